Source: an optimization exercise on an open RTL-to-GDS flow (aim: small area, a short achievable clock period and few clock cycles per item). Production flows keep margins and buffers that such runs may drop.
At most, simulation tests tie the RTL to the original design; equivalence was not proved.
The runs stand in the order in which they began. Some may have run side by side, so a run need not build on the results above it, and the first need not be the original design.
The series may have gaps, and a smaller design here may also do less where the tests do not look.
Function not checked in runs 2, 5 to 7, 10, 11 and 13 to 15: the RTL went through the layout flow alone.
No activity file was given, so power comes from the tool's default toggle rates.

===== run.sh =====
#!/bin/bash
# synth_recipe.tcl (not shown) runs the flow's synth.tcl, then flattens the netlist and writes it again
# the make line also repeats each setting of config.mk as NAME=value (left out here)
make -C /OpenROAD-flow-scripts/flow DESIGN_CONFIG=/design/flow/config.mk WORK_HOME=/design/flow/orfs CLKGATE_MAP_FILE= SYNTH_SCRIPT=/design/flow/synth_recipe.tcl finish

===== config.mk =====
export PLATFORM = sky130hd
export DESIGN_NAME = rtc_seconds_to_calendar
export DESIGN_NICKNAME = rtc_seconds_to_calendar
export VERILOG_FILES = /design/flow/design.v
export SDC_FILE = /design/flow/constraint.sdc
export NUM_CORES = 4
export LEC_CHECK = 0
export CAP_MARGIN = 20
export CORE_MARGIN = 2
export CORE_UTILIZATION = 40
export PLACE_DENSITY = 0.6
export SLEW_MARGIN = 20

===== constraint.sdc =====
create_clock -name core_clock -period 7.5 [get_ports {clk}]
set_input_delay 1.5000 -clock core_clock [delete_from_list [all_inputs] [get_ports {clk}]]
set_output_delay 1.5000 -clock core_clock [all_outputs]
set_load 0.01 [all_outputs]

===== design.v =====
`timescale 1ns / 1ps
package rsc_pkg;
  localparam logic OP_CONVERT = 1'b0;
  localparam logic OP_SET     = 1'b1;
  localparam int unsigned SEC_PER_MIN   = 60;
  localparam int unsigned SEC_PER_HOUR  = 3600;
  localparam int unsigned HOURS_PER_DAY = 24;
  localparam int unsigned LAST_HOUR     = 23;
  localparam int unsigned MONTHS        = 12;
  localparam logic [28:0] HOUR_MUL   = 29'd305419897;
  localparam logic [18:0] DAY_MUL    = 19'd349526;
  localparam logic [10:0] MIN_MUL    = 11'd1093;
  localparam logic [11:0] INV25       = 12'd3113;
  localparam logic [11:0] DIV25_LIMIT = 12'd163;
  typedef struct packed {
    logic        operation;
    logic [31:0] counter_value;
    logic [13:0] set_year;
    logic [3:0]  set_month;
    logic [4:0]  set_day;
    logic [4:0]  set_hour;
    logic [5:0]  set_minute;
    logic [5:0]  set_second;
  } cmd_t;
  typedef struct packed {
    logic [13:0] cur_year;
    logic [3:0]  cur_month;
    logic [4:0]  cur_day;
    logic [4:0]  cur_hour;
    logic [5:0]  cur_minute;
    logic [5:0]  cur_second;
    logic [16:0] counter_load;
  } res_t;
  typedef struct packed {
    logic        operation;
    logic [13:0] set_year;
    logic [3:0]  set_month;
    logic [4:0]  set_day;
    logic [4:0]  set_hour;
    logic [5:0]  set_minute;
    logic [5:0]  set_second;
    logic [16:0] load;
    logic [4:0]  hour;
    logic [5:0]  minute;
    logic [11:0] rest;
  } split_t;
  function automatic logic is_leap(input logic [13:0] year);
    logic [11:0] residue;
    logic        div25;
    residue = year[13:2] * INV25;
    div25   = (residue <= DIV25_LIMIT);
    is_leap = (year[1:0] == 2'd0) && (!div25 || (year[3:2] == 2'd0));
  endfunction
  function automatic logic [4:0] month_days(input logic [13:0] year, input logic [3:0] month);
    logic [4:0] days;
    case (month)
      4'd2: begin
        days = is_leap(year) ? 5'd29 : 5'd28;
      end
      4'd4, 4'd6, 4'd9, 4'd11: begin
        days = 5'd30;
      end
      default: begin
        days = 5'd31;
      end
    endcase
    month_days = days;
  endfunction
endpackage
`timescale 1ns / 1ps
module rsc_split (
  input  logic          clk,
  input  logic          rst,
  input  logic          cmd_valid,
  output logic          cmd_stall,
  input  rsc_pkg::cmd_t cmd,
  output logic          split_valid,
  input  logic          split_stall,
  output rsc_pkg::split_t split
);
  logic        s0_valid;
  rsc_pkg::cmd_t        s0;
  logic        s1_valid;
  rsc_pkg::cmd_t        s1;
  logic [20:0] s1_q;
  logic [16:0] s1_load;
  logic        s2_valid;
  rsc_pkg::cmd_t        s2;
  logic [16:0] s2_load;
  logic [11:0] s2_rest;
  logic [15:0] s2_hq;
  logic [4:0]  s2_q5;
  logic        s0_free;
  logic        s1_free;
  logic        s2_free;
  logic        s3_free;
  logic [56:0] q_prod;
  logic [16:0] load_next;
  logic [11:0] rest_next;
  logic [36:0] hq_prod;
  logic [20:0] min_prod;
  logic [5:0]  minute_next;
  logic [4:0]  hour_next;
  assign s3_free   = !split_valid || !split_stall;
  assign s2_free   = !s2_valid || s3_free;
  assign s1_free   = !s1_valid || s2_free;
  assign s0_free   = !s0_valid || s1_free;
  assign cmd_stall = !s0_free;
  always_comb begin
    q_prod    = 57'(s0.counter_value[31:4]) * 57'(rsc_pkg::HOUR_MUL);
    load_next = 17'(s0.set_hour) * 17'(rsc_pkg::SEC_PER_HOUR)
              + 17'(s0.set_minute) * 17'(rsc_pkg::SEC_PER_MIN)
              + 17'(s0.set_second);
  end
  always_comb begin
    rest_next = 12'(s1.counter_value - 32'(s1_q) * 32'(rsc_pkg::SEC_PER_HOUR));
    hq_prod   = 37'(s1_q[20:3]) * 37'(rsc_pkg::DAY_MUL);
  end
  always_comb begin
    min_prod    = 21'(s2_rest[11:2]) * 21'(rsc_pkg::MIN_MUL);
    minute_next = min_prod[19:14];
    hour_next   = s2_q5 - 5'(s2_hq * 16'(rsc_pkg::HOURS_PER_DAY));
  end
  always_ff @(posedge clk) begin
    if (rst) begin
      s0_valid    <= 1'b0;
      s1_valid    <= 1'b0;
      s2_valid    <= 1'b0;
      split_valid <= 1'b0;
    end else begin
      if (s0_free) s0_valid <= cmd_valid;
      if (s1_free) s1_valid <= s0_valid;
      if (s2_free) s2_valid <= s1_valid;
      if (s3_free) split_valid <= s2_valid;
    end
  end
  always_ff @(posedge clk) begin
    if (s0_free) begin
      s0 <= cmd;
    end
    if (s1_free) begin
      s1      <= s0;
      s1_q    <= q_prod[56:36];
      s1_load <= load_next;
    end
    if (s2_free) begin
      s2      <= s1;
      s2_load <= s1_load;
      s2_rest <= rest_next;
      s2_hq   <= hq_prod[35:20];
      s2_q5   <= s1_q[4:0];
    end
    if (s3_free) begin
      split.operation  <= s2.operation;
      split.set_year   <= s2.set_year;
      split.set_month  <= s2.set_month;
      split.set_day    <= s2.set_day;
      split.set_hour   <= s2.set_hour;
      split.set_minute <= s2.set_minute;
      split.set_second <= s2.set_second;
      split.load       <= s2_load;
      split.hour       <= hour_next;
      split.minute     <= minute_next;
      split.rest       <= s2_rest;
    end
  end
endmodule
`timescale 1ns / 1ps
module rsc_date (
  input  logic            clk,
  input  logic            rst,
  input  logic            split_valid,
  output logic            split_stall,
  input  rsc_pkg::split_t split,
  output logic            res_valid,
  input  logic            res_stall,
  output rsc_pkg::res_t   res
);
  logic [13:0] date_year;
  logic [3:0]  date_month;
  logic [4:0]  date_day;
  logic [4:0]  time_hour;
  logic [5:0]  time_minute;
  logic [5:0]  time_second;
  logic [4:0]  last_hour;
  logic [13:0] date_year_next;
  logic [3:0]  date_month_next;
  logic [4:0]  date_day_next;
  logic [4:0]  time_hour_next;
  logic [5:0]  time_minute_next;
  logic [5:0]  time_second_next;
  logic [4:0]  last_hour_next;
  logic        take;
  logic [5:0]  second;
  logic [5:0]  day_inc;
  logic [4:0]  month_inc;
  assign split_stall = res_valid && res_stall;
  assign take        = split_valid && !split_stall;
  always_comb begin
    second           = 6'(split.rest - 12'(split.minute) * 12'(rsc_pkg::SEC_PER_MIN));
    day_inc          = 6'(date_day) + 6'd1;
    month_inc        = 5'(date_month) + 5'd1;
    date_year_next   = date_year;
    date_month_next  = date_month;
    date_day_next    = date_day;
    time_hour_next   = time_hour;
    time_minute_next = time_minute;
    time_second_next = time_second;
    last_hour_next   = last_hour;
    if (split.operation == rsc_pkg::OP_SET) begin
      date_year_next   = split.set_year;
      date_month_next  = split.set_month;
      date_day_next    = split.set_day;
      time_hour_next   = split.set_hour;
      time_minute_next = split.set_minute;
      time_second_next = split.set_second;
    end else begin
      time_hour_next   = split.hour;
      time_minute_next = split.minute;
      time_second_next = second;
      if (date_year != 14'd0) begin
        if ((split.hour == 5'd0) && (last_hour == 5'(rsc_pkg::LAST_HOUR))) begin
          if (day_inc > {1'b0, rsc_pkg::month_days(date_year, date_month)}) begin
            date_day_next = 5'd1;
            if (month_inc > 5'(rsc_pkg::MONTHS)) begin
              date_month_next = 4'd1;
              date_year_next  = date_year + 14'd1;
            end else begin
              date_month_next = month_inc[3:0];
            end
          end else begin
            date_day_next = day_inc[4:0];
          end
        end
        last_hour_next = split.hour;
      end
    end
  end
  always_ff @(posedge clk) begin
    if (rst) begin
      date_year   <= '0;
      date_month  <= '0;
      date_day    <= '0;
      time_hour   <= '0;
      time_minute <= '0;
      time_second <= '0;
      last_hour   <= '0;
      res_valid   <= 1'b0;
    end else begin
      if (take) begin
        date_year   <= date_year_next;
        date_month  <= date_month_next;
        date_day    <= date_day_next;
        time_hour   <= time_hour_next;
        time_minute <= time_minute_next;
        time_second <= time_second_next;
        last_hour   <= last_hour_next;
      end
      if (!split_stall) res_valid <= split_valid;
    end
  end
  always_ff @(posedge clk) begin
    if (take) begin
      res.cur_year     <= date_year_next;
      res.cur_month    <= date_month_next;
      res.cur_day      <= date_day_next;
      res.cur_hour     <= time_hour_next;
      res.cur_minute   <= time_minute_next;
      res.cur_second   <= time_second_next;
      res.counter_load <= (split.operation == rsc_pkg::OP_SET) ? split.load : 17'd0;
    end
  end
endmodule
`timescale 1ns / 1ps
module rtc_seconds_to_calendar (
  input  logic          clk,
  input  logic          rst,
  input  logic          cmd_valid,
  output logic          cmd_stall,
  input  logic [72:0]   cmd,
  output logic          res_valid,
  input  logic          res_stall,
  output logic [56:0]   res
);
  logic   split_valid;
  logic   split_stall;
  rsc_pkg::split_t split;
  rsc_pkg::cmd_t   cmd_s;
  rsc_pkg::res_t   res_s;
  assign cmd_s = cmd;
  assign res   = res_s;
  rsc_split u_split (
    .clk         (clk),
    .rst         (rst),
    .cmd_valid   (cmd_valid),
    .cmd_stall   (cmd_stall),
    .cmd         (cmd_s),
    .split_valid (split_valid),
    .split_stall (split_stall),
    .split       (split)
  );
  rsc_date u_date (
    .clk         (clk),
    .rst         (rst),
    .split_valid (split_valid),
    .split_stall (split_stall),
    .split       (split),
    .res_valid   (res_valid),
    .res_stall   (res_stall),
    .res         (res_s)
  );
endmodule

==> results.yml, run 1 <==
final_layout:
  area_growth_pct: 13.1
  final_common_cell: "inv_1"
  final_cells: 4072
  nets: 3956
  drive_gt1_share_pct: 4.75
  layout_common_cells: "709 x inv_1, 559 x ha_1, 371 x fa_1"
grt:
  grt_usage_pct: 18.2
  gr-total-overflow: 0
  grt_pass1_wl_mm: 120
  antenna_found_initial: 3
  grt_pass1_vias: 21546
  grt_max_degree: 80
yosys:
  synth-edff-count: 367
  syn_nets: 3776
  synth-seq-cells: 400
  ys.warnings.count: 2
  syn_avg_cell_area_sq_um: 12.1
  netlist_area_sq_mm: 0.0335
  synthArstFlopShare_pct: 0
  postSynthCellCount: 2769
  synth_seq_area_share_pct: 34.9
  synth_cell_types: 72
  synthFlopType: "edfxtp_1"
route:
  drt.antenna.violating_nets: 0
  wirelength_mm: 76.3
  drc: 0
  vias: 19692
  viasPerCell: 4.84
  route.detailed.wl_per_inst_um: 18.7
  first_iter_violations: 837
  first_pass_iters: 5
min_path:
  hp-class: "reg -> reg"
  hold_path_depth: 0
  worstHoldStart: "u_split.s0[40]"
  hold_end: "u_split.s1[40]"
floorplanning:
  row_count: 106
  die_y_um: 293
  initial_utilization_pct: 40.2
  core_area_sq_mm: 0.0833
  die_area_sq_mm: 0.0860
  ioPinCount: 136
  die_x_um: 293
clocking:
  clock_latency_ns: 0.60
  cts_root_buf: "clkbuf_16"
  clockBufferDepth: 3
  cts_tree: "built"
  cts_setup_buffers: 0
  holdBufCountCts: 0
  numCtsBuffers: 48
  htree_levels: 2
  cts_sinks: 400
  cts_resized: 0
  clkSlewWorstSetupHoldPaths_ns: 0.06
sta:
  tns_ns: 0
  max_freq_mhz: 143
  fin_skew_ns: 0.0218
  period_minus_slack_ns: 7.00
  maxSlewHeadroom_pct: 30.1
  period_share_pct: 93.3
  setup_viol: 0
  rsz0062_at_grt: "false"
  tightest_slew_ns: 1.05
  drv_slew: 0
  hold_violations: 0
worst_setup_path:
  worst_path_max_delay_cell: "fa_1"
  rr_startpoint: "u_split.s0[52]"
  worst-setup-path-type: "reg -> reg"
  path_buf_inv: 6
  arrival_ns: 7.33
  required_ns: 7.84
  slowest_delay_ns: 0.54
  r2r_cells: 22
  path_delay_family: "adder cells"
  worstSetupStartpointType: "flop"
  path_cells: "inv_1, ha_1, inv_1, fa_1, fa_1, inv_1, fa_1, inv_1, fa_1, fa_1, inv_1, fa_1, inv_1, ha_1, nand3_2, nor4_4, nand3_2, a2111oi_4, o31ai_4, o41ai_4, o21ai_1, xnor2_1"
  cp_max_fo: 7
  rr_endpoint: "u_split.s1_q[20]"
  end_kind: "flop"
  regToRegSetupSlack_ns: 0.50
placement:
  port_buffers: 135
  dp_hpwl_mm: 62.4
  dp_cells: 3979
  gp_congestion: 0.895
run_status:
  outcome: "no timing/DRC/antenna violations"
flow_run:
  cap_violations: 0
[synth_stat cells (all sizes together), types with 22 or more instances]
master / count / share of area (%)
a21oi: 83 / 1.3
and2: 25 / 0.47
clkbuf: 27 / 0.30
dfxtp: 33 / 2.0
nor2: 71 / 0.82
xor2: 29 / 0.78
nand4: 22 / 0.41
fa: 371 / 22
o21ai: 53 / 0.79
nand2: 77 / 0.86
xnor2: 77 / 2.0
ha: 559 / 21
inv: 711 / 8.0
edfxtp: 367 / 33
a21o: 36 / 0.81
[cells by family (layout without fill, tap and decap cells)]
group / after synthesis / count (layout) / synth area share [%]
AND/OR/NAND/NOR: 291 / 291 / 4.42
adder cells (fa/ha/maj): 930 / 930 / 43.1
XOR/XNOR: 106 / 106 / 2.80
flip-flops: 400 / 400 / 34.9
AO/OA/AOI/OAI: 271 / 271 / 5.48
multiplexers: 28 / 28 / 0.909
buffers and inverters: 743 / 963 / 8.37
other: 0 / 3 / 0
[metrics by stage]
| stage | hold WS [ns] | setup slack [ns] | utilization (%) | instance area, sq um |
|---|---|---|---|---|
| after global placement | 0.401 | 0.540 | 43.5 | 36200 |
| after global routing | 0.411 | 0.0899 | 45.4 | 37900 |
| final | 0.412 | 0.503 | 45.4 | 37900 |
| after floorplan | 0.400 | 0.892 | - | 33500 |
| after detailed placement | 0.405 | 0.490 | 43.5 | 36200 |
| after CTS | 0.412 | 0.448 | 45.4 | 37800 |
[how the worst max path moves through the flow]
stage	from	end	cells past startpoint
final	u_split.s0[52]	u_split.s1_q[20]	22
after global routing	u_split.s0[52]	u_split.s1_q[20]	22
after CTS	u_split.s0[52]	u_split.s1_q[20]	22
after detailed placement	u_split.s0[52]	u_split.s1_q[20]	22
after global placement	u_split.s0[52]	u_split.s1_q[20]	22
after floorplan	u_split.s0[70]	u_split.s1_q[20]	20
[flip-flops by register name (all words and copies together) (netlist names)]
| name | flops |
|---|---|
| u_split.s0 | 73 |
| u_split.split | 73 |
| u_date.res | 57 |
| u_split.s1 | 51 |
| u_split.s2 | 39 |
| u_split.s1_q | 21 |
| u_split.s1_load | 17 |
| u_split.s2_load | 17 |
| u_date.date_year | 14 |
| u_split.s2_rest | 12 |
| u_date.date_day | 5 |
| u_date.last_hour | 5 |
| u_split.s2_q5 | 5 |
| u_date.date_month | 4 |
| u_split.s2_hq | 2 |
| u_date.res_valid | 1 |
| u_split.s0_valid | 1 |
| u_split.s1_valid | 1 |
| u_split.s2_valid | 1 |
| u_split.split_valid | 1 |
[routing by layer]
| layer | GRT usage (%) | part of all wire, % | up-vias |
|---|---|---|---|
| met1 | 23.0 | 44 | 9810 |
| met2 | 32.2 | 50 | 321 |
| met3 | 2.61 | 3.8 | 114 |
| li1 | - | - | 9447 |
| met5 | 0 | 0 | - |
| met4 | 5.53 | 2.9 | 0 |
[final cells by class]
type / instances / area (sq um)
diodes: 3 / 7.51
clock buffers: 60 / 1280
clock inverters: 30 / 308
fillers: 7613 / 45400
inverters: 711 / 2670
multi-input cells: 1626 / 19000
flip-flops and latches: 400 / 11700
well taps: 1080 / 1350
repair buffers: 162 / 1550
Testbench counts, summed over its fixed seeds: cycles 32,040, items 32,000.
Power of run 1 is left out: the tool's default activity adds up to more than one toggle a clock period on the data nets, which glitch-free logic cannot reach.
==> run 2, diff against run 1 <==
==> design.v (replaced) <==
`timescale 1ns / 1ps
package rsc_pkg;
  localparam logic OP_CONVERT = 1'b0;
  localparam logic OP_SET     = 1'b1;
endpackage
`timescale 1ns / 1ps
module rsc_split (
  input  logic [27:0] x,
  output logic [11:0] ys,
  output logic [11:0] yc
);
  wire rs0 = x[0] ^ x[11] ^ x[16];
  wire rc0 = (x[0] & x[11]) | (x[0] & x[16]) | (x[11] & x[16]);
  wire rs1 = x[1] ^ x[10] ^ x[11];
  wire rc1 = (x[1] & x[10]) | (x[1] & x[11]) | (x[10] & x[11]);
  wire rs2 = x[2] ^ x[11];
  wire rc2 = x[2] & x[11];
  wire rs3 = x[3] ^ x[14];
  wire rc3 = x[3] & x[14];
  wire rs4 = x[4] ^ x[11];
  wire rc4 = x[4] & x[11];
  wire rs5 = x[5] ^ x[14];
  wire rc5 = x[5] & x[14];
  wire rs6 = x[20] ^ x[26] ^ x[27];
  wire rc6 = (x[20] & x[26]) | (x[20] & x[27]) | (x[26] & x[27]);
  wire rs7 = rs0 ^ x[9];
  wire rn0 = ~x[9];
  wire rc7 = rs0 & rn0;
  wire rs8 = x[17] ^ rc0 ^ rs1;
  wire rc8 = (x[17] & rc0) | (x[17] & rs1) | (rc0 & rs1);
  wire rs9 = x[9] ^ x[12] ^ x[15];
  wire rc9 = (x[9] & x[12]) | (x[9] & x[15]) | (x[12] & x[15]);
  wire rs10 = x[19] ^ x[22];
  wire rc10 = x[19] | x[22];
  wire rs11 = x[18] ^ x[20] ^ x[27];
  wire rc11 = (x[18] & x[20]) | (x[18] & x[27]) | (x[20] & x[27]);
  wire rn1 = ~x[13];
  wire rs12 = rc1 ^ rs2 ^ rn1;
  wire rc12 = (rc1 & rs2) | (rc1 & rn1) | (rs2 & rn1);
  wire rs13 = x[16] ^ x[23] ^ x[24];
  wire rc13 = (x[16] & x[23]) | (x[16] & x[24]) | (x[23] & x[24]);
  wire rs14 = x[20] ^ x[26] ^ rc2;
  wire rc14 = (x[20] & x[26]) | (x[20] & rc2) | (x[26] & rc2);
  wire rn2 = ~rs3;
  wire rs15 = rn2 ^ x[10] ^ x[17];
  wire rc15 = (rn2 & x[10]) | (rn2 & x[17]) | (x[10] & x[17]);
  wire rs16 = x[19] ^ x[21] ^ x[25];
  wire rc16 = (x[19] & x[21]) | (x[19] & x[25]) | (x[21] & x[25]);
  wire rs17 = x[14] ^ rc3 ^ rs4;
  wire rc17 = (x[14] & rc3) | (x[14] & rs4) | (rc3 & rs4);
  wire rs18 = x[12] ^ x[15] ^ x[18];
  wire rc18 = (x[12] & x[15]) | (x[12] & x[18]) | (x[15] & x[18]);
  wire rs19 = x[19] ^ x[22] ^ x[27];
  wire rc19 = (x[19] & x[22]) | (x[19] & x[27]) | (x[22] & x[27]);
  wire rs20 = x[20] ^ rc4 ^ rs5;
  wire rc20 = (x[20] & rc4) | (x[20] & rs5) | (rc4 & rs5);
  wire rs21 = x[9] ^ x[13] ^ x[15];
  wire rc21 = (x[9] & x[13]) | (x[9] & x[15]) | (x[13] & x[15]);
  wire rs22 = x[19] ^ x[23] ^ x[24];
  wire rc22 = (x[19] & x[23]) | (x[19] & x[24]) | (x[23] & x[24]);
  wire rs23 = x[6] ^ x[12] ^ x[16];
  wire rc23 = (x[6] & x[12]) | (x[6] & x[16]) | (x[12] & x[16]);
  wire rn3 = ~x[10];
  wire rs24 = x[27] ^ rc5 ^ rn3;
  wire rc24 = (x[27] & rc5) | (x[27] & rn3) | (rc5 & rn3);
  wire rs25 = x[21] ^ x[25] ^ x[26];
  wire rc25 = (x[21] & x[25]) | (x[21] & x[26]) | (x[25] & x[26]);
  wire rs26 = x[7] ^ x[13] ^ x[14];
  wire rc26 = (x[7] & x[13]) | (x[7] & x[14]) | (x[13] & x[14]);
  wire rs27 = x[17] ^ x[24] ^ rn0;
  wire rc27 = (x[17] & x[24]) | (x[17] & rn0) | (x[24] & rn0);
  wire rs28 = x[19] ^ x[22];
  wire rc28 = x[19] | x[22];
  wire rs29 = x[8] ^ x[18] ^ x[20];
  wire rc29 = (x[8] & x[18]) | (x[8] & x[20]) | (x[18] & x[20]);
  wire rn4 = ~x[25];
  wire rs30 = rn4 ^ x[10] ^ x[15];
  wire rc30 = (rn4 & x[10]) | (rn4 & x[15]) | (x[10] & x[15]);
  wire rs31 = x[23] ^ x[26];
  wire rc31 = x[23] | x[26];
  wire rn5 = ~rs6;
  wire rs32 = rn5 ^ x[15] ^ x[19];
  wire rc32 = (rn5 & x[15]) | (rn5 & x[19]) | (x[15] & x[19]);
  wire rs33 = rc6 ^ rc7 ^ rs8;
  wire rc33 = (rc6 & rc7) | (rc6 & rs8) | (rc7 & rs8);
  wire rs34 = rs10 ^ x[25];
  wire rc34 = rs10 & rn4;
  wire rs35 = rc8 ^ rs11 ^ rs12;
  wire rc35 = (rc8 & rs11) | (rc8 & rs12) | (rs11 & rs12);
  wire rs36 = rc9 ^ rc10 ^ rs13;
  wire rc36 = (rc9 & rc10) | (rc9 & rs13) | (rc10 & rs13);
  wire rs37 = rc11 ^ rc12 ^ rs14;
  wire rc37 = (rc11 & rc12) | (rc11 & rs14) | (rc12 & rs14);
  wire rs38 = rc13 ^ rs15 ^ rs16;
  wire rc38 = (rc13 & rs15) | (rc13 & rs16) | (rs15 & rs16);
  wire rn6 = ~rc15;
  wire rs39 = rc14 ^ rs17 ^ rn6;
  wire rc39 = (rc14 & rs17) | (rc14 & rn6) | (rs17 & rn6);
  wire rs40 = rc16 ^ rs18 ^ rs19;
  wire rc40 = (rc16 & rs18) | (rc16 & rs19) | (rs18 & rs19);
  wire rn7 = ~rc18;
  wire rs41 = rc17 ^ rs20 ^ rn7;
  wire rc41 = (rc17 & rs20) | (rc17 & rn7) | (rs20 & rn7);
  wire rs42 = rc19 ^ rs21 ^ rs22;
  wire rc42 = (rc19 & rs21) | (rc19 & rs22) | (rs21 & rs22);
  wire rs43 = rc20 ^ rs23 ^ rs24;
  wire rc43 = (rc20 & rs23) | (rc20 & rs24) | (rs23 & rs24);
  wire rs44 = rc21 ^ rc22 ^ rs25;
  wire rc44 = (rc21 & rc22) | (rc21 & rs25) | (rc22 & rs25);
  wire rs45 = rc23 ^ rc24 ^ rs26;
  wire rc45 = (rc23 & rc24) | (rc23 & rs26) | (rc24 & rs26);
  wire rn8 = ~rc25;
  wire rs46 = rs27 ^ rs28 ^ rn8;
  wire rc46 = (rs27 & rs28) | (rs27 & rn8) | (rs28 & rn8);
  wire rs47 = rc26 ^ rc27 ^ rs29;
  wire rc47 = (rc26 & rc27) | (rc26 & rs29) | (rc27 & rs29);
  wire rn9 = ~rs31;
  wire rs48 = rn9 ^ rc28 ^ rs30;
  wire rc48 = (rn9 & rc28) | (rn9 & rs30) | (rc28 & rs30);
  wire rs49 = rc29 ^ rc30;
  wire rn10 = ~rc30;
  wire rc49 = rc29 & rn10;
  wire rs50 = x[21] ^ x[24];
  wire rc50 = x[21] | x[24];
  wire rn11 = ~rs33;
  wire rs51 = rn11 ^ rs9 ^ rc32;
  wire rc51 = (rn11 & rs9) | (rn11 & rc32) | (rs9 & rc32);
  wire rs52 = rc33 ^ rc34 ^ rs35;
  wire rc52 = (rc33 & rc34) | (rc33 & rs35) | (rc34 & rs35);
  wire rn12 = ~rc36;
  wire rs53 = rc35 ^ rs37 ^ rn12;
  wire rc53 = (rc35 & rs37) | (rc35 & rn12) | (rs37 & rn12);
  wire rn13 = ~rc38;
  wire rs54 = rc37 ^ rs39 ^ rn13;
  wire rc54 = (rc37 & rs39) | (rc37 & rn13) | (rs39 & rn13);
  wire rn14 = ~rc40;
  wire rs55 = rc39 ^ rs41 ^ rn14;
  wire rc55 = (rc39 & rs41) | (rc39 & rn14) | (rs41 & rn14);
  wire rn15 = ~rc42;
  wire rs56 = rc41 ^ rs43 ^ rn15;
  wire rc56 = (rc41 & rs43) | (rc41 & rn15) | (rs43 & rn15);
  wire rs57 = rc43 ^ rs45 ^ rs46;
  wire rc57 = (rc43 & rs45) | (rc43 & rs46) | (rs45 & rs46);
  wire rs58 = rc45 ^ rc46 ^ rs47;
  wire rc58 = (rc45 & rc46) | (rc45 & rs47) | (rc46 & rs47);
  wire rn16 = ~rc47;
  wire rs59 = rn16 ^ rc31 ^ rc48;
  wire rc59 = (rn16 & rc31) | (rn16 & rc48) | (rc31 & rc48);
  wire rs60 = rs50 ^ rs7;
  wire rn17 = ~rs7;
  wire rc60 = rs50 & rn17;
  wire rs61 = rs34 ^ rc50 ^ rs51;
  wire rc61 = (rs34 & rc50) | (rs34 & rs51) | (rc50 & rs51);
  wire rn18 = ~rs52;
  wire rs62 = rn18 ^ rs36 ^ rc51;
  wire rc62 = (rn18 & rs36) | (rn18 & rc51) | (rs36 & rc51);
  wire rn19 = ~rs38;
  wire rs63 = rc52 ^ rs53 ^ rn19;
  wire rc63 = (rc52 & rs53) | (rc52 & rn19) | (rs53 & rn19);
  wire rn20 = ~rs40;
  wire rs64 = rc53 ^ rs54 ^ rn20;
  wire rc64 = (rc53 & rs54) | (rc53 & rn20) | (rs54 & rn20);
  wire rn21 = ~rs42;
  wire rs65 = rc54 ^ rs55 ^ rn21;
  wire rc65 = (rc54 & rs55) | (rc54 & rn21) | (rs55 & rn21);
  wire rn22 = ~rs44;
  wire rs66 = rc55 ^ rs56 ^ rn22;
  wire rc66 = (rc55 & rs56) | (rc55 & rn22) | (rs56 & rn22);
  wire rn23 = ~rc44;
  wire rs67 = rc56 ^ rs57 ^ rn23;
  wire rc67 = (rc56 & rs57) | (rc56 & rn23) | (rs57 & rn23);
  wire rn24 = ~rs48;
  wire rs68 = rc57 ^ rs58 ^ rn24;
  wire rc68 = (rc57 & rs58) | (rc57 & rn24) | (rs58 & rn24);
  wire rn25 = ~rc58;
  wire rs69 = rn25 ^ rs49 ^ rs59;
  wire rc69 = (rn25 & rs49) | (rn25 & rs59) | (rs49 & rs59);
  wire rs70 = rc49 ^ rc59;
  wire rn26 = ~rc59;
  wire rc70 = rc49 & rn26;
  assign ys = {rc70, ~rc69, rc68, rc67, rc66, rc65, rc64, rc63, ~rc62, ~rc61, rc60, ~rs32};
  assign yc = {1'b0, ~rs70, ~rs69, rs68, rs67, rs66, rs65, rs64, rs63, ~rs62, ~rs61, ~rs60};
endmodule
module rsc_mod15 (
  input  logic [31:0] v,
  output logic [3:0]  n
);
  wire ms0 = v[2] ^ v[6] ^ v[10];
  wire mc0 = (v[2] & v[6]) | (v[2] & v[10]) | (v[6] & v[10]);
  wire ms1 = v[3] ^ v[7] ^ v[11];
  wire mc1 = (v[3] & v[7]) | (v[3] & v[11]) | (v[7] & v[11]);
  wire ms2 = v[15] ^ v[19] ^ v[23];
  wire mc2 = (v[15] & v[19]) | (v[15] & v[23]) | (v[19] & v[23]);
  wire ms3 = v[4] ^ v[8] ^ v[12];
  wire mc3 = (v[4] & v[8]) | (v[4] & v[12]) | (v[8] & v[12]);
  wire ms4 = v[16] ^ v[20] ^ v[24];
  wire mc4 = (v[16] & v[20]) | (v[16] & v[24]) | (v[20] & v[24]);
  wire ms5 = v[5] ^ v[9] ^ v[13];
  wire mc5 = (v[5] & v[9]) | (v[5] & v[13]) | (v[9] & v[13]);
  wire ms6 = v[17] ^ v[21] ^ v[25];
  wire mc6 = (v[17] & v[21]) | (v[17] & v[25]) | (v[21] & v[25]);
  wire ms7 = v[14] ^ v[18] ^ v[22];
  wire mc7 = (v[14] & v[18]) | (v[14] & v[22]) | (v[18] & v[22]);
  wire ms8 = v[26] ^ v[30] ^ ms0;
  wire mc8 = (v[26] & v[30]) | (v[26] & ms0) | (v[30] & ms0);
  wire ms9 = v[27] ^ v[31] ^ mc0;
  wire mc9 = (v[27] & v[31]) | (v[27] & mc0) | (v[31] & mc0);
  wire ms10 = v[28] ^ mc1 ^ mc2;
  wire mc10 = (v[28] & mc1) | (v[28] & mc2) | (mc1 & mc2);
  wire ms11 = v[29] ^ mc3 ^ mc4;
  wire mc11 = (v[29] & mc3) | (v[29] & mc4) | (mc3 & mc4);
  wire ms12 = mc5 ^ mc6 ^ ms7;
  wire mc12 = (mc5 & mc6) | (mc5 & ms7) | (mc6 & ms7);
  wire ms13 = ms1 ^ ms2 ^ mc7;
  wire mc13 = (ms1 & ms2) | (ms1 & mc7) | (ms2 & mc7);
  wire ms14 = ms3 ^ ms4 ^ mc9;
  wire mc14 = (ms3 & ms4) | (ms3 & mc9) | (ms4 & mc9);
  wire ms15 = ms5 ^ ms6 ^ mc10;
  wire mc15 = (ms5 & ms6) | (ms5 & mc10) | (ms6 & mc10);
  wire ms16 = ms8 ^ mc11 ^ ms12;
  wire mc16 = (ms8 & mc11) | (ms8 & ms12) | (mc11 & ms12);
  wire ms17 = mc8 ^ ms9 ^ mc12;
  wire mc17 = (mc8 & ms9) | (mc8 & mc12) | (ms9 & mc12);
  wire ms18 = ms10 ^ mc13 ^ ms14;
  wire mc18 = (ms10 & mc13) | (ms10 & ms14) | (mc13 & ms14);
  wire ms19 = ms11 ^ mc14 ^ ms15;
  wire mc19 = (ms11 & mc14) | (ms11 & ms15) | (mc14 & ms15);
  wire ms20 = mc15 ^ ms16 ^ mc19;
  wire mc20 = (mc15 & ms16) | (mc15 & mc19) | (ms16 & mc19);
  wire ms21 = ms13 ^ mc16 ^ ms17;
  wire mc21 = (ms13 & mc16) | (ms13 & ms17) | (mc16 & ms17);
  wire ms22 = mc17 ^ ms18 ^ mc21;
  wire mc22 = (mc17 & ms18) | (mc17 & mc21) | (ms18 & mc21);
  wire ms23 = mc18 ^ ms19 ^ mc22;
  wire mc23 = (mc18 & ms19) | (mc18 & mc22) | (ms19 & mc22);
  logic [3:0] na, nb;
  logic [4:0] s;
  assign na = {ms23, ms22, mc20, ms20};
  assign nb = {1'b0, 1'b0, ms21, mc23};
  assign s = {1'b0, na} + {1'b0, nb};
  always_comb begin
    case (s)
      5'd0: n = 4'd0;
      5'd1: n = 4'd1;
      5'd2: n = 4'd2;
      5'd3: n = 4'd3;
      5'd4: n = 4'd4;
      5'd5: n = 4'd5;
      5'd6: n = 4'd6;
      5'd7: n = 4'd7;
      5'd8: n = 4'd8;
      5'd9: n = 4'd9;
      5'd10: n = 4'd10;
      5'd11: n = 4'd11;
      5'd12: n = 4'd12;
      5'd13: n = 4'd13;
      5'd14: n = 4'd14;
      5'd15: n = 4'd0;
      5'd16: n = 4'd1;
      5'd17: n = 4'd2;
      5'd18: n = 4'd3;
      5'd19: n = 4'd4;
      5'd20: n = 4'd5;
      5'd21: n = 4'd6;
      5'd22: n = 4'd7;
      5'd23: n = 4'd8;
      5'd24: n = 4'd9;
      5'd25: n = 4'd10;
      5'd26: n = 4'd11;
      5'd27: n = 4'd12;
      5'd28: n = 4'd13;
      5'd29: n = 4'd14;
      5'd30: n = 4'd0;
      default: n = 4'd0;
    endcase
  end
endmodule
module rsc_tabs (
  input  logic [11:0] y,
  input  logic [2:0]  d,
  output logic [4:0]  kb,
  output logic [4:0]  hour,
  output logic        hour0,
  output logic        hour23
);
  logic [17:0] e;
  wire t1 = (y[11] | (y[10] | (y[9] | (y[8] | (y[7] & (y[6] & (y[5] & (y[4] | (y[3] | (y[2] | (y[1] | (y[0] & 1'b1))))))))))));
  wire t2 = (y[11] | (y[10] | (y[9] | (y[8] & (y[7] & (y[6] & (y[5] | (y[4] | (y[3] | (y[2] | (y[1] & (y[0] | 1'b1))))))))))));
  wire t3 = (y[11] | (y[10] | (y[9] & (y[8] | (y[7] & (y[6] | (y[5] & (y[4] | (y[3] | (y[2] | (y[1] & (y[0] & 1'b1))))))))))));
  wire t4 = (y[11] | (y[10] | (y[9] & (y[8] & (y[7] & (y[6] | (y[5] | (y[4] | (y[3] | (y[2] & (y[1] | (y[0] | 1'b1))))))))))));
  wire t5 = (y[11] | (y[10] & (y[9] | (y[8] | (y[7] | (y[6] & (y[5] & (y[4] | (y[3] | (y[2] & (y[1] | (y[0] & 1'b1))))))))))));
  wire t6 = (y[11] | (y[10] & (y[9] | (y[8] & (y[7] | (y[6] & (y[5] | (y[4] | (y[3] | (y[2] & (y[1] & (y[0] | 1'b1))))))))))));
  wire t7 = (y[11] | (y[10] & (y[9] & (y[8] | (y[7] | (y[6] | (y[5] & (y[4] | (y[3] | (y[2] & (y[1] & (y[0] & 1'b1))))))))))));
  wire t8 = (y[11] | (y[10] & (y[9] & (y[8] & (y[7] | (y[6] | (y[5] | (y[4] | (y[3] & (y[2] | (y[1] | (y[0] | 1'b1))))))))))));
  wire t9 = (y[11] | (y[10] & (y[9] & (y[8] & (y[7] & (y[6] & (y[5] & (y[4] | (y[3] & (y[2] | (y[1] | (y[0] & 1'b1))))))))))));
  wire t10 = (y[11] & (y[10] | (y[9] | (y[8] | (y[7] & (y[6] & (y[5] | (y[4] | (y[3] & (y[2] | (y[1] & (y[0] | 1'b1))))))))))));
  wire t11 = (y[11] & (y[10] | (y[9] | (y[8] & (y[7] & (y[6] | (y[5] & (y[4] | (y[3] & (y[2] | (y[1] & (y[0] & 1'b1))))))))))));
  wire t12 = (y[11] & (y[10] | (y[9] & (y[8] | (y[7] & (y[6] | (y[5] | (y[4] | (y[3] & (y[2] & (y[1] | (y[0] | 1'b1))))))))))));
  wire t13 = (y[11] & (y[10] | (y[9] & (y[8] & (y[7] | (y[6] & (y[5] & (y[4] | (y[3] & (y[2] & (y[1] | (y[0] & 1'b1))))))))))));
  wire t14 = (y[11] & (y[10] & (y[9] | (y[8] | (y[7] | (y[6] & (y[5] | (y[4] | (y[3] & (y[2] & (y[1] & (y[0] | 1'b1))))))))))));
  wire t15 = (y[11] & (y[10] & (y[9] | (y[8] & (y[7] | (y[6] | (y[5] & (y[4] | (y[3] & (y[2] & (y[1] & (y[0] & 1'b1))))))))))));
  wire t16 = (y[11] & (y[10] & (y[9] & (y[8] | (y[7] | (y[6] | (y[5] | (y[4] & (y[3] | (y[2] | (y[1] | (y[0] | 1'b1))))))))))));
  wire t17 = (y[11] & (y[10] & (y[9] & (y[8] | (y[7] & (y[6] & (y[5] & (y[4] & (y[3] | (y[2] | (y[1] | (y[0] & 1'b1))))))))))));
  assign e[0] = 1'b1 & ~t1;
  assign e[1] = t1 & ~t2;
  assign e[2] = t2 & ~t3;
  assign e[3] = t3 & ~t4;
  assign e[4] = t4 & ~t5;
  assign e[5] = t5 & ~t6;
  assign e[6] = t6 & ~t7;
  assign e[7] = t7 & ~t8;
  assign e[8] = t8 & ~t9;
  assign e[9] = t9 & ~t10;
  assign e[10] = t10 & ~t11;
  assign e[11] = t11 & ~t12;
  assign e[12] = t12 & ~t13;
  assign e[13] = t13 & ~t14;
  assign e[14] = t14 & ~t15;
  assign e[15] = t15 & ~t16;
  assign e[16] = t16 & ~t17;
  assign e[17] = t17;
  assign kb[0] = e[1] | e[3] | e[5] | e[7] | e[9] | e[11] | e[13] | e[15] | e[17];
  assign kb[1] = e[2] | e[3] | e[6] | e[7] | e[10] | e[11] | e[14] | e[15];
  assign kb[2] = e[4] | e[5] | e[6] | e[7] | e[12] | e[13] | e[14] | e[15];
  assign kb[3] = e[8] | e[9] | e[10] | e[11] | e[12] | e[13] | e[14] | e[15];
  assign kb[4] = e[16] | e[17];
  always_comb begin
    case ({kb, d})
      8'd0: hour = 5'd0;
      8'd1: hour = 5'd9;
      8'd2: hour = 5'd18;
      8'd3: hour = 5'd3;
      8'd4: hour = 5'd12;
      8'd5: hour = 5'd21;
      8'd6: hour = 5'd6;
      8'd7: hour = 5'd15;
      8'd8: hour = 5'd1;
      8'd9: hour = 5'd10;
      8'd10: hour = 5'd19;
      8'd11: hour = 5'd4;
      8'd12: hour = 5'd13;
      8'd13: hour = 5'd22;
      8'd14: hour = 5'd7;
      8'd15: hour = 5'd16;
      8'd16: hour = 5'd2;
      8'd17: hour = 5'd11;
      8'd18: hour = 5'd20;
      8'd19: hour = 5'd5;
      8'd20: hour = 5'd14;
      8'd21: hour = 5'd23;
      8'd22: hour = 5'd8;
      8'd23: hour = 5'd17;
      8'd24: hour = 5'd3;
      8'd25: hour = 5'd12;
      8'd26: hour = 5'd21;
      8'd27: hour = 5'd6;
      8'd28: hour = 5'd15;
      8'd29: hour = 5'd0;
      8'd30: hour = 5'd9;
      8'd31: hour = 5'd18;
      8'd32: hour = 5'd4;
      8'd33: hour = 5'd13;
      8'd34: hour = 5'd22;
      8'd35: hour = 5'd7;
      8'd36: hour = 5'd16;
      8'd37: hour = 5'd1;
      8'd38: hour = 5'd10;
      8'd39: hour = 5'd19;
      8'd40: hour = 5'd5;
      8'd41: hour = 5'd14;
      8'd42: hour = 5'd23;
      8'd43: hour = 5'd8;
      8'd44: hour = 5'd17;
      8'd45: hour = 5'd2;
      8'd46: hour = 5'd11;
      8'd47: hour = 5'd20;
      8'd48: hour = 5'd6;
      8'd49: hour = 5'd15;
      8'd50: hour = 5'd0;
      8'd51: hour = 5'd9;
      8'd52: hour = 5'd18;
      8'd53: hour = 5'd3;
      8'd54: hour = 5'd12;
      8'd55: hour = 5'd21;
      8'd56: hour = 5'd7;
      8'd57: hour = 5'd16;
      8'd58: hour = 5'd1;
      8'd59: hour = 5'd10;
      8'd60: hour = 5'd19;
      8'd61: hour = 5'd4;
      8'd62: hour = 5'd13;
      8'd63: hour = 5'd22;
      8'd64: hour = 5'd8;
      8'd65: hour = 5'd17;
      8'd66: hour = 5'd2;
      8'd67: hour = 5'd11;
      8'd68: hour = 5'd20;
      8'd69: hour = 5'd5;
      8'd70: hour = 5'd14;
      8'd71: hour = 5'd23;
      8'd72: hour = 5'd9;
      8'd73: hour = 5'd18;
      8'd74: hour = 5'd3;
      8'd75: hour = 5'd12;
      8'd76: hour = 5'd21;
      8'd77: hour = 5'd6;
      8'd78: hour = 5'd15;
      8'd79: hour = 5'd0;
      8'd80: hour = 5'd10;
      8'd81: hour = 5'd19;
      8'd82: hour = 5'd4;
      8'd83: hour = 5'd13;
      8'd84: hour = 5'd22;
      8'd85: hour = 5'd7;
      8'd86: hour = 5'd16;
      8'd87: hour = 5'd1;
      8'd88: hour = 5'd11;
      8'd89: hour = 5'd20;
      8'd90: hour = 5'd5;
      8'd91: hour = 5'd14;
      8'd92: hour = 5'd23;
      8'd93: hour = 5'd8;
      8'd94: hour = 5'd17;
      8'd95: hour = 5'd2;
      8'd96: hour = 5'd12;
      8'd97: hour = 5'd21;
      8'd98: hour = 5'd6;
      8'd99: hour = 5'd15;
      8'd100: hour = 5'd0;
      8'd101: hour = 5'd9;
      8'd102: hour = 5'd18;
      8'd103: hour = 5'd3;
      8'd104: hour = 5'd13;
      8'd105: hour = 5'd22;
      8'd106: hour = 5'd7;
      8'd107: hour = 5'd16;
      8'd108: hour = 5'd1;
      8'd109: hour = 5'd10;
      8'd110: hour = 5'd19;
      8'd111: hour = 5'd4;
      8'd112: hour = 5'd14;
      8'd113: hour = 5'd23;
      8'd114: hour = 5'd8;
      8'd115: hour = 5'd17;
      8'd116: hour = 5'd2;
      8'd117: hour = 5'd11;
      8'd118: hour = 5'd20;
      8'd119: hour = 5'd5;
      8'd120: hour = 5'd15;
      8'd121: hour = 5'd0;
      8'd122: hour = 5'd9;
      8'd123: hour = 5'd18;
      8'd124: hour = 5'd3;
      8'd125: hour = 5'd12;
      8'd126: hour = 5'd21;
      8'd127: hour = 5'd6;
      8'd128: hour = 5'd16;
      8'd129: hour = 5'd1;
      8'd130: hour = 5'd10;
      8'd131: hour = 5'd19;
      8'd132: hour = 5'd4;
      8'd133: hour = 5'd13;
      8'd134: hour = 5'd22;
      8'd135: hour = 5'd7;
      8'd136: hour = 5'd17;
      8'd137: hour = 5'd2;
      8'd138: hour = 5'd11;
      8'd139: hour = 5'd20;
      8'd140: hour = 5'd5;
      8'd141: hour = 5'd14;
      8'd142: hour = 5'd23;
      8'd143: hour = 5'd8;
      default: hour = 5'd0;
    endcase
  end
  assign hour0 = (e[0] & (d == 3'd0)) | (e[3] & (d == 3'd5)) | (e[6] & (d == 3'd2)) | (e[9] & (d == 3'd7)) | (e[12] & (d == 3'd4)) | (e[15] & (d == 3'd1));
  assign hour23 = (e[2] & (d == 3'd5)) | (e[5] & (d == 3'd2)) | (e[8] & (d == 3'd7)) | (e[11] & (d == 3'd4)) | (e[14] & (d == 3'd1)) | (e[17] & (d == 3'd6));
endmodule
`timescale 1ns / 1ps
module rsc_date (
  input  logic [13:0] year,
  input  logic [3:0]  month,
  input  logic [4:0]  day,
  output logic [13:0] adv_year,
  output logic [3:0]  adv_month,
  output logic [4:0]  adv_day
);
  logic [11:0] w;
  logic [6:0]  r25;
  logic        div25;
  logic        leap;
  logic        last_day;
  always_comb begin
    w     = year[13:2];
    r25   = 7'(w[0]) + {w[1], 1'b0} + {w[2], 2'b0} + {w[3], 3'b0} + {w[4], 4'b0}
          + 7'({3{w[5]}}) + {w[6], w[6], w[6], 1'b0} + 7'({2{w[7]}}) + {w[8], w[8], 1'b0}
          + {w[9], w[9], 2'b0} + {w[10], w[10], 3'b0} + {w[11], 1'b0, w[11], w[11], w[11]};
    div25 = (r25 == 7'd0) || (r25 == 7'd25) || (r25 == 7'd50) || (r25 == 7'd75)
         || (r25 == 7'd100);
    leap  = (year[1:0] == 2'd0) && (!div25 || (year[3:2] == 2'd0));
    case (month)
      4'd2:                    last_day = (day[4:2] == 3'b111) && (day[1:0] != 2'd0 || !leap);
      4'd4, 4'd6, 4'd9, 4'd11: last_day = (day[4:1] == 4'b1111);
      default:                 last_day = (day == 5'd31);
    endcase
    adv_year  = year;
    adv_month = month;
    adv_day   = day + 5'd1;
    if (last_day) begin
      adv_day = 5'd1;
      if (month[3] && month[2]) begin
        adv_month = 4'd1;
        adv_year  = year + 14'd1;
      end else begin
        adv_month = month + 4'd1;
      end
    end
  end
endmodule
`timescale 1ns / 1ps
module rtc_seconds_to_calendar (
  input  logic          clk,
  input  logic          rst,
  input  logic          cmd_valid,
  output logic          cmd_stall,
  input  logic [72:0]   cmd,
  output logic          res_valid,
  input  logic          res_stall,
  output logic [56:0]   res
);
  logic [31:0] v;
  logic [11:0] ys, yc;
  logic [3:0]  n1;
  logic [39:0] conv_d;
  assign v = cmd[71:40];
  rsc_split u_split (
    .x  (v[31:4]),
    .ys (ys),
    .yc (yc)
  );
  rsc_mod15 u_mod15 (
    .v (v),
    .n (n1)
  );
  assign conv_d = {5'd0, n1, yc, ys, v[6:4], v[3:0]};
  logic        p1_valid;
  logic        p1_op;
  logic [39:0] p1_d;
  assign cmd_stall = res_valid && res_stall;
  always_ff @(posedge clk) begin
    if (rst) begin
      p1_valid <= 1'b0;
    end else if (!cmd_stall) begin
      p1_valid <= cmd_valid;
    end
  end
  always_ff @(posedge clk) begin
    if (!cmd_stall) begin
      p1_op <= cmd[72];
      p1_d  <= (cmd[72] == rsc_pkg::OP_SET) ? cmd[39:0] : conv_d;
    end
  end
  logic [3:0]  p1_vlo;
  logic [2:0]  p1_x3;
  logic [11:0] y;
  logic [3:0]  n;
  logic [2:0]  d;
  logic [4:0]  kb;
  logic [4:0]  c_hour;
  logic        hour0;
  logic        hour23;
  logic [5:0]  pm;
  logic [5:0]  c_minute;
  logic [5:0]  c_second;
  assign p1_vlo = p1_d[3:0];
  assign p1_x3  = p1_d[6:4];
  always_comb begin
    y  = p1_d[18:7] + p1_d[30:19];
    n  = p1_d[34:31];
    d  = p1_x3 - y[2:0];
  end
  rsc_tabs u_tabs (
    .y      (y),
    .d      (d),
    .kb     (kb),
    .hour   (c_hour),
    .hour0  (hour0),
    .hour23 (hour23)
  );
  always_comb begin
    c_second = {n, p1_vlo[1:0]};
    pm       = {n[1:0], n} - {p1_vlo[3:2], 2'b00, p1_vlo[3:2]} - {y[3:0], 2'b00};
    c_minute = {pm[5:2] + kb[3:0], pm[1:0]};
  end
  logic [13:0] year;
  logic [3:0]  month;
  logic [4:0]  day;
  logic        last23;
  logic [13:0] adv_year;
  logic [3:0]  adv_month;
  logic [4:0]  adv_day;
  logic [4:0]  r_hour;
  logic [5:0]  r_minute;
  logic [5:0]  r_second;
  logic [16:0] r_load;
  logic        take;
  logic        live;
  logic [16:0] set_load;
  rsc_date u_date (
    .year      (year),
    .month     (month),
    .day       (day),
    .adv_year  (adv_year),
    .adv_month (adv_month),
    .adv_day   (adv_day)
  );
  assign take = p1_valid && !cmd_stall;
  assign live = (year != 14'd0);
  assign set_load = 17'(p1_d[16:12]) * 17'd3600 + 17'(p1_d[11:6]) * 17'd60 + 17'(p1_d[5:0]);
  always_ff @(posedge clk) begin
    if (rst) begin
      res_valid <= 1'b0;
      year      <= '0;
      month     <= '0;
      day       <= '0;
      last23    <= 1'b0;
    end else begin
      if (!cmd_stall) res_valid <= p1_valid;
      if (take) begin
        if (p1_op == rsc_pkg::OP_SET) begin
          year  <= p1_d[39:26];
          month <= p1_d[25:22];
          day   <= p1_d[21:17];
        end else if (live) begin
          if (hour0 && last23) begin
            year  <= adv_year;
            month <= adv_month;
            day   <= adv_day;
          end
          last23 <= hour23;
        end
      end
    end
  end
  always_ff @(posedge clk) begin
    if (!cmd_stall) begin
      if (p1_op == rsc_pkg::OP_SET) begin
        r_hour   <= p1_d[16:12];
        r_minute <= p1_d[11:6];
        r_second <= p1_d[5:0];
        r_load   <= set_load;
      end else begin
        r_hour   <= c_hour;
        r_minute <= c_minute;
        r_second <= c_second;
        r_load   <= '0;
      end
    end
  end
  assign res = {year, month, day, r_hour, r_minute, r_second, r_load};
endmodule
==> run 2 against run 1 <==
  * Critical path depth down 4
  * Global-route usage up 1.7 points
  * Count of clock-buffer cells in the layout down 49
  * Synthesized cell count down 57%
  * Maximum frequency up 14%
  * Register-to-register slack better by 0.83 ns
  * Flip-flop and latch count down 299
  * Critical path type unchanged
  * Die area down 65%
  * Setup slack better by 0.83 ns
  * Clock skew down 0.0052 ns
==> results.yml, run 2 <==
run_status:
  outcome: "no timing/DRC/antenna violations"
final_layout:
  layout_common_cells: "197 x inv_1, 134 x clkdlybuf4s50_1, 115 x fa_1, 115 x ha_1, 75 x edfxtp_1"
  top_register: "p1_d"
  area_growth_pct: 17.5
  largest_reg_flops: 40
  drive_gt1_share_pct: 6.00
  final_common_cell: "inv_1"
  fin_area_sq_mm: 0.0135
  nets: 1603
  top_regs: "p1_d x40, r_load x17, year x14"
  fin_util_pct: 47.4
clocking:
  cts_setup_buffers: 0
  clockBufferDepth: 2
  clkSlewWorstSetupHoldPaths_ns: 0.08
  clock_latency_ns: 0.35
  cts_root_buf: "clkbuf_16"
  cts_resized: 0
  holdBufCountCts: 0
  htree_levels: 3
  cts_sinks: 101
  cts_tree: "built"
  numCtsBuffers: 9
worst_setup_path:
  end_kind: "flop"
  cpMostUsedCell: "fa_1"
  regToRegSetupSlack_ns: 1.34
  arrival_ns: 6.41
  path_cells: "fa_1, fa_1, inv_1, fa_1, inv_1, ha_1, a21o_1, a21oi_1, xor2_1, nand4_1, o41ai_1, a32oi_1, o211ai_1, a41oi_1, nor2_1, nor2_1, a21o_1, a221o_1"
  path_delay_family: "adder cells"
  slowest_delay_ns: 0.80
  cp_max_fo: 12
  worst_path_max_delay_cell: "nor2_1"
  worstSetupStartpointType: "flop"
  required_ns: 7.75
  path_buf_inv: 2
  worst-setup-path-type: "reg -> reg"
yosys:
  synth_area_leaders: "fa_1 20%, edfxtp_1 20%, ha_1 13%"
  synth-seq-cells: 101
  netlist_area_sq_mm: 0.0115
  synthFlopType: "edfxtp_1"
  ys.warnings.count: 4
  synth-edff-count: 75
  synth_cell_types: 86
  syn_avg_cell_area_sq_um: 9.77
  synth_seq_area_share_pct: 24.1
  syn_nets: 1485
  synth_most_common_cell: "inv_1"
  synth_top_cells_by_count: "197 x inv_1, 115 x fa_1, 115 x ha_1"
  postSynthCellCount: 1178
  synthArstFlopShare_pct: 0
  synth_area_leader_cell: "fa_1"
  yosysTopAreaCellShare_pct: 20.0
placement:
  gp_congestion: 0.881
  dpl-instance-area_sq_mm: 0.0132
  dp_hpwl_mm: 24.1
  pre_cts_slack_ns: 1.10
  port_buffers: 135
route:
  first_pass_iters: 8
  drt.antenna.violating_nets: 0
  route.detailed.wl_per_inst_um: 17.5
  drc: 0
  vias: 8847
  viasPerCell: 5.24
  first_iter_violations: 531
  wirelength_mm: 29.5
floorplanning:
  die_y_um: 174
  initial_utilization_pct: 40.3
  die_area_sq_mm: 0.0301
  ioPinCount: 136
  row_count: 62
  die_x_um: 174
  core_area_sq_mm: 0.0285
sta:
  tns_ns: 0
  setup_viol: 0
  max_freq_mhz: 162
  fin_skew_ns: 0.0166
  hold_violations: 0
  period_minus_slack_ns: 6.16
  timing.final.ws_setup_ns: 1.34
  drv_slew: 0
  rsz0062_at_grt: "false"
  maxSlewHeadroom_pct: 38.1
  tightest_slew_ns: 0.928
  period_share_pct: 82.2
flow_run:
  cap_violations: 0
min_path:
  hp-class: "reg -> reg"
grt:
  gr-total-overflow: 0
  grt_max_degree: 71
  antenna_found_initial: 5
  grt_pass1_wl_mm: 47.8
  grt_pass1_vias: 8972
  grt_usage_pct: 19.9
[run 2: cell count changes in the layout (fill, tap and decap cells not counted), sizes merged, moves of 21 or more]
cell,before,now
clkbuf,60,11
xnor2,77,40
ha,559,115
a21oi,83,53
edfxtp,367,75
inv,715,199
buf,27,6
fa,371,115
[run 2: final timing paths]
path / from / to / depth (start not counted)
worst max-delay path: year[8] / year[6] / 18
worst min-delay path: p1_d[1] / r_second[1] / 0
worst max register to register: year[8] / year[6] / 18
worst min register to register: p1_d[1] / r_second[1] / 0
[run 2: stage by stage]
step,instances,hold WS (ns)
finish,1689,0.455
floorplan,1178,0.418
CTS,1685,0.456
detailed placement,1669,0.440
global route,1685,0.476
global placement,1669,0.423
[run 2: cell type report]
| type | count | area, sq um |
|---|---|---|
| tap | 384 | 480 |
| antenna | 4 | 10.0 |
| multi-input combinational | 846 | 7860 |
| clock inverter | 5 | 35.0 |
| fill | 2755 | 15000 |
| inverter | 198 | 743 |
| timing repair buffer | 140 | 1380 |
| clock buffer | 11 | 243 |
| sequential | 101 | 2770 |
[run 2: logic make-up (layout without fill, tap and decap cells)]
family	Yosys count	after routing	share of synthesized area, %
buffers and inverters	231	354	7.69
XOR/XNOR	52	52	3.96
adder cells (fa/ha/maj)	230	230	32.5
flip-flops	101	101	24.1
other	0	4	0
multiplexers	52	52	4.85
AO/OA/AOI/OAI	250	250	15.4
AND/OR/NAND/NOR	262	262	11.5
[run 2: layer usage]
metal  up-vias  routed length (um)  track usage (%)
li1       4334                   -                -
met1      4283               13600             27.5
met2       212               14000             33.1
met3        16                1540             3.51
met4         2                 301             3.68
met5         -                   9                0
Power of run 2 is left out for the same reason.
==> run 3, diff against run 2 <==
--- a/design.v
+++ b/design.v
@@ -482,7 +482,5 @@
   input  logic [3:0]  month,
   input  logic [4:0]  day,
-  output logic [13:0] adv_year,
-  output logic [3:0]  adv_month,
-  output logic [4:0]  adv_day
+  output logic        last_day
 );
   logic [11:0] w;
@@ -490,5 +488,4 @@
   logic        div25;
   logic        leap;
-  logic        last_day;
   always_comb begin
     w     = year[13:2];
@@ -504,16 +501,4 @@
       default:                 last_day = (day == 5'd31);
     endcase
-    adv_year  = year;
-    adv_month = month;
-    adv_day   = day + 5'd1;
-    if (last_day) begin
-      adv_day = 5'd1;
-      if (month[3] && month[2]) begin
-        adv_month = 4'd1;
-        adv_year  = year + 14'd1;
-      end else begin
-        adv_month = month + 4'd1;
-      end
-    end
   end
 endmodule
@@ -597,25 +582,29 @@
   logic [4:0]  day;
   logic        last23;
-  logic [13:0] adv_year;
-  logic [3:0]  adv_month;
-  logic [4:0]  adv_day;
+  logic        last_day;
+  logic        src_last_day;
+  logic        take;
+  logic        take_set;
+  logic        live;
+  logic        advance;
+  logic [16:0] set_load;
   logic [4:0]  r_hour;
   logic [5:0]  r_minute;
   logic [5:0]  r_second;
   logic [16:0] r_load;
-  logic        take;
-  logic        live;
-  logic [16:0] set_load;
+  assign take     = p1_valid && !cmd_stall;
+  assign take_set = take && (p1_op == rsc_pkg::OP_SET);
+  assign live     = (year != 14'd0);
+  assign advance  = live && last23 && last_day && hour0;
+  assign set_load = (17'(p1_d[16:12]) << 12) - (17'(p1_d[16:12]) << 9) + (17'(p1_d[16:12]) << 4) + (17'(p1_d[11:6]) << 6) - (17'(p1_d[11:6]) << 2) + 17'(p1_d[5:0]);
   rsc_date u_date (
-    .year      (year),
-    .month     (month),
-    .day       (day),
-    .adv_year  (adv_year),
-    .adv_month (adv_month),
-    .adv_day   (adv_day)
+    .year     (take_set ? p1_d[39:26] : year),
+    .month    (take_set ? p1_d[25:22] : month),
+    .day      (take_set ? p1_d[21:17] : day),
+    .last_day (src_last_day)
   );
-  assign take = p1_valid && !cmd_stall;
-  assign live = (year != 14'd0);
-  assign set_load = 17'(p1_d[16:12]) * 17'd3600 + 17'(p1_d[11:6]) * 17'd60 + 17'(p1_d[5:0]);
+  always_ff @(posedge clk) begin
+    last_day <= src_last_day;
+  end
   always_ff @(posedge clk) begin
     if (rst) begin
@@ -632,11 +621,17 @@
           month <= p1_d[25:22];
           day   <= p1_d[21:17];
-        end else if (live) begin
-          if (hour0 && last23) begin
-            year  <= adv_year;
-            month <= adv_month;
-            day   <= adv_day;
+        end else begin
+          if (advance) begin
+            day <= 5'd1;
+            if (month[3] && month[2]) begin
+              month <= 4'd1;
+              year  <= year + 14'd1;
+            end else begin
+              month <= month + 4'd1;
+            end
+          end else if (live && last23 && hour0) begin
+            day <= day + 5'd1;
           end
-          last23 <= hour23;
+          if (live) last23 <= hour23;
         end
       end
==> run 3 against run 2 <==
  * Maximum frequency fell by 5.1%
  * Cell area is 2.5% lower
  * Setup slack got worse by 0.33 ns
  * Count of clock-buffer cells in the layout decreased by 2
  * Cell count shrank 0.30%
  * Clock skew decreased by 0.0072 ns
  * Worst hold slack worse by 0.0045 ns
  * Flip-flop and latch count rose by 1
  * First-iteration DRC count grew 28%
  * Register-to-register slack better by 0.35 ns
==> results.yml, run 3 <==
route:
  vias: 8815
  drt.antenna.violating_nets: 0
  wirelength_mm: 29.4
  drc: 0
  first_iter_violations: 680
  route.detailed.wl_per_inst_um: 17.5
  viasPerCell: 5.23
  first_pass_iters: 5
yosys:
  netlist_area_sq_mm: 0.0112
  synth_top_cells_by_count: "205 x inv_1, 105 x fa_1, 90 x ha_1, 90 x nand2_1, 75 x edfxtp_1"
  syn_avg_cell_area_sq_um: 9.46
  syn_nets: 1459
  ys.warnings.count: 4
  synth_most_common_cell: "inv_1"
  synth_area_leaders: "edfxtp_1 20%, fa_1 19%, ha_1 10%"
  synth_cell_types: 86
  synthFlopType: "edfxtp_1"
  synth_seq_area_share_pct: 24.9
  synthArstFlopShare_pct: 0
  synth-seq-cells: 102
  postSynthCellCount: 1187
  synth-edff-count: 75
  yosysTopAreaCellShare_pct: 20.1
  synth_area_leader_cell: "edfxtp_1"
floorplanning:
  initial_utilization_pct: 40.5
  ioPinCount: 136
  die_x_um: 172
  row_count: 61
  die_area_sq_mm: 0.0294
  core_area_sq_mm: 0.0277
  die_y_um: 172
worst_setup_path:
  path_delay_family: "adder cells"
  worst-setup-path-type: "in -> reg"
  path_buf_inv: 4
  path_cells: "clkdlybuf4s50_1, nand2_4, nand2_1, nor2_1, buf_4, nand2_1, nand2_1, fa_1, fa_1, inv_1, fa_1, inv_1, ha_1, a21o_1, a21oi_1, xnor2_1, or4b_2, a21oi_1, a21oi_1, a21oi_1, o21ai_0, a222oi_1"
  end_kind: "flop"
  arrival_ns: 6.75
  cpMostUsedCell: "a21oi_1"
  cp_max_fo: 12
  worst_path_max_delay_cell: "or4b_2"
  required_ns: 7.75
  worstSetupStartpointType: "input port"
  slowest_delay_ns: 0.66
grt:
  gr-total-overflow: 0
  grt_pass1_wl_mm: 47.0
  antenna_found_initial: 0
  grt_max_degree: 78
  grt_pass1_vias: 8751
  grt_usage_pct: 20.6
sta:
  period_minus_slack_ns: 6.50
  period_share_pct: 86.6
  tightest_slew_ns: 1.05
  hold_violations: 0
  setup_viol: 0
  fin_skew_ns: 0.00937
  rsz0062_at_grt: "false"
  maxSlewHeadroom_pct: 29.7
  max_freq_mhz: 154
  drv_slew: 0
  timing.final.ws_setup_ns: 1.00
  tns_ns: 0
final_layout:
  largest_reg_flops: 40
  layout_common_cells: "205 x inv_1, 133 x clkdlybuf4s50_1, 105 x fa_1"
  top_regs: "p1_d x40, r_load x17, year x14"
  nFillCells: 2594
  nets: 1573
  diodes: 0
  final_cells: 1684
  top_register: "p1_d"
  area_growth_pct: 17.6
  drive_gt1_share_pct: 6.51
  final_common_cell: "inv_1"
clocking:
  holdBufCountCts: 0
  clkSlewWorstSetupHoldPaths_ns: 0.08
  cts_resized: 0
  numCtsBuffers: 9
  cts_tree: "built"
  clockBufferDepth: 2
  htree_levels: 3
  cts_sinks: 102
  cts_setup_buffers: 0
  cts_root_buf: "clkbuf_16"
  clock_latency_ns: 0.36
placement:
  dp_cells: 1668
  port_buffers: 135
  dp_hpwl_mm: 23.8
  gp_congestion: 0.956
  pre_cts_slack_ns: 0.658
min_path:
  hp-class: "reg -> reg"
run_status:
  outcome: "no timing/DRC/antenna violations"
flow_run:
  cap_violations: 0
## run 3: logic make-up (layout without fill, tap and decap cells)
| logic type | Yosys count | after routing | share of synthesized area [%] |
|---|---|---|---|
| simple gates | 309 | 309 | 14.0 |
| buf+inv | 247 | 366 | 8.75 |
| compound gates | 233 | 233 | 14.7 |
| fa+ha+maj | 195 | 195 | 28.8 |
| flops | 102 | 102 | 24.9 |
| mux | 57 | 57 | 5.53 |
| xor+xnor | 44 | 44 | 3.43 |
## run 3: path summary, 6_finish.rpt
check             from          end  slack [ns]  cells after the start
max          res_stall     last_day        1.00                     22
max reg2reg   p1_d[19]  r_minute[5]        1.69                     21
min            p1_d[1]  r_second[1]        0.45                      0
min reg2reg    p1_d[1]  r_second[1]        0.45                      0
## run 3: per-layer routing
metal  share of wire, %  wire [um]  vias to the layer above  track usage [%]
li1                   -          -                     4317                -
met1                 48      14100                     4232             30.4
met2                 46      13400                      241             32.1
met3                4.9       1430                       25             2.28
met4                1.7        491                        0             5.16
met5                  0          0                        -                0
## run 3: area by class of cell
type	instances	area (sq um)	share of cell area [%]
Multi-Input combinational cell	838	7460	56.5
Clock buffer	9	225	1.71
Tap cell	378	473	3.58
Sequential cell	102	2790	21.2
Clock inverter	7	62.6	0.474
Inverter	205	769	5.83
Timing Repair Buffer	145	1420	10.7
## run 3: per-stage QoR
step                      cell area, sq um  util (%)  hold slack (ns)
after global routing                 13200      47.6            0.481
after detailed placement             12900      46.6            0.434
final                                13200      47.6            0.450
after global placement               12900      46.6            0.435
after CTS                            13200      47.6            0.455
after floorplan                      11200         -            0.417
Testbench counts for the RTL of run 3, summed over its fixed seeds: cycles 32,016, items 32,000.
Power of run 3 is not shown: the default activity estimate is doubtful for this run.
==> run 4, diff against run 3 <==
--- a/config.mk
+++ b/config.mk
@@ -6,7 +6,9 @@
 export NUM_CORES = 4
 export LEC_CHECK = 0
+export ABC_CLOCK_PERIOD_IN_PS = 4000
 export CAP_MARGIN = 20
 export CORE_MARGIN = 2
 export CORE_UTILIZATION = 40
 export PLACE_DENSITY = 0.6
+export SETUP_SLACK_MARGIN = 3.0
 export SLEW_MARGIN = 20
==> run 4 against run 3 <==
  * Cell count increased by 3.1%
  * Register-to-register slack better by 0.59 ns
  * Utilization up 3.7 points
  * Routed wire length grew 5.3%
  * Clock skew grew 0.0063 ns
  * Critical path depth up 1
  * Via count increased by 3.9%
  * Cell area increased by 7.8%
  * Synthesized cell count unchanged
  * Maximum frequency grew 18%
  * Count of clock-buffer cells in the layout stayed put
  * Critical endpoint unchanged
==> results.yml, run 4 <==
worst_setup_path:
  required_ns: 7.76
  worst-setup-path-type: "in -> reg"
  path_buf_inv: 6
  regToRegSetupSlack_ns: 2.28
  slowest_delay_ns: 0.52
  cpMostUsedCell: "a21oi_2"
  path_cells: "buf_4, nand2_8, nand2_8, nor2_4, buf_6, nand2_1, and2_4, inv_2, fa_1, inv_1, fa_2, fa_1, inv_1, ha_2, inv_2, fa_2, nand2b_4, or4b_4, a21oi_2, a21oi_2, a21oi_2, o21ai_1, a222oi_1"
  arrival_ns: 5.76
  rr_startpoint: "p1_op"
  cp_max_fo: 5
  path_delay_family: "adder cells"
  worst_path_max_delay_cell: "fa_1"
  worstSetupStartpointType: "input port"
  end_kind: "flop"
  rr_endpoint: "last_day"
  r2r_cells: 21
clocking:
  clkSlewWorstSetupHoldPaths_ns: 0.08
  htree_levels: 3
  cts_sinks: 102
  cts_root_buf: "clkbuf_16"
  cts_tree: "built"
  holdBufCountCts: 0
  clockBufferDepth: 2
  numCtsBuffers: 9
  clock_latency_ns: 0.36
sta:
  drv_slew: 0
  max_freq_mhz: 182
  setup_viol: 0
  period_share_pct: 73.4
  fin_skew_ns: 0.0156
  hold_violations: 0
  tns_ns: 0
  tightest_slew_ns: 1.07
  maxSlewHeadroom_pct: 28.6
  rsz0062_at_grt: "true"
  period_minus_slack_ns: 5.51
route:
  first_iter_violations: 783
  highest_layer: "met5"
  drt.antenna.violating_nets: 0
  met2_length_mm: 14.5
  wirelength_mm: 31.0
  vias: 9156
  first_pass_iters: 6
  met3_length_mm: 1.46
  viasPerCell: 5.27
  drc: 0
  route.detailed.wl_per_inst_um: 17.8
  wl_met1_mm: 14.3
yosys:
  synthArstFlopShare_pct: 0
  synth_most_common_cell: "inv_1"
  yosysTopAreaCellShare_pct: 20.1
  synth-seq-cells: 102
  postSynthCellCount: 1187
  synth_seq_area_share_pct: 24.9
  netlist_area_sq_mm: 0.0112
  ys.warnings.count: 4
  synth_area_leaders: "edfxtp_1 20%, fa_1 19%, ha_1 10%"
  synth_top_cells_by_count: "205 x inv_1, 105 x fa_1, 90 x ha_1, 90 x nand2_1, 75 x edfxtp_1"
  synth-edff-count: 75
  syn_nets: 1459
  synth_area_leader_cell: "edfxtp_1"
  synthFlopType: "edfxtp_1"
  synth_cell_types: 86
  syn_avg_cell_area_sq_um: 9.46
min_path:
  worstHoldStart: "p1_d[1]"
  hold_end: "r_second[1]"
  hp-class: "reg -> reg"
  hold_path_depth: 0
final_layout:
  largest_reg_flops: 40
  top_register: "p1_d"
  top_regs: "p1_d x40, r_load x17, year x14"
  diodes: 0
  layout_common_cells: "188 x inv_1, 107 x clkdlybuf4s50_1, 92 x fa_1"
  drive_gt1_share_pct: 18.9
  area_growth_pct: 26.7
  final_common_cell: "inv_1"
  nets: 1625
grt:
  antenna_found_initial: 1
  grt_pass1_vias: 8836
  grt_usage_pct: 21.2
  gr-total-overflow: 0
  grt_pass1_wl_mm: 48.0
  grt_max_degree: 50
floorplanning:
  row_count: 61
  initial_utilization_pct: 40.5
  die_y_um: 172
  ioPinCount: 136
  die_area_sq_mm: 0.0294
  die_x_um: 172
  core_area_sq_mm: 0.0277
placement:
  port_buffers: 135
  dp_hpwl_mm: 24.3
  gp_congestion: 0.940
run_status:
  outcome: "no timing/DRC/antenna violations"
flow_run:
  cap_violations: 0
run 4: cell counts after synthesis:
No cell type changed its count.
run 4: cell type report:
type                    instances  area, sq um
fillers                      2558        13500
multi-input cells             841         8060
flip-flops and latches        102         2790
repair buffers                194         1830
inverters                     205          772
well taps                     378          473
clock buffers                   9          225
clock inverters                 7         62.6
run 4: routing by layer:
layer / global-route usage (%) / vias up
li1: - / 4423
met1: 29.4 / 4423
met2: 34.5 / 272
met3: 3.15 / 36
met4: 6.04 / 2
met5: 0 / -
run 4: what timing repair did:
| item | 4_1_cts | 5_1_grt |
|---|---|---|
| endpoints found under the setup margin | 47 | 15 |
| pin swaps | 50 | 40 |
| setup buffers | 32 | 18 |
| cloned | 2 | 2 |
| endpoints found under the hold margin | 0 | 0 |
| resized for setup | 139 | 55 |
run 4: worst max path at each step:
stage | cells after the start | end | startpoint | slack [ns]
floorplan | 22 | last_day | res_stall | 1.45
global placement | 21 | last_day | res_stall | 1.02
detailed placement | 21 | last_day | res_stall | 0.93
CTS | 23 | last_day | res_stall | 1.97
global route | 20 | last_day | res_stall | 1.78
finish | 23 | last_day | res_stall | 1.99
run 4: cells by family (layout without fill, tap and decap cells):
| group | after synthesis | count (layout) | synth area share (%) |
|---|---|---|---|
| compound gates | 233 | 233 | 14.7 |
| xor+xnor | 44 | 45 | 3.43 |
| fa+ha+maj | 195 | 195 | 28.8 |
| buf+inv | 247 | 415 | 8.75 |
| flops | 102 | 102 | 24.9 |
| mux | 57 | 57 | 5.53 |
| simple gates | 309 | 311 | 14.0 |
run 4: worst register-to-register path: cells and delay by family (launching register included):
kind / cells / cell delay [ns]
AO/OA/AOI/OAI: 5 / 0.62
adder cells (fa/ha/maj): 5 / 1.87
buffers and inverters: 6 / 0.66
flip-flops: 1 / 0.79
AND/OR/NAND/NOR: 5 / 1.16
run 4: per-stage QoR:
step | setup WS, ns | util [%] | cell area, sq um | cells | hold slack [ns]
after global routing | 1.78 | 51.3 | 14200 | 1736 | 0.471
after CTS | 1.97 | 49.8 | 13800 | 1716 | 0.469
after global placement | 1.02 | 47.2 | 13100 | 1666 | 0.446
final | 1.99 | 51.3 | 14200 | 1736 | 0.463
after floorplan | 1.45 | - | 11400 | 1187 | 0.417
after detailed placement | 0.928 | 47.2 | 13100 | 1666 | 0.448
Power of run 4 is not shown: the default activity estimate is doubtful for this run.
==> run 5, diff against run 4 <==
--- a/design.v
+++ b/design.v
@@ -184,5 +184,6 @@
 module rsc_mod15 (
   input  logic [31:0] v,
-  output logic [3:0]  n
+  output logic [3:0]  na,
+  output logic [3:0]  nb
 );
   wire ms0 = v[2] ^ v[6] ^ v[10];
@@ -234,8 +235,13 @@
   wire ms23 = mc18 ^ ms19 ^ mc22;
   wire mc23 = (mc18 & ms19) | (mc18 & mc22) | (ms19 & mc22);
-  logic [3:0] na, nb;
-  logic [4:0] s;
   assign na = {ms23, ms22, mc20, ms20};
   assign nb = {1'b0, 1'b0, ms21, mc23};
+endmodule
+module rsc_mod15_fin (
+  input  logic [3:0] na,
+  input  logic [3:0] nb,
+  output logic [3:0] n
+);
+  logic [4:0] s;
   assign s = {1'b0, na} + {1'b0, nb};
   always_comb begin
@@ -280,5 +286,4 @@
   input  logic [2:0]  d,
   output logic [4:0]  kb,
-  output logic [4:0]  hour,
   output logic        hour0,
   output logic        hour23
@@ -325,4 +330,12 @@
   assign kb[3] = e[8] | e[9] | e[10] | e[11] | e[12] | e[13] | e[14] | e[15];
   assign kb[4] = e[16] | e[17];
+  assign hour0 = (e[0] & (d == 3'd0)) | (e[3] & (d == 3'd5)) | (e[6] & (d == 3'd2)) | (e[9] & (d == 3'd7)) | (e[12] & (d == 3'd4)) | (e[15] & (d == 3'd1));
+  assign hour23 = (e[2] & (d == 3'd5)) | (e[5] & (d == 3'd2)) | (e[8] & (d == 3'd7)) | (e[11] & (d == 3'd4)) | (e[14] & (d == 3'd1)) | (e[17] & (d == 3'd6));
+endmodule
+module rsc_hour (
+  input  logic [4:0] kb,
+  input  logic [2:0] d,
+  output logic [4:0] hour
+);
   always_comb begin
     case ({kb, d})
@@ -474,6 +487,4 @@
     endcase
   end
-  assign hour0 = (e[0] & (d == 3'd0)) | (e[3] & (d == 3'd5)) | (e[6] & (d == 3'd2)) | (e[9] & (d == 3'd7)) | (e[12] & (d == 3'd4)) | (e[15] & (d == 3'd1));
-  assign hour23 = (e[2] & (d == 3'd5)) | (e[5] & (d == 3'd2)) | (e[8] & (d == 3'd7)) | (e[11] & (d == 3'd4)) | (e[14] & (d == 3'd1)) | (e[17] & (d == 3'd6));
 endmodule
 `timescale 1ns / 1ps
@@ -514,68 +525,92 @@
   output logic [56:0]   res
 );
-  logic [31:0] v;
+  logic        p0_valid, p1_valid, p2_valid;
+  logic        p0_op, p1_op, p2_op;
+  logic [39:0] p0_d, p1_d, p2_d;
+  assign cmd_stall = res_valid && res_stall;
+  always_ff @(posedge clk) begin
+    if (rst) begin
+      p0_valid  <= 1'b0;
+      p1_valid  <= 1'b0;
+      p2_valid  <= 1'b0;
+      res_valid <= 1'b0;
+    end else if (!cmd_stall) begin
+      p0_valid  <= cmd_valid;
+      p1_valid  <= p0_valid;
+      p2_valid  <= p1_valid;
+      res_valid <= p2_valid;
+    end
+  end
+  always_ff @(posedge clk) begin
+    if (!cmd_stall) begin
+      p0_op <= cmd[72];
+      p0_d  <= (cmd[72] == rsc_pkg::OP_SET) ? cmd[39:0] : {8'd0, cmd[71:40]};
+    end
+  end
   logic [11:0] ys, yc;
-  logic [3:0]  n1;
-  logic [39:0] conv_d;
-  assign v = cmd[71:40];
+  logic [3:0]  na, nb;
   rsc_split u_split (
-    .x  (v[31:4]),
+    .x  (p0_d[31:4]),
     .ys (ys),
     .yc (yc)
   );
   rsc_mod15 u_mod15 (
-    .v (v),
-    .n (n1)
+    .v  (p0_d[31:0]),
+    .na (na),
+    .nb (nb)
   );
-  assign conv_d = {5'd0, n1, yc, ys, v[6:4], v[3:0]};
-  logic        p1_valid;
-  logic        p1_op;
-  logic [39:0] p1_d;
-  assign cmd_stall = res_valid && res_stall;
-  always_ff @(posedge clk) begin
-    if (rst) begin
-      p1_valid <= 1'b0;
-    end else if (!cmd_stall) begin
-      p1_valid <= cmd_valid;
-    end
-  end
   always_ff @(posedge clk) begin
     if (!cmd_stall) begin
-      p1_op <= cmd[72];
-      p1_d  <= (cmd[72] == rsc_pkg::OP_SET) ? cmd[39:0] : conv_d;
+      p1_op <= p0_op;
+      p1_d  <= (p0_op == rsc_pkg::OP_SET) ? p0_d : {1'b0, nb, na, yc, ys, p0_d[6:0]};
     end
   end
-  logic [3:0]  p1_vlo;
-  logic [2:0]  p1_x3;
   logic [11:0] y;
-  logic [3:0]  n;
   logic [2:0]  d;
+  logic [3:0]  n;
   logic [4:0]  kb;
-  logic [4:0]  c_hour;
   logic        hour0;
   logic        hour23;
   logic [5:0]  pm;
-  logic [5:0]  c_minute;
-  logic [5:0]  c_second;
-  assign p1_vlo = p1_d[3:0];
-  assign p1_x3  = p1_d[6:4];
-  always_comb begin
-    y  = p1_d[18:7] + p1_d[30:19];
-    n  = p1_d[34:31];
-    d  = p1_x3 - y[2:0];
-  end
+  assign y = p1_d[18:7] + p1_d[30:19];
+  assign d = p1_d[6:4] - y[2:0];
+  rsc_mod15_fin u_fin (
+    .na (p1_d[34:31]),
+    .nb (p1_d[38:35]),
+    .n  (n)
+  );
   rsc_tabs u_tabs (
     .y      (y),
     .d      (d),
     .kb     (kb),
-    .hour   (c_hour),
     .hour0  (hour0),
     .hour23 (hour23)
   );
-  always_comb begin
-    c_second = {n, p1_vlo[1:0]};
-    pm       = {n[1:0], n} - {p1_vlo[3:2], 2'b00, p1_vlo[3:2]} - {y[3:0], 2'b00};
-    c_minute = {pm[5:2] + kb[3:0], pm[1:0]};
+  assign pm = {n[1:0], n} - {p1_d[3:2], 2'b00, p1_d[3:2]} - {y[3:0], 2'b00};
+  always_ff @(posedge clk) begin
+    if (!cmd_stall) begin
+      p2_op <= p1_op;
+      p2_d  <= (p1_op == rsc_pkg::OP_SET) ? p1_d
+             : {18'd0, hour23, hour0, kb, d, pm, n, p1_d[1:0]};
+    end
   end
+  logic [4:0]  c_kb;
+  logic [2:0]  c_d;
+  logic [4:0]  c_hour;
+  logic [5:0]  c_minute;
+  logic [5:0]  c_second;
+  logic        c_hour0;
+  logic        c_hour23;
+  assign c_second = p2_d[5:0];
+  assign c_d      = p2_d[14:12];
+  assign c_kb     = p2_d[19:15];
+  assign c_hour0  = p2_d[20];
+  assign c_hour23 = p2_d[21];
+  assign c_minute = {p2_d[11:8] + c_kb[3:0], p2_d[7:6]};
+  rsc_hour u_hour (
+    .kb   (c_kb),
+    .d    (c_d),
+    .hour (c_hour)
+  );
   logic [13:0] year;
   logic [3:0]  month;
@@ -584,6 +619,6 @@
   logic        last_day;
   logic        src_last_day;
+  logic        is_set;
   logic        take;
-  logic        take_set;
   logic        live;
   logic        advance;
@@ -593,46 +628,43 @@
   logic [5:0]  r_second;
   logic [16:0] r_load;
-  assign take     = p1_valid && !cmd_stall;
-  assign take_set = take && (p1_op == rsc_pkg::OP_SET);
+  assign is_set   = (p2_op == rsc_pkg::OP_SET);
+  assign take     = p2_valid && !cmd_stall;
   assign live     = (year != 14'd0);
-  assign advance  = live && last23 && last_day && hour0;
-  assign set_load = (17'(p1_d[16:12]) << 12) - (17'(p1_d[16:12]) << 9) + (17'(p1_d[16:12]) << 4) + (17'(p1_d[11:6]) << 6) - (17'(p1_d[11:6]) << 2) + 17'(p1_d[5:0]);
+  assign advance  = live && last23 && last_day && c_hour0;
+  assign set_load = (17'(p2_d[16:12]) << 12) - (17'(p2_d[16:12]) << 9) + (17'(p2_d[16:12]) << 4)
+                  + (17'(p2_d[11:6]) << 6) - (17'(p2_d[11:6]) << 2) + 17'(p2_d[5:0]);
   rsc_date u_date (
-    .year     (take_set ? p1_d[39:26] : year),
-    .month    (take_set ? p1_d[25:22] : month),
-    .day      (take_set ? p1_d[21:17] : day),
+    .year     ((p2_valid && is_set) ? p2_d[39:26] : year),
+    .month    ((p2_valid && is_set) ? p2_d[25:22] : month),
+    .day      ((p2_valid && is_set) ? p2_d[21:17] : day),
     .last_day (src_last_day)
   );
   always_ff @(posedge clk) begin
-    last_day <= src_last_day;
+    if (!cmd_stall) last_day <= src_last_day;
   end
   always_ff @(posedge clk) begin
     if (rst) begin
-      res_valid <= 1'b0;
-      year      <= '0;
-      month     <= '0;
-      day       <= '0;
-      last23    <= 1'b0;
-    end else begin
-      if (!cmd_stall) res_valid <= p1_valid;
-      if (take) begin
-        if (p1_op == rsc_pkg::OP_SET) begin
-          year  <= p1_d[39:26];
-          month <= p1_d[25:22];
-          day   <= p1_d[21:17];
-        end else begin
-          if (advance) begin
-            day <= 5'd1;
-            if (month[3] && month[2]) begin
-              month <= 4'd1;
-              year  <= year + 14'd1;
-            end else begin
-              month <= month + 4'd1;
-            end
-          end else if (live && last23 && hour0) begin
-            day <= day + 5'd1;
+      year   <= '0;
+      month  <= '0;
+      day    <= '0;
+      last23 <= 1'b0;
+    end else if (take) begin
+      if (is_set) begin
+        year  <= p2_d[39:26];
+        month <= p2_d[25:22];
+        day   <= p2_d[21:17];
+      end else begin
+        if (advance) begin
+          day <= 5'd1;
+          if (month[3] && month[2]) begin
+            month <= 4'd1;
+            year  <= year + 14'd1;
+          end else begin
+            month <= month + 4'd1;
           end
-          if (live) last23 <= hour23;
+        end else if (live && last23 && c_hour0) begin
+          day <= day + 5'd1;
         end
+        if (live) last23 <= c_hour23;
       end
     end
@@ -640,8 +672,8 @@
   always_ff @(posedge clk) begin
     if (!cmd_stall) begin
-      if (p1_op == rsc_pkg::OP_SET) begin
-        r_hour   <= p1_d[16:12];
-        r_minute <= p1_d[11:6];
-        r_second <= p1_d[5:0];
+      if (is_set) begin
+        r_hour   <= p2_d[16:12];
+        r_minute <= p2_d[11:6];
+        r_second <= p2_d[5:0];
         r_load   <= set_load;
       end else begin
--- a/config.mk
+++ b/config.mk
@@ -6,9 +6,9 @@
 export NUM_CORES = 4
 export LEC_CHECK = 0
-export ABC_CLOCK_PERIOD_IN_PS = 4000
+export ABC_CLOCK_PERIOD_IN_PS = 3000
 export CAP_MARGIN = 20
 export CORE_MARGIN = 2
 export CORE_UTILIZATION = 40
 export PLACE_DENSITY = 0.6
-export SETUP_SLACK_MARGIN = 3.0
+export SETUP_SLACK_MARGIN = 4.2
 export SLEW_MARGIN = 20
==> run 5 against run 4 <==
  * Still clean on timing, DRC and antenna
  * Routed wire length rose by 27%
  * Count of clock-buffer cells in the layout rose by 8
  * Global-route usage fell by 0.30 points
==> results.yml, run 5 <==
run_status:
  outcome: "no timing/DRC/antenna violations"
yosys:
  synth_seq_area_share_pct: 37.2
  synth_fa_ha_area_share_pct: 21.9
  synth_top_cells_by_count: "185 x inv_1, 158 x edfxtp_1, 112 x nor2_1"
  syn_nets: 1632
  yosysTopAreaCellShare_pct: 32.7
  synth_area_leaders: "edfxtp_1 33%, fa_1 14%, ha_1 7.7%"
  synthSimpleGateAreaFrac_pct: 11.0
  netlist_area_sq_mm: 0.0145
  synth_cell_types: 93
  synthXorXnorAreaFrac_pct: 3.17
  synthArstFlopShare_pct: 0
  syn_avg_cell_area_sq_um: 10.7
  synth-edff-count: 158
  synth_area_leader_cell: "edfxtp_1"
  ys.warnings.count: 4
  postSynthCellCount: 1362
  synth_comb_area_leader: "adder cells"
  synth-seq-cells: 191
  synth_compound_area_share_pct: 13.3
  synthFlopType: "edfxtp_1"
  synth_most_common_cell: "inv_1"
  synthMuxAreaShare_pct: 7.30
final_layout:
  diodes: 0
  final_common_cell: "edfxtp_1"
  fin_area_sq_mm: 0.0195
  top_regs: "p0_d x40, p1_d x40, p2_d x40"
  seq_area_sq_mm: 0.00541
  multi_input_area_sq_mm: 0.00952
  area_growth_pct: 34.3
  nets: 1909
  drive_gt1_share_pct: 30.3
  layout_common_cells: "158 x edfxtp_1, 154 x inv_1, 132 x buf_4"
  nFillCells: 3087
sta:
  tns_ns: 0
  tightest_slew_ns: 0.863
  fin_skew_ns: 0.0120
  period_share_pct: 59.7
  hold_violations: 0
  whs_ns: 0.421
  maxSlewHeadroom_pct: 42.5
  drv_slew: 0
  max_freq_mhz: 223
  rsz0062_at_grt: "true"
  timing.final.ws_setup_ns: 3.02
  period_minus_slack_ns: 4.48
  setup_viol: 0
route:
  viasPerCell: 5.37
  met3_length_mm: 1.86
  drc: 0
  first_pass_iters: 7
  vias: 11345
  wl_met1_mm: 17.0
  first_iter_violations: 813
  met2_length_mm: 19.4
  route.detailed.wl_per_inst_um: 18.6
  wirelength_mm: 39.4
  drt.antenna.violating_nets: 0
  highest_layer: "met4"
worst_setup_path:
  cpMostUsedCell: "fa_2"
  worstSetupStartpointType: "flop"
  rr_endpoint: "last_day"
  arrival_ns: 4.80
  path_cells: "buf_6, nand2_8, mux2_4, fa_2, inv_2, fa_2, fa_1, inv_1, ha_2, fa_2, xor2_2, or3_1, a211oi_2, a41oi_1, nor2_1, a21oi_2, a21oi_1, o21a_1"
  path_delay_family: "adder cells"
  worst_path_max_delay_cell: "fa_2"
  regToRegSetupSlack_ns: 3.02
  path_buf_inv: 3
  required_ns: 7.83
  worst-setup-path-type: "reg -> reg"
  r2r_cells: 18
  slowest_delay_ns: 0.54
  rr_startpoint: "p2_op"
  cp_max_fo: 6
  end_kind: "flop"
clocking:
  cts_root_buf: "clkbuf_16"
  clockBufferDepth: 2
  clkSlewWorstSetupHoldPaths_ns: 0.08
  clock_latency_ns: 0.45
  cts_tree: "built"
  htree_levels: 4
  numCtsBuffers: 17
  cts_sinks: 191
floorplanning:
  ioPinCount: 136
  die_area_sq_mm: 0.0379
  row_count: 69
  die_y_um: 195
  core_area_sq_mm: 0.0357
  initial_utilization_pct: 40.8
  die_x_um: 195
placement:
  dp_hpwl_mm: 27.7
  port_buffers: 135
  gp_congestion: 0.947
  pre_cts_slack_ns: 2.46
  dpl-instance-area_sq_mm: 0.0166
min_path:
  hp-class: "reg -> reg"
  hold_end: "p2_d[1]"
  worstHoldStart: "p1_d[1]"
  hold_path_depth: 0
grt:
  grt_pass1_vias: 11449
  gr-total-overflow: 0
  grt_usage_pct: 20.9
  antenna_found_initial: 0
  grt_pass1_wl_mm: 61.8
  grt_max_degree: 71
flow_run:
  cap_violations: 0
[run 5: changes by cell type after synthesis, sizes merged, moves of 13 or more]
cell	delta
nand3	-21
inv	-20
edfxtp	+83
a21oi	+22
nand2	-18
mux2	+43
nor2	+59
a31oi	-13
and2	+16
[run 5: worst max-delay path by stage]
stage | start | to | slack, ns | cells after the start
2_1_floorplan | p2_op | last_day | 3.05 | 20
3_3_place_gp | res_stall | cmd_stall | 2.50 | 4
3_5_place_dp | res_stall | cmd_stall | 2.46 | 4
4_1_cts | p2_op | last_day | 3.11 | 18
5_1_grt | p2_op | last_day | 2.86 | 19
6_report | p2_op | last_day | 3.02 | 18
[run 5: cell families after synthesis]
family,after synthesis
compound gates,274
xor+xnor,50
fa+ha+maj,193
buf+inv,232
flops,191
mux,96
simple gates,326
[run 5: what timing repair did]
| item | CTS | global route |
|---|---|---|
| setup buffers | 116 | 39 |
| pin swaps | 97 | 63 |
| endpoints found under the setup margin | 122 | 39 |
| resized for setup | 159 | 94 |
| hold buffers | 0 | 0 |
| gates cloned | 5 | 1 |
[run 5: layer usage]
| layer | vias to the layer above | track usage [%] |
|---|---|---|
| li1 | 5353 | - |
| met1 | 5571 | 27.1 |
| met2 | 344 | 35.4 |
| met3 | 77 | 3.37 |
| met4 | 0 | 7.44 |
| met5 | - | 0.128 |
[run 5: final cells by class]
class	count	area share, %
Clock buffer	17	2.18
Clock inverter	15	0.789
Inverter	186	3.66
Multi-Input combinational cell	945	48.8
Sequential cell	191	27.7
Tap cell	461	2.96
Timing Repair Buffer	298	13.9
[run 5: stage by stage]
stage / util (%) / std cells
after global placement: 46.5 / 1920
after floorplan: - / 1362
after detailed placement: 46.5 / 1920
after global routing: 54.7 / 2113
final: 54.7 / 2113
after CTS: 52.9 / 2073
Power of run 5 is left out: the tool's default activity adds up to more than one toggle a clock period on the data nets, which glitch-free logic cannot reach.
==> run 6, diff against run 5 <==
--- a/design.v
+++ b/design.v
@@ -244,41 +244,8 @@
 );
   logic [4:0] s;
+  logic [3:0] t;
   assign s = {1'b0, na} + {1'b0, nb};
-  always_comb begin
-    case (s)
-      5'd0: n = 4'd0;
-      5'd1: n = 4'd1;
-      5'd2: n = 4'd2;
-      5'd3: n = 4'd3;
-      5'd4: n = 4'd4;
-      5'd5: n = 4'd5;
-      5'd6: n = 4'd6;
-      5'd7: n = 4'd7;
-      5'd8: n = 4'd8;
-      5'd9: n = 4'd9;
-      5'd10: n = 4'd10;
-      5'd11: n = 4'd11;
-      5'd12: n = 4'd12;
-      5'd13: n = 4'd13;
-      5'd14: n = 4'd14;
-      5'd15: n = 4'd0;
-      5'd16: n = 4'd1;
-      5'd17: n = 4'd2;
-      5'd18: n = 4'd3;
-      5'd19: n = 4'd4;
-      5'd20: n = 4'd5;
-      5'd21: n = 4'd6;
-      5'd22: n = 4'd7;
-      5'd23: n = 4'd8;
-      5'd24: n = 4'd9;
-      5'd25: n = 4'd10;
-      5'd26: n = 4'd11;
-      5'd27: n = 4'd12;
-      5'd28: n = 4'd13;
-      5'd29: n = 4'd14;
-      5'd30: n = 4'd0;
-      default: n = 4'd0;
-    endcase
-  end
+  assign t = s[3:0] + {3'd0, s[4]};
+  assign n = (t == 4'd15) ? 4'd0 : t;
 endmodule
 module rsc_tabs (
@@ -338,173 +305,44 @@
   output logic [4:0] hour
 );
+  logic [4:0] nine_d;
+  logic [5:0] s;
   always_comb begin
-    case ({kb, d})
-      8'd0: hour = 5'd0;
-      8'd1: hour = 5'd9;
-      8'd2: hour = 5'd18;
-      8'd3: hour = 5'd3;
-      8'd4: hour = 5'd12;
-      8'd5: hour = 5'd21;
-      8'd6: hour = 5'd6;
-      8'd7: hour = 5'd15;
-      8'd8: hour = 5'd1;
-      8'd9: hour = 5'd10;
-      8'd10: hour = 5'd19;
-      8'd11: hour = 5'd4;
-      8'd12: hour = 5'd13;
-      8'd13: hour = 5'd22;
-      8'd14: hour = 5'd7;
-      8'd15: hour = 5'd16;
-      8'd16: hour = 5'd2;
-      8'd17: hour = 5'd11;
-      8'd18: hour = 5'd20;
-      8'd19: hour = 5'd5;
-      8'd20: hour = 5'd14;
-      8'd21: hour = 5'd23;
-      8'd22: hour = 5'd8;
-      8'd23: hour = 5'd17;
-      8'd24: hour = 5'd3;
-      8'd25: hour = 5'd12;
-      8'd26: hour = 5'd21;
-      8'd27: hour = 5'd6;
-      8'd28: hour = 5'd15;
-      8'd29: hour = 5'd0;
-      8'd30: hour = 5'd9;
-      8'd31: hour = 5'd18;
-      8'd32: hour = 5'd4;
-      8'd33: hour = 5'd13;
-      8'd34: hour = 5'd22;
-      8'd35: hour = 5'd7;
-      8'd36: hour = 5'd16;
-      8'd37: hour = 5'd1;
-      8'd38: hour = 5'd10;
-      8'd39: hour = 5'd19;
-      8'd40: hour = 5'd5;
-      8'd41: hour = 5'd14;
-      8'd42: hour = 5'd23;
-      8'd43: hour = 5'd8;
-      8'd44: hour = 5'd17;
-      8'd45: hour = 5'd2;
-      8'd46: hour = 5'd11;
-      8'd47: hour = 5'd20;
-      8'd48: hour = 5'd6;
-      8'd49: hour = 5'd15;
-      8'd50: hour = 5'd0;
-      8'd51: hour = 5'd9;
-      8'd52: hour = 5'd18;
-      8'd53: hour = 5'd3;
-      8'd54: hour = 5'd12;
-      8'd55: hour = 5'd21;
-      8'd56: hour = 5'd7;
-      8'd57: hour = 5'd16;
-      8'd58: hour = 5'd1;
-      8'd59: hour = 5'd10;
-      8'd60: hour = 5'd19;
-      8'd61: hour = 5'd4;
-      8'd62: hour = 5'd13;
-      8'd63: hour = 5'd22;
-      8'd64: hour = 5'd8;
-      8'd65: hour = 5'd17;
-      8'd66: hour = 5'd2;
-      8'd67: hour = 5'd11;
-      8'd68: hour = 5'd20;
-      8'd69: hour = 5'd5;
-      8'd70: hour = 5'd14;
-      8'd71: hour = 5'd23;
-      8'd72: hour = 5'd9;
-      8'd73: hour = 5'd18;
-      8'd74: hour = 5'd3;
-      8'd75: hour = 5'd12;
-      8'd76: hour = 5'd21;
-      8'd77: hour = 5'd6;
-      8'd78: hour = 5'd15;
-      8'd79: hour = 5'd0;
-      8'd80: hour = 5'd10;
-      8'd81: hour = 5'd19;
-      8'd82: hour = 5'd4;
-      8'd83: hour = 5'd13;
-      8'd84: hour = 5'd22;
-      8'd85: hour = 5'd7;
-      8'd86: hour = 5'd16;
-      8'd87: hour = 5'd1;
-      8'd88: hour = 5'd11;
-      8'd89: hour = 5'd20;
-      8'd90: hour = 5'd5;
-      8'd91: hour = 5'd14;
-      8'd92: hour = 5'd23;
-      8'd93: hour = 5'd8;
-      8'd94: hour = 5'd17;
-      8'd95: hour = 5'd2;
-      8'd96: hour = 5'd12;
-      8'd97: hour = 5'd21;
-      8'd98: hour = 5'd6;
-      8'd99: hour = 5'd15;
-      8'd100: hour = 5'd0;
-      8'd101: hour = 5'd9;
-      8'd102: hour = 5'd18;
-      8'd103: hour = 5'd3;
-      8'd104: hour = 5'd13;
-      8'd105: hour = 5'd22;
-      8'd106: hour = 5'd7;
-      8'd107: hour = 5'd16;
-      8'd108: hour = 5'd1;
-      8'd109: hour = 5'd10;
-      8'd110: hour = 5'd19;
-      8'd111: hour = 5'd4;
-      8'd112: hour = 5'd14;
-      8'd113: hour = 5'd23;
-      8'd114: hour = 5'd8;
-      8'd115: hour = 5'd17;
-      8'd116: hour = 5'd2;
-      8'd117: hour = 5'd11;
-      8'd118: hour = 5'd20;
-      8'd119: hour = 5'd5;
-      8'd120: hour = 5'd15;
-      8'd121: hour = 5'd0;
-      8'd122: hour = 5'd9;
-      8'd123: hour = 5'd18;
-      8'd124: hour = 5'd3;
-      8'd125: hour = 5'd12;
-      8'd126: hour = 5'd21;
-      8'd127: hour = 5'd6;
-      8'd128: hour = 5'd16;
-      8'd129: hour = 5'd1;
-      8'd130: hour = 5'd10;
-      8'd131: hour = 5'd19;
-      8'd132: hour = 5'd4;
-      8'd133: hour = 5'd13;
-      8'd134: hour = 5'd22;
-      8'd135: hour = 5'd7;
-      8'd136: hour = 5'd17;
-      8'd137: hour = 5'd2;
-      8'd138: hour = 5'd11;
-      8'd139: hour = 5'd20;
-      8'd140: hour = 5'd5;
-      8'd141: hour = 5'd14;
-      8'd142: hour = 5'd23;
-      8'd143: hour = 5'd8;
-      default: hour = 5'd0;
+    case (d)
+      3'd0: nine_d = 5'd0;
+      3'd1: nine_d = 5'd9;
+      3'd2: nine_d = 5'd18;
+      3'd3: nine_d = 5'd3;
+      3'd4: nine_d = 5'd12;
+      3'd5: nine_d = 5'd21;
+      3'd6: nine_d = 5'd6;
+      3'd7: nine_d = 5'd15;
+      default: nine_d = 5'd0;
     endcase
+    s = {1'b0, kb} + {1'b0, nine_d};
+    hour = (s >= 6'd24) ? 5'(s - 6'd24) : s[4:0];
   end
 endmodule
 `timescale 1ns / 1ps
 module rsc_date (
-  input  logic [13:0] year,
-  input  logic [3:0]  month,
-  input  logic [4:0]  day,
-  output logic        last_day
+  input  logic [11:0] w,
+  output logic [6:0]  r25
 );
-  logic [11:0] w;
-  logic [6:0]  r25;
-  logic        div25;
-  logic        leap;
+  assign r25 = 7'(w[0]) + {w[1], 1'b0} + {w[2], 2'b0} + {w[3], 3'b0} + {w[4], 4'b0}
+             + 7'({3{w[5]}}) + {w[6], w[6], w[6], 1'b0} + 7'({2{w[7]}}) + {w[8], w[8], 1'b0}
+             + {w[9], w[9], 2'b0} + {w[10], w[10], 3'b0} + {w[11], 1'b0, w[11], w[11], w[11]};
+endmodule
+module rsc_last_day (
+  input  logic [3:0] year_lo,
+  input  logic [6:0] r25,
+  input  logic [3:0] month,
+  input  logic [4:0] day,
+  output logic       leap,
+  output logic       last_day
+);
+  logic div25;
   always_comb begin
-    w     = year[13:2];
-    r25   = 7'(w[0]) + {w[1], 1'b0} + {w[2], 2'b0} + {w[3], 3'b0} + {w[4], 4'b0}
-          + 7'({3{w[5]}}) + {w[6], w[6], w[6], 1'b0} + 7'({2{w[7]}}) + {w[8], w[8], 1'b0}
-          + {w[9], w[9], 2'b0} + {w[10], w[10], 3'b0} + {w[11], 1'b0, w[11], w[11], w[11]};
     div25 = (r25 == 7'd0) || (r25 == 7'd25) || (r25 == 7'd50) || (r25 == 7'd75)
          || (r25 == 7'd100);
-    leap  = (year[1:0] == 2'd0) && (!div25 || (year[3:2] == 2'd0));
+    leap  = (year_lo[1:0] == 2'd0) && (!div25 || (year_lo[3:2] == 2'd0));
     case (month)
       4'd2:                    last_day = (day[4:2] == 3'b111) && (day[1:0] != 2'd0 || !leap);
@@ -618,5 +456,4 @@
   logic        last23;
   logic        last_day;
-  logic        src_last_day;
   logic        is_set;
   logic        take;
@@ -632,14 +469,48 @@
   assign live     = (year != 14'd0);
   assign advance  = live && last23 && last_day && c_hour0;
+  always_comb begin
+    case (month)
+      4'd2:                    last_day = (day[4:2] == 3'b111) && (day[1:0] != 2'd0 || !leap);
+      4'd4, 4'd6, 4'd9, 4'd11: last_day = (day[4:1] == 4'b1111);
+      default:                 last_day = (day == 5'd31);
+    endcase
+  end
   assign set_load = (17'(p2_d[16:12]) << 12) - (17'(p2_d[16:12]) << 9) + (17'(p2_d[16:12]) << 4)
                   + (17'(p2_d[11:6]) << 6) - (17'(p2_d[11:6]) << 2) + 17'(p2_d[5:0]);
-  rsc_date u_date (
-    .year     ((p2_valid && is_set) ? p2_d[39:26] : year),
-    .month    ((p2_valid && is_set) ? p2_d[25:22] : month),
-    .day      ((p2_valid && is_set) ? p2_d[21:17] : day),
-    .last_day (src_last_day)
+  logic [6:0]  r25_src;
+  logic [6:0]  r25;
+  logic        year_new;
+  logic        leap;
+  logic        set_leap;
+  logic        cur_leap;
+  rsc_date u_r25 (
+    .w   ((p1_valid && p1_op == rsc_pkg::OP_SET) ? p1_d[39:28] : year[13:2]),
+    .r25 (r25_src)
+  );
+  rsc_last_day u_set_leap (
+    .year_lo  (p2_d[29:26]),
+    .r25      (r25),
+    .month    (p2_d[25:22]),
+    .day      (p2_d[21:17]),
+    .leap     (set_leap),
+    .last_day ()
   );
+  rsc_last_day u_cur_leap (
+    .year_lo  (year[3:0]),
+    .r25      (r25),
+    .month    (month),
+    .day      (day),
+    .leap     (cur_leap),
+    .last_day ()
+  );
+  always_ff @(posedge clk) begin
+    if (!cmd_stall) begin
+      r25 <= r25_src;
+      if (p2_valid && is_set) leap <= set_leap;
+      else if (!year_new) leap <= cur_leap;
+    end
+  end
   always_ff @(posedge clk) begin
-    if (!cmd_stall) last_day <= src_last_day;
+    if (!cmd_stall) year_new <= take && (is_set || advance);
   end
   always_ff @(posedge clk) begin
--- a/config.mk
+++ b/config.mk
@@ -11,4 +11,4 @@
 export CORE_UTILIZATION = 40
 export PLACE_DENSITY = 0.6
-export SETUP_SLACK_MARGIN = 4.2
+export SETUP_SLACK_MARGIN = 4.0
 export SLEW_MARGIN = 20
==> run 6 against run 5 <==
  * Still clean
  * Utilization shrank 3.9 points
  * Setup slack gained 0.75 ns
  * Area after synthesis shrank 1.0%
  * Routed wire length shrank 7.6%
  * Global-route usage shrank 1.4 points
  * Via count shrank 9.6%
  * Register-to-register slack gained 0.75 ns
  * Sequential share of layout area grew 3.6 points
  * Synthesized cell count shrank 4.3%
  * First-iteration DRC count shrank 21%
==> results.yml, run 6 <==
sta:
  tightest_slew_ns: 0.773
  maxSlewHeadroom_pct: 48.5
  period_minus_slack_ns: 3.72
  fin_skew_ns: 0.0179
  max_freq_mhz: 269
  rsz0062_at_grt: "true"
  hold_violations: 0
  setup_viol: 0
  tns_ns: 0
  drv_slew: 0
  period_share_pct: 49.6
yosys:
  syn_avg_cell_area_sq_um: 11.0
  synthMuxAreaShare_pct: 6.59
  netlist_area_sq_mm: 0.0144
  synth_comb_area_leader: "adder cells"
  synth_area_leaders: "edfxtp_1 35%, fa_1 15%, ha_1 8.4%"
  synth_cell_types: 82
  synth_top_cells_by_count: "202 x inv_1, 166 x edfxtp_1, 105 x fa_1"
  synthSimpleGateAreaFrac_pct: 10.6
  syn_nets: 1583
  synthXorXnorAreaFrac_pct: 2.84
  yosysTopAreaCellShare_pct: 34.7
  synth_compound_area_share_pct: 11.2
  synth-edff-count: 166
  synth_fa_ha_area_share_pct: 23.1
  synth_most_common_cell: "inv_1"
  synthArstFlopShare_pct: 0
  ys.warnings.count: 3
  synth_area_leader_cell: "edfxtp_1"
  synthFlopType: "edfxtp_1"
  synth_seq_area_share_pct: 39.3
  postSynthCellCount: 1304
  synth-seq-cells: 199
clocking:
  cts_sinks: 199
  cts_tree: "built"
  holdBufCountCts: 0
  clkSlewWorstSetupHoldPaths_ns: 0.07
  numCtsBuffers: 17
  htree_levels: 4
  clockBufferDepth: 2
  cts_root_buf: "clkbuf_16"
  clock_latency_ns: 0.46
grt:
  antenna_found_initial: 0
  grt_pass1_vias: 10252
  use_met3_pct: 3.03
  grt_max_degree: 59
  busiest_layer: "met2"
  met1_usage_pct: 25.3
  grt_pass1_wl_mm: 56.5
  grt_usage_pct: 19.5
  use_met2_pct: 32.5
  gr-total-overflow: 0
route:
  viasPerCell: 5.23
  vias: 10256
  drc: 0
  first_iter_violations: 645
  route.detailed.wl_per_inst_um: 18.6
  drt.antenna.violating_nets: 0
  wirelength_mm: 36.4
  first_pass_iters: 5
floorplanning:
  initial_utilization_pct: 40.5
  die_x_um: 194
  core_area_sq_mm: 0.0355
  ioPinCount: 136
  die_area_sq_mm: 0.0375
  die_y_um: 194
  row_count: 69
final_layout:
  layout_common_cells: "187 x inv_1, 166 x edfxtp_1, 131 x clkdlybuf4s50_1"
  top_regs: "p0_d x40, p1_d x40, p2_d x40"
  area_growth_pct: 25.3
  diodes: 0
  drive_gt1_share_pct: 20.1
  final_common_cell: "inv_1"
  nFillCells: 3149
  nets: 1765
worst_setup_path:
  worstSetupStartpointType: "flop"
  arrival_ns: 3.93
  worst-setup-path-type: "reg -> reg"
  cp_max_fo: 6
  end_kind: "flop"
  required_ns: 7.71
min_path:
  hp-class: "reg -> reg"
placement:
  gp_congestion: 0.948
  port_buffers: 135
  dp_hpwl_mm: 26.8
run_status:
  outcome: "no timing/DRC/antenna violations"
flow_run:
  cap_violations: 0
## run 6: changes by cell type after synthesis, moves of 9 or more
cell | before | now
o211ai_1 | 11 | 2
nor2_1 | 112 | 62
a21oi_1 | 71 | 59
and2_1 | 36 | 45
inv_1 | 185 | 202
nor3_1 | 22 | 39
## run 6: final timing paths
check / end / cells after the start / slack, ns / from
worst max-delay path: r25[6] / 13 / 3.78 / p1_op
worst min-delay path: p2_d[0] / 0 / 0.42 / p1_d[0]
worst max register to register: r25[6] / 13 / 3.78 / p1_op
worst min register to register: p2_d[0] / 0 / 0.42 / p1_d[0]
## run 6: area by class of cell
| class | instances | area (sq um) | share of cell area [%] |
|---|---|---|---|
| flip-flops and latches | 199 | 5650 | 31.3 |
| clock inverters | 14 | 150 | 0.833 |
| multi-input cells | 865 | 8550 | 47.5 |
| clock buffers | 18 | 429 | 2.38 |
| well taps | 461 | 577 | 3.20 |
| repair buffers | 200 | 1900 | 10.5 |
| inverters | 203 | 764 | 4.24 |
## run 6: cells by family after synthesis
logic type	after synthesis
muxes	86
adders and majority gates	202
AOI/OAI and AO/OA	234
xor gates and xnor gates	44
buffers and inverters	243
and+or+nand+nor	296
DFF	199
## run 6: layer usage
| metal | vias to the layer above | wire length, um |
|---|---|---|
| met3 | 67 | 1590 |
| met1 | 4989 | 15800 |
| met5 | - | 0 |
| met2 | 280 | 17700 |
| met4 | 0 | 1330 |
| li1 | 4920 | - |
## run 6: repair_timing
item                       CTS  global route
cloned                       5             0
setup endpoints to repair   94            41
setup buffers               34            24
pin swaps                   28            32
gates resized for setup     80            62
## run 6: worst max-delay path, cell delays in order, from the launching register on
cell and delay [ns]:
edfxtp_1 0.43, buf_12 0.17, nand2_8 0.10, mux2_4 0.35, fa_1 0.56, fa_1 0.43
fa_1 0.51, ha_2 0.19, inv_2 0.04, fa_2 0.34, inv_2 0.05, a21o_1 0.13
a21oi_2 0.06, xnor2_1 0.11
## run 6: stage by stage
stage / util [%] / area, sq um / setup WS, ns / cells / hold WS [ns]
after floorplan: - / 14500 / 3.63 / 1304 / 0.400
after global placement: 45.8 / 16300 / 2.63 / 1865 / 0.403
after detailed placement: 45.8 / 16300 / 2.57 / 1865 / 0.406
after CTS: 49.4 / 17500 / 3.77 / 1936 / 0.423
after global routing: 50.8 / 18000 / 3.66 / 1960 / 0.426
final: 50.8 / 18000 / 3.78 / 1960 / 0.420
Power of run 6 is not shown: the default activity estimate is doubtful for this run.
==> run 7, diff against run 6 <==
--- a/config.mk
+++ b/config.mk
@@ -11,4 +11,3 @@
 export CORE_UTILIZATION = 40
 export PLACE_DENSITY = 0.6
-export SETUP_SLACK_MARGIN = 4.0
 export SLEW_MARGIN = 20
==> run 7 against run 6 <==
  * Critical path depth is 1 higher
  * Maximum frequency is 18% lower
  * Clock skew is 0.0067 ns lower
  * First-iteration DRC count is 13% lower
  * Utilization is 3.6 points lower
  * Global-route usage is 1.2 points lower
  * Non-clock buffer count is 60 lower
  * Worst hold slack better by 0.0030 ns
  * Routed wire length is 9.0% lower
  * Area after synthesis stayed put
  * Critical path type unchanged
  * Critical endpoint unchanged
==> results.yml, run 7 <==
run_status:
  outcome: "no timing/DRC/antenna violations"
sta:
  period_minus_slack_ns: 4.53
  whs_ns: 0.423
  fin_skew_ns: 0.0113
  hold_violations: 0
  setup_viol: 0
  tns_ns: 0
  drv_slew: 0
  maxSlewHeadroom_pct: 29.9
  tightest_slew_ns: 1.04
  max_freq_mhz: 221
  rsz0062_at_grt: "false"
  period_share_pct: 60.4
yosys:
  ys.warnings.count: 3
  synth_area_leader_cell: "edfxtp_1"
  synth_most_common_cell: "inv_1"
  postSynthCellCount: 1304
  synth_seq_area_share_pct: 39.3
  synth_area_leaders: "edfxtp_1 35%, fa_1 15%, ha_1 8.4%"
  synth-edff-count: 166
  syn_avg_cell_area_sq_um: 11.0
  synthArstFlopShare_pct: 0
  synth_top_cells_by_count: "202 x inv_1, 166 x edfxtp_1, 105 x fa_1"
  synth_cell_types: 82
  synthFlopType: "edfxtp_1"
  yosysTopAreaCellShare_pct: 34.7
  syn_nets: 1583
  synth-seq-cells: 199
  netlist_area_sq_mm: 0.0144
grt:
  grt_usage_pct: 18.3
  antenna_found_initial: 1
  gr-total-overflow: 0
  grt_max_degree: 87
  grt_pass1_wl_mm: 53.9
  grt_pass1_vias: 10052
worst_setup_path:
  rr_endpoint: "r25[6]"
  worst-setup-path-type: "reg -> reg"
  worstSetupStartpointType: "flop"
  cp-startpoint: "p1_op"
  required_ns: 7.71
  regToRegSetupSlack_ns: 2.97
  worst_setup_path_endpoint: "r25[6]"
  cp_max_fo: 53
  r2r_cells: 14
  end_kind: "flop"
  rr_startpoint: "p1_op"
  arrival_ns: 4.74
final_layout:
  diodes: 0
  nets: 1702
  top_regs: "p0_d x40, p1_d x40, p2_d x40"
  final_common_cell: "inv_1"
  layout_common_cells: "202 x inv_1, 166 x edfxtp_1, 133 x clkdlybuf4s50_1"
  fin_util_pct: 47.2
  drive_gt1_share_pct: 9.40
  fin_area_sq_mm: 0.0168
  nFillCells: 3266
  area_growth_pct: 16.5
route:
  first_pass_iters: 7
  first_iter_violations: 562
  viasPerCell: 5.24
  route.detailed.wl_per_inst_um: 17.4
  wirelength_mm: 33.1
  drt.antenna.violating_nets: 0
  drc: 0
  vias: 9934
placement:
  dpl-instance-area_sq_mm: 0.0162
  dp_hpwl_mm: 26.0
  port_buffers: 135
  gp_congestion: 0.920
floorplanning:
  die_y_um: 194
  row_count: 69
  die_area_sq_mm: 0.0375
  ioPinCount: 136
  initial_utilization_pct: 40.5
  core_area_sq_mm: 0.0355
  die_x_um: 194
clocking:
  holdBufCountCts: 0
  clockBufferDepth: 2
  htree_levels: 4
  numCtsBuffers: 17
  clkSlewWorstSetupHoldPaths_ns: 0.08
  cts_tree: "built"
  cts_root_buf: "clkbuf_16"
  cts_setup_buffers: 0
  clock_latency_ns: 0.46
  cts_resized: 0
  cts_sinks: 199
flow_run:
  cap_violations: 0
min_path:
  hp-class: "reg -> reg"
run 7: changes by cell type in the layout (fill, tap and decap cells not counted), sizes merged:
cell / previous run / this run
buf: 66 / 7
nand2: 69 / 66
bufbuf: 2 / 0
clkdlybuf4s50: 131 / 133
clkinv: 6 / 4
inv: 206 / 208
bufinv: 2 / 1
clkbuf: 19 / 18
clkinvlp: 3 / 4
run 7: worst max-delay path: stages, from the launching register on:
cell	delay, ns
edfxtp_1	0.32
buf_4	0.40
nand2_1	0.45
mux2i_1	0.48
inv_1	0.11
fa_1	0.48
fa_1	0.52
fa_1	0.55
ha_1	0.17
inv_1	0.05
fa_1	0.39
inv_1	0.07
a21o_1	0.10
a21oi_1	0.07
xnor2_1	0.13
run 7: cell type report:
type | instances | area [sq um] | share of cell area [%]
inverter | 203 | 762 | 4.55
clock inverter | 14 | 143 | 0.852
clock buffer | 18 | 429 | 2.56
multi-input combinational | 862 | 7820 | 46.7
tap | 461 | 577 | 3.44
timing repair buffer | 140 | 1380 | 8.23
sequential | 199 | 5650 | 33.7
run 7: worst min-delay path by stage:
| stage | startpoint | to | depth (start not counted) |
|---|---|---|---|
| after floorplan | p0_d[0] | p1_d[0] | 0 |
| after global placement | p1_d[0] | p2_d[0] | 0 |
| after detailed placement | p0_d[0] | p1_d[0] | 0 |
| after CTS | p0_d[0] | p1_d[0] | 0 |
| after global routing | p0_d[0] | p1_d[0] | 0 |
| final | p1_d[0] | p2_d[0] | 0 |
run 7: logic make-up after synthesis:
family                   Yosys count  synth area share [%]
adder cells (fa/ha/maj)          202                  23.1
XOR/XNOR                          44                  2.84
buffers and inverters            243                  6.45
multiplexers                      86                  6.59
AND/OR/NAND/NOR                  296                  10.6
AO/OA/AOI/OAI                    234                  11.2
flip-flops                       199                  39.3
run 7: through the flow:
step	setup WS (ns)	instances
6_report	2.97	1897
5_1_grt	2.62	1897
4_1_cts	2.94	1897
3_5_place_dp	2.94	1865
3_3_place_gp	2.98	1865
2_1_floorplan	1.70	1304
run 7: metal layers:
layer  part of all wire [%]  vias to the layer above  global-route usage, %
li1                       -                     4791                      -
met5                      0                        -                      0
met4                    3.3                        0                   7.41
met3                    4.5                       60                   2.94
met2                     46                      264                   29.5
met1                     46                     4819                   24.6
Power of run 7 is not shown: the default activity estimate is doubtful for this run.
==> run 8, diff against run 7 <==
--- a/design.v
+++ b/design.v
@@ -365,6 +365,13 @@
   logic        p0_valid, p1_valid, p2_valid;
   logic        p0_op, p1_op, p2_op;
-  logic [39:0] p0_d, p1_d, p2_d;
-  assign cmd_stall = res_valid && res_stall;
+  logic [31:0] p0_d;
+  logic [38:0] p1_d;
+  logic [21:0] p2_d;
+  logic [39:0] set_d;
+  logic        hold;
+  logic        set_busy;
+  assign hold      = res_valid && res_stall;
+  assign set_busy  = (p0_valid && p0_op == rsc_pkg::OP_SET) || (p1_valid && p1_op == rsc_pkg::OP_SET);
+  assign cmd_stall = hold || (cmd[72] == rsc_pkg::OP_SET && set_busy);
   always_ff @(posedge clk) begin
     if (rst) begin
@@ -373,6 +380,6 @@
       p2_valid  <= 1'b0;
       res_valid <= 1'b0;
-    end else if (!cmd_stall) begin
-      p0_valid  <= cmd_valid;
+    end else if (!hold) begin
+      p0_valid  <= cmd_valid && !cmd_stall;
       p1_valid  <= p0_valid;
       p2_valid  <= p1_valid;
@@ -381,7 +388,10 @@
   end
   always_ff @(posedge clk) begin
-    if (!cmd_stall) begin
+    if (!hold) begin
       p0_op <= cmd[72];
-      p0_d  <= (cmd[72] == rsc_pkg::OP_SET) ? cmd[39:0] : {8'd0, cmd[71:40]};
+      p0_d  <= cmd[71:40];
+    end
+    if (cmd_valid && !cmd_stall && cmd[72] == rsc_pkg::OP_SET) begin
+      set_d <= cmd[39:0];
     end
   end
@@ -399,7 +409,7 @@
   );
   always_ff @(posedge clk) begin
-    if (!cmd_stall) begin
+    if (!hold) begin
       p1_op <= p0_op;
-      p1_d  <= (p0_op == rsc_pkg::OP_SET) ? p0_d : {1'b0, nb, na, yc, ys, p0_d[6:0]};
+      p1_d  <= {nb, na, yc, ys, p0_d[6:0]};
     end
   end
@@ -427,8 +437,7 @@
   assign pm = {n[1:0], n} - {p1_d[3:2], 2'b00, p1_d[3:2]} - {y[3:0], 2'b00};
   always_ff @(posedge clk) begin
-    if (!cmd_stall) begin
+    if (!hold) begin
       p2_op <= p1_op;
-      p2_d  <= (p1_op == rsc_pkg::OP_SET) ? p1_d
-             : {18'd0, hour23, hour0, kb, d, pm, n, p1_d[1:0]};
+      p2_d  <= {hour23, hour0, kb, d, pm, n, p1_d[1:0]};
     end
   end
@@ -466,5 +475,5 @@
   logic [16:0] r_load;
   assign is_set   = (p2_op == rsc_pkg::OP_SET);
-  assign take     = p2_valid && !cmd_stall;
+  assign take     = p2_valid && !hold;
   assign live     = (year != 14'd0);
   assign advance  = live && last23 && last_day && c_hour0;
@@ -476,6 +485,6 @@
     endcase
   end
-  assign set_load = (17'(p2_d[16:12]) << 12) - (17'(p2_d[16:12]) << 9) + (17'(p2_d[16:12]) << 4)
-                  + (17'(p2_d[11:6]) << 6) - (17'(p2_d[11:6]) << 2) + 17'(p2_d[5:0]);
+  assign set_load = (17'(set_d[16:12]) << 12) - (17'(set_d[16:12]) << 9) + (17'(set_d[16:12]) << 4)
+                  + (17'(set_d[11:6]) << 6) - (17'(set_d[11:6]) << 2) + 17'(set_d[5:0]);
   logic [6:0]  r25_src;
   logic [6:0]  r25;
@@ -485,12 +494,12 @@
   logic        cur_leap;
   rsc_date u_r25 (
-    .w   ((p1_valid && p1_op == rsc_pkg::OP_SET) ? p1_d[39:28] : year[13:2]),
+    .w   ((p1_valid && p1_op == rsc_pkg::OP_SET) ? set_d[39:28] : year[13:2]),
     .r25 (r25_src)
   );
   rsc_last_day u_set_leap (
-    .year_lo  (p2_d[29:26]),
+    .year_lo  (set_d[29:26]),
     .r25      (r25),
-    .month    (p2_d[25:22]),
-    .day      (p2_d[21:17]),
+    .month    (set_d[25:22]),
+    .day      (set_d[21:17]),
     .leap     (set_leap),
     .last_day ()
@@ -505,5 +514,5 @@
   );
   always_ff @(posedge clk) begin
-    if (!cmd_stall) begin
+    if (!hold) begin
       r25 <= r25_src;
       if (p2_valid && is_set) leap <= set_leap;
@@ -512,5 +521,5 @@
   end
   always_ff @(posedge clk) begin
-    if (!cmd_stall) year_new <= take && (is_set || advance);
+    if (!hold) year_new <= take && (is_set || advance);
   end
   always_ff @(posedge clk) begin
@@ -522,7 +531,7 @@
     end else if (take) begin
       if (is_set) begin
-        year  <= p2_d[39:26];
-        month <= p2_d[25:22];
-        day   <= p2_d[21:17];
+        year  <= set_d[39:26];
+        month <= set_d[25:22];
+        day   <= set_d[21:17];
       end else begin
         if (advance) begin
@@ -542,9 +551,9 @@
   end
   always_ff @(posedge clk) begin
-    if (!cmd_stall) begin
+    if (!hold) begin
       if (is_set) begin
-        r_hour   <= p2_d[16:12];
-        r_minute <= p2_d[11:6];
-        r_second <= p2_d[5:0];
+        r_hour   <= set_d[16:12];
+        r_minute <= set_d[11:6];
+        r_second <= set_d[5:0];
         r_load   <= set_load;
       end else begin
--- a/config.mk
+++ b/config.mk
@@ -6,8 +6,9 @@
 export NUM_CORES = 4
 export LEC_CHECK = 0
-export ABC_CLOCK_PERIOD_IN_PS = 3000
+export ABC_CLOCK_PERIOD_IN_PS = 2800
 export CAP_MARGIN = 20
 export CORE_MARGIN = 2
 export CORE_UTILIZATION = 40
 export PLACE_DENSITY = 0.6
+export SETUP_SLACK_MARGIN = 4.3
 export SLEW_MARGIN = 20
==> run 8 against run 7 <==
  * Still clean
  * Die area fell by 5.2%
  * Maximum frequency up 24%
  * Critical path depth is the same
  * Global-route usage shrank 0.63 points
  * Clock skew increased by 0.014 ns
  * Cell count down 1.5%
  * Register-to-register slack improved by 0.86 ns
  * Cell area rose by 5.1%
  * Non-clock buffer count grew 58
  * Sequential share of layout area is 0.098 points higher
  * Utilization is 5.3 points higher
  * Area after synthesis decreased by 5.3%
  * Highest routed layer unchanged
==> results.yml, run 8 <==
grt:
  busiest_layer: "met2"
  grt_pass1_vias: 9666
  use_met2_pct: 30.1
  use_met3_pct: 3.20
  antenna_found_initial: 0
  gr-total-overflow: 0
  grt_pass1_wl_mm: 49.8
  grt_usage_pct: 17.6
  met1_usage_pct: 23.2
  grt_max_degree: 72
final_layout:
  final_cells: 1868
  diodes: 0
  layout_common_cells: "188 x inv_1, 176 x edfxtp_1, 131 x clkdlybuf4s50_1"
  area_growth_pct: 29.3
  largest_reg_flops: 40
  top_regs: "set_d x40, p1_d x36, p0_d x32"
  nFillCells: 2893
  fin_util_pct: 52.5
  top_register: "set_d"
  nets: 1677
  drive_gt1_share_pct: 18.7
  fin_area_sq_mm: 0.0176
  final_common_cell: "inv_1"
worst_setup_path:
  rr_startpoint: "p1_op"
  required_ns: 7.79
  r2r_cells: 14
  rr_endpoint: "r25[6]"
  regToRegSetupSlack_ns: 3.84
  worstSetupStartpointType: "flop"
  end_kind: "flop"
  arrival_ns: 3.95
  worst-setup-path-type: "reg -> reg"
  cp_max_fo: 7
yosys:
  synth_comb_area_leader: "adder cells"
  synth-edff-count: 176
  syn_avg_cell_area_sq_um: 11.3
  synthXorXnorAreaFrac_pct: 2.77
  synth_area_leaders: "edfxtp_1 39%, fa_1 15%, ha_1 8.6%"
  netlist_area_sq_mm: 0.0136
  synthSimpleGateAreaFrac_pct: 9.71
  postSynthCellCount: 1203
  synthMuxAreaShare_pct: 2.32
  syn_nets: 1479
  synth_compound_area_share_pct: 10.8
  yosysTopAreaCellShare_pct: 38.8
  synth_area_leader_cell: "edfxtp_1"
  synthFlopType: "edfxtp_1"
  synth_most_common_cell: "inv_1"
  synth_top_cells_by_count: "207 x inv_1, 176 x edfxtp_1, 105 x fa_1"
  synth_seq_area_share_pct: 43.7
  synth_cell_types: 80
  synth_fa_ha_area_share_pct: 24.1
  synth-seq-cells: 209
  ys.warnings.count: 3
  synthArstFlopShare_pct: 0
clocking:
  holdBufCountCts: 0
  htree_levels: 1
  cts_sinks: 209
  clockBufferDepth: 3
  clkSlewWorstSetupHoldPaths_ns: 0.06
  numCtsBuffers: 25
  clock_latency_ns: 0.54
  cts_root_buf: "clkbuf_16"
  cts_tree: "built"
floorplanning:
  die_y_um: 189
  initial_utilization_pct: 40.6
  row_count: 67
  core_area_sq_mm: 0.0335
  die_area_sq_mm: 0.0355
  ioPinCount: 136
  die_x_um: 189
min_path:
  hp-class: "reg -> reg"
  hold_path_depth: 0
  hold_end: "p2_d[0]"
  worstHoldStart: "p1_d[0]"
placement:
  dp_cells: 1759
  gp_congestion: 0.897
  dp_hpwl_mm: 21.9
  dpl-instance-area_sq_mm: 0.0157
  port_buffers: 135
route:
  drc: 0
  viasPerCell: 5.07
  first_iter_violations: 555
  drt.antenna.violating_nets: 0
  route.detailed.wl_per_inst_um: 16.6
  vias: 9478
  wirelength_mm: 31.0
  first_pass_iters: 5
run_status:
  outcome: "no timing/DRC/antenna violations"
sta:
  fin_skew_ns: 0.0254
  maxSlewHeadroom_pct: 45.2
  rsz0062_at_grt: "true"
  drv_slew: 0
  tns_ns: 0
  period_minus_slack_ns: 3.66
  tightest_slew_ns: 0.812
  setup_viol: 0
  hold_violations: 0
  max_freq_mhz: 273
  period_share_pct: 48.9
flow_run:
  cap_violations: 0
## run 8: changes by cell type in the layout (fill, tap and decap cells not counted), moves of 22 or more
cell	delta
buf_4	+45
and2_1	-39
nor3_1	-28
mux2_2	-60
o21ai_0	-24
ha_1	-22
## run 8: area by class of cell
type | count | area, sq um | share of cell area, %
well taps | 448 | 561 | 3.18
inverters | 208 | 810 | 4.60
multi-input cells | 757 | 7530 | 42.8
repair inverters | 2 | 32.5 | 0.185
clock inverters | 10 | 106 | 0.604
clock buffers | 36 | 697 | 3.96
flip-flops and latches | 209 | 5950 | 33.8
repair buffers | 198 | 1920 | 10.9
## run 8: routing by layer
layer / share of wire [%] / up-vias
met5: 0 / -
met4: 2.3 / 0
met3: 5.4 / 51
met2: 48 / 267
met1: 44 / 4593
li1: - / 4567
## run 8: worst max path at each step
stage	depth (start not counted)	end	start
after global routing	14	r25[6]	p1_op
after detailed placement	9	year[2]	res_stall
after floorplan	14	r25[6]	p1_op
final	14	r25[6]	p1_op
after CTS	14	r25[6]	p1_op
after global placement	5	cmd_stall	res_stall
## run 8: cells by family (layout without fill, tap and decap cells)
kind of cell / count (synthesis) / count (layout)
compound gates: 218 / 218
xor+xnor: 43 / 43
fa+ha+maj: 199 / 199
buf+inv: 237 / 454
flops: 209 / 209
mux: 30 / 30
simple gates: 267 / 267
## run 8: critical path, stage by stage, from the launching register on
cell      delay, ns
edfxtp_1       0.45
nand2_8        0.14
buf_12         0.16
mux2i_4        0.18
fa_1           0.57
inv_2          0.04
fa_1           0.46
fa_1           0.50
ha_2           0.19
inv_2          0.04
fa_2           0.33
inv_1          0.06
a21o_1         0.12
a21oi_2        0.06
xnor2_1        0.12
## run 8: through the flow
stage	hold WS, ns	worst slack (ns)
finish	0.417	3.84
global route	0.424	3.71
CTS	0.419	3.81
detailed placement	0.405	3.07
global placement	0.405	3.11
floorplan	0.400	3.99
## run 8: timing repair
item | CTS | global route
resized for setup | 64 | 69
pin swaps | 42 | 58
cloned | 2 | 0
setup buffers | 34 | 27
setup endpoints to repair | 44 | 31
Testbench counts for the RTL of run 8, summed over its fixed seeds: cycles 32,174, items 32,000.
Power of run 8 is not shown: the default activity estimate is doubtful for this run.
==> run 9, diff against run 8 <==
--- a/config.mk
+++ b/config.mk
@@ -6,9 +6,9 @@
 export NUM_CORES = 4
 export LEC_CHECK = 0
-export ABC_CLOCK_PERIOD_IN_PS = 2800
+export ABC_CLOCK_PERIOD_IN_PS = 3000
 export CAP_MARGIN = 20
 export CORE_MARGIN = 2
 export CORE_UTILIZATION = 40
 export PLACE_DENSITY = 0.6
-export SETUP_SLACK_MARGIN = 4.3
+export SETUP_SLACK_MARGIN = 4.0
 export SLEW_MARGIN = 20
==> run 9 against run 8 <==
  * Setup slack improved by 0.019 ns
  * Maximum frequency rose by 0.53%
  * Cell count fell by 1.1%
  * First-iteration DRC count shrank 2.7%
  * Critical endpoint unchanged
  * Largest cell class unchanged
==> results.yml, run 9 <==
final_layout:
  drive_gt1_share_pct: 13.9
  layout_common_cells: "200 x inv_1, 176 x edfxtp_1, 132 x clkdlybuf4s50_1"
  multi_input_area_sq_mm: 0.00728
  largest_reg_flops: 40
  diodes: 0
  fin_area_sq_mm: 0.0171
  nets: 1657
  final_common_cell: "inv_1"
  top_regs: "set_d x40, p1_d x36, p0_d x32"
  final_cells: 1848
  top_register: "set_d"
  nFillCells: 2956
  seq_area_sq_mm: 0.00595
  area_growth_pct: 25.4
sta:
  setup_viol: 0
  max_freq_mhz: 274
  tightest_slew_ns: 1.03
  period_minus_slack_ns: 3.65
  maxSlewHeadroom_pct: 31.5
  rsz0062_at_grt: "true"
  hold_violations: 0
  tns_ns: 0
  fin_skew_ns: 0.0132
  period_share_pct: 48.6
  drv_slew: 0
floorplanning:
  die_y_um: 189
  ioPinCount: 136
  core_area_sq_mm: 0.0335
  initial_utilization_pct: 40.6
  die_x_um: 189
  row_count: 67
  die_area_sq_mm: 0.0355
worst_setup_path:
  required_ns: 7.79
  path_cells: "nand2_8, buf_12, mux2i_4, fa_1, inv_1, fa_1, fa_1, ha_2, inv_2, fa_2, inv_1, a21o_1, a21oi_2, xnor2_1"
  cp-startpoint: "p1_op"
  r2r_cells: 14
  path_buf_inv: 4
  worstSetupStartpointType: "flop"
  rr_startpoint: "p1_op"
  regToRegSetupSlack_ns: 3.85
  arrival_ns: 3.94
  end_kind: "flop"
  slowest_delay_ns: 0.53
  rr_endpoint: "r25[6]"
  path_delay_family: "adder cells"
  worst-setup-path-type: "reg -> reg"
  worst_path_max_delay_cell: "fa_1"
  cpMostUsedCell: "fa_1"
  cp_max_fo: 7
yosys:
  yosysTopAreaCellShare_pct: 38.8
  synth_most_common_cell: "inv_1"
  syn_nets: 1479
  syn_avg_cell_area_sq_um: 11.3
  postSynthCellCount: 1203
  synth_top_cells_by_count: "207 x inv_1, 176 x edfxtp_1, 105 x fa_1"
  synthFlopType: "edfxtp_1"
  synthArstFlopShare_pct: 0
  synth_seq_area_share_pct: 43.7
  synth_area_leaders: "edfxtp_1 39%, fa_1 15%, ha_1 8.6%"
  ys.warnings.count: 3
  synth_area_leader_cell: "edfxtp_1"
  synth-seq-cells: 209
  synth-edff-count: 176
  netlist_area_sq_mm: 0.0136
  synth_cell_types: 80
clocking:
  clock_latency_ns: 0.54
  cts_root_buf: "clkbuf_16"
  cts_tree: "built"
  cts_sinks: 209
  clkSlewWorstSetupHoldPaths_ns: 0.06
  htree_levels: 1
  clockBufferDepth: 3
  holdBufCountCts: 0
  numCtsBuffers: 25
route:
  wirelength_mm: 29.8
  first_iter_violations: 540
  met2_length_mm: 14.4
  highest_layer: "met4"
  wl_met1_mm: 13.1
  drc: 0
  met3_length_mm: 1.34
  drt.antenna.violating_nets: 0
  viasPerCell: 5.01
  vias: 9267
  first_pass_iters: 4
  route.detailed.wl_per_inst_um: 16.1
min_path:
  worstHoldStart: "p1_d[0]"
  hold_end: "p2_d[0]"
  hold_path_depth: 0
  hp-class: "reg -> reg"
placement:
  dp_hpwl_mm: 21.7
  gp_congestion: 0.849
  dpl-instance-area_sq_mm: 0.0155
  port_buffers: 135
  dp_cells: 1761
grt:
  grt_max_degree: 73
  grt_usage_pct: 16.9
  gr-total-overflow: 0
  grt_pass1_vias: 9396
  grt_pass1_wl_mm: 48.0
  antenna_found_initial: 0
flow_run:
  cap_violations: 0
run_status:
  outcome: "no timing/DRC/antenna violations"
-- run 9: repair_timing --
| action | in CTS | in global routing |
|---|---|---|
| hold endpoints to repair | 0 | 0 |
| setup endpoints to repair | 27 | 24 |
| gates cloned | 1 | 0 |
| resized for setup | 45 | 61 |
| pin swaps | 27 | 33 |
| setup buffers | 21 | 19 |
-- run 9: kinds of logic after synthesis --
family,synth area share (%)
buf+inv,6.67
simple gates,9.71
compound gates,10.8
fa+ha+maj,24.1
xor+xnor,2.77
mux,2.32
flops,43.7
-- run 9: worst max path at each step --
stage,slack [ns],end,cells after the start
floorplan,3.95,r25[6],14
global placement,3.13,cmd_stall,5
detailed placement,3.08,year[7],8
CTS,3.73,r25[6],14
global route,3.72,r25[6],14
finish,3.85,r25[6],14
-- run 9: final cells by class --
class	count	share of cell area, %
clock buffer	32	3.82
clock inverter	14	0.564
inverter	208	4.73
multi-input combinational	757	42.6
sequential	209	34.8
tap	448	3.28
timing repair buffer	179	10.0
timing repair inverter	1	0.0953
-- run 9: layer usage --
layer | global-route usage [%] | up-vias
li1 | - | 4524
met1 | 22.4 | 4491
met2 | 28.6 | 197
met3 | 2.50 | 55
met4 | 5.44 | 0
met5 | 0 | -
-- run 9: worst reg2reg max path: stages, from the launching register on --
cell and delay, ns:
edfxtp_1 0.48, nand2_8 0.16, buf_12 0.14, mux2i_4 0.26, fa_1 0.45, inv_1 0.08
fa_1 0.43, fa_1 0.53, ha_2 0.19, inv_2 0.04, fa_2 0.33, inv_1 0.06
a21o_1 0.12, a21oi_2 0.05, xnor2_1 0.12
-- run 9: stage by stage --
stage | setup slack, ns | hold WS, ns | util [%]
after CTS | 3.73 | 0.426 | 49.6
final | 3.85 | 0.428 | 50.9
after global placement | 3.13 | 0.407 | 46.4
after floorplan | 3.95 | 0.400 | -
after global routing | 3.72 | 0.444 | 50.9
after detailed placement | 3.08 | 0.408 | 46.4
Power of run 9 is not shown: the default activity estimate is doubtful for this run.
==> run 10, diff against run 9 <==
--- a/design.v
+++ b/design.v
@@ -183,69 +183,32 @@
 endmodule
 module rsc_mod15 (
-  input  logic [31:0] v,
-  output logic [3:0]  na,
-  output logic [3:0]  nb
-);
-  wire ms0 = v[2] ^ v[6] ^ v[10];
-  wire mc0 = (v[2] & v[6]) | (v[2] & v[10]) | (v[6] & v[10]);
-  wire ms1 = v[3] ^ v[7] ^ v[11];
-  wire mc1 = (v[3] & v[7]) | (v[3] & v[11]) | (v[7] & v[11]);
-  wire ms2 = v[15] ^ v[19] ^ v[23];
-  wire mc2 = (v[15] & v[19]) | (v[15] & v[23]) | (v[19] & v[23]);
-  wire ms3 = v[4] ^ v[8] ^ v[12];
-  wire mc3 = (v[4] & v[8]) | (v[4] & v[12]) | (v[8] & v[12]);
-  wire ms4 = v[16] ^ v[20] ^ v[24];
-  wire mc4 = (v[16] & v[20]) | (v[16] & v[24]) | (v[20] & v[24]);
-  wire ms5 = v[5] ^ v[9] ^ v[13];
-  wire mc5 = (v[5] & v[9]) | (v[5] & v[13]) | (v[9] & v[13]);
-  wire ms6 = v[17] ^ v[21] ^ v[25];
-  wire mc6 = (v[17] & v[21]) | (v[17] & v[25]) | (v[21] & v[25]);
-  wire ms7 = v[14] ^ v[18] ^ v[22];
-  wire mc7 = (v[14] & v[18]) | (v[14] & v[22]) | (v[18] & v[22]);
-  wire ms8 = v[26] ^ v[30] ^ ms0;
-  wire mc8 = (v[26] & v[30]) | (v[26] & ms0) | (v[30] & ms0);
-  wire ms9 = v[27] ^ v[31] ^ mc0;
-  wire mc9 = (v[27] & v[31]) | (v[27] & mc0) | (v[31] & mc0);
-  wire ms10 = v[28] ^ mc1 ^ mc2;
-  wire mc10 = (v[28] & mc1) | (v[28] & mc2) | (mc1 & mc2);
-  wire ms11 = v[29] ^ mc3 ^ mc4;
-  wire mc11 = (v[29] & mc3) | (v[29] & mc4) | (mc3 & mc4);
-  wire ms12 = mc5 ^ mc6 ^ ms7;
-  wire mc12 = (mc5 & mc6) | (mc5 & ms7) | (mc6 & ms7);
-  wire ms13 = ms1 ^ ms2 ^ mc7;
-  wire mc13 = (ms1 & ms2) | (ms1 & mc7) | (ms2 & mc7);
-  wire ms14 = ms3 ^ ms4 ^ mc9;
-  wire mc14 = (ms3 & ms4) | (ms3 & mc9) | (ms4 & mc9);
-  wire ms15 = ms5 ^ ms6 ^ mc10;
-  wire mc15 = (ms5 & ms6) | (ms5 & mc10) | (ms6 & mc10);
-  wire ms16 = ms8 ^ mc11 ^ ms12;
-  wire mc16 = (ms8 & mc11) | (ms8 & ms12) | (mc11 & ms12);
-  wire ms17 = mc8 ^ ms9 ^ mc12;
-  wire mc17 = (mc8 & ms9) | (mc8 & mc12) | (ms9 & mc12);
-  wire ms18 = ms10 ^ mc13 ^ ms14;
-  wire mc18 = (ms10 & mc13) | (ms10 & ms14) | (mc13 & ms14);
-  wire ms19 = ms11 ^ mc14 ^ ms15;
-  wire mc19 = (ms11 & mc14) | (ms11 & ms15) | (mc14 & ms15);
-  wire ms20 = mc15 ^ ms16 ^ mc19;
-  wire mc20 = (mc15 & ms16) | (mc15 & mc19) | (ms16 & mc19);
-  wire ms21 = ms13 ^ mc16 ^ ms17;
-  wire mc21 = (ms13 & mc16) | (ms13 & ms17) | (mc16 & ms17);
-  wire ms22 = mc17 ^ ms18 ^ mc21;
-  wire mc22 = (mc17 & ms18) | (mc17 & mc21) | (ms18 & mc21);
-  wire ms23 = mc18 ^ ms19 ^ mc22;
-  wire mc23 = (mc18 & ms19) | (mc18 & mc22) | (ms19 & mc22);
-  assign na = {ms23, ms22, mc20, ms20};
-  assign nb = {1'b0, 1'b0, ms21, mc23};
-endmodule
-module rsc_mod15_fin (
-  input  logic [3:0] na,
-  input  logic [3:0] nb,
-  output logic [3:0] n
+  input  logic [11:0] y,
+  input  logic [1:0]  v32,
+  output logic [3:0]  n
 );
+  wire ms0 = y[2] ^ y[6] ^ y[10];
+  wire mc0 = (y[2] & y[6]) | (y[2] & y[10]) | (y[6] & y[10]);
+  wire ms1 = y[3] ^ y[7] ^ y[11];
+  wire mc1 = (y[3] & y[7]) | (y[3] & y[11]) | (y[7] & y[11]);
+  wire ms2 = y[0] ^ y[4] ^ y[8];
+  wire mc2 = (y[0] & y[4]) | (y[0] & y[8]) | (y[4] & y[8]);
+  wire ms3 = y[1] ^ y[5] ^ y[9];
+  wire mc3 = (y[1] & y[5]) | (y[1] & y[9]) | (y[5] & y[9]);
+  wire ms4 = v32[0] ^ ms0 ^ mc3;
+  wire mc4 = (v32[0] & ms0) | (v32[0] & mc3) | (ms0 & mc3);
+  wire ms5 = v32[1] ^ mc0 ^ ms1;
+  wire mc5 = (v32[1] & mc0) | (v32[1] & ms1) | (mc0 & ms1);
+  wire ms6 = mc1 ^ ms2 ^ mc5;
+  wire mc6 = (mc1 & ms2) | (mc1 & mc5) | (ms2 & mc5);
+  wire ms7 = mc2 ^ ms3 ^ mc6;
+  wire mc7 = (mc2 & ms3) | (mc2 & mc6) | (ms3 & mc6);
+  logic [3:0] na, nb;
   logic [4:0] s;
-  logic [3:0] t;
+  logic [3:0] u;
+  assign na = {ms7, ms6, mc4, ms4};
+  assign nb = {1'b0, 1'b0, ms5, mc7};
   assign s = {1'b0, na} + {1'b0, nb};
-  assign t = s[3:0] + {3'd0, s[4]};
-  assign n = (t == 4'd15) ? 4'd0 : t;
+  assign u = s[3:0] + {3'd0, s[4]};
+  assign n = (u == 4'd15) ? 4'd0 : u;
 endmodule
 module rsc_tabs (
@@ -366,6 +329,6 @@
   logic        p0_op, p1_op, p2_op;
   logic [31:0] p0_d;
-  logic [38:0] p1_d;
-  logic [21:0] p2_d;
+  logic [30:0] p1_d;
+  logic [22:0] p2_d;
   logic [39:0] set_d;
   logic        hold;
@@ -397,5 +360,4 @@
   end
   logic [11:0] ys, yc;
-  logic [3:0]  na, nb;
   rsc_split u_split (
     .x  (p0_d[31:4]),
@@ -403,13 +365,8 @@
     .yc (yc)
   );
-  rsc_mod15 u_mod15 (
-    .v  (p0_d[31:0]),
-    .na (na),
-    .nb (nb)
-  );
   always_ff @(posedge clk) begin
     if (!hold) begin
       p1_op <= p0_op;
-      p1_d  <= {nb, na, yc, ys, p0_d[6:0]};
+      p1_d  <= {yc, ys, p0_d[6:0]};
     end
   end
@@ -420,11 +377,10 @@
   logic        hour0;
   logic        hour23;
-  logic [5:0]  pm;
   assign y = p1_d[18:7] + p1_d[30:19];
   assign d = p1_d[6:4] - y[2:0];
-  rsc_mod15_fin u_fin (
-    .na (p1_d[34:31]),
-    .nb (p1_d[38:35]),
-    .n  (n)
+  rsc_mod15 u_mod15 (
+    .y   (y),
+    .v32 (p1_d[3:2]),
+    .n   (n)
   );
   rsc_tabs u_tabs (
@@ -435,9 +391,8 @@
     .hour23 (hour23)
   );
-  assign pm = {n[1:0], n} - {p1_d[3:2], 2'b00, p1_d[3:2]} - {y[3:0], 2'b00};
   always_ff @(posedge clk) begin
     if (!hold) begin
       p2_op <= p1_op;
-      p2_d  <= {hour23, hour0, kb, d, pm, n, p1_d[1:0]};
+      p2_d  <= {hour23, hour0, kb, d, y[3:0], n, p1_d[3:0]};
     end
   end
@@ -449,10 +404,18 @@
   logic        c_hour0;
   logic        c_hour23;
-  assign c_second = p2_d[5:0];
+  logic [3:0]  c_n;
+  logic [1:0]  c_v32;
+  logic [3:0]  c_y;
+  logic [5:0]  c_m17;
+  assign c_v32    = p2_d[3:2];
+  assign c_n      = p2_d[7:4];
+  assign c_y      = p2_d[11:8];
   assign c_d      = p2_d[14:12];
   assign c_kb     = p2_d[19:15];
   assign c_hour0  = p2_d[20];
   assign c_hour23 = p2_d[21];
-  assign c_minute = {p2_d[11:8] + c_kb[3:0], p2_d[7:6]};
+  assign c_second = {c_n, p2_d[1:0]};
+  assign c_m17    = {c_n[1:0], c_n} - {c_v32, 2'b00, c_v32};
+  assign c_minute = {c_m17[5:2] + c_kb[3:0] - c_y, c_m17[1:0]};
   rsc_hour u_hour (
     .kb   (c_kb),
@@ -493,8 +456,15 @@
   logic        set_leap;
   logic        cur_leap;
-  rsc_date u_r25 (
-    .w   ((p1_valid && p1_op == rsc_pkg::OP_SET) ? set_d[39:28] : year[13:2]),
-    .r25 (r25_src)
+  logic [6:0]  r25_set;
+  logic [6:0]  r25_cur;
+  rsc_date u_r25_set (
+    .w   (set_d[39:28]),
+    .r25 (r25_set)
+  );
+  rsc_date u_r25_cur (
+    .w   (year[13:2]),
+    .r25 (r25_cur)
   );
+  assign r25_src = (p1_valid && p1_op == rsc_pkg::OP_SET) ? r25_set : r25_cur;
   rsc_last_day u_set_leap (
     .year_lo  (set_d[29:26]),
==> run 10 against run 9 <==
  * Utilization is essentially flat
  * Die area shrank 1.4%
  * Cell area shrank 0.70%
  * Routed wire length shrank 0.74%
  * Critical path type unchanged
  * Register-to-register slack lost 1.4 ns
  * Largest cell class unchanged
==> results.yml, run 10 <==
route:
  drt.antenna.violating_nets: 0
  route.detailed.wl_per_inst_um: 16.2
  vias: 9235
  wirelength_mm: 29.6
  viasPerCell: 5.05
  drc: 0
  first_pass_iters: 5
  first_iter_violations: 420
final_layout:
  layout_common_cells: "170 x edfxtp_1, 169 x inv_1, 132 x clkdlybuf4s50_1"
  fin_util_pct: 50.9
  final_common_cell: "edfxtp_1"
  diodes: 0
  drive_gt1_share_pct: 15.3
  nets: 1647
  top_register: "set_d"
  final_cells: 1829
  top_regs: "set_d x40, p0_d x32, p1_d x30"
  area_growth_pct: 26.3
  largest_reg_flops: 40
yosys:
  synth-seq-cells: 203
  syn_avg_cell_area_sq_um: 11.5
  syn_nets: 1456
  ys.warnings.count: 3
  postSynthCellCount: 1172
  synthFlopType: "edfxtp_1"
  synth_top_cells_by_count: "177 x inv_1, 170 x edfxtp_1, 104 x fa_1"
  synth-edff-count: 170
  synth_area_leaders: "edfxtp_1 38%, fa_1 16%, ha_1 9.6%"
  synth_cell_types: 83
  netlist_area_sq_mm: 0.0134
  synth_area_leader_cell: "edfxtp_1"
  synth_seq_area_share_pct: 42.9
  synth_most_common_cell: "inv_1"
  synthArstFlopShare_pct: 0
  yosysTopAreaCellShare_pct: 38.0
clocking:
  holdBufCountCts: 0
  clkSlewWorstSetupHoldPaths_ns: 0.06
  cts_tree: "built"
  cts_root_buf: "clkbuf_16"
  numCtsBuffers: 25
  htree_levels: 1
  clockBufferDepth: 3
  clock_latency_ns: 0.55
  cts_sinks: 203
worst_setup_path:
  r2r_cells: 30
  rr_startpoint: "p1_d[11]"
  arrival_ns: 5.30
  required_ns: 7.79
  cp_max_fo: 6
  worstSetupStartpointType: "flop"
  cp-startpoint: "p1_d[11]"
  slowest_delay_ns: 0.41
  worst_path_max_delay_cell: "edfxtp_1"
  worst-setup-path-type: "reg -> reg"
  cpMostUsedCell: "buf_4"
  end_kind: "flop"
grt:
  grt_pass1_vias: 9385
  gr-total-overflow: 0
  busiest_layer: "met2"
  use_met2_pct: 29.6
  met1_usage_pct: 21.2
  grt_usage_pct: 16.8
  use_met3_pct: 2.78
  grt_pass1_wl_mm: 47.5
  grt_max_degree: 138
  antenna_found_initial: 0
sta:
  tightest_slew_ns: 0.953
  period_minus_slack_ns: 5.01
  max_freq_mhz: 200
  drv_slew: 0
  tns_ns: 0
  rsz0062_at_grt: "true"
  setup_viol: 0
  period_share_pct: 66.8
  hold_violations: 0
  maxSlewHeadroom_pct: 36.5
  timing.final.ws_setup_ns: 2.49
  fin_skew_ns: 0.0240
min_path:
  hold_path_depth: 0
  hp-class: "reg -> reg"
  worstHoldStart: "p1_d[1]"
placement:
  pre_cts_slack_ns: 1.72
  port_buffers: 135
  dp_cells: 1729
  gp_congestion: 0.904
  dp_hpwl_mm: 21.1
floorplanning:
  core_area_sq_mm: 0.0333
  row_count: 67
  die_area_sq_mm: 0.0350
  ioPinCount: 136
  initial_utilization_pct: 40.3
  die_y_um: 187
  die_x_um: 187
flow_run:
  cap_violations: 0
run_status:
  outcome: "no timing/DRC/antenna violations"
==> run 10: cell count changes after synthesis, moves of 6 or more <==
cell / delta
nor2b_1: +11
ha_1: +9
and2_1: +8
nor2_1: -17
inv_1: -30
a21o_1: -7
edfxtp_1: -6
mux2i_1: -9
==> run 10: final cells by class <==
type	instances	area (sq um)
clock buffer	31	658
clock inverter	14	129
fill	2960	16300
inverter	184	728
multi-input combinational	755	7260
sequential	203	5780
tap	448	561
timing repair buffer	194	1840
==> run 10: stage by stage <==
stage	hold WS (ns)	cell area, sq um
CTS	0.399	16500
floorplan	0.400	13500
detailed placement	0.405	15300
global route	0.412	17000
finish	0.401	17000
global placement	0.401	15300
==> run 10: worst paths after layout <==
check,to,slack (ns)
max,c_hour0,2.49
min,c_second[1],0.40
max reg2reg,c_hour0,2.49
min reg2reg,c_second[1],0.40
==> run 10: worst max-delay path, delay by kind of cell, from the launching register on <==
kind | cells | cell delay (ns)
AO/OA/AOI/OAI | 5 | 1.09
XOR/XNOR | 1 | 0.18
adder cells (fa/ha/maj) | 1 | 0.26
buffers and inverters | 20 | 2.37
flip-flops | 1 | 0.41
AND/OR/NAND/NOR | 3 | 0.46
==> run 10: logic make-up after synthesis <==
kind of cell	Yosys count	share of synthesized area [%]
simple gates	272	10.3
buf+inv	214	6.23
compound gates	213	10.8
fa+ha+maj	207	25.1
flops	203	42.9
xor+xnor	42	2.94
mux	21	1.68
==> run 10: metal layers <==
layer | wire, um | vias to the layer above
li1 | - | 4466
met1 | 12600 | 4499
met2 | 14800 | 212
met3 | 1250 | 58
met4 | 877 | 0
met5 | 0 | -
==> run 10: timing repair <==
item / 4_1_cts / 5_1_grt
setup buffers: 30 / 25
resized for setup: 68 / 53
setup endpoints to repair: 39 / 17
pin swaps: 22 / 25
Power of run 10 is not shown: default switching activity piles up to over one toggle a cycle in this logic, so the estimate is an artifact.
==> run 11, diff against run 10 <==
==> flow/run.sh (new file) <==
#!/bin/bash
# The standard layout (standard.sh), with the input and output port buffers made from
# sky130_fd_sc_hd__buf_1 instead of the cell buffer_ports picks by default.
set -euo pipefail
export BUFFER_PORTS_ARGS="-buffer_cell sky130_fd_sc_hd__buf_1"
bash standard.sh > standard.log 2>&1
==> standard.sh (new file) <==
#!/bin/bash
# synth_recipe.tcl (not shown) runs the flow's synth.tcl, then flattens the netlist and writes it again
# the make line also repeats each setting of config.mk as NAME=value (left out here)
make -C /OpenROAD-flow-scripts/flow DESIGN_CONFIG=/design/flow/config.mk WORK_HOME=/design/flow/orfs CLKGATE_MAP_FILE= SYNTH_SCRIPT=/design/flow/synth_recipe.tcl "${@:-finish}"
removed: run.sh
==> run 11 against run 10 <==
  * Still clean
  * First-iteration DRC count fell by 5.5%
  * Critical path depth fell by 7
  * Maximum frequency fell by 1.2%
  * Routed wire length fell by 6.3%
  * Highest routed layer unchanged
  * Clock skew fell by 0.0068 ns
  * Register-to-register slack got worse by 0.06 ns
  * Flip-flop and latch count did not move
==> results.yml, run 11 <==
placement:
  pre_cts_slack_ns: 2.05
  port_buffers: 135
  dp_hpwl_mm: 20.6
  gp_congestion: 0.873
final_layout:
  layout_common_cells: "172 x inv_1, 170 x edfxtp_1, 134 x buf_1"
  area_growth_pct: 17.3
  top_register: "set_d"
  nFillCells: 3074
  final_common_cell: "inv_1"
  nets: 1626
  fin_util_pct: 47.3
  top_regs: "set_d x40, p0_d x32, p1_d x30"
  largest_reg_flops: 40
  seq_area_sq_mm: 0.00579
  drive_gt1_share_pct: 12.3
  multi_input_area_sq_mm: 0.00704
flow_run:
  cap_violations: 0
yosys:
  synthXorXnorAreaFrac_pct: 2.94
  synthFlopType: "edfxtp_1"
  synth-seq-cells: 203
  synth_top_cells_by_count: "177 x inv_1, 170 x edfxtp_1, 104 x fa_1"
  synth_fa_ha_area_share_pct: 25.1
  syn_avg_cell_area_sq_um: 11.5
  syn_nets: 1456
  ys.warnings.count: 3
  synth_comb_area_leader: "adder cells"
  postSynthCellCount: 1172
  synth-edff-count: 170
  synthMuxAreaShare_pct: 1.68
  synth_area_leaders: "edfxtp_1 38%, fa_1 16%, ha_1 9.6%"
  synth_cell_types: 83
  synth_seq_area_share_pct: 42.9
  synth_compound_area_share_pct: 10.8
  yosysTopAreaCellShare_pct: 38.0
  synthSimpleGateAreaFrac_pct: 10.3
  netlist_area_sq_mm: 0.0134
  synth_area_leader_cell: "edfxtp_1"
  synthArstFlopShare_pct: 0
  synth_most_common_cell: "inv_1"
route:
  drt.antenna.violating_nets: 0
  route.detailed.wl_per_inst_um: 15.3
  first_iter_violations: 397
  wirelength_mm: 27.7
  vias: 9017
  first_pass_iters: 4
  viasPerCell: 4.98
  drc: 0
sta:
  hold_violations: 0
  setup_viol: 0
  period_share_pct: 67.6
  tns_ns: 0
  fin_skew_ns: 0.0172
  timing.final.ws_setup_ns: 2.43
  rsz0062_at_grt: "true"
  tightest_slew_ns: 0.938
  maxSlewHeadroom_pct: 37.4
  max_freq_mhz: 197
  period_minus_slack_ns: 5.07
  drv_slew: 0
clocking:
  htree_levels: 1
  numCtsBuffers: 25
  cts_tree: "built"
  clock_latency_ns: 0.55
  clockBufferDepth: 3
  cts_root_buf: "clkbuf_16"
  clkSlewWorstSetupHoldPaths_ns: 0.06
  holdBufCountCts: 0
  cts_sinks: 203
worst_setup_path:
  required_ns: 7.80
  cp_max_fo: 4
  worst_path_max_delay_cell: "fa_1"
  cpMostUsedCell: "fa_2"
  path_cells: "ha_4, or2_2, and4_4, o21ai_4, buf_6, xor2_4, inv_4, fa_1, fa_2, fa_2, inv_2, fa_2, inv_2, ha_4, fa_2, nand2_1, nor2_1, ha_2, ha_1, xnor2_1, nand3_1, nor2_2, nor2b_1"
  worst-setup-path-type: "reg -> reg"
  arrival_ns: 5.37
  worstSetupStartpointType: "flop"
  slowest_delay_ns: 0.47
  end_kind: "flop"
floorplanning:
  die_y_um: 187
  ioPinCount: 136
  row_count: 67
  core_area_sq_mm: 0.0333
  die_x_um: 187
  die_area_sq_mm: 0.0350
  initial_utilization_pct: 40.3
min_path:
  hp-class: "reg -> reg"
grt:
  grt_pass1_vias: 9059
  gr-total-overflow: 0
  grt_max_degree: 138
  grt_usage_pct: 16.1
  grt_pass1_wl_mm: 45.8
  antenna_found_initial: 1
run_status:
  outcome: "no timing/DRC/antenna violations"
run 11: cell counts after synthesis:
Identical to the previous run, type by type.
run 11: layout make-up:
cell class | count | share of cell area, %
clock inverters | 14 | 0.850
multi-input cells | 755 | 44.7
well taps | 448 | 3.56
flip-flops and latches | 203 | 36.7
clock buffers | 31 | 4.31
inverters | 184 | 4.65
diodes | 1 | 0.0159
repair buffers | 173 | 5.18
run 11: layer usage:
| layer | wire [um] | vias up | global-route usage [%] |
|---|---|---|---|
| li1 | - | 4423 | - |
| met1 | 11900 | 4343 | 20.3 |
| met2 | 13500 | 188 | 27.6 |
| met3 | 1200 | 63 | 2.74 |
| met4 | 1050 | 0 | 6.14 |
| met5 | 0 | - | 0 |
run 11: through the flow:
step,cell area [sq um],hold WS [ns],instances
6_report,15700,0.417,1809
2_1_floorplan,13500,0.400,1172
4_1_cts,15500,0.418,1789
5_1_grt,15700,0.424,1809
3_5_place_dp,14500,0.405,1731
3_3_place_gp,14500,0.401,1731
run 11: critical path, delay by kind of cell, from the launching register on:
kind	cells	cell delay (ns)
AO/OA/AOI/OAI	1	0.17
XOR/XNOR	2	0.39
adder cells (fa/ha/maj)	9	2.54
buffers and inverters	4	0.30
flip-flops	1	0.41
AND/OR/NAND/NOR	7	1.01
run 11: logic make-up after synthesis:
logic type               Yosys count
flip-flops                       203
adder cells (fa/ha/maj)          207
XOR/XNOR                          42
AO/OA/AOI/OAI                    213
multiplexers                      21
buffers and inverters            214
AND/OR/NAND/NOR                  272
run 11: what timing repair did:
action                                  in CTS  in global routing
pin swaps                                   12                 15
setup buffers                               13                 18
endpoints found under the setup margin      17                 16
resized for setup                           40                 23
gates cloned                                 0                  0
run 11: path summary, 6_finish.rpt:
check	from	endpoint	slack [ns]	depth (start not counted)
max	p1_d[9]	c_n[0]	2.43	23
min	p0_d[0]	p1_d[0]	0.42	0
min reg2reg	p0_d[0]	p1_d[0]	0.42	0
max reg2reg	p1_d[9]	c_n[0]	2.43	23
Power of run 11 is not shown: the default activity estimate is doubtful for this run.
==> run 12, diff against run 11 <==
==> design.v: back to that of run 8 <==
==> run 12 against run 11 <==
  * Routed wire length is 4.2% higher
  * Maximum frequency up 39%
  * Area after synthesis increased by 1.4%
  * Critical path depth decreased by 9
  * Critical endpoint is now r25[6]
  * Highest routed layer unchanged
==> results.yml, run 12 <==
final_layout:
  diodes: 0
  final_common_cell: "inv_1"
  area_growth_pct: 18.5
  drive_gt1_share_pct: 12.3
  largest_reg_flops: 40
  top_regs: "set_d x40, p1_d x36, p0_d x32"
  nets: 1651
  layout_common_cells: "197 x inv_1, 176 x edfxtp_1, 133 x buf_1"
  top_register: "set_d"
  fin_area_sq_mm: 0.0161
yosys:
  postSynthCellCount: 1203
  netlist_area_sq_mm: 0.0136
  synth_area_leader_cell: "edfxtp_1"
  syn_nets: 1479
  synth_cell_types: 80
  synth-seq-cells: 209
  synthArstFlopShare_pct: 0
  yosysTopAreaCellShare_pct: 38.8
  ys.warnings.count: 3
  synth_top_cells_by_count: "207 x inv_1, 176 x edfxtp_1, 105 x fa_1"
  synth_most_common_cell: "inv_1"
  syn_avg_cell_area_sq_um: 11.3
  synthFlopType: "edfxtp_1"
  synth_area_leaders: "edfxtp_1 39%, fa_1 15%, ha_1 8.6%"
  synth-edff-count: 176
  synth_seq_area_share_pct: 43.7
worst_setup_path:
  cp_max_fo: 5
  worst-setup-path-type: "reg -> reg"
  worstSetupStartpointType: "flop"
  required_ns: 7.78
  path_cells: "nand2_8, buf_12, mux2i_4, fa_1, inv_2, fa_1, fa_1, ha_2, inv_2, fa_2, inv_2, a21o_1, a21oi_2, xnor2_1"
  worst_path_max_delay_cell: "fa_1"
  slowest_delay_ns: 0.52
  end_kind: "flop"
  arrival_ns: 3.94
clocking:
  htree_levels: 1
  cts_root_buf: "clkbuf_16"
  numCtsBuffers: 25
  clkSlewWorstSetupHoldPaths_ns: 0.06
  cts_sinks: 209
  cts_tree: "built"
  clockBufferDepth: 3
  clock_latency_ns: 0.53
floorplanning:
  ioPinCount: 136
  die_area_sq_mm: 0.0355
  die_y_um: 189
  row_count: 67
  die_x_um: 189
  core_area_sq_mm: 0.0335
  initial_utilization_pct: 40.6
sta:
  tightest_slew_ns: 0.837
  hold_violations: 0
  maxSlewHeadroom_pct: 43.5
  rsz0062_at_grt: "true"
  fin_skew_ns: 0.0115
  max_freq_mhz: 273
  tns_ns: 0
  period_share_pct: 48.8
  period_minus_slack_ns: 3.66
  drv_slew: 0
  setup_viol: 0
  timing.final.ws_setup_ns: 3.84
grt:
  antenna_found_initial: 0
  grt_pass1_vias: 9080
  grt_usage_pct: 16.4
  grt_max_degree: 144
  grt_pass1_wl_mm: 46.7
  gr-total-overflow: 0
min_path:
  hp-class: "reg -> reg"
run_status:
  outcome: "no timing/DRC/antenna violations"
route:
  route.detailed.wl_per_inst_um: 15.7
  drt.antenna.violating_nets: 0
  vias: 9160
  wirelength_mm: 28.9
  first_iter_violations: 604
  viasPerCell: 4.98
  drc: 0
  first_pass_iters: 4
placement:
  gp_congestion: 0.858
  pre_cts_slack_ns: 3.26
  dp_hpwl_mm: 21.1
  dpl-instance-area_sq_mm: 0.0147
  port_buffers: 135
flow_run:
  cap_violations: 0
run 12: worst max-delay path, delay by kind of cell, from the launching register on:
| family | cells | cell delay [ns] |
|---|---|---|
| fa+ha+maj | 5 | 1.95 |
| flops | 1 | 0.47 |
| buf+inv | 4 | 0.30 |
| mux | 1 | 0.26 |
| compound gates | 2 | 0.16 |
| simple gates | 1 | 0.14 |
| xor+xnor | 1 | 0.11 |
run 12: kinds of logic after synthesis:
kind of cell	count (synthesis)	synth area share (%)
xor gates and xnor gates	43	2.77
buffers and inverters	237	6.67
AOI/OAI and AO/OA	218	10.8
muxes	30	2.32
and+or+nand+nor	267	9.71
adders and majority gates	199	24.1
DFF	209	43.7
run 12: per-stage QoR:
step | utilization, % | hold WS (ns) | instances
after floorplan | - | 0.400 | 1203
after global placement | 43.8 | 0.406 | 1760
after detailed placement | 43.8 | 0.407 | 1760
after CTS | 47.3 | 0.421 | 1829
after global routing | 48.1 | 0.428 | 1841
final | 48.1 | 0.414 | 1841
run 12: layout make-up:
class / count / area (sq um)
Clock inverter: 11 / 129
Inverter: 208 / 807
Timing Repair Buffer: 174 / 887
Sequential cell: 209 / 5950
Multi-Input combinational cell: 757 / 7140
Fill cell: 3066 / 17400
Tap cell: 448 / 561
Clock buffer: 34 / 669
run 12: worst paths after layout:
| path | slack (ns) | start | cells past startpoint | endpoint |
|---|---|---|---|---|
| setup / recovery | 3.84 | p1_op | 14 | r25[6] |
| hold / removal | 0.41 | p1_d[1] | 0 | p2_d[1] |
| setup reg to reg | 3.84 | p1_op | 14 | r25[6] |
| hold reg to reg | 0.41 | p1_d[1] | 0 | p2_d[1] |
run 12: layer usage:
layer | wire length, um | GRT usage [%] | up-vias
li1 | - | - | 4510
met1 | 13100 | 22.0 | 4455
met2 | 14000 | 27.8 | 152
met3 | 1040 | 2.31 | 43
met4 | 729 | 4.60 | 0
met5 | 0 | 0 | -
run 12: repair_timing:
| action | 4_1_cts | 5_1_grt |
|---|---|---|
| gates resized for setup | 33 | 40 |
| cloned | 1 | 0 |
| hold buffers | 0 | 0 |
| setup buffers | 23 | 12 |
| setup endpoints to repair | 15 | 29 |
| pin swaps | 22 | 25 |
Testbench counts for the RTL of run 12, summed over its fixed seeds: cycles 32,174, items 32,000.
Power of run 12 is not shown: the default activity estimate is doubtful for this run.
==> run 13, diff against run 12 <==
--- a/design.v
+++ b/design.v
@@ -493,8 +493,15 @@
   logic        set_leap;
   logic        cur_leap;
-  rsc_date u_r25 (
-    .w   ((p1_valid && p1_op == rsc_pkg::OP_SET) ? set_d[39:28] : year[13:2]),
-    .r25 (r25_src)
+  logic [6:0]  r25_set;
+  logic [6:0]  r25_cur;
+  rsc_date u_r25_set (
+    .w   (set_d[39:28]),
+    .r25 (r25_set)
   );
+  rsc_date u_r25_cur (
+    .w   (year[13:2]),
+    .r25 (r25_cur)
+  );
+  assign r25_src = (p1_valid && p1_op == rsc_pkg::OP_SET) ? r25_set : r25_cur;
   rsc_last_day u_set_leap (
     .year_lo  (set_d[29:26]),
==> run 13 against run 12 <==
  * Still clean on timing, DRC and antenna
  * Non-clock buffer count decreased by 1
  * First-iteration DRC count decreased by 4.5%
  * Cell area increased by 2.8%
  * Cell count increased by 2.3%
  * Utilization decreased by 0.20 points
  * Area after synthesis increased by 3.5%
  * Maximum frequency increased by 3.8%
  * Setup slack improved by 0.13 ns
  * Routed wire length increased by 5.8%
  * Synthesized cell count increased by 2.5%
  * Critical endpoint is now cmd_stall
  * Largest cell class unchanged
  * Highest routed layer unchanged
==> results.yml, run 13 <==
grt:
  met1_usage_pct: 21.3
  grt_pass1_vias: 9791
  use_met3_pct: 2.21
  use_met2_pct: 29.8
  grt_usage_pct: 16.8
  antenna_found_initial: 0
  busiest_layer: "met2"
  grt_max_degree: 144
  grt_pass1_wl_mm: 49.2
  gr-total-overflow: 0
final_layout:
  diodes: 0
  top_regs: "set_d x40, p1_d x36, p0_d x32"
  area_growth_pct: 17.8
  nFillCells: 3203
  top_register: "set_d"
  seq_area_sq_mm: 0.00597
  final_common_cell: "inv_1"
  largest_reg_flops: 40
  nets: 1712
  multi_input_area_sq_mm: 0.00767
  drive_gt1_share_pct: 12.2
  layout_common_cells: "194 x inv_1, 176 x edfxtp_1, 133 x buf_1"
min_path:
  worstHoldStart: "p1_d[1]"
  hold_path_depth: 0
  hold_end: "p2_d[1]"
  hp-class: "reg -> reg"
route:
  first_iter_violations: 577
  first_pass_iters: 5
  wirelength_mm: 30.5
  drt.antenna.violating_nets: 0
  vias: 9624
  route.detailed.wl_per_inst_um: 16.2
  drc: 0
  viasPerCell: 5.11
yosys:
  yosysTopAreaCellShare_pct: 37.5
  netlist_area_sq_mm: 0.0141
  synth-seq-cells: 209
  postSynthCellCount: 1233
  synth_seq_area_share_pct: 42.2
  synth_area_leader_cell: "edfxtp_1"
  synth_top_cells_by_count: "199 x inv_1, 176 x edfxtp_1, 118 x fa_1"
  synth-edff-count: 176
  synth_most_common_cell: "inv_1"
  synthArstFlopShare_pct: 0
  syn_nets: 1534
  ys.warnings.count: 3
  synth_cell_types: 73
  syn_avg_cell_area_sq_um: 11.4
  synthFlopType: "edfxtp_1"
  synth_area_leaders: "edfxtp_1 37%, fa_1 17%, ha_1 9.4%"
placement:
  dp_hpwl_mm: 23.0
  gp_congestion: 0.898
  port_buffers: 135
worst_setup_path:
  cp_max_fo: 3
  worstSetupStartpointType: "input port"
  required_ns: 6.00
  worst-setup-path-type: "in -> out"
  cp-startpoint: "res_stall"
  rr_startpoint: "p1_d[8]"
  rr_endpoint: "p2_d[17]"
  r2r_cells: 10
  arrival_ns: 2.02
  regToRegSetupSlack_ns: 4.09
  end_kind: "primary output"
clocking:
  clkSlewWorstSetupHoldPaths_ns: 0.06
  clockBufferDepth: 3
  numCtsBuffers: 24
  htree_levels: 1
  clock_latency_ns: 0.54
  cts_tree: "built"
  cts_root_buf: "clkbuf_16"
  cts_sinks: 209
sta:
  setup_viol: 0
  tns_ns: 0
  fin_skew_ns: 0.0201
  tightest_slew_ns: 1.05
  drv_slew: 0
  rsz0062_at_grt: "true"
  max_freq_mhz: 284
  period_share_pct: 47.0
  hold_violations: 0
  period_minus_slack_ns: 3.52
  maxSlewHeadroom_pct: 29.9
floorplanning:
  core_area_sq_mm: 0.0346
  row_count: 68
  die_x_um: 192
  die_y_um: 192
  initial_utilization_pct: 40.7
  die_area_sq_mm: 0.0368
  ioPinCount: 136
run_status:
  outcome: "no timing/DRC/antenna violations"
flow_run:
  cap_violations: 0
==> run 13: worst max path at each step <==
stage / slack, ns / endpoint / cells after the start
floorplan: 4.01 / p2_d[11] / 16
global placement: 3.54 / year[4] / 10
detailed placement: 3.38 / year[13] / 10
CTS: 3.99 / cmd_stall / 4
global route: 3.96 / cmd_stall / 5
finish: 3.98 / cmd_stall / 5
==> run 13: worst max-delay path, stage by stage <==
cell and delay, ns:
buf_1 0.08, and2_4 0.14, a21oi_4 0.13, inv_2 0.06, buf_6 0.12
==> run 13: layout make-up <==
| class | instances | area share [%] |
|---|---|---|
| inverter | 202 | 4.73 |
| clock buffer | 27 | 3.69 |
| timing repair buffer | 173 | 4.82 |
| tap | 455 | 3.43 |
| sequential | 209 | 36.0 |
| multi-input combinational | 801 | 46.2 |
| clock inverter | 17 | 1.18 |
==> run 13: kinds of logic (layout without fill, tap and decap cells) <==
kind of cell / count (synthesis) / in the layout / share of synthesized area, %
xor+xnor: 48 / 48 / 3.04
simple gates: 272 / 272 / 9.47
flops: 209 / 209 / 42.2
buf+inv: 223 / 419 / 5.99
fa+ha+maj: 224 / 224 / 26.2
compound gates: 234 / 234 / 11.4
mux: 23 / 23 / 1.74
==> run 13: stage by stage <==
| stage | hold WS, ns | cell area (sq um) | setup slack [ns] | cells | utilization [%] |
|---|---|---|---|---|---|
| 2_1_floorplan | 0.400 | 14200 | 4.01 | 1233 | - |
| 3_3_place_gp | 0.405 | 15200 | 3.54 | 1808 | 43.9 |
| 3_5_place_dp | 0.406 | 15200 | 3.38 | 1808 | 43.9 |
| 4_1_cts | 0.428 | 16200 | 3.99 | 1865 | 46.9 |
| 5_1_grt | 0.438 | 16600 | 3.96 | 1884 | 47.9 |
| 6_report | 0.424 | 16600 | 3.98 | 1884 | 47.9 |
==> run 13: what timing repair did <==
item | in CTS | in global routing
endpoints found under the setup margin | 20 | 16
endpoints found under the hold margin | 0 | 0
hold buffers | 0 | 0
gates cloned | 0 | 0
pin swaps | 10 | 29
setup buffers | 13 | 19
gates resized for setup | 41 | 53
==> run 13: per-layer routing <==
metal	vias to the layer above	wire length, um
met5	-	0
met4	0	894
met3	55	1180
met2	222	15300
met1	4670	13100
li1	4677	-
Power of run 13 is not shown: the default activity estimate is doubtful for this run.
==> run 14, diff against run 13 <==
--- a/config.mk
+++ b/config.mk
@@ -9,6 +9,6 @@
 export CAP_MARGIN = 20
 export CORE_MARGIN = 2
-export CORE_UTILIZATION = 40
-export PLACE_DENSITY = 0.6
+export CORE_UTILIZATION = 55
+export PLACE_DENSITY = 0.7
 export SETUP_SLACK_MARGIN = 4.0
 export SLEW_MARGIN = 20
==> run 14 against run 13 <==
  * Still clean
  * Count of clock-buffer cells in the layout rose by 1
  * Setup slack improved by 0.046 ns
  * Non-clock buffer count rose by 8
  * Maximum frequency rose by 1.3%
  * Critical path type unchanged
  * Highest routed layer unchanged
==> results.yml, run 14 <==
route:
  drt.antenna.violating_nets: 0
  route.detailed.wl_per_inst_um: 17.1
  first_pass_iters: 5
  vias: 9817
  wirelength_mm: 30.2
  first_iter_violations: 648
  drc: 0
  viasPerCell: 5.56
yosys:
  synthXorXnorAreaFrac_pct: 3.04
  postSynthCellCount: 1233
  syn_nets: 1534
  synth_fa_ha_area_share_pct: 26.2
  synth_cell_types: 73
  netlist_area_sq_mm: 0.0141
  synth_comb_area_leader: "adder cells"
  synth_most_common_cell: "inv_1"
  synth_area_leaders: "edfxtp_1 37%, fa_1 17%, ha_1 9.4%"
  synth_seq_area_share_pct: 42.2
  synth_area_leader_cell: "edfxtp_1"
  synthSimpleGateAreaFrac_pct: 9.47
  synth-edff-count: 176
  synth_compound_area_share_pct: 11.4
  ys.warnings.count: 3
  synth-seq-cells: 209
  syn_avg_cell_area_sq_um: 11.4
  synthArstFlopShare_pct: 0
  synthFlopType: "edfxtp_1"
  yosysTopAreaCellShare_pct: 37.5
  synth_top_cells_by_count: "199 x inv_1, 176 x edfxtp_1, 118 x fa_1"
  synthMuxAreaShare_pct: 1.74
worst_setup_path:
  slowest_delay_ns: 0.14
  arrival_ns: 1.98
  worst-setup-path-type: "in -> out"
  cp_max_fo: 2
  end_kind: "primary output"
  required_ns: 6.00
  worstSetupStartpointType: "input port"
  cpMostUsedCell: "buf_1"
  path_cells: "buf_1, and2_4, a21oi_4, inv_2, buf_1"
  worst_path_max_delay_cell: "and2_4"
final_layout:
  multi_input_area_sq_mm: 0.00774
  largest_reg_flops: 40
  top_regs: "set_d x40, p1_d x36, p0_d x32"
  diodes: 0
  nets: 1720
  area_growth_pct: 17.0
  top_register: "set_d"
  final_common_cell: "inv_1"
  final_cells: 1766
  layout_common_cells: "193 x inv_1, 176 x edfxtp_1, 135 x buf_1"
  drive_gt1_share_pct: 12.9
  nFillCells: 1899
  fin_area_sq_mm: 0.0165
  seq_area_sq_mm: 0.00597
clocking:
  htree_levels: 1
  holdBufCountCts: 0
  clkSlewWorstSetupHoldPaths_ns: 0.06
  numCtsBuffers: 24
  clock_latency_ns: 0.52
  cts_root_buf: "clkbuf_16"
  cts_tree: "built"
  cts_sinks: 209
  clockBufferDepth: 3
sta:
  setup_viol: 0
  hold_violations: 0
  maxSlewHeadroom_pct: 28.4
  tightest_slew_ns: 1.07
  fin_skew_ns: 0.00851
  period_minus_slack_ns: 3.48
  drv_slew: 0
  timing.final.ws_setup_ns: 4.02
  tns_ns: 0
  max_freq_mhz: 287
  period_share_pct: 46.4
  rsz0062_at_grt: "true"
placement:
  pre_cts_slack_ns: 3.40
  gp_congestion: 0.938
  port_buffers: 135
  dpl-instance-area_sq_mm: 0.0150
  dp_cells: 1682
  dp_hpwl_mm: 22.0
grt:
  grt_pass1_vias: 9802
  grt_max_degree: 144
  antenna_found_initial: 0
  gr-total-overflow: 0
  grt_pass1_wl_mm: 48.7
  grt_usage_pct: 22.8
flow_run:
  cap_violations: 0
floorplanning:
  die_y_um: 164
  initial_utilization_pct: 56.0
  row_count: 58
  core_area_sq_mm: 0.0252
  die_area_sq_mm: 0.0269
  ioPinCount: 136
  die_x_um: 164
run_status:
  outcome: "no timing/DRC/antenna violations"
min_path:
  hp-class: "reg -> reg"
-- run 14: cell counts after synthesis --
Identical to the previous run, type by type.
-- run 14: stage by stage --
stage / utilization [%] / hold slack, ns
6_report: 65.5 / 0.421
3_5_place_dp: 59.7 / 0.407
3_3_place_gp: 59.7 / 0.403
5_1_grt: 65.5 / 0.427
4_1_cts: 63.6 / 0.421
2_1_floorplan: - / 0.400
-- run 14: worst paths after layout --
kind                                 from        end  slack, ns  depth (start not counted)
worst min register to register    p0_d[1]    p1_d[1]       0.42                          0
worst max-delay path            res_stall  cmd_stall       4.02                          5
worst max register to register   p1_d[35]   p2_d[11]       4.03                         18
worst min-delay path              p0_d[1]    p1_d[1]       0.42                          0
-- run 14: critical path, delay by kind of cell --
family,cells,cell delay (ns)
compound gates,1,0.12
buf+inv,3,0.21
simple gates,1,0.14
-- run 14: final cells by class --
type	count	area share (%)
multi-input combinational	801	46.9
sequential	209	36.2
timing repair buffer	181	5.17
tap	330	2.50
inverter	202	4.76
clock buffer	28	3.86
clock inverter	15	0.637
-- run 14: routing by layer --
layer	vias to the layer above	part of all wire (%)	track usage (%)
li1	4694	-	-
met1	4814	43	30.6
met2	258	50	39.5
met4	0	2.2	5.10
met5	-	0	0
met3	51	4.7	3.23
-- run 14: timing repair --
item,in CTS,in global routing
gates resized for setup,37,61
setup buffers,16,25
pin swaps,14,31
endpoints found under the setup margin,18,18
-- run 14: cell families (layout without fill, tap and decap cells) --
kind of cell               count (synthesis)  in the layout
AOI/OAI and AO/OA                        234            234
xor gates and xnor gates                  48             48
adders and majority gates                224            224
buffers and inverters                    223            426
DFF                                      209            209
muxes                                     23             23
and+or+nand+nor                          272            272
Power of run 14 is not shown: the default activity estimate is doubtful for this run.
==> run 15, diff against run 14 <==
--- a/design.v
+++ b/design.v
@@ -373,5 +373,5 @@
   assign hold      = res_valid && res_stall;
   assign set_busy  = (p0_valid && p0_op == rsc_pkg::OP_SET) || (p1_valid && p1_op == rsc_pkg::OP_SET);
-  assign cmd_stall = hold || (cmd[72] == rsc_pkg::OP_SET && set_busy);
+  assign cmd_stall = res_stall || (cmd[72] == rsc_pkg::OP_SET && set_busy);
   always_ff @(posedge clk) begin
     if (rst) begin
--- a/config.mk
+++ b/config.mk
@@ -9,6 +9,7 @@
 export CAP_MARGIN = 20
 export CORE_MARGIN = 2
-export CORE_UTILIZATION = 55
-export PLACE_DENSITY = 0.7
+export CORE_UTILIZATION = 40
+export CTS_BUF_LIST = sky130_fd_sc_hd__clkbuf_4 sky130_fd_sc_hd__clkbuf_8
+export PLACE_DENSITY = 0.6
 export SETUP_SLACK_MARGIN = 4.0
 export SLEW_MARGIN = 20
==> run 15 against run 14 <==
  * Register-to-register slack got worse by 0.03 ns
  * Critical path depth increased by 12
  * Global-route usage decreased by 5.6 points
  * Utilization decreased by 17 points
  * Still clean on timing, DRC and antenna
  * Worst hold slack improved by 0.0035 ns
  * Area after synthesis unchanged
  * Setup slack got worse by 0.024 ns
  * Critical path type is now reg -> reg
  * Via count decreased by 0.92%
  * Die area increased by 37%
  * Synthesized cell count unchanged
  * Clock skew increased by 0.035 ns
==> results.yml, run 15 <==
run_status:
  outcome: "no timing/DRC/antenna violations"
clocking:
  clockBufferDepth: 3
  cts_root_buf: "clkbuf_8"
  cts_sinks: 209
  htree_levels: 2
  cts_tree: "built"
  clkSlewWorstSetupHoldPaths_ns: 0.06
  holdBufCountCts: 0
  numCtsBuffers: 39
  clock_latency_ns: 0.59
yosys:
  syn_nets: 1534
  synth_seq_area_share_pct: 42.2
  syn_avg_cell_area_sq_um: 11.4
  synth_most_common_cell: "inv_1"
  synth_cell_types: 73
  postSynthCellCount: 1233
  synth_area_leaders: "edfxtp_1 37%, fa_1 17%, ha_1 9.4%"
  ys.warnings.count: 3
  synthFlopType: "edfxtp_1"
  synth_area_leader_cell: "edfxtp_1"
  yosysTopAreaCellShare_pct: 37.5
  synth-seq-cells: 209
  synth_top_cells_by_count: "199 x inv_1, 176 x edfxtp_1, 118 x fa_1"
  netlist_area_sq_mm: 0.0141
  synthArstFlopShare_pct: 0
  synth-edff-count: 176
sta:
  tns_ns: 0
  max_freq_mhz: 285
  rsz0062_at_grt: "true"
  drv_slew: 0
  tightest_slew_ns: 1.02
  period_minus_slack_ns: 3.50
  fin_skew_ns: 0.0431
  setup_viol: 0
  hold_violations: 0
  maxSlewHeadroom_pct: 31.9
  period_share_pct: 46.7
grt:
  antenna_found_initial: 0
  grt_pass1_vias: 10054
  grt_max_degree: 144
  grt_pass1_wl_mm: 49.9
  grt_usage_pct: 17.2
  gr-total-overflow: 0
min_path:
  hp-class: "reg -> reg"
  hold_path_depth: 0
placement:
  gp_congestion: 0.897
  port_buffers: 135
  dp_hpwl_mm: 22.8
route:
  first_iter_violations: 647
  vias: 9727
  drc: 0
  route.detailed.wl_per_inst_um: 16.2
  viasPerCell: 5.07
  wirelength_mm: 31.0
  first_pass_iters: 8
  drt.antenna.violating_nets: 0
final_layout:
  diodes: 0
  area_growth_pct: 18.3
  nets: 1735
  layout_common_cells: "195 x inv_1, 176 x edfxtp_1, 134 x buf_1"
  top_regs: "set_d x40, p1_d x36, p0_d x32"
  drive_gt1_share_pct: 14.4
  largest_reg_flops: 40
  nFillCells: 3194
  top_register: "set_d"
  final_common_cell: "inv_1"
worst_setup_path:
  worst-setup-path-type: "reg -> reg"
  regToRegSetupSlack_ns: 4.00
  end_kind: "flop"
  required_ns: 7.82
  cp_max_fo: 5
  r2r_cells: 17
  worstSetupStartpointType: "flop"
  arrival_ns: 3.83
floorplanning:
  core_area_sq_mm: 0.0346
  die_area_sq_mm: 0.0368
  initial_utilization_pct: 40.7
  die_y_um: 192
  ioPinCount: 136
  die_x_um: 192
  row_count: 68
flow_run:
  cap_violations: 0
-- run 15: cell counts after synthesis --
No cell type changed its count.
-- run 15: kinds of logic after synthesis --
kind of cell	after synthesis	share of synthesized area, %
AND/OR/NAND/NOR	272	9.47
AO/OA/AOI/OAI	234	11.4
adder cells (fa/ha/maj)	224	26.2
buffers and inverters	223	5.99
flip-flops	209	42.2
XOR/XNOR	48	3.04
multiplexers	23	1.74
-- run 15: final cells by class --
cell class	count	area [sq um]	area share (%)
multi-input combinational	801	7750	46.5
sequential	209	5970	35.8
timing repair buffer	181	853	5.12
inverter	202	785	4.71
clock buffer	50	619	3.72
tap	455	569	3.42
clock inverter	19	121	0.728
-- run 15: metal layers --
layer	vias up	GRT usage [%]	share of wire, %
li1	4721	-	-
met1	4705	21.5	43
met2	241	29.6	50
met3	60	3.12	4.9
met4	0	6.63	2.8
met5	-	0	0
-- run 15: stage by stage --
step                      std cells  cell area (sq um)  util, %  worst slack [ns]  hold WS (ns)
after global placement         1808              15200     43.8              3.62         0.406
after floorplan                1233              14100        -              4.01         0.400
final                          1917              16700     48.1              4.00         0.424
after CTS                      1891              16100     46.6              3.99         0.425
after global routing           1917              16700     48.1              3.84         0.427
after detailed placement       1808              15200     43.8              3.51         0.416
-- run 15: worst max-delay path, cell delays in order (launching register included) --
cell and delay (ns):
edfxtp_1 0.38, ha_2 0.21, fa_2 0.36, and3_4 0.19, ha_4 0.16, nand2_2 0.07
mux2i_1 0.20, o22ai_1 0.12, xor2_1 0.21, buf_4 0.16, nand2_4 0.08, nand2_4 0.08
ha_1 0.15, inv_1 0.07, fa_2 0.37, nand2b_1 0.17, a21oi_2 0.17, xnor2_1 0.09
-- run 15: final timing paths --
path	start	end
hold / removal	p0_d[0]	p1_d[0]
hold reg to reg	p0_d[0]	p1_d[0]
setup reg to reg	p1_d[35]	p2_d[10]
setup / recovery	p1_d[35]	p2_d[10]
-- run 15: timing repair --
action	4_1_cts	5_1_grt
endpoints found under the setup margin	12	32
cloned	0	0
pin swaps	12	35
setup buffers	14	26
gates resized for setup	39	64
Power of run 15 is not shown: the default activity estimate is doubtful for this run.
==> run 16, diff against run 15 <==
--- a/design.v
+++ b/design.v
@@ -420,5 +420,4 @@
   logic        hour0;
   logic        hour23;
-  logic [5:0]  pm;
   assign y = p1_d[18:7] + p1_d[30:19];
   assign d = p1_d[6:4] - y[2:0];
@@ -435,9 +434,8 @@
     .hour23 (hour23)
   );
-  assign pm = {n[1:0], n} - {p1_d[3:2], 2'b00, p1_d[3:2]} - {y[3:0], 2'b00};
   always_ff @(posedge clk) begin
     if (!hold) begin
       p2_op <= p1_op;
-      p2_d  <= {hour23, hour0, kb, d, pm, n, p1_d[1:0]};
+      p2_d  <= {hour23, hour0, kb, d, y[3:0], n, p1_d[3:0]};
     end
   end
@@ -449,10 +447,18 @@
   logic        c_hour0;
   logic        c_hour23;
-  assign c_second = p2_d[5:0];
+  logic [3:0]  c_n;
+  logic [1:0]  c_v32;
+  logic [3:0]  c_y;
+  logic [5:0]  c_m17;
+  assign c_v32    = p2_d[3:2];
+  assign c_n      = p2_d[7:4];
+  assign c_y      = p2_d[11:8];
   assign c_d      = p2_d[14:12];
   assign c_kb     = p2_d[19:15];
   assign c_hour0  = p2_d[20];
   assign c_hour23 = p2_d[21];
-  assign c_minute = {p2_d[11:8] + c_kb[3:0], p2_d[7:6]};
+  assign c_second = {c_n, p2_d[1:0]};
+  assign c_m17    = {c_n[1:0], c_n} - {c_v32, 2'b00, c_v32};
+  assign c_minute = {c_m17[5:2] + c_kb[3:0] - c_y, c_m17[1:0]};
   rsc_hour u_hour (
     .kb   (c_kb),
--- a/config.mk
+++ b/config.mk
@@ -10,6 +10,5 @@
 export CORE_MARGIN = 2
 export CORE_UTILIZATION = 40
-export CTS_BUF_LIST = sky130_fd_sc_hd__clkbuf_4 sky130_fd_sc_hd__clkbuf_8
 export PLACE_DENSITY = 0.6
-export SETUP_SLACK_MARGIN = 4.0
+export SETUP_SLACK_MARGIN = 4.25
 export SLEW_MARGIN = 20
==> run 16 against run 15 <==
  * Routed wire length is 0.52% higher
  * Largest cell class unchanged
  * Flip-flop and latch count stayed put
  * Synthesized cell count is 0.41% higher
  * Global-route usage is 0.25 points lower
  * Die area is 0.52% higher
  * Cell count is 0.37% lower
  * Worst hold slack worse by 0.0066 ns
  * Critical endpoint is now cmd_stall
  * Cell area is 1.7% higher
==> results.yml, run 16 <==
worst_setup_path:
  rr_startpoint: "p0_d[14]"
  rr_endpoint: "p1_d[34]"
  worst-setup-path-type: "in -> out"
  worst_path_max_delay_cell: "a21oi_4"
  path_delay_family: "buffers and inverters"
  path_cells: "buf_8, a21oi_4, inv_2, buf_6"
  slowest_delay_ns: 0.13
  end_kind: "primary output"
  path_buf_inv: 3
  r2r_cells: 9
  arrival_ns: 1.91
  worstSetupStartpointType: "input port"
  cp_max_fo: 2
  required_ns: 6.00
  regToRegSetupSlack_ns: 4.13
grt:
  grt_pass1_vias: 9910
  grt_max_degree: 85
  use_met2_pct: 29.3
  met1_usage_pct: 22.4
  antenna_found_initial: 0
  use_met3_pct: 2.47
  busiest_layer: "met2"
  gr-total-overflow: 0
  grt_usage_pct: 17.0
  grt_pass1_wl_mm: 50.1
run_status:
  outcome: "no timing/DRC/antenna violations"
floorplanning:
  die_y_um: 192
  core_area_sq_mm: 0.0347
  ioPinCount: 136
  die_area_sq_mm: 0.0369
  die_x_um: 192
  row_count: 68
  initial_utilization_pct: 40.8
pwr:
  switchingPower_w: 0.00303
  leakage_nw: 7.05
  p_sw_share_pct: 42.1
  powerDensity_mw_per_mm2: 424
  pwr-share-seq_pct: 24.2
  power_frac_clock_pct: 16.4
  ir_drop_v: 0.000279
  p_int_w: 0.00417
  p_comb_share_pct: 59.4
sta:
  setup_viol: 0
  tightest_slew_ns: 1.08
  period_minus_slack_ns: 3.41
  fin_skew_ns: 0.0149
  timing.final.ws_setup_ns: 4.09
  drv_slew: 0
  rsz0062_at_grt: "true"
  maxSlewHeadroom_pct: 28.2
  max_freq_mhz: 293
  tns_ns: 0
  hold_violations: 0
  period_share_pct: 45.5
yosys:
  synth_area_leaders: "edfxtp_1 37%, fa_1 17%, ha_1 9.2%"
  synth_cell_types: 83
  syn_nets: 1538
  yosysTopAreaCellShare_pct: 37.3
  synth_area_leader_cell: "edfxtp_1"
  synthArstFlopShare_pct: 0
  synth_top_cells_by_count: "203 x inv_1, 176 x edfxtp_1, 119 x fa_1"
  netlist_area_sq_mm: 0.0142
  postSynthCellCount: 1238
  synthFlopType: "edfxtp_1"
  synth_most_common_cell: "inv_1"
  syn_avg_cell_area_sq_um: 11.4
  ys.warnings.count: 3
  synth_seq_area_share_pct: 42.0
  synth-edff-count: 176
  synth-seq-cells: 209
placement:
  pre_cts_slack_ns: 3.61
  port_buffers: 135
  gp_congestion: 0.885
  dp_hpwl_mm: 23.0
final_layout:
  nets: 1735
  area_growth_pct: 19.7
  final_common_cell: "inv_1"
  largest_reg_flops: 40
  fin_util_pct: 48.8
  top_regs: "set_d x40, p1_d x36, p0_d x32"
  drive_gt1_share_pct: 16.4
  top_register: "set_d"
  diodes: 0
  layout_common_cells: "191 x inv_1, 176 x edfxtp_1, 132 x buf_1"
clocking:
  numCtsBuffers: 26
  cts_tree: "built"
  cts_root_buf: "clkbuf_16"
  cts_sinks: 209
  clock_latency_ns: 0.54
  clkSlewWorstSetupHoldPaths_ns: 0.05
  htree_levels: 1
  clockBufferDepth: 3
route:
  vias: 9738
  first_pass_iters: 6
  first_iter_violations: 505
  viasPerCell: 5.10
  drt.antenna.violating_nets: 0
  drc: 0
  route.detailed.wl_per_inst_um: 16.3
  wirelength_mm: 31.2
min_path:
  hold_end: "p2_d[2]"
  worstHoldStart: "p1_d[2]"
  hold_path_depth: 0
  hp-class: "reg -> reg"
flow_run:
  cap_violations: 0
[run 16: cell count changes after synthesis, sizes merged, moves of 5 or more]
cell    before  now
nor2        66   77
nand4        8   16
nor3        32   15
a21oi       64   58
inv        199  204
nand3       29   23
o211ai       6   13
o21ai       39   29
[run 16: kinds of logic (layout without fill, tap and decap cells)]
kind of cell               Yosys count  after routing  synth area share [%]
buffers and inverters              233            450                  6.53
AOI/OAI and AO/OA                  226            226                  11.1
xor gates and xnor gates            46             46                  2.84
and+or+nand+nor                    278            278                  9.85
muxes                               23             23                  1.71
adders and majority gates          223            223                  26.0
DFF                                209            209                  42.0
[run 16: worst register-to-register path: stages (launching register included)]
cell and delay [ns]:
edfxtp_1 0.42, buf_6 0.14, fa_1 0.51, inv_2 0.04
fa_2 0.53, inv_2 0.04, fa_2 0.33, fa_2 0.35
fa_2 0.34, fa_2 0.41
[run 16: worst max path at each step]
stage / start / to / slack, ns / depth (start not counted)
global route: year[10] / r25[6] / 4.06 / 14
global placement: res_stall / year[7] / 3.68 / 9
finish: cmd[72] / cmd_stall / 4.09 / 4
CTS: cmd[72] / cmd_stall / 4.07 / 4
detailed placement: res_stall / year[7] / 3.61 / 9
floorplan: res_stall / u_hour.nine_d[3] / 2.69 / 7
[run 16: through the flow]
stage	area, sq um	hold slack (ns)	cells	total power [W]
after floorplan	14300	0.400	1238	0.00454
after global placement	15300	0.404	1806	0.00526
after detailed placement	15300	0.405	1806	0.00528
after CTS	16500	0.418	1889	0.00671
after global routing	17000	0.428	1910	0.00776
final	17000	0.418	1910	0.00719
[run 16: power by group through the flow]
stage / Sequential (W) / Combinational [W] / Clock (W)
5_1_grt: 0.00176 / 0.00474 / 0.00126
6_report: 0.00174 / 0.00427 / 0.00118
3_5_place_dp: 0.00177 / 0.00351 / 0
4_1_cts: 0.00174 / 0.00375 / 0.00122
3_3_place_gp: 0.00176 / 0.00350 / 0
2_1_floorplan: 0.00175 / 0.00279 / 0
[run 16: cell type report]
cell class,instances,area (sq um)
Clock buffer,32,694
Clock inverter,16,119
Fill cell,3198,17800
Inverter,204,774
Multi-Input combinational cell,796,7800
Sequential cell,209,5970
Tap cell,455,569
Timing Repair Buffer,198,1020
[run 16: timing repair]
item,in CTS,in global routing
hold buffers,0,0
setup endpoints to repair,91,32
pin swaps,30,24
endpoints found under the hold margin,0,0
setup buffers,35,21
gates resized for setup,51,53
[run 16: layer usage]
metal / part of all wire (%) / vias up
met1: 44 / 4713
met5: 0 / -
li1: - / 4708
met2: 49 / 254
met4: 2.5 / 0
met3: 4.7 / 63
Testbench counts for the RTL of run 16, summed over its fixed seeds: cycles 32,174, items 32,000.
==> run 17, diff against run 16 <==
--- a/config.mk
+++ b/config.mk
@@ -11,4 +11,4 @@
 export CORE_UTILIZATION = 40
 export PLACE_DENSITY = 0.6
-export SETUP_SLACK_MARGIN = 4.25
+export SETUP_SLACK_MARGIN = 4.0
 export SLEW_MARGIN = 20
==> run 17 against run 16 <==
  * Still clean on timing, DRC and antenna
  * Die area unchanged
  * Cell count is 1.4% lower
  * Area after synthesis did not move
  * Register-to-register slack got worse by 0.06 ns
  * Sequential share of layout area up 1.0 points
  * Combinational power down 13%
  * Cell area is 2.9% lower
  * First-iteration DRC count rose by 13%
  * Largest cell class unchanged
  * Largest power group unchanged
==> results.yml, run 17 <==
min_path:
  hp-class: "reg -> reg"
  hold_path_depth: 0
  worstHoldStart: "p1_d[2]"
  hold_end: "p2_d[2]"
clocking:
  cts_sinks: 209
  htree_levels: 1
  clockBufferDepth: 3
  clkSlewWorstSetupHoldPaths_ns: 0.06
  cts_root_buf: "clkbuf_16"
  clock_latency_ns: 0.54
  holdBufCountCts: 0
  cts_tree: "built"
  numCtsBuffers: 25
placement:
  dp_hpwl_mm: 22.8
  gp_congestion: 0.904
  port_buffers: 135
  dpl-instance-area_sq_mm: 0.0152
  dp_cells: 1806
worst_setup_path:
  end_kind: "primary output"
  regToRegSetupSlack_ns: 4.07
  arrival_ns: 1.98
  worst-setup-path-type: "in -> out"
  path_delay_family: "buffers and inverters"
  rr_startpoint: "p1_d[7]"
  path_cells: "clkbuf_2, a21oi_2, inv_1, buf_1"
  required_ns: 6.00
  worst_path_max_delay_cell: "a21oi_2"
  cp_max_fo: 3
  cp-startpoint: "cmd[72]"
  rr_endpoint: "p2_d[15]"
  path_buf_inv: 3
  slowest_delay_ns: 0.16
  r2r_cells: 12
  worstSetupStartpointType: "input port"
flow_run:
  cap_violations: 0
final_layout:
  area_growth_pct: 16.1
  fin_area_sq_mm: 0.0165
  top_register: "set_d"
  diodes: 0
  largest_reg_flops: 40
  drive_gt1_share_pct: 11.7
  nets: 1712
  top_regs: "set_d x40, p1_d x36, p0_d x32"
  final_cells: 1884
  nFillCells: 3213
  layout_common_cells: "199 x inv_1, 176 x edfxtp_1, 134 x buf_1"
  fin_util_pct: 47.4
  final_common_cell: "inv_1"
yosys:
  synthArstFlopShare_pct: 0
  synth_most_common_cell: "inv_1"
  netlist_area_sq_mm: 0.0142
  synth_area_leaders: "edfxtp_1 37%, fa_1 17%, ha_1 9.2%"
  synth_cell_types: 83
  ys.warnings.count: 3
  synth-seq-cells: 209
  syn_avg_cell_area_sq_um: 11.4
  postSynthCellCount: 1238
  yosysTopAreaCellShare_pct: 37.3
  synth_seq_area_share_pct: 42.0
  synth_top_cells_by_count: "203 x inv_1, 176 x edfxtp_1, 119 x fa_1"
  synthFlopType: "edfxtp_1"
  synth-edff-count: 176
  syn_nets: 1538
  synth_area_leader_cell: "edfxtp_1"
sta:
  tightest_slew_ns: 1.06
  setup_viol: 0
  period_share_pct: 46.4
  drv_slew: 0
  maxSlewHeadroom_pct: 29.1
  period_minus_slack_ns: 3.48
  tns_ns: 0
  rsz0062_at_grt: "true"
  hold_violations: 0
  max_freq_mhz: 287
  fin_skew_ns: 0.0140
pwr:
  leakage_nw: 6.88
  power_w: 0.00665
  powerDensity_mw_per_mm2: 404
  ir_drop_v: 0.000255
grt:
  gr-total-overflow: 0
  grt_max_degree: 79
  grt_usage_pct: 16.6
  grt_pass1_wl_mm: 48.8
  antenna_found_initial: 0
  grt_pass1_vias: 9697
floorplanning:
  die_x_um: 192
  initial_utilization_pct: 40.8
  die_area_sq_mm: 0.0369
  row_count: 68
  ioPinCount: 136
  die_y_um: 192
  core_area_sq_mm: 0.0347
route:
  drc: 0
  route.detailed.wl_per_inst_um: 16.0
  first_iter_violations: 573
  vias: 9561
  first_pass_iters: 5
  viasPerCell: 5.07
  wirelength_mm: 30.1
  drt.antenna.violating_nets: 0
run_status:
  outcome: "no timing/DRC/antenna violations"
==> run 17: cell count changes in the layout (fill, tap and decap cells not counted), sizes merged <==
cell / delta
clkbuf: +1
inv: -1
buf: -23
bufinv: +2
clkinv: -5
==> run 17: cells by family after synthesis <==
family                     count (synthesis)  synth area share, %
AOI/OAI and AO/OA                        226                 11.1
xor gates and xnor gates                  46                 2.84
adders and majority gates                223                 26.0
buffers and inverters                    233                 6.53
DFF                                      209                 42.0
muxes                                     23                 1.71
and+or+nand+nor                          278                 9.85
==> run 17: area by class of cell <==
type	instances	area, sq um	area share (%)
tap	455	569	3.46
sequential	209	5970	36.3
clock buffer	32	652	3.96
inverter	204	772	4.69
clock inverter	12	146	0.890
multi-input combinational	796	7530	45.7
timing repair buffer	176	820	4.98
==> run 17: per-stage QoR <==
step / setup WS (ns) / hold slack (ns)
floorplan: 2.69 / 0.400
global placement: 3.63 / 0.405
detailed placement: 3.57 / 0.406
CTS: 3.96 / 0.421
global route: 3.88 / 0.430
finish: 4.02 / 0.419
==> run 17: routing by layer <==
metal / part of all wire, % / vias up / GRT usage, %
met5: 0 / - / 0
li1: - / 4657 / -
met4: 2.4 / 0 / 4.49
met2: 49 / 217 / 28.2
met3: 4.8 / 50 / 2.48
met1: 44 / 4637 / 22.1
==> run 17: where the power goes <==
group	internal, W	total [W]	switching [W]	leakage [nW]
logic	0.00153	0.00373	0.00220	4.37
clock network	0.000716	0.00118	0.000468	0.382
registers	0.00162	0.00173	0.000115	2.12
total	0.00386	0.00665	0.00278	6.88
==> run 17: worst max path at each step <==
| stage | endpoint | slack, ns | cells past startpoint |
|---|---|---|---|
| floorplan | u_hour.nine_d[3] | 2.69 | 7 |
| global placement | year[7] | 3.63 | 9 |
| detailed placement | year[7] | 3.57 | 9 |
| CTS | p2_d[21] | 3.96 | 11 |
| global route | p2_d[21] | 3.88 | 9 |
| finish | cmd_stall | 4.02 | 4 |
==> run 17: timing repair <==
item | 4_1_cts | 5_1_grt
setup buffers | 8 | 26
endpoints found under the setup margin | 11 | 22
pin swaps | 1 | 15
gates resized for setup | 20 | 31
==> run 17: worst reg2reg max path, stage by stage, from the launching register on <==
cell	delay, ns
edfxtp_1	0.32
ha_1	0.21
inv_1	0.07
fa_2	0.39
nand2b_2	0.26
a21oi_4	0.21
o22ai_1	0.12
xnor2_1	0.13
buf_4	0.19
or4b_2	0.71
nor4b_1	0.17
nor4_1	0.21
nand4_1	0.15
==> run 18, diff against run 17 <==
--- a/design.v
+++ b/design.v
@@ -251,8 +251,5 @@
 module rsc_tabs (
   input  logic [11:0] y,
-  input  logic [2:0]  d,
-  output logic [4:0]  kb,
-  output logic        hour0,
-  output logic        hour23
+  output logic [4:0]  kb
 );
   logic [17:0] e;
@@ -297,6 +294,4 @@
   assign kb[3] = e[8] | e[9] | e[10] | e[11] | e[12] | e[13] | e[14] | e[15];
   assign kb[4] = e[16] | e[17];
-  assign hour0 = (e[0] & (d == 3'd0)) | (e[3] & (d == 3'd5)) | (e[6] & (d == 3'd2)) | (e[9] & (d == 3'd7)) | (e[12] & (d == 3'd4)) | (e[15] & (d == 3'd1));
-  assign hour23 = (e[2] & (d == 3'd5)) | (e[5] & (d == 3'd2)) | (e[8] & (d == 3'd7)) | (e[11] & (d == 3'd4)) | (e[14] & (d == 3'd1)) | (e[17] & (d == 3'd6));
 endmodule
 module rsc_hour (
@@ -367,5 +362,5 @@
   logic [31:0] p0_d;
   logic [38:0] p1_d;
-  logic [21:0] p2_d;
+  logic [19:0] p2_d;
   logic [39:0] set_d;
   logic        hold;
@@ -418,6 +413,4 @@
   logic [3:0]  n;
   logic [4:0]  kb;
-  logic        hour0;
-  logic        hour23;
   assign y = p1_d[18:7] + p1_d[30:19];
   assign d = p1_d[6:4] - y[2:0];
@@ -428,14 +421,11 @@
   );
   rsc_tabs u_tabs (
-    .y      (y),
-    .d      (d),
-    .kb     (kb),
-    .hour0  (hour0),
-    .hour23 (hour23)
+    .y  (y),
+    .kb (kb)
   );
   always_ff @(posedge clk) begin
     if (!hold) begin
       p2_op <= p1_op;
-      p2_d  <= {hour23, hour0, kb, d, y[3:0], n, p1_d[3:0]};
+      p2_d  <= {kb, d, y[3:0], n, p1_d[3:0]};
     end
   end
@@ -456,6 +446,6 @@
   assign c_d      = p2_d[14:12];
   assign c_kb     = p2_d[19:15];
-  assign c_hour0  = p2_d[20];
-  assign c_hour23 = p2_d[21];
+  assign c_hour0  = (c_hour == 5'd0);
+  assign c_hour23 = (c_hour == 5'd23);
   assign c_second = {c_n, p2_d[1:0]};
   assign c_m17    = {c_n[1:0], c_n} - {c_v32, 2'b00, c_v32};
==> run 18 against run 17 <==
  * Still clean
  * Sequential power about the same
  * Clock power about the same
  * Cell area decreased by 4.3%
  * Utilization decreased by 0.57 points
  * Critical path depth unchanged
  * Global-route usage decreased by 0.51 points
  * Register-to-register slack got worse by 0.02 ns
  * Maximum frequency about the same
  * Die area decreased by 3.5%
  * Critical path type unchanged
  * Largest cell class unchanged
  * Largest power group unchanged
==> results.yml, run 18 <==
yosys:
  postSynthCellCount: 1150
  yosysTopAreaCellShare_pct: 38.3
  synth_area_leaders: "edfxtp_1 38%, fa_1 18%, ha_1 9.4%"
  synth_area_leader_cell: "edfxtp_1"
  synth_cell_types: 76
  synth_top_cells_by_count: "191 x inv_1, 174 x edfxtp_1, 120 x fa_1"
  netlist_area_sq_mm: 0.0137
  ys.warnings.count: 3
  synth-seq-cells: 207
  synthFlopType: "edfxtp_1"
  syn_nets: 1450
  synth_most_common_cell: "inv_1"
  synth_seq_area_share_pct: 43.1
  synth-edff-count: 174
  synthArstFlopShare_pct: 0
  syn_avg_cell_area_sq_um: 11.9
clocking:
  cts_sinks: 207
  cts_tree: "built"
  cts_root_buf: "clkbuf_16"
  clkSlewWorstSetupHoldPaths_ns: 0.05
  htree_levels: 1
  holdBufCountCts: 0
  clockBufferDepth: 3
  numCtsBuffers: 25
  clock_latency_ns: 0.56
route:
  vias: 8820
  first_iter_violations: 568
  viasPerCell: 4.96
  drc: 0
  route.detailed.wl_per_inst_um: 15.8
  first_pass_iters: 5
  drt.antenna.violating_nets: 0
  wirelength_mm: 28.0
sta:
  drv_slew: 0
  max_freq_mhz: 287
  fin_skew_ns: 0.0340
  setup_viol: 0
  timing.final.ws_setup_ns: 4.02
  period_share_pct: 46.4
  tns_ns: 0
  rsz0062_at_grt: "true"
  maxSlewHeadroom_pct: 30.8
  hold_violations: 0
  period_minus_slack_ns: 3.48
  tightest_slew_ns: 1.04
floorplanning:
  initial_utilization_pct: 40.6
  die_y_um: 189
  ioPinCount: 136
  row_count: 67
  die_x_um: 189
  core_area_sq_mm: 0.0336
  die_area_sq_mm: 0.0356
worst_setup_path:
  worstSetupStartpointType: "input port"
  arrival_ns: 1.98
  end_kind: "primary output"
  cp_max_fo: 3
  required_ns: 6.00
  worst-setup-path-type: "in -> out"
final_layout:
  diodes: 0
  layout_common_cells: "190 x inv_1, 174 x edfxtp_1, 132 x buf_1"
  top_regs: "set_d x40, p1_d x36, p0_d x32"
  area_growth_pct: 15.3
  nets: 1610
  final_cells: 1777
  drive_gt1_share_pct: 9.41
  largest_reg_flops: 40
  final_common_cell: "inv_1"
  fin_util_pct: 46.8
  nFillCells: 3082
  seq_area_sq_mm: 0.00591
  top_register: "set_d"
  multi_input_area_sq_mm: 0.00705
placement:
  gp_congestion: 0.858
  pre_cts_slack_ns: 2.83
  port_buffers: 135
  dp_hpwl_mm: 20.8
  dp_cells: 1713
run_status:
  outcome: "no timing/DRC/antenna violations"
grt:
  antenna_found_initial: 0
  grt_usage_pct: 16.1
  grt_max_degree: 71
  grt_pass1_vias: 8898
  grt_pass1_wl_mm: 46.1
  gr-total-overflow: 0
min_path:
  hp-class: "reg -> reg"
pwr:
  leakage_nw: 6.56
  ir_drop_v: 0.000239
  powerDensity_mw_per_mm2: 382
flow_run:
  cap_violations: 0
run 18: changes by cell type after synthesis, moves of 8 or more:
cell,delta
nand4_1,-13
inv_1,-12
a22oi_1,-9
o21ai_0,+10
nor2_1,-19
o211ai_1,-9
a21o_1,-8
run 18: metrics by stage:
stage	hold slack, ns	power [W]	instance area (sq um)
after detailed placement	0.406	0.00482	14700
after CTS	0.420	0.00603	15500
after global routing	0.429	0.00654	15700
after floorplan	0.400	0.00416	13700
final	0.418	0.00601	15700
after global placement	0.404	0.00478	14700
run 18: final cells by class:
class,instances,share of cell area [%]
multi-input combinational,727,44.8
sequential,207,37.5
inverter,194,4.79
timing repair buffer,154,4.20
clock buffer,28,4.04
tap,448,3.56
clock inverter,18,0.993
timing repair inverter,1,0.103
run 18: repair_timing:
| item | CTS | global route |
|---|---|---|
| gates cloned | 1 | 0 |
| setup buffers | 3 | 14 |
| pin swaps | 1 | 8 |
| setup endpoints to repair | 19 | 16 |
| resized for setup | 19 | 28 |
run 18: final timing paths:
| check | depth (start not counted) | end | startpoint | slack, ns |
|---|---|---|---|---|
| hold reg to reg | 0 | p2_d[1] | p1_d[1] | 0.42 |
| setup / recovery | 4 | cmd_stall | res_stall | 4.02 |
| hold / removal | 0 | p2_d[1] | p1_d[1] | 0.42 |
| setup reg to reg | 11 | r25[6] | set_d[36] | 4.05 |
run 18: worst max-delay path, cell delays in order:
cell     delay [ns]
buf_4          0.13
a21oi_4        0.16
inv_1          0.05
buf_2          0.13
run 18: power breakdown:
part | internal [W] | switching (W) | leakage, nW
clock | 0.000682 | 0.000483 | 0.387
sequential | 0.00159 | 0.000117 | 2.09
combinational | 0.00131 | 0.00183 | 4.08
run 18: routing by layer:
layer / global-route usage [%] / share of wire, %
met1: 21.8 / 45
met2: 26.9 / 48
met3: 2.87 / 5.4
met4: 3.88 / 2.1
met5: 0 / 0
run 18: cell families (layout without fill, tap and decap cells):
group           Yosys count  in the layout  share of synthesized area, %
flops                   207            207                          43.1
xor+xnor                 52             52                          3.55
buf+inv                 216            395                          6.05
mux                      26             26                          2.01
simple gates            225            225                          8.30
fa+ha+maj               223            223                          27.0
compound gates          201            201                          9.98
Testbench counts for the RTL of run 18, summed over its fixed seeds: cycles 32,174, items 32,000.
==> run 19, diff against run 18 <==
--- a/config.mk
+++ b/config.mk
@@ -10,4 +10,6 @@
 export CORE_MARGIN = 2
 export CORE_UTILIZATION = 40
+export CTS_CLUSTER_DIAMETER = 100
+export CTS_CLUSTER_SIZE = 28
 export PLACE_DENSITY = 0.6
 export SETUP_SLACK_MARGIN = 4.0
==> run 19 against run 18 <==
  * Combinational power is essentially flat
  * Worst hold slack gained 0.0074 ns
  * Utilization shrank 0.98 points
  * Routed wire length shrank 0.63%
  * Non-clock buffer count grew 5
  * Global-route usage shrank 0.32 points
  * Die area is the same
  * Maximum frequency grew 0.63%
  * First-iteration DRC count shrank 3.3%
  * Critical path depth is the same
  * Setup slack gained 0.022 ns
  * Critical path type unchanged
  * Power shrank 6.4%
==> results.yml, run 19 <==
min_path:
  hold_path_depth: 0
  hp-class: "reg -> reg"
worst_setup_path:
  cp-startpoint: "cmd[72]"
  arrival_ns: 1.96
  r2r_cells: 8
  cp_max_fo: 3
  regToRegSetupSlack_ns: 4.07
  worst-setup-path-type: "in -> out"
  worstSetupStartpointType: "input port"
  rr_endpoint: "p1_d[21]"
  end_kind: "primary output"
  worst_setup_path_endpoint: "cmd_stall"
  required_ns: 6.00
  rr_startpoint: "p0_d[5]"
grt:
  grt_max_degree: 71
  grt_pass1_vias: 8782
  grt_usage_pct: 15.8
  grt_pass1_wl_mm: 45.3
  antenna_found_initial: 0
  gr-total-overflow: 0
clocking:
  clkSlewWorstSetupHoldPaths_ns: 0.08
  clock_latency_ns: 0.49
  cts_sinks: 207
  cts_root_buf: "clkbuf_16"
  cts_tree: "built"
  htree_levels: 1
  clockBufferDepth: 3
  numCtsBuffers: 12
sta:
  period_share_pct: 46.2
  max_freq_mhz: 289
  tns_ns: 0
  hold_violations: 0
  tightest_slew_ns: 1.04
  fin_skew_ns: 0.0363
  whs_ns: 0.426
  period_minus_slack_ns: 3.46
  maxSlewHeadroom_pct: 30.9
  drv_slew: 0
  setup_viol: 0
  rsz0062_at_grt: "true"
final_layout:
  drive_gt1_share_pct: 8.72
  top_register: "set_d"
  nFillCells: 3123
  top_regs: "set_d x40, p1_d x36, p0_d x32"
  final_common_cell: "inv_1"
  final_cells: 1756
  nets: 1602
  layout_common_cells: "190 x inv_1, 174 x edfxtp_1, 132 x buf_1"
  fin_util_pct: 45.9
  area_growth_pct: 12.9
  diodes: 0
  largest_reg_flops: 40
route:
  wirelength_mm: 27.9
  route.detailed.wl_per_inst_um: 15.9
  first_iter_violations: 549
  drc: 0
  first_pass_iters: 5
  vias: 8729
  drt.antenna.violating_nets: 0
  viasPerCell: 4.97
yosys:
  synth_area_leaders: "edfxtp_1 38%, fa_1 18%, ha_1 9.4%"
  synth_area_leader_cell: "edfxtp_1"
  synth-edff-count: 174
  synth_most_common_cell: "inv_1"
  syn_avg_cell_area_sq_um: 11.9
  synthFlopType: "edfxtp_1"
  synth_top_cells_by_count: "191 x inv_1, 174 x edfxtp_1, 120 x fa_1"
  postSynthCellCount: 1150
  ys.warnings.count: 3
  syn_nets: 1450
  synthArstFlopShare_pct: 0
  synth_seq_area_share_pct: 43.1
  synth-seq-cells: 207
  yosysTopAreaCellShare_pct: 38.3
  synth_cell_types: 76
  netlist_area_sq_mm: 0.0137
run_status:
  outcome: "no timing/DRC/antenna violations"
floorplanning:
  die_area_sq_mm: 0.0356
  initial_utilization_pct: 40.6
  ioPinCount: 136
  die_y_um: 189
  core_area_sq_mm: 0.0336
  die_x_um: 189
  row_count: 67
flow_run:
  cap_violations: 0
pwr:
  power_w: 0.00563
  leakage_nw: 6.41
  ir_drop_v: 0.000291
  powerDensity_mw_per_mm2: 365
placement:
  gp_congestion: 0.858
  dp_cells: 1713
  dp_hpwl_mm: 20.8
  port_buffers: 135
## run 19: worst max-delay path, cell delays in order
cell and delay [ns]:
buf_6 0.11, a21oi_4 0.16, inv_1 0.05, buf_2 0.13
## run 19: logic make-up after synthesis
group                      share of synthesized area [%]
xor gates and xnor gates                            3.55
AOI/OAI and AO/OA                                   9.98
and+or+nand+nor                                     8.30
muxes                                               2.01
adders and majority gates                           27.0
buffers and inverters                               6.05
DFF                                                 43.1
## run 19: cell type report
| cell class | instances | area (sq um) | area share (%) |
|---|---|---|---|
| Timing Repair Buffer | 159 | 703 | 4.56 |
| Inverter | 194 | 754 | 4.89 |
| Timing Repair inverter | 1 | 16.3 | 0.106 |
| Sequential cell | 207 | 5910 | 38.3 |
| Multi-Input combinational cell | 727 | 7040 | 45.7 |
| Clock buffer | 15 | 354 | 2.30 |
| Clock inverter | 5 | 72.6 | 0.471 |
| Tap cell | 448 | 561 | 3.64 |
## run 19: per-layer routing
layer	global-route usage, %	vias up	routed length, um
li1	-	4274	-
met1	21.6	4215	12700
met4	3.31	0	503
met2	26.9	208	13500
met3	2.07	32	1170
met5	0	-	0
## run 19: repair_timing
item | in CTS | in global routing
pin swaps | 2 | 8
gates cloned | 1 | 0
resized for setup | 20 | 31
setup buffers | 4 | 18
setup endpoints to repair | 19 | 23
hold buffers | 0 | 0
## run 19: power breakdown
| part | internal, W | switching (W) |
|---|---|---|
| Clock | 0.000386 | 0.000403 |
| Combinational | 0.00131 | 0.00182 |
| Sequential | 0.00159 | 0.000116 |
| Total | 0.00329 | 0.00234 |
## run 19: per-stage QoR
stage / cell area (sq um) / worst slack, ns
2_1_floorplan: 13700 / 4.03
5_1_grt: 15400 / 3.94
3_5_place_dp: 14700 / 2.83
4_1_cts: 15200 / 4.00
3_3_place_gp: 14700 / 2.93
6_report: 15400 / 4.04
## run 19: worst min path at each step
stage | startpoint | slack (ns) | end
floorplan | p0_d[0] | 0.40 | p1_d[0]
global placement | p0_d[1] | 0.40 | p1_d[1]
detailed placement | p1_d[0] | 0.41 | p2_d[0]
CTS | p1_d[0] | 0.43 | p2_d[0]
global route | p1_d[0] | 0.44 | p2_d[0]
finish | p1_d[0] | 0.43 | p2_d[0]
==> run 20, diff against run 19 <==
--- a/config.mk
+++ b/config.mk
@@ -13,4 +13,4 @@
 export CTS_CLUSTER_SIZE = 28
 export PLACE_DENSITY = 0.6
-export SETUP_SLACK_MARGIN = 4.0
+export SETUP_SLACK_MARGIN = 4.2
 export SLEW_MARGIN = 20
==> run 20 against run 19 <==
  * Synthesized cell count unchanged
  * Cell count up 1.5%
  * Die area unchanged
  * Power up 3.3%
  * Via count up 1.1%
  * Sequential power about the same
  * Highest routed layer unchanged
==> results.yml, run 20 <==
run_status:
  outcome: "no timing/DRC/antenna violations"
route:
  first_iter_violations: 485
  drc: 0
  viasPerCell: 4.95
  wirelength_mm: 28.2
  vias: 8827
  first_pass_iters: 5
  route.detailed.wl_per_inst_um: 15.8
  drt.antenna.violating_nets: 0
sta:
  hold_violations: 0
  setup_viol: 0
  drv_slew: 0
  tightest_slew_ns: 1.08
  period_minus_slack_ns: 3.39
  period_share_pct: 45.2
  max_freq_mhz: 295
  fin_skew_ns: 0.0342
  rsz0062_at_grt: "true"
  tns_ns: 0
  maxSlewHeadroom_pct: 28.3
worst_setup_path:
  worst_path_max_delay_cell: "buf_2"
  worstSetupPathDepth: 4
  end_kind: "primary output"
  required_ns: 6.00
  worstSetupStartpointType: "input port"
  cp_max_fo: 2
  path_cells: "buf_8, a21oi_4, inv_1, buf_2"
  r2r_cells: 8
  worst-setup-path-type: "in -> out"
  arrival_ns: 1.89
  path_delay_family: "buffers and inverters"
  slowest_delay_ns: 0.13
  path_buf_inv: 3
yosys:
  synth_compound_area_share_pct: 9.98
  syn_avg_cell_area_sq_um: 11.9
  synth_top_cells_by_count: "191 x inv_1, 174 x edfxtp_1, 120 x fa_1"
  synth_most_common_cell: "inv_1"
  ys.warnings.count: 3
  synthSimpleGateAreaFrac_pct: 8.30
  synthMuxAreaShare_pct: 2.01
  netlist_area_sq_mm: 0.0137
  synth_area_leader_cell: "edfxtp_1"
  synth_comb_area_leader: "adder cells"
  synth-seq-cells: 207
  synth_fa_ha_area_share_pct: 27.0
  yosysTopAreaCellShare_pct: 38.3
  synth-edff-count: 174
  synth_seq_area_share_pct: 43.1
  postSynthCellCount: 1150
  syn_nets: 1450
  synthXorXnorAreaFrac_pct: 3.55
  synth_cell_types: 76
  synth_area_leaders: "edfxtp_1 38%, fa_1 18%, ha_1 9.4%"
  synthArstFlopShare_pct: 0
  synthFlopType: "edfxtp_1"
grt:
  grt_pass1_wl_mm: 45.9
  grt_usage_pct: 16.0
  gr-total-overflow: 0
  antenna_found_initial: 0
  grt_max_degree: 71
  grt_pass1_vias: 8988
clocking:
  numCtsBuffers: 13
  clockBufferDepth: 3
  clkSlewWorstSetupHoldPaths_ns: 0.10
  cts_tree: "built"
  cts_sinks: 207
  clock_latency_ns: 0.50
  htree_levels: 1
  cts_root_buf: "clkbuf_16"
  holdBufCountCts: 0
pwr:
  ir_drop_v: 0.000269
  powerDensity_mw_per_mm2: 368
  power_w: 0.00582
  leakage_nw: 6.58
final_layout:
  nFillCells: 3049
  top_register: "set_d"
  drive_gt1_share_pct: 13.0
  top_regs: "set_d x40, p1_d x36, p0_d x32"
  largest_reg_flops: 40
  nets: 1628
  final_common_cell: "inv_1"
  final_cells: 1782
  area_growth_pct: 15.7
  layout_common_cells: "185 x inv_1, 174 x edfxtp_1, 132 x buf_1"
  diodes: 0
floorplanning:
  initial_utilization_pct: 40.6
  row_count: 67
  die_area_sq_mm: 0.0356
  ioPinCount: 136
  die_y_um: 189
  core_area_sq_mm: 0.0336
  die_x_um: 189
placement:
  port_buffers: 135
  dp_cells: 1713
  dp_hpwl_mm: 20.5
  gp_congestion: 0.851
min_path:
  hp-class: "reg -> reg"
  hold_path_depth: 0
flow_run:
  cap_violations: 0
run 20: cell counts after synthesis:
Identical to the previous run, type by type.
run 20: worst paths after layout:
| kind | start | endpoint | slack (ns) |
|---|---|---|---|
| worst max-delay path | cmd[72] | cmd_stall | 4.11 |
| worst min-delay path | p1_d[2] | p2_d[2] | 0.43 |
| worst min register to register | p1_d[2] | p2_d[2] | 0.43 |
| worst max register to register | p0_d[5] | p1_d[20] | 4.12 |
run 20: cell families after synthesis:
family                     count (synthesis)
and+or+nand+nor                          225
adders and majority gates                223
buffers and inverters                    216
DFF                                      207
AOI/OAI and AO/OA                        201
xor gates and xnor gates                  52
muxes                                     26
run 20: power breakdown:
part / total (W) / switching (W) / internal, W / leakage, nW
clock network: 0.000779 / 0.000426 / 0.000353 / 0.207
logic: 0.00334 / 0.00189 / 0.00144 / 4.28
registers: 0.00170 / 0.000114 / 0.00159 / 2.09
total: 0.00582 / 0.00243 / 0.00338 / 6.58
run 20: through the flow:
step	hold slack [ns]	util [%]	setup slack (ns)	area, sq um
floorplan	0.400	-	4.23	13700
global placement	0.405	43.7	3.04	14700
detailed placement	0.407	43.7	2.95	14700
CTS	0.433	45.9	4.09	15400
global route	0.444	47.0	4.04	15800
finish	0.431	47.0	4.11	15800
run 20: layout make-up:
class / count / area, sq um / area share, %
clock buffers: 16 / 347 / 2.19
clock inverters: 5 / 81.3 / 0.515
inverters: 194 / 754 / 4.77
multi-input cells: 727 / 7220 / 45.7
flip-flops and latches: 207 / 5910 / 37.4
well taps: 448 / 561 / 3.55
repair buffers: 184 / 907 / 5.74
repair inverters: 1 / 16.3 / 0.103
run 20: routing by layer:
layer  track usage (%)  routed length [um]
met1              21.9               12800
met4              3.43                 529
met3              2.72                1470
met5                 0                   0
met2              26.9               13400
run 20: worst register-to-register path, stage by stage, from the launching register on:
cell	delay (ns)
edfxtp_1	0.49
buf_6	0.18
fa_1	0.53
fa_2	0.45
fa_1	0.54
inv_1	0.05
fa_1	0.44
inv_2	0.07
fa_2	0.41
run 20: timing repair:
item / 4_1_cts / 5_1_grt
resized for setup: 34 / 45
cloned: 1 / 0
pin swaps: 26 / 29
setup buffers: 27 / 20
setup endpoints to repair: 27 / 33
==> run 21, diff against run 20 <==
--- a/config.mk
+++ b/config.mk
@@ -13,4 +13,4 @@
 export CTS_CLUSTER_SIZE = 28
 export PLACE_DENSITY = 0.6
-export SETUP_SLACK_MARGIN = 4.2
+export SETUP_SLACK_MARGIN = 3.8
 export SLEW_MARGIN = 20
==> run 21 against run 20 <==
  * Power is 4.3% lower
  * Utilization shrank 1.9 points
  * Worst hold slack lost 0.0071 ns
  * Area after synthesis stayed put
  * Sequential power barely moved
  * Largest power group unchanged
==> results.yml, run 21 <==
final_layout:
  multi_input_area_sq_mm: 0.00697
  layout_common_cells: "191 x inv_1, 174 x edfxtp_1, 135 x buf_1"
  nets: 1585
  largest_reg_flops: 40
  area_growth_pct: 11.0
  seq_area_sq_mm: 0.00589
  drive_gt1_share_pct: 5.97
  top_regs: "set_d x40, p1_d x36, p0_d x32"
  diodes: 0
  final_common_cell: "inv_1"
  fin_area_sq_mm: 0.0152
  nFillCells: 3148
  final_cells: 1738
  top_register: "set_d"
pwr:
  p_int_w: 0.00324
  power_frac_clock_pct: 13.5
  switchingPower_w: 0.00233
  p_sw_share_pct: 41.9
  ir_drop_v: 0.000244
  pwr-share-seq_pct: 30.6
  p_comb_share_pct: 55.9
  leakage_nw: 6.30
  powerDensity_mw_per_mm2: 367
route:
  first_iter_violations: 505
  drt.antenna.violating_nets: 0
  first_pass_iters: 5
  wirelength_mm: 27.1
  vias: 8667
  viasPerCell: 4.99
  route.detailed.wl_per_inst_um: 15.6
  drc: 0
clocking:
  holdBufCountCts: 0
  htree_levels: 1
  clkSlewWorstSetupHoldPaths_ns: 0.08
  clock_latency_ns: 0.49
  numCtsBuffers: 12
  cts_root_buf: "clkbuf_16"
  cts_tree: "built"
  cts_sinks: 207
  clockBufferDepth: 3
yosys:
  synth_top_cells_by_count: "191 x inv_1, 174 x edfxtp_1, 120 x fa_1"
  ys.warnings.count: 3
  synth-seq-cells: 207
  netlist_area_sq_mm: 0.0137
  synthArstFlopShare_pct: 0
  synth_cell_types: 76
  synth_most_common_cell: "inv_1"
  synth_area_leaders: "edfxtp_1 38%, fa_1 18%, ha_1 9.4%"
  synthFlopType: "edfxtp_1"
  synth-edff-count: 174
  postSynthCellCount: 1150
  synth_area_leader_cell: "edfxtp_1"
  syn_nets: 1450
  synth_seq_area_share_pct: 43.1
  syn_avg_cell_area_sq_um: 11.9
  yosysTopAreaCellShare_pct: 38.3
placement:
  dpl-instance-area_sq_mm: 0.0147
  gp_congestion: 0.842
  dp_hpwl_mm: 20.7
  port_buffers: 135
  dp_cells: 1713
worst_setup_path:
  cp_max_fo: 3
  end_kind: "primary output"
  arrival_ns: 2.09
  required_ns: 6.00
  worstSetupStartpointType: "input port"
  worst-setup-path-type: "in -> out"
flow_run:
  cap_violations: 0
sta:
  period_share_pct: 47.8
  tns_ns: 0
  setup_viol: 0
  tightest_slew_ns: 1.05
  hold_violations: 0
  period_minus_slack_ns: 3.59
  maxSlewHeadroom_pct: 29.8
  max_freq_mhz: 279
  fin_skew_ns: 0.0220
  rsz0062_at_grt: "true"
  drv_slew: 0
floorplanning:
  core_area_sq_mm: 0.0336
  initial_utilization_pct: 40.6
  die_x_um: 189
  row_count: 67
  ioPinCount: 136
  die_area_sq_mm: 0.0356
  die_y_um: 189
grt:
  gr-total-overflow: 0
  use_met2_pct: 26.2
  antenna_found_initial: 0
  grt_pass1_vias: 8767
  busiest_layer: "met2"
  grt_max_degree: 71
  grt_usage_pct: 15.7
  use_met3_pct: 2.07
  met1_usage_pct: 21.9
  grt_pass1_wl_mm: 45.2
run_status:
  outcome: "no timing/DRC/antenna violations"
min_path:
  hp-class: "reg -> reg"
==> run 21: cell counts after synthesis <==
Identical to the previous run, type by type.
==> run 21: stage by stage <==
step           hold WS (ns)  power [W]  util (%)  worst slack [ns]
2_1_floorplan         0.400    0.00416         -              3.88
3_3_place_gp          0.404    0.00478      43.6              2.92
3_5_place_dp          0.406    0.00483      43.6              2.89
4_1_cts               0.426    0.00560      44.9              3.81
5_1_grt               0.430    0.00608      45.1              3.73
6_report              0.424    0.00557      45.1              3.91
==> run 21: final cells by class <==
type	count	share of cell area, %
Tap cell	448	3.70
Timing Repair Buffer	142	3.69
Clock buffer	15	2.33
Inverter	194	4.98
Sequential cell	207	38.9
Clock inverter	4	0.322
Timing Repair inverter	1	0.107
Multi-Input combinational cell	727	46.0
==> run 21: critical path, stage by stage <==
cell and delay, ns:
buf_1 0.12, a21oi_1 0.27, inv_1 0.06, buf_1 0.13
==> run 21: cell families after synthesis <==
logic type	Yosys count	synth area share, %
compound gates	201	9.98
xor+xnor	52	3.55
fa+ha+maj	223	27.0
buf+inv	216	6.05
flops	207	43.1
mux	26	2.01
simple gates	225	8.30
==> run 21: power groups by stage <==
stage / Clock, W / Sequential [W] / Combinational (W)
4_1_cts: 0.000779 / 0.00171 / 0.00311
5_1_grt: 0.000813 / 0.00173 / 0.00354
6_report: 0.000752 / 0.00170 / 0.00311
2_1_floorplan: 0 / 0.00172 / 0.00244
3_3_place_gp: 0 / 0.00173 / 0.00304
3_5_place_dp: 0 / 0.00174 / 0.00309
==> run 21: final timing paths <==
kind | start | end | slack [ns] | cells past startpoint
worst max register to register | p0_d[6] | p1_d[34] | 3.94 | 8
worst min-delay path | p0_d[0] | p1_d[0] | 0.42 | 0
worst max-delay path | cmd[72] | cmd_stall | 3.91 | 4
worst min register to register | p0_d[0] | p1_d[0] | 0.42 | 0
==> run 21: per-layer routing <==
metal  routed length [um]  vias up
met2                12800      226
met1                12600     4161
li1                     -     4244
met5                    0        -
met3                 1240       36
met4                  556        0
==> run 21: what timing repair did <==
| action | 4_1_cts | 5_1_grt |
|---|---|---|
| setup buffers | 0 | 5 |
| resized for setup | 3 | 10 |
| gates cloned | 1 | 0 |
| setup endpoints to repair | 14 | 10 |
==> run 22, diff against run 21 <==
--- a/config.mk
+++ b/config.mk
@@ -13,4 +13,5 @@
 export CTS_CLUSTER_SIZE = 28
 export PLACE_DENSITY = 0.6
-export SETUP_SLACK_MARGIN = 3.8
+export SETUP_SLACK_MARGIN = 4.0
 export SLEW_MARGIN = 20
+export TNS_END_PERCENT = 20
==> run 22 against run 21 <==
  * Sequential power about the same
  * Flip-flop and latch count unchanged
  * Clock power up 4.7%
  * Maximum frequency up 3.2%
  * Die area unchanged
  * Critical path depth unchanged
  * Count of clock-buffer cells in the layout unchanged
  * Critical path type unchanged
  * Largest power group unchanged
==> results.yml, run 22 <==
run_status:
  outcome: "no timing/DRC/antenna violations"
clocking:
  numCtsBuffers: 12
  cts_root_buf: "clkbuf_16"
  clkSlewWorstSetupHoldPaths_ns: 0.08
  cts_tree: "built"
  cts_sinks: 207
  clock_latency_ns: 0.49
  clockBufferDepth: 3
  htree_levels: 1
floorplanning:
  die_y_um: 189
  ioPinCount: 136
  core_area_sq_mm: 0.0336
  initial_utilization_pct: 40.6
  die_x_um: 189
  die_area_sq_mm: 0.0356
  row_count: 67
route:
  drt.antenna.violating_nets: 0
  vias: 8756
  first_pass_iters: 5
  first_iter_violations: 521
  drc: 0
  viasPerCell: 4.99
  route.detailed.wl_per_inst_um: 16.0
  wirelength_mm: 28.0
worst_setup_path:
  cp_max_fo: 3
  required_ns: 6.00
  worstSetupStartpointType: "input port"
  worstSetupPathDepth: 4
  slowest_delay_ns: 0.15
  end_kind: "primary output"
  worst_path_max_delay_cell: "a21oi_4"
  path_delay_family: "buffers and inverters"
  path_cells: "buf_4, a21oi_4, inv_1, buf_2"
  r2r_cells: 11
  worst-setup-path-type: "in -> out"
  path_buf_inv: 3
  arrival_ns: 1.98
sta:
  tightest_slew_ns: 1.05
  rsz0062_at_grt: "true"
  period_minus_slack_ns: 3.48
  tns_ns: 0
  setup_viol: 0
  hold_violations: 0
  max_freq_mhz: 287
  maxSlewHeadroom_pct: 30.3
  period_share_pct: 46.4
  drv_slew: 0
  fin_skew_ns: 0.0385
  whs_ns: 0.426
placement:
  dp_hpwl_mm: 20.8
  port_buffers: 135
  dp_cells: 1713
  gp_congestion: 0.858
final_layout:
  drive_gt1_share_pct: 8.65
  fin_util_pct: 45.8
  area_growth_pct: 12.8
  nFillCells: 3117
  final_common_cell: "inv_1"
  largest_reg_flops: 40
  top_register: "set_d"
  seq_area_sq_mm: 0.00591
  layout_common_cells: "190 x inv_1, 174 x edfxtp_1, 132 x buf_1"
  top_regs: "set_d x40, p1_d x36, p0_d x32"
  diodes: 0
  nets: 1601
  final_cells: 1755
  multi_input_area_sq_mm: 0.00704
yosys:
  syn_avg_cell_area_sq_um: 11.9
  synthArstFlopShare_pct: 0
  synth_seq_area_share_pct: 43.1
  synth_area_leaders: "edfxtp_1 38%, fa_1 18%, ha_1 9.4%"
  synth_most_common_cell: "inv_1"
  yosysTopAreaCellShare_pct: 38.3
  syn_nets: 1450
  postSynthCellCount: 1150
  synth_top_cells_by_count: "191 x inv_1, 174 x edfxtp_1, 120 x fa_1"
  synth_area_leader_cell: "edfxtp_1"
  netlist_area_sq_mm: 0.0137
  synth-seq-cells: 207
  synthFlopType: "edfxtp_1"
  synth_cell_types: 76
  synth-edff-count: 174
  ys.warnings.count: 3
grt:
  grt_max_degree: 71
  gr-total-overflow: 0
  grt_pass1_wl_mm: 45.1
  grt_usage_pct: 15.7
  antenna_found_initial: 0
  grt_pass1_vias: 8753
min_path:
  hold_path_depth: 0
  hp-class: "reg -> reg"
pwr:
  powerDensity_mw_per_mm2: 365
  ir_drop_v: 0.000291
  leakage_nw: 6.40
flow_run:
  cap_violations: 0
## run 22: routing by layer
layer	share of wire, %	up-vias	global-route usage (%)	wire length, um
li1	-	4283	-	-
met1	45	4252	21.5	12700
met2	49	188	26.6	13600
met3	4.1	33	2.09	1140
met4	1.8	0	3.31	494
met5	0	-	0	0
## run 22: layout make-up
class                   instances  area share (%)
repair inverters                1           0.106
clock inverters                 5           0.471
repair buffers                158            4.52
inverters                     194            4.90
well taps                     448            3.64
clock buffers                  15            2.30
flip-flops and latches        207            38.4
multi-input cells             727            45.7
## run 22: per-stage QoR
step	instance area [sq um]	setup WS (ns)	total power, W
after floorplan	13700	4.03	0.00416
after global placement	14700	2.93	0.00478
after detailed placement	14700	2.83	0.00482
after CTS	15100	3.81	0.00563
after global routing	15400	3.94	0.00612
final	15400	4.02	0.00562
## run 22: final timing paths
path	endpoint	slack [ns]	start
max	cmd_stall	4.02	res_stall
min	p2_d[0]	0.43	p1_d[0]
max reg2reg	r25[6]	4.07	set_d[34]
min reg2reg	p2_d[0]	0.43	p1_d[0]
## run 22: report_power, final
group          internal [W]  switching (W)  leakage [nW]
combinational       0.00131        0.00182          4.10
sequential          0.00159       0.000118          2.09
clock              0.000386       0.000402         0.211
## run 22: timing repair
item,in CTS,in global routing
setup buffers,0,21
setup endpoints to repair,19,21
hold buffers,0,0
pin swaps,0,11
resized for setup,4,49
cloned,1,0
## run 22: cell families after synthesis
logic type / count (synthesis) / synth area share (%)
simple gates: 225 / 8.30
fa+ha+maj: 223 / 27.0
buf+inv: 216 / 6.05
flops: 207 / 43.1
compound gates: 201 / 9.98
xor+xnor: 52 / 3.55
mux: 26 / 2.01
==> run 23, diff against run 22 <==
--- a/config.mk
+++ b/config.mk
@@ -12,6 +12,7 @@
 export CTS_CLUSTER_DIAMETER = 100
 export CTS_CLUSTER_SIZE = 28
+export GPL_ROUTABILITY_DRIVEN = 0
+export GPL_TIMING_DRIVEN = 0
 export PLACE_DENSITY = 0.6
 export SETUP_SLACK_MARGIN = 4.0
 export SLEW_MARGIN = 20
-export TNS_END_PERCENT = 20
==> run 23 against run 22 <==
  * Still clean on timing, DRC and antenna
  * Routed wire length is 2.9% higher
  * Via count is 2.0% higher
  * Maximum frequency is 0.42% higher
  * Synthesized cell count stayed put
  * Global-route usage is 0.44 points higher
  * Sequential share of layout area is 0.51 points lower
  * Sequential power hardly changed
  * Cell count is 1.6% higher
  * Setup slack better by 0.015 ns
  * Register-to-register slack hardly changed
  * Worst hold slack worse by 0.0019 ns
  * Highest routed layer unchanged
==> results.yml, run 23 <==
run_status:
  outcome: "no timing/DRC/antenna violations"
grt:
  antenna_found_initial: 0
  grt_pass1_wl_mm: 45.9
  grt_pass1_vias: 8964
  grt_usage_pct: 16.1
  grt_max_degree: 141
  gr-total-overflow: 0
floorplanning:
  die_area_sq_mm: 0.0356
  die_x_um: 189
  core_area_sq_mm: 0.0336
  initial_utilization_pct: 40.6
  row_count: 67
  die_y_um: 189
  ioPinCount: 136
sta:
  hold_violations: 0
  period_share_pct: 46.2
  setup_viol: 0
  maxSlewHeadroom_pct: 35.6
  tightest_slew_ns: 0.966
  rsz0062_at_grt: "true"
  max_freq_mhz: 289
  period_minus_slack_ns: 3.46
  timing.final.ws_setup_ns: 4.04
  fin_skew_ns: 0.0239
  tns_ns: 0
  drv_slew: 0
yosys:
  synthFlopType: "edfxtp_1"
  netlist_area_sq_mm: 0.0137
  syn_nets: 1450
  synthArstFlopShare_pct: 0
  synth_seq_area_share_pct: 43.1
  synth_top_cells_by_count: "191 x inv_1, 174 x edfxtp_1, 120 x fa_1"
  synth_area_leaders: "edfxtp_1 38%, fa_1 18%, ha_1 9.4%"
  ys.warnings.count: 3
  synth-edff-count: 174
  synth_most_common_cell: "inv_1"
  yosysTopAreaCellShare_pct: 38.3
  synth_cell_types: 76
  synth-seq-cells: 207
  synth_area_leader_cell: "edfxtp_1"
  postSynthCellCount: 1150
  syn_avg_cell_area_sq_um: 11.9
pwr:
  pwr-share-seq_pct: 29.8
  power_frac_clock_pct: 15.1
  powerDensity_mw_per_mm2: 367
  p_comb_share_pct: 55.1
  ir_drop_v: 0.000242
  p_sw_share_pct: 41.8
  switchingPower_w: 0.00239
  leakage_nw: 6.49
  p_int_w: 0.00333
  power_w: 0.00572
final_layout:
  nFillCells: 3104
  top_register: "set_d"
  nets: 1627
  area_growth_pct: 14.2
  fin_util_pct: 46.4
  top_regs: "set_d x40, p1_d x36, p0_d x32"
  layout_common_cells: "187 x inv_1, 174 x edfxtp_1, 135 x buf_1"
  final_common_cell: "inv_1"
  diodes: 0
  drive_gt1_share_pct: 9.44
  largest_reg_flops: 40
worst_setup_path:
  regToRegSetupSlack_ns: 4.07
  arrival_ns: 1.96
  worst_setup_path_endpoint: "cmd_stall"
  cp-startpoint: "cmd[72]"
  cp_max_fo: 3
  worstSetupStartpointType: "input port"
  r2r_cells: 11
  rr_endpoint: "r25[6]"
  worst-setup-path-type: "in -> out"
  path_cells: "buf_4, a21oi_4, inv_1, buf_2"
  slowest_delay_ns: 0.14
  end_kind: "primary output"
  worst_path_max_delay_cell: "buf_4"
  rr_startpoint: "set_d[33]"
  required_ns: 6.00
clocking:
  cts_tree: "built"
  numCtsBuffers: 14
  clockBufferDepth: 3
  clock_latency_ns: 0.50
  cts_root_buf: "clkbuf_16"
  cts_sinks: 207
  htree_levels: 1
  clkSlewWorstSetupHoldPaths_ns: 0.08
route:
  first_iter_violations: 456
  vias: 8928
  viasPerCell: 5.01
  first_pass_iters: 6
  route.detailed.wl_per_inst_um: 16.2
  drt.antenna.violating_nets: 0
  drc: 0
  wirelength_mm: 28.8
flow_run:
  cap_violations: 0
placement:
  port_buffers: 134
  pre_cts_slack_ns: 3.33
  dp_hpwl_mm: 21.7
min_path:
  hp-class: "reg -> reg"
[run 23: cell count changes in the layout (fill, tap and decap cells not counted), sizes merged]
cell,before,now
buf,158,167
clkbuf,15,31
clkinv,3,5
clkinvlp,0,2
inv,196,195
[run 23: power groups by stage]
stage	combinational (W)	sequential [W]	clock (W)
after floorplan	0.00244	0.00172	0
after global placement	0.00305	0.00174	0
after detailed placement	0.00310	0.00174	0
after CTS	0.00313	0.00171	0.000890
after global routing	0.00359	0.00173	0.000922
final	0.00315	0.00171	0.000864
[run 23: cell type report]
type	instances	area [sq um]	share of cell area, %
repair inverters	1	11.3	0.0722
clock inverters	8	120	0.770
multi-input cells	727	7040	45.1
repair buffers	160	724	4.65
clock buffers	16	379	2.43
well taps	448	561	3.59
plain buffers	22	101	0.650
flip-flops and latches	207	5900	37.9
inverters	194	758	4.86
[run 23: per-stage QoR]
stage	cell area [sq um]	std cells	hold slack, ns
floorplan	13700	1150	0.400
global placement	14700	1732	0.404
detailed placement	14800	1733	0.407
CTS	15300	1763	0.426
global route	15600	1783	0.442
finish	15600	1783	0.424
[run 23: worst min-delay path by stage]
stage            start       to  slack [ns]  cells after the start
2_1_floorplan  p0_d[0]  p1_d[0]        0.40                      0
3_3_place_gp   p1_d[1]  p2_d[1]        0.40                      0
3_5_place_dp   p0_d[0]  p1_d[0]        0.41                      0
4_1_cts        p0_d[0]  p1_d[0]        0.43                      0
5_1_grt        p1_d[0]  p2_d[0]        0.44                      0
6_report       p0_d[0]  p1_d[0]        0.42                      0
[run 23: kinds of logic after synthesis]
kind of cell	Yosys count	synth area share, %
flops	207	43.1
mux	26	2.01
compound gates	201	9.98
xor+xnor	52	3.55
simple gates	225	8.30
buf+inv	216	6.05
fa+ha+maj	223	27.0
[run 23: worst max-delay path: cells and delay by family]
kind / cells / cell delay [ns]
buf+inv: 3 / 0.35
compound gates: 1 / 0.12
[run 23: timing repair]
item	in CTS	in global routing
hold buffers	0	0
setup endpoints to repair	17	22
gates resized for setup	10	34
gates cloned	0	1
setup buffers	6	19
pin swaps	1	16
endpoints found under the hold margin	0	0
[run 23: metal layers]
layer	share of wire, %	global-route usage, %	vias to the layer above
li1	-	-	4336
met1	45	21.2	4363
met2	47	27.7	187
met3	4.8	2.48	42
met5	0	0	-
met4	2.7	4.57	0

separate check: timing with driven ports:
In the flow no input, the clock included, has a driving cell. The finished layouts below were timed again as built, in two steps.
Step 1, drivers: a clkbuf_16 drives clk and a buf_2 each remaining input, both assumed.
Step 2, shift: input delay + t, output delay - t, t = (earliest + latest rising clock arrival at the registers) / 2. This alone moves slack from input paths to output paths.
Slacks: no drivers / after step 1 / after step 2; pairs: no drivers / after step 1.
run	t, ns	setup slack, ns	hold WS [ns]	worst data-port slew with drivers (ns)
run 1	0.655	0.503 / 0.503 / 0.503	0.412 / 0.412 / 0.412	0.09
run 2	0.391	1.338 / 1.338 / 1.108	0.455 / 0.455 / 0.455	0.08
run 3	0.397	1.003 / 1.025 / 0.628	0.450 / 0.450 / 0.450	0.04
run 4	0.400	1.991 / 2.011 / 1.611	0.463 / 0.463 / 0.463	0.07
run 5	0.493	3.024 / 3.024 / 3.024	0.421 / 0.421 / 0.421	0.06
run 6	0.502	3.777 / 3.777 / 3.766	0.420 / 0.420 / 0.420	0.04
run 7	0.500	2.973 / 2.973 / 2.973	0.423 / 0.423 / 0.423	0.04
run 8	0.585	3.836 / 3.836 / 3.836	0.417 / 0.417 / 0.417	0.04
run 9	0.583	3.855 / 3.855 / 3.823	0.428 / 0.428 / 0.428	0.04
run 10	0.584	2.491 / 2.491 / 2.491	0.401 / 0.401 / 0.401	0.07
run 11	0.593	2.432 / 2.432 / 2.432	0.417 / 0.417 / 0.417	0.08
run 12	0.578	3.842 / 3.842 / 3.717	0.414 / 0.414 / 0.414	0.04
run 13	0.583	3.975 / 3.954 / 3.808	0.424 / 0.424 / 0.424	0.04
run 14	0.564	4.021 / 4.002 / 3.766	0.421 / 0.421 / 0.421	0.04
run 15	0.611	3.997 / 3.997 / 3.804	0.424 / 0.424 / 0.424	0.05
run 16	0.587	4.087 / 4.044 / 3.839	0.418 / 0.418 / 0.418	0.07
run 17	0.583	4.017 / 3.988 / 3.798	0.419 / 0.419 / 0.419	0.05
run 18	0.594	4.016 / 3.990 / 3.755	0.418 / 0.418 / 0.418	0.04
run 19	0.531	4.038 / 4.005 / 3.960	0.426 / 0.426 / 0.426	0.04
run 20	0.536	4.112 / 4.072 / 4.018	0.431 / 0.431 / 0.431	0.05
run 21	0.528	3.912 / 3.882 / 3.527	0.424 / 0.424 / 0.424	0.04
run 22	0.528	4.022 / 3.979 / 3.938	0.426 / 0.426 / 0.426	0.05
run 23	0.542	4.036 / 4.013 / 3.787	0.424 / 0.424 / 0.424	0.05
After both steps every run listed still meets setup and hold. The setup slack of run 21, which loses most, moves by -0.030 ns with the drivers and by -0.385 ns with both steps.
